Context: an optimization exercise on an open-source flow, tuned for small area. The choices shown serve that exercise and are no tape-out recipe.
At most, simulation tests tie the RTL to the original design; equivalence was not proved.
Order is by start time. A run may have started before the one above it ended, and the first run may already hold edits.
The series may have gaps, and a smaller design here may also do less where the tests do not look.
No functional check of the RTL was part of runs 3 to 8.

File: flow/run.sh
#!/bin/bash
# synth_recipe.tcl (not shown) runs the flow's synth.tcl, then flattens the netlist and writes it again
# the make line also repeats each setting of config.mk as NAME=value (left out here)
make -C /OpenROAD-flow-scripts/flow DESIGN_CONFIG=/design/flow/config.mk WORK_HOME=/design/flow/orfs CLKGATE_MAP_FILE= SYNTH_SCRIPT=/design/flow/synth_recipe.tcl finish
File: flow/config.mk
export PLATFORM = sky130hd
export DESIGN_NAME = ddr4_fine_sweep
export DESIGN_NICKNAME = ddr4_fine_sweep
export VERILOG_FILES = /design/flow/design.v
export SDC_FILE = /design/flow/constraint.sdc
export NUM_CORES = 4
export LEC_CHECK = 0
export CAP_MARGIN = 20
export CORE_MARGIN = 2
export CORE_UTILIZATION = 40
export SLEW_MARGIN = 20
File: flow/constraint.sdc
create_clock -name core_clock -period 5.0 [get_ports {clk}]
set_input_delay 1.0000 -clock core_clock [delete_from_list [all_inputs] [get_ports {clk}]]
set_output_delay 1.0000 -clock core_clock [all_outputs]
set_load 0.01 [all_outputs]
File: flow/design.v
module ddr4_fine_sweep #(
  parameter int LANES        = 16,
  parameter int DELAY_TAPS   = 64,
  parameter int COARSE_STEPS = 8,
  parameter int SPAN         = 32,
  parameter int SAMPLES      = 4,
  parameter int SETTLE       = 2,
  parameter int MIN_WIDTH    = 6,
  parameter int TIMEOUT      = 256
) (
  input  logic                                        clk,
  input  logic                                        rst,
  input  logic                                        fine_start,
  input  logic [$clog2(COARSE_STEPS)-1:0]             coarse_sel,
  input  logic [LANES-1:0]                            read_ok,
  input  logic                                        read_valid,
  output logic [$clog2(DELAY_TAPS)-1:0]               delay_tap,
  output logic                                        read_req,
  output logic                                        busy,
  output logic                                        fine_done,
  output logic                                        fine_failed,
  output logic [LANES-1:0]                            lane_valid,
  output logic [LANES*$clog2(DELAY_TAPS)-1:0]         best_start,
  output logic [LANES*$clog2(DELAY_TAPS)-1:0]         best_end,
  output logic [LANES*$clog2(DELAY_TAPS+1)-1:0]       best_width
);
  localparam int TAPW  = $clog2(DELAY_TAPS);
  localparam int WW    = $clog2(DELAY_TAPS + 1);
  localparam int STEP  = DELAY_TAPS / COARSE_STEPS;
  localparam int SCW   = $clog2(SETTLE + 1);
  localparam int SMW   = $clog2(SAMPLES + 1);
  localparam int TOW   = $clog2(TIMEOUT + 1);
  localparam int LASTW = TAPW + 2;
  localparam logic [2:0] S_IDLE   = 3'd0;
  localparam logic [2:0] S_SETTLE = 3'd1;
  localparam logic [2:0] S_RREQ   = 3'd2;
  localparam logic [2:0] S_RWAIT  = 3'd3;
  localparam logic [2:0] S_EVAL   = 3'd4;
  localparam logic [2:0] S_FINISH = 3'd5;
  localparam logic [2:0] S_REPORT = 3'd6;
  logic [2:0]       r_state;
  logic [TAPW-1:0]  r_tap;
  logic [TAPW-1:0]  r_last;
  logic [SCW-1:0]   r_settle;
  logic [SMW-1:0]   r_cnt;
  logic [TOW-1:0]   r_to;
  logic [LANES-1:0] r_pass_acc;
  logic [LANES-1:0] r_run_open;
  logic [LANES-1:0] r_lane_valid;
  logic             r_done;
  logic             r_failed;
  logic [TAPW-1:0]  r_run_start  [LANES];
  logic [WW-1:0]    r_run_len    [LANES];
  logic [TAPW-1:0]  r_best_start [LANES];
  logic [WW-1:0]    r_best_width [LANES];
  logic [LASTW-1:0] w_base_x;
  logic [LASTW-1:0] w_last_x;
  logic [TAPW-1:0]  w_last;
  logic [TAPW-1:0]  w_close_start [LANES];
  logic [WW-1:0]    w_close_width [LANES];
  assign w_base_x = LASTW'(coarse_sel) * LASTW'(STEP);
  assign w_last_x = w_base_x + LASTW'(SPAN - 1);
  assign w_last   = (w_last_x > LASTW'(DELAY_TAPS - 1)) ? TAPW'(DELAY_TAPS - 1)
                                                        : w_last_x[TAPW-1:0];
  always_comb begin
    for (int l = 0; l < LANES; l++) begin
      w_close_start[l] = r_best_start[l];
      w_close_width[l] = r_best_width[l];
      if (r_run_open[l] && (r_run_len[l] > r_best_width[l])) begin
        w_close_start[l] = r_run_start[l];
        w_close_width[l] = r_run_len[l];
      end
    end
  end
  always_ff @(posedge clk or posedge rst) begin
    if (rst) begin
      r_state      <= S_IDLE;
      r_tap        <= '0;
      r_last       <= '0;
      r_settle     <= '0;
      r_cnt        <= '0;
      r_to         <= '0;
      r_pass_acc   <= '0;
      r_run_open   <= '0;
      r_lane_valid <= '0;
      r_done       <= 1'b0;
      r_failed     <= 1'b0;
      for (int l = 0; l < LANES; l++) begin
        r_run_start[l]  <= '0;
        r_run_len[l]    <= '0;
        r_best_start[l] <= '0;
        r_best_width[l] <= '0;
      end
    end else begin
      r_done   <= 1'b0;
      r_failed <= 1'b0;
      case (r_state)
        S_IDLE: begin
          if (fine_start) begin
            r_tap        <= w_base_x[TAPW-1:0];
            r_last       <= w_last;
            r_pass_acc   <= '1;
            r_cnt        <= '0;
            r_settle     <= '0;
            r_run_open   <= '0;
            r_lane_valid <= '0;
            for (int l = 0; l < LANES; l++) begin
              r_run_start[l]  <= '0;
              r_run_len[l]    <= '0;
              r_best_start[l] <= '0;
              r_best_width[l] <= '0;
            end
            r_state <= S_SETTLE;
          end
        end
        S_SETTLE: begin
          if (r_settle == SCW'(SETTLE - 1)) begin
            r_settle <= '0;
            r_state  <= S_RREQ;
          end else begin
            r_settle <= r_settle + 1'b1;
          end
        end
        S_RREQ: begin
          r_to    <= '0;
          r_state <= S_RWAIT;
        end
        S_RWAIT: begin
          if (read_valid) begin
            r_pass_acc <= r_pass_acc & read_ok;
            r_cnt      <= r_cnt + 1'b1;
            r_state    <= (r_cnt == SMW'(SAMPLES - 1)) ? S_EVAL : S_RREQ;
          end else if (r_to == TOW'(TIMEOUT - 1)) begin
            r_lane_valid <= '0;
            r_run_open   <= '0;
            for (int l = 0; l < LANES; l++) begin
              r_best_start[l] <= '0;
              r_best_width[l] <= '0;
            end
            r_failed <= 1'b1;
            r_state  <= S_IDLE;
          end else begin
            r_to <= r_to + 1'b1;
          end
        end
        S_EVAL: begin
          for (int l = 0; l < LANES; l++) begin
            if (r_pass_acc[l]) begin
              if (!r_run_open[l]) begin
                r_run_open[l]  <= 1'b1;
                r_run_start[l] <= r_tap;
                r_run_len[l]   <= WW'(1);
              end else if (r_run_len[l] != '1) begin
                r_run_len[l] <= r_run_len[l] + 1'b1;
              end
            end else begin
              r_best_start[l] <= w_close_start[l];
              r_best_width[l] <= w_close_width[l];
              r_run_open[l]   <= 1'b0;
            end
          end
          if (r_tap == r_last) begin
            r_state <= S_FINISH;
          end else begin
            r_tap      <= r_tap + 1'b1;
            r_pass_acc <= '1;
            r_cnt      <= '0;
            r_settle   <= '0;
            r_state    <= S_SETTLE;
          end
        end
        S_FINISH: begin
          for (int l = 0; l < LANES; l++) begin
            r_best_start[l] <= w_close_start[l];
            r_best_width[l] <= w_close_width[l];
            r_lane_valid[l] <= (w_close_width[l] >= WW'(MIN_WIDTH));
          end
          r_run_open <= '0;
          r_state    <= S_REPORT;
        end
        S_REPORT: begin
          r_done   <= &r_lane_valid;
          r_failed <= ~&r_lane_valid;
          r_state  <= S_IDLE;
        end
        default: r_state <= S_IDLE;
      endcase
    end
  end
  assign delay_tap   = r_tap;
  assign read_req    = (r_state == S_RREQ);
  assign busy        = (r_state != S_IDLE);
  assign fine_done   = r_done;
  assign fine_failed = r_failed;
  assign lane_valid  = r_lane_valid;
  for (genvar g = 0; g < LANES; g++) begin : g_lane
    assign best_start[g*TAPW +: TAPW] = r_best_start[g];
    assign best_width[g*WW +: WW]     = r_best_width[g];
    assign best_end[g*TAPW +: TAPW]   = (r_best_width[g] == '0) ? '0 :
        r_best_start[g] + TAPW'(r_best_width[g]) - TAPW'(1);
  end
endmodule
==> results of run 1 <==
## worst paths after layout
path	from	end	depth (start not counted)
min	r_run_start[6][4]$_DFFE_PP0P_	r_run_start[6][4]$_DFFE_PP0P_	2
max	r_best_width[8][1]$_DFFE_PP0P_	best_end[53]	10
max reg2reg	r_state[2]$_DFFE_PP0P_	r_lane_valid[13]$_DFFE_PP0P_	6
max in group asynchronous	rst	r_state[0]$_DFFE_PP0P_	3
min in group asynchronous	rst	r_best_start[5][1]$_DFFE_PP0P_	2
min reg2reg	r_run_start[6][4]$_DFFE_PP0P_	r_run_start[6][4]$_DFFE_PP0P_	2
## cell usage in the layout, fill, tap and decap left out, drive strengths merged, types with 6 or more instances in the layout
master         count
nor2b             35
and4bb             9
a21oi            170
a211oi            12
xor2              62
a21o              59
dfrtp            493
o21ai            193
nand4             55
buf               37
nor3              27
nor4              24
nor2             146
o311ai            15
clkdlybuf4s50    352
mux2              18
nand3             82
clkinv            10
nand2            292
inv              351
xnor2             73
o31a              12
a22o             207
bufinv             7
ha               278
o41ai             18
fa                16
or4               21
clkbuf            82
o211ai            10
nand3b            18
nand2b             9
o221ai            17
and2              33
o2111ai            7
and3              23
mux2i              6
diode              7
## stage by stage
step                      cell area, sq um  setup WS, ns  std cells
after global placement               33100          1.30       4180
after global routing                 35100         0.647       4290
after detailed placement             33100          1.21       4181
after floorplan                      28500         -2.69       2963
after CTS                            35000         0.764       4284
final                                35100         0.831       4291
## flip-flops by register name (all words and copies together) (netlist names), 6 cells and up
| signal | cells |
|---|---|
| r_best_width | 112 |
| r_run_len | 112 |
| r_best_start | 96 |
| r_run_start | 96 |
| r_lane_valid | 16 |
| r_pass_acc | 16 |
| r_run_open | 16 |
| r_to | 9 |
| r_tap | 6 |
## worst register-to-register path, cell delays in order (launching register included)
cell     delay (ns)
dfrtp_2        0.73
buf_4          0.42
inv_1          0.37
nor2_1         0.76
nand2_2        0.65
nand3_1        0.25
o21ai_0        0.11
## cell type report
type                    count  area share
clock inverters            21     0.00846
diodes                      7    0.000500
clock buffers              82      0.0468
well taps                 940      0.0335
inverters                 350      0.0376
flip-flops and latches    493       0.352
multi-input cells        2009       0.412
repair buffers            389       0.109
## metal layers
metal / GRT usage / routed length, microns / vias to the layer above
met4: 0.0721 / 2220 / 8
met3: 0.0388 / 4970 / 142
met1: 0.320 / 38600 / 11700
met5: 0 / 57 / -
li1: - / - / 11200
met2: 0.373 / 39700 / 696
## logic make-up after synthesis
logic type / share of synthesized area
compound gates: 0.181
xor+xnor: 0.0415
simple gates: 0.139
mux: 0.00922
flops: 0.433
fa+ha+maj: 0.133
buf+inv: 0.0632
==> results.json, run 1 <==
{
  "avgSynthCellArea_sq_um": 9.62,
  "drt-vias-per-instance": 5.51,
  "final_util": 0.499,
  "path_clk_slew_ns": 0.06,
  "synth.distinct_cells": 70,
  "cts-resized-gates": 0,
  "coreArea_sq_um": 70300,
  "fin_hold_ws_ns": 0.481,
  "grt_max_degree": 151,
  "drive_above_1_share": 0.0547,
  "final.period_utilization": 0.834,
  "start_util": 0.405,
  "critical_path_arrival_ns": 3.17,
  "cp-end-kind": "output port",
  "io_buffer_count": 352,
  "worst_pin_slew_ns": 1.08,
  "fmax_mhz": 240,
  "die_h_microns": 271,
  "ant_nets": 0,
  "ys_top_cells_by_count": "dfrtp_1, inv_1, nand2_1, ha_1, a22o_1",
  "min_period_ns": 4.17,
  "grt_overflow_total": 0,
  "cts_made_buffers": 56,
  "area_growth_pct": 23.1,
  "yosys_warnings": 7,
  "antenna_found_initial": 13,
  "io_pins": 353,
  "r2r_slack_ns": 1.54,
  "grt_pass1_vias": 23700,
  "finalSetupViolations": 0,
  "path_delay_family": "adder cells",
  "gp_congestion": 0.865,
  "place_hpwl_mm": 61.2,
  "max_stage_delay_ns": 0.57,
  "path_max_fanout": 5,
  "final.setup_skew_ns": 0.0244,
  "regArea_sq_um": 12300,
  "synth_top_cell_area_share": 0.433,
  "ys_top_cells_by_area": "dfrtp_1, ha_1, a22o_1",
  "cts.sinks": 493,
  "seq_area_frac_synth": 0.433,
  "synth_edf_count": 0,
  "synth.largest_area_cell": "dfrtp_1",
  "grt_first_pass_wirelength_mm": 136,
  "finalSetupTns_ns": 0,
  "cp_slowest_cell": "clkdlybuf4s50_1",
  "cts_root_buffer": "clkbuf_16",
  "clk-insertion-delay-late_ns": 0.62,
  "clock_path_buffers": 3,
  "yosys_most_used_dff": "dfrtp_1",
  "rsz0062_at_grt": "false",
  "outcome": "no timing/DRC/antenna violations",
  "totalWireLength_mm": 85.6,
  "routedWlPerCell_microns": 19.9,
  "cts_setup_buffers": 0,
  "slew_headroom": 0.275,
  "critPathRequiredTime_ns": 4.00,
  "cts_tree": "done",
  "drv_slew": 0,
  "cap_violations": 0,
  "fillCellCount": 6421,
  "synthCells": 2963,
  "async_flop_share": 1.00,
  "drc": 0,
  "path_cells": "inv_1 -> ha_1 -> inv_1 -> ha_1 -> fa_1 -> a21o_1 -> a21oi_1 -> xnor2_1 -> nor2_1 -> clkdlybuf4s50_1",
  "die_x_microns": 271,
  "drt_iter0_drc": 1538,
  "grt_use_total": 0.232,
  "drt_first_pass_iters": 5,
  "hold_path.class": "reg -> reg",
  "dr_total_vias": 23700,
  "ctsHoldBuffers": 0,
  "yosysMostFrequentCell": "dfrtp_1",
  "ys_ff_latch": 493,
  "synth_area_sq_um": 28500,
  "dieArea_sq_um": 73400,
  "critical_path_class": "reg -> out",
  "setup.worst_path.start_class": "flip-flop",
  "nNetsFinal": 3616,
  "finalHoldViolCount": 0,
  "multi_input_area_sq_um": 14400,
  "path_buf_inv": 3,
  "h-tree-depth": 2,
  "rows": 97
}
Power of run 1 is not shown: the default activity estimate is doubtful for this run.
==> run 2, diff against run 1 <==
==> flow/design.v (replaced) <==
module ddr4_fine_sweep #(
  parameter int LANES        = 16,
  parameter int DELAY_TAPS   = 64,
  parameter int COARSE_STEPS = 8,
  parameter int SPAN         = 32,
  parameter int SAMPLES      = 4,
  parameter int SETTLE       = 2,
  parameter int MIN_WIDTH    = 6,
  parameter int TIMEOUT      = 256
) (
  input  logic                                        clk,
  input  logic                                        rst,
  input  logic                                        fine_start,
  input  logic [$clog2(COARSE_STEPS)-1:0]             coarse_sel,
  input  logic [LANES-1:0]                            read_ok,
  input  logic                                        read_valid,
  output logic [$clog2(DELAY_TAPS)-1:0]               delay_tap,
  output logic                                        read_req,
  output logic                                        busy,
  output logic                                        fine_done,
  output logic                                        fine_failed,
  output logic [LANES-1:0]                            lane_valid,
  output logic [LANES*$clog2(DELAY_TAPS)-1:0]         best_start,
  output logic [LANES*$clog2(DELAY_TAPS)-1:0]         best_end,
  output logic [LANES*$clog2(DELAY_TAPS+1)-1:0]       best_width
);
  localparam int TAPW = $clog2(DELAY_TAPS);
  localparam int WW   = $clog2(DELAY_TAPS + 1);
  localparam int RW   = $clog2(SPAN + 1);       
  localparam logic [2:0] S_IDLE   = 3'd0;
  localparam logic [2:0] S_SETTLE = 3'd1;
  localparam logic [2:0] S_RREQ   = 3'd2;
  localparam logic [2:0] S_RWAIT  = 3'd3;
  localparam logic [2:0] S_EVAL   = 3'd4;
  localparam logic [2:0] S_FINISH = 3'd5;
  localparam logic [2:0] S_REPORT = 3'd6;
  logic [2:0]      r_state;
  logic [TAPW-1:0] r_tap;
  logic [1:0]      r_blk;     
  logic [7:0]      r_to;      
  logic [1:0]      r_smp;     
  logic            r_done;
  logic            r_failed;
  logic [LANES-1:0] r_fail;   
  logic [RW-1:0]   r_run [LANES];   
  logic [RW-1:0]   r_bw  [LANES];   
  logic [TAPW-1:0] r_be  [LANES];   
  wire st_idle   = (r_state == S_IDLE);
  wire st_settle = (r_state == S_SETTLE);
  wire st_rwait  = (r_state == S_RWAIT);
  wire st_eval   = (r_state == S_EVAL);
  wire st_finish = (r_state == S_FINISH);
  wire st_report = (r_state == S_REPORT);
  wire w_start   = st_idle & fine_start;
  wire w_acc     = st_rwait & read_valid;
  wire w_tmo     = st_rwait & ~read_valid & (&r_to);
  wire w_last    = (&r_tap[2:0]) & ((&r_tap[5:3]) | (&r_blk));
  wire [TAPW-1:0] w_end = r_tap - {{(TAPW-1){1'b0}}, st_eval};
  logic [LANES-1:0] w_wide;
  for (genvar g = 0; g < LANES; g++) begin : g_wide
    assign w_wide[g] = (r_bw[g] >= RW'(MIN_WIDTH));
  end
  always_ff @(posedge clk or posedge rst) begin
    if (rst) begin
      r_state  <= S_IDLE;
      r_tap    <= '0;
      r_done   <= 1'b0;
      r_failed <= 1'b0;
    end else begin
      r_done   <= st_report & (&w_wide);
      r_failed <= (st_report & ~&w_wide) | w_tmo;
      case (r_state)
        S_IDLE: if (fine_start) begin
          r_tap   <= {coarse_sel, 3'b000};
          r_state <= S_SETTLE;
        end
        S_SETTLE: if (r_to[0]) r_state <= S_RREQ;
        S_RREQ:   r_state <= S_RWAIT;
        S_RWAIT: begin
          if (read_valid)  r_state <= (&r_smp) ? S_EVAL : S_RREQ;
          else if (&r_to)  r_state <= S_IDLE;
        end
        S_EVAL: begin
          if (w_last) r_state <= S_FINISH;
          else begin
            r_tap   <= r_tap + 1'b1;
            r_state <= S_SETTLE;
          end
        end
        S_FINISH: r_state <= S_REPORT;
        default:  r_state <= S_IDLE;
      endcase
    end
  end
  always_ff @(posedge clk) begin
    r_to <= (st_settle | st_rwait) ? r_to + 1'b1 : 8'd0;
    if (st_settle)  r_smp <= 2'd0;
    else if (w_acc) r_smp <= r_smp + 1'b1;
    if (st_idle) r_blk <= 2'd0;
    else if (st_eval & ~w_last & (&r_tap[2:0])) r_blk <= r_blk + 1'b1;
  end
  for (genvar g = 0; g < LANES; g++) begin : g_lane
    wire w_upd = ((st_eval & r_fail[g]) | st_finish) & (r_run[g] > r_bw[g]);
    always_ff @(posedge clk) begin
      r_fail[g] <= ~st_settle & (r_fail[g] | (w_acc & ~read_ok[g]));
      if (st_eval)      r_run[g] <= r_fail[g] ? '0 : r_run[g] + 1'b1;
      else if (st_idle) r_run[g] <= '0;
    end
    always_ff @(posedge clk or posedge rst) begin
      if (rst) begin
        r_bw[g] <= '0;
        r_be[g] <= '0;
      end else if (w_start | w_tmo) begin
        r_bw[g] <= '0;
        r_be[g] <= '0;
      end else if (w_upd) begin
        r_bw[g] <= r_run[g];
        r_be[g] <= w_end;
      end
    end
    assign lane_valid[g]              = (st_idle | st_report) & w_wide[g];
    assign best_width[g*WW +: WW]     = WW'(r_bw[g]);
    assign best_end[g*TAPW +: TAPW]   = r_be[g];
    assign best_start[g*TAPW +: TAPW] = (r_be[g] - TAPW'(r_bw[g]) + 1'b1) & {TAPW{|r_bw[g]}};
  end
  assign delay_tap   = r_tap;
  assign read_req    = (r_state == S_RREQ);
  assign busy        = ~st_idle;
  assign fine_done   = r_done;
  assign fine_failed = r_failed;
endmodule
--- a/flow/config.mk
+++ b/flow/config.mk
@@ -5,6 +5,7 @@
 export SDC_FILE = /design/flow/constraint.sdc
 export NUM_CORES = 4
 export LEC_CHECK = 0
+export ABC_AREA = 1
 export CAP_MARGIN = 20
 export CORE_MARGIN = 2
 export CORE_UTILIZATION = 40
==> run 2 against run 1 <==
Worst hold slack got worse by 0.028 ns. Core utilization hardly changed. Synthesized cell count is 7.2% lower. First-iteration DRC count fell by 28%. Sequential share of layout area is 3.5 points lower. Via count fell by 19%. Critical path depth decreased by 2. Setup slack got worse by 0.037 ns. Fmax down 0.88%. Routed wire length down 25%. Final cell count is 12% lower.
==> results.json, run 2 <==
{
  "outcome": "no timing/DRC/antenna violations",
  "drt-vias-per-instance": 5.03,
  "avgSynthCellArea_sq_um": 7.94,
  "top_regs": "r_be: 96 flops, r_bw: 96 flops, r_run: 96 flops",
  "path_cells": "nor2_4 -> inv_2 -> nor2_1 -> inv_1 -> nand2_1 -> nand2_1 -> inv_1 -> clkdlybuf4s50_1",
  "drive_above_1_share": 0.0368,
  "ctsHoldBuffers": 0,
  "synth_area_sq_um": 21800,
  "grt-busiest-layer": "met2",
  "final.setup_skew_ns": 0.00936,
  "area_growth_pct": 23.4,
  "cts-resized-gates": 0,
  "yosys_most_used_dff": "dfrtp_1",
  "synth.largest_area_cell": "dfrtp_1",
  "final_common_cell": "nand2_1",
  "nNetsFinal": 3376,
  "grt_pass1_vias": 18600,
  "dp_cells": 3727,
  "finalHoldViolCount": 0,
  "async_flop_share": 0.621,
  "final_cell_mix": "nand2_1, inv_1, nand3_1, clkdlybuf4s50_1, ha_1",
  "fin_ws_ns": 0.794,
  "totalWireLength_mm": 63.8,
  "die_h_microns": 238,
  "critical_path_arrival_ns": 3.21,
  "dr_total_vias": 19100,
  "diodes": 0,
  "stdcell_count": 3797,
  "grt_first_pass_wirelength_mm": 100,
  "start_util": 0.405,
  "grt_use_met2": 0.377,
  "setup.worst_path.start_class": "flip-flop",
  "drc": 0,
  "critPathRequiredTime_ns": 4.00,
  "ys_top_cells_by_area": "dfrtp_1, ha_1, edfxtp_1",
  "synth.distinct_cells": 39,
  "grt_use_met1": 0.299,
  "cts_setup_buffers": 0,
  "ys_top_cells_by_count": "nand2_1, inv_1, nand3_1, ha_1, nor2_1",
  "drt_first_pass_iters": 6,
  "gp_congestion": 0.852,
  "h-tree-depth": 2,
  "antenna_found_initial": 1,
  "dieArea_sq_um": 56400,
  "cts_tree": "done",
  "drv_slew": 0,
  "dp_slack_ns": 1.37,
  "gr-usage-met3": 0.0379,
  "ant_nets": 0,
  "place_hpwl_mm": 46.8,
  "fmax_mhz": 238,
  "clk-insertion-delay-late_ns": 0.55,
  "io_pins": 353,
  "routedWlPerCell_microns": 16.8,
  "path_clk_slew_ns": 0.06,
  "drt_iter0_drc": 1109,
  "grt_use_total": 0.224,
  "finalSetupTns_ns": 0,
  "worst_pin_slew_ns": 1.11,
  "final.period_utilization": 0.841,
  "final_util": 0.499,
  "seq_area_frac_synth": 0.391,
  "path_max_fanout": 16,
  "coreArea_sq_um": 53900,
  "rows": 85,
  "cp-end-kind": "output port",
  "clock_path_buffers": 3,
  "synthCells": 2749,
  "synth_edf_count": 96,
  "cts.sinks": 327,
  "cts_made_buffers": 40,
  "yosys_warnings": 4,
  "die_x_microns": 238,
  "cts_root_buffer": "clkbuf_16",
  "hold_path.class": "reg -> reg",
  "min_period_ns": 4.21,
  "ys_ff_latch": 327,
  "synth_top_cell_area_share": 0.233,
  "grt_max_degree": 129,
  "rsz0062_at_grt": "false",
  "io_buffer_count": 336,
  "cp_slowest_cell": "nand2_1",
  "finalSetupViolations": 0,
  "grt_overflow_total": 0,
  "critical_path_class": "reg -> out",
  "yosysMostFrequentCell": "nand2_1",
  "slew_headroom": 0.256,
  "cap_violations": 0,
  "max_stage_delay_ns": 0.83
}
run 2: metal layers:
| metal | part of all wire | vias up |
|---|---|---|
| met5 | 0.00020 | - |
| met1 | 0.45 | 9017 |
| li1 | - | 9510 |
| met4 | 0.027 | 2 |
| met2 | 0.47 | 472 |
| met3 | 0.057 | 99 |
run 2: kinds of logic after synthesis:
family                   Yosys count  share of synthesized area
other                              1                   0.000172
AND/OR/NAND/NOR                 1397                      0.273
XOR/XNOR                          44                     0.0177
flip-flops                       327                      0.391
adder cells (fa/ha/maj)          280                      0.166
buffers and inverters            509                      0.101
AO/OA/AOI/OAI                    191                     0.0508
run 2: worst paths after layout:
check                                       start                      end  slack [ns]  depth (start not counted)
max in group asynchronous                     rst   r_be[5][2]$_DFFE_PP0P_        3.07                          3
setup reg to reg           r_state[0]$_DFFE_PP0P_  r_be[10][4]$_DFFE_PP0P_        1.97                         11
setup / recovery           r_state[0]$_DFFE_PP0P_            lane_valid[4]        0.79                          8
hold / removal              r_blk[1]$_SDFFE_PP0P_    r_blk[1]$_SDFFE_PP0P_        0.45                          2
hold reg to reg             r_blk[1]$_SDFFE_PP0P_    r_blk[1]$_SDFFE_PP0P_        0.45                          2
min in group asynchronous                     rst  r_be[11][5]$_DFFE_PP0P_        1.01                          2
run 2: area by class of cell:
cell class | count | area, sq um
clock inverter | 16 | 155
clock buffer | 54 | 1100
fill | 5175 | 27000
sequential | 327 | 8520
inverter | 423 | 1600
multi-input combinational | 1928 | 11100
timing repair buffer | 353 | 3530
tap | 696 | 871
run 2: metrics by stage:
step	area, sq um	hold slack (ns)
after CTS	26900	0.452
after global placement	25700	0.439
after detailed placement	25700	0.443
after floorplan	21900	0.427
after global routing	26900	0.482
final	26900	0.453
run 2: worst max-delay path, delay by kind of cell, from the launching register on:
| family | cells | cell delay, ns |
|---|---|---|
| flops | 1 | 0.47 |
| simple gates | 4 | 1.36 |
| buf+inv | 4 | 0.82 |
Power of run 2 is not shown: the default activity estimate is doubtful for this run.
==> run 3, diff against run 2 <==
--- a/flow/design.v
+++ b/flow/design.v
@@ -121,7 +121,7 @@
     assign lane_valid[g]              = (st_idle | st_report) & w_wide[g];
     assign best_width[g*WW +: WW]     = WW'(r_bw[g]);
     assign best_end[g*TAPW +: TAPW]   = r_be[g];
-    assign best_start[g*TAPW +: TAPW] = (r_be[g] - TAPW'(r_bw[g]) + 1'b1) & {TAPW{|r_bw[g]}};
+    assign best_start[g*TAPW +: TAPW] = {r_be[g][5:1] - r_bw[g][5:1] + (r_be[g][0] & ~r_bw[g][0]), ~(r_be[g][0] ^ r_bw[g][0]) & (|r_bw[g])};
   end
   assign delay_tap   = r_tap;
   assign read_req    = (r_state == S_RREQ);
==> flow/flow/run.sh (new file) <==
#!/bin/bash
# Own layout flow: the standard ORFS flow with an area-oriented synthesis mapping, the
# smallest buffer on every port, and no dummy clock-tree loads. Each tool's output is logged.
set -euo pipefail
W=$(pwd)
F=$W/flow
bash standard.sh \
  SYNTH_SCRIPT=$F/synth.tcl \
  FLOW_ABC_SCRIPT=$F/area.abc \
  BUFFER_PORTS_ARGS="-buffer_cell sky130_fd_sc_hd__buf_1" \
  CTS_ARGS="-sink_clustering_enable -repair_clock_nets -dont_use_dummy_load" \
  finish > $W/flow_make.log 2>&1
cp -r $W/orfs/logs $W/flow_logs 2>/dev/null || true
==> flow/flow/area.abc (new file) <==
strash
ifraig
dc2
dch -f
map -a
mfs2
strash
dc2
dch -f
map -a
mfs2
strash
dch -f
map -a
topo
==> flow/flow/synth.tcl (new file) <==
# The standard synthesis (synth_recipe.tcl) with two changes to the combinational mapping only:
# Yosys's extract_fa is skipped and abc runs an area-oriented script (flow/area.abc).
# Flip-flop mapping and register names are unchanged.
proc synth {args} { yosys synth -nofsm -noshare {*}$args }
proc extract_fa {args} { puts "flow: extract_fa skipped" }
proc abc {args} {
  set i [lsearch $args -script]
  lset args [expr {$i + 1}] $::env(FLOW_ABC_SCRIPT)
  puts "flow: abc $args"
  yosys abc {*}$args
}
source $::env(SCRIPTS_DIR)/synth.tcl
# left out here: clear keep_hierarchy, flatten, clean up, hide names made inside functions, write 1_2_yosys.v
==> flow/standard.sh (new file) <==
#!/bin/bash
# synth_recipe.tcl (not shown) runs the flow's synth.tcl, then flattens the netlist and writes it again
# the make line also repeats each setting of config.mk as NAME=value (left out here)
make -C /OpenROAD-flow-scripts/flow DESIGN_CONFIG=/design/flow/config.mk WORK_HOME=/design/flow/orfs CLKGATE_MAP_FILE= SYNTH_SCRIPT=/design/flow/synth_recipe.tcl "${@:-finish}"
--- a/flow/config.mk
+++ b/flow/config.mk
@@ -5,7 +5,6 @@
 export SDC_FILE = /design/flow/constraint.sdc
 export NUM_CORES = 4
 export LEC_CHECK = 0
-export ABC_AREA = 1
 export CAP_MARGIN = 20
 export CORE_MARGIN = 2
 export CORE_UTILIZATION = 40
removed: flow/run.sh
==> run 3 against run 2 <==
Still clean. Worst hold slack worse by 0.0023 ns. Area after synthesis is 21% lower. Non-clock buffer count is 3 lower. Critical path type unchanged. Highest routed layer unchanged.
==> results.json, run 3 <==
{
  "rows": 76,
  "outcome": "no timing/DRC/antenna violations",
  "ant_nets": 0,
  "critPathRequiredTime_ns": 4.00,
  "max_stage_delay_ns": 0.43,
  "path_clk_slew_ns": 0.06,
  "antenna_found_initial": 1,
  "drt_iter0_drc": 1000,
  "grt_use_total": 0.240,
  "synth_edf_count": 96,
  "coreArea_sq_um": 42900,
  "synth_fa_ha_area_frac": 0.000578,
  "stdcell_count": 3149,
  "worst_pin_slew_ns": 1.16,
  "clk-insertion-delay-late_ns": 0.54,
  "synth_area_sq_um": 17300,
  "cts_tree": "done",
  "drc": 0,
  "slew_headroom": 0.225,
  "finalSetupTns_ns": 0,
  "fin_ws_ns": 0.859,
  "final_common_cell": "nor2_1",
  "cp_slowest_cell": "o21ai_0",
  "io_pins": 353,
  "cts-resized-gates": 0,
  "h-tree-depth": 2,
  "ys_ff_latch": 327,
  "diodes": 0,
  "area_growth_pct": 17.9,
  "dp_slack_ns": 1.47,
  "final.setup_skew_ns": 0.0208,
  "drt-vias-per-instance": 5.20,
  "setup.worst_path.start_class": "flip-flop",
  "seq_area_frac_synth": 0.492,
  "die_x_microns": 212,
  "clock_path_buffers": 3,
  "final_area_sq_um": 20400,
  "final.period_utilization": 0.828,
  "hold_path.class": "reg -> reg",
  "yosysMostFrequentCell": "nor2_1",
  "top_regs": "r_be: 96 flops, r_bw: 96 flops, r_run: 96 flops",
  "synthCells": 2176,
  "ys_top_cells_by_count": "nor2_1, clkinv_1, nand2_1, dfrtp_1, a21oi_1",
  "synth.distinct_cells": 34,
  "io_buffer_count": 336,
  "drive_above_1_share": 0.0273,
  "yosys.area_share.simple": 0.200,
  "cts_root_buffer": "clkbuf_16",
  "finalSetupViolations": 0,
  "place_hpwl_mm": 40.1,
  "dp_cells": 3110,
  "min_period_ns": 4.14,
  "grt_pass1_vias": 15200,
  "ys_top_cells_by_area": "dfrtp_1, edfxtp_1, nor2_1",
  "synth_xor_area_frac": 0.0617,
  "grt_overflow_total": 0,
  "final_cell_mix": "nor2_1, clkinv_1, buf_1, nand2_1, dfrtp_1",
  "totalWireLength_mm": 54.6,
  "cts_made_buffers": 39,
  "die_h_microns": 212,
  "grt_max_degree": 125,
  "synthMuxAreaShare": 0.00130,
  "gp_congestion": 0.871,
  "avgSynthCellArea_sq_um": 7.96,
  "start_util": 0.404,
  "yosys_most_used_dff": "dfrtp_1",
  "routedWlPerCell_microns": 17.3,
  "r2r_slack_ns": 1.49,
  "async_flop_share": 0.621,
  "path_max_fanout": 5,
  "nNetsFinal": 2589,
  "cts.sinks": 327,
  "dpl-instance-area_sq_um": 19500,
  "fmax_mhz": 242,
  "yosys_warnings": 4,
  "finalHoldViolCount": 0,
  "dr_total_vias": 16400,
  "ctsHoldBuffers": 0,
  "dieArea_sq_um": 45000,
  "cts_setup_buffers": 0,
  "cap_violations": 0,
  "path_cells": "clkinv_1 -> nor2_1 -> clkinv_1 -> nand2_1 -> nand2_1 -> nor3_1 -> nor3_1 -> o21ai_0 -> nor2_1 -> o21ai_0 -> xor2_1 -> buf_1",
  "synth_top_cell_area_share": 0.293,
  "drv_slew": 0,
  "critical_path_class": "reg -> out",
  "synth_compound_area_frac": 0.160,
  "synth_comb_area_leader": "simple AND/OR/NAND/NOR gates",
  "synth.largest_area_cell": "dfrtp_1",
  "cp-end-kind": "output port",
  "critical_path_arrival_ns": 3.14,
  "drt_first_pass_iters": 5,
  "rsz0062_at_grt": "false",
  "grt_first_pass_wirelength_mm": 83.8
}
-- run 3: kinds of logic after synthesis --
family	Yosys count
AO/OA/AOI/OAI	476
XOR/XNOR	122
adder cells (fa/ha/maj)	1
buffers and inverters	373
flip-flops	327
multiplexers	2
other	1
AND/OR/NAND/NOR	874
-- run 3: layer usage --
metal / part of all wire / GRT usage
met1: 0.45 / 0.327
met2: 0.46 / 0.384
met3: 0.071 / 0.0493
met4: 0.025 / 0.0746
met5: 0.00031 / 0
-- run 3: cell type report --
cell class | count | area (sq um)
fillers | 4348 | 22500
flip-flops and latches | 327 | 8520
multi-input cells | 1491 | 7460
repair buffers | 350 | 1400
inverters | 357 | 1350
clock buffers | 39 | 976
well taps | 585 | 732
-- run 3: critical path, delay by kind of cell (launching register included) --
family          cells  cell delay, ns
buf+inv             3            0.45
simple gates        6            0.94
xor+xnor            1            0.19
compound gates      2            0.63
flops               1            0.40
-- run 3: worst paths after layout --
kind / startpoint / cells past startpoint / to
max: r_bw[7][1]$_DFFE_PP0P_ / 12 / best_start[47]
min: r_to[0]$_SDFF_PN0_ / 1 / r_to[0]$_SDFF_PN0_
max reg2reg: r_state[0]$_DFFE_PP0P_ / 11 / r_be[11][0]$_DFFE_PP0P_
min reg2reg: r_to[0]$_SDFF_PN0_ / 1 / r_to[0]$_SDFF_PN0_
max in group asynchronous: rst / 3 / r_be[15][1]$_DFFE_PP0P_
min in group asynchronous: rst / 2 / r_bw[3][1]$_DFFE_PP0P_
-- run 3: metrics by stage --
stage	hold slack (ns)	util
after global routing	0.470	0.476
final	0.450	0.476
after global placement	0.440	0.453
after floorplan	0.420	-
after CTS	0.454	0.476
after detailed placement	0.446	0.454
Power of run 3 is not shown: the default activity estimate is doubtful for this run.
==> run 4, diff against run 3 <==
--- a/flow/flow/run.sh
+++ b/flow/flow/run.sh
@@ -8,6 +8,6 @@
   SYNTH_SCRIPT=$F/synth.tcl \
   FLOW_ABC_SCRIPT=$F/area.abc \
   BUFFER_PORTS_ARGS="-buffer_cell sky130_fd_sc_hd__buf_1" \
-  CTS_ARGS="-sink_clustering_enable -repair_clock_nets -dont_use_dummy_load" \
+  CTS_ARGS="-sink_clustering_enable -repair_clock_nets -dont_use_dummy_load -buf_list sky130_fd_sc_hd__clkbuf_4" \
   finish > $W/flow_make.log 2>&1
 cp -r $W/orfs/logs $W/flow_logs 2>/dev/null || true
==> run 4 against run 3 <==
Still clean. Routed wire length grew 0.79%. Core utilization fell by 0.70 points. Synthesized cell count is the same. First-iteration DRC count grew 3.7%. Worst hold slack better by 0.0018 ns. Final cell count is 1.7% higher. Critical path depth unchanged. Setup slack worse by 0.21 ns. Critical path type unchanged. Critical endpoint unchanged. Largest cell class unchanged.
==> results.json, run 4 <==
{
  "gp_congestion": 0.871,
  "synth_top_cell_area_share": 0.293,
  "die_h_microns": 212,
  "hold_path.class": "reg -> reg",
  "fmax_mhz": 230,
  "cts.sinks": 327,
  "grt-busiest-layer": "met2",
  "path_cells": "clkinv_1 -> nor2_1 -> clkinv_1 -> nand2_1 -> nand2_1 -> nor3_1 -> nor3_1 -> o21ai_0 -> nor2_1 -> o21ai_0 -> xor2_1 -> buf_1",
  "ys_top_cells_by_count": "nor2_1, clkinv_1, nand2_1, dfrtp_1, a21oi_1",
  "cts-resized-gates": 0,
  "drt-vias-per-instance": 5.19,
  "antenna_found_initial": 2,
  "dieArea_sq_um": 45000,
  "area_growth_pct": 16.2,
  "r2r_cells": 11,
  "start_util": 0.404,
  "synth.largest_area_cell": "dfrtp_1",
  "final.setup_skew_ns": 0.0745,
  "drc": 0,
  "clk-insertion-delay-late_ns": 0.76,
  "cap_violations": 0,
  "rsz0062_at_grt": "false",
  "io_pins": 353,
  "path_clk_slew_ns": 0.07,
  "max_stage_delay_ns": 0.44,
  "grt_max_degree": 125,
  "grt_use_total": 0.243,
  "top_regs": "r_be: 96 flops, r_bw: 96 flops, r_run: 96 flops",
  "grt_overflow_total": 0,
  "grt_use_met1": 0.326,
  "cp-end-kind": "output port",
  "yosys_warnings": 4,
  "holdPathEnd": "r_to[0]$_SDFF_PN0_",
  "ant_nets": 0,
  "coreArea_sq_um": 42900,
  "critPathRequiredTime_ns": 4.00,
  "async_flop_share": 0.621,
  "grt_use_met2": 0.383,
  "setup.worst_path.start_class": "flip-flop",
  "routedWlPerCell_microns": 17.2,
  "final_cell_mix": "nor2_1, clkinv_1, buf_1, nand2_1, dfrtp_1",
  "r2r-start": "r_state[0]$_DFFE_PP0P_",
  "r2r_slack_ns": 1.44,
  "grt_pass1_vias": 15600,
  "drv_slew": 0,
  "slew_headroom": 0.202,
  "hold_depth": 1,
  "final.period_utilization": 0.869,
  "finalHoldViolCount": 0,
  "ys_top_cells_by_area": "dfrtp_1, edfxtp_1, nor2_1",
  "seq_area_frac_synth": 0.492,
  "cts_root_buffer": "clkbuf_4",
  "min_period_ns": 4.35,
  "cts_tree": "done",
  "outcome": "no timing/DRC/antenna violations",
  "synth_edf_count": 96,
  "nNetsFinal": 2639,
  "totalWireLength_mm": 55.0,
  "final_common_cell": "nor2_1",
  "regArea_sq_um": 8520,
  "avgSynthCellArea_sq_um": 7.96,
  "drt_first_pass_iters": 5,
  "h-tree-depth": 3,
  "ys_ff_latch": 327,
  "path_max_fanout": 5,
  "rows": 76,
  "yosys_most_used_dff": "dfrtp_1",
  "critical_path_class": "reg -> out",
  "worst_pin_slew_ns": 1.19,
  "path_buf_inv": 3,
  "cp_slowest_cell": "o21ai_0",
  "grt_first_pass_wirelength_mm": 84.8,
  "min_from": "r_to[0]$_SDFF_PN0_",
  "synth_area_sq_um": 17300,
  "cts_setup_buffers": 0,
  "fillCellCount": 4438,
  "cts_made_buffers": 89,
  "place_hpwl_mm": 40.1,
  "path_delay_family": "simple AND/OR/NAND/NOR gates",
  "critical_path_arrival_ns": 3.35,
  "io_buffer_count": 336,
  "yosysMostFrequentCell": "nor2_1",
  "synth.distinct_cells": 34,
  "clock_path_buffers": 3,
  "timing.rr.end": "r_be[3][0]$_DFFE_PP0P_",
  "finalSetupTns_ns": 0,
  "multi_input_area_sq_um": 7460,
  "ctsHoldBuffers": 0,
  "dr_total_vias": 16600,
  "drive_above_1_share": 0.0459,
  "drt_iter0_drc": 1037,
  "die_x_microns": 212,
  "finalSetupViolations": 0,
  "gr-usage-met3": 0.0592,
  "synthCells": 2176
}
run 4: cell counts after synthesis:
Identical to the previous run, type by type.
run 4: metrics by stage:
step,area [sq um],setup WS (ns),std cells,hold slack (ns),utilization
global placement,19400,1.61,3109,0.440,0.453
CTS,20100,0.637,3199,0.412,0.469
detailed placement,19500,1.47,3110,0.446,0.454
global route,20100,0.357,3201,0.441,0.469
finish,20100,0.653,3202,0.452,0.469
floorplan,17400,0.324,2191,0.420,-
run 4: final cells by class:
type / count / area share
diodes: 3 / 0.000373
inverters: 357 / 0.0669
well taps: 585 / 0.0364
flip-flops and latches: 327 / 0.423
clock buffers: 89 / 0.0332
multi-input cells: 1491 / 0.370
repair buffers: 350 / 0.0695
run 4: worst max path at each step:
| stage | start | cells after the start | to | slack, ns |
|---|---|---|---|---|
| after floorplan | rst | 1 | r_be[0][0]$_DFFE_PP0P_ | 0.32 |
| after global placement | r_bw[7][1]$_DFFE_PP0P_ | 12 | best_start[47] | 1.61 |
| after detailed placement | r_bw[7][1]$_DFFE_PP0P_ | 12 | best_start[47] | 1.47 |
| after CTS | r_bw[7][1]$_DFFE_PP0P_ | 12 | best_start[47] | 0.64 |
| after global routing | r_bw[0][2]$_DFFE_PP0P_ | 12 | best_start[5] | 0.36 |
| final | r_bw[7][1]$_DFFE_PP0P_ | 12 | best_start[47] | 0.65 |
run 4: routing by layer:
layer  vias up  share of wire
met5         -              0
met4         0          0.024
met3        84          0.077
met1      7792           0.45
li1       8173              -
met2       566           0.45
run 4: cells by family after synthesis:
kind of cell | count (synthesis) | share of synthesized area
flip-flops | 327 | 0.492
AO/OA/AOI/OAI | 476 | 0.160
AND/OR/NAND/NOR | 874 | 0.200
buffers and inverters | 373 | 0.0843
adder cells (fa/ha/maj) | 1 | 0.000578
XOR/XNOR | 122 | 0.0617
multiplexers | 2 | 0.00130
other | 1 | 0.000216
Power of run 4 is not shown: the default activity estimate is doubtful for this run.
==> run 5, diff against run 4 <==
--- a/flow/flow/run.sh
+++ b/flow/flow/run.sh
@@ -8,6 +8,6 @@
   SYNTH_SCRIPT=$F/synth.tcl \
   FLOW_ABC_SCRIPT=$F/area.abc \
   BUFFER_PORTS_ARGS="-buffer_cell sky130_fd_sc_hd__buf_1" \
-  CTS_ARGS="-sink_clustering_enable -repair_clock_nets -dont_use_dummy_load -buf_list sky130_fd_sc_hd__clkbuf_4" \
+  CTS_ARGS="-sink_clustering_enable -repair_clock_nets -dont_use_dummy_load -buf_list {sky130_fd_sc_hd__clkbuf_2 sky130_fd_sc_hd__clkbuf_4 sky130_fd_sc_hd__clkbuf_8} -sink_clustering_size 20" \
   finish > $W/flow_make.log 2>&1
 cp -r $W/orfs/logs $W/flow_logs 2>/dev/null || true
==> run 5 against run 4 <==
Critical path depth is the same. Count of clock-buffer cells in the layout fell by 31. Sequential share of layout area is 0.26 points lower. Core utilization is 0.29 points higher. Via count shrank 1.3%. Clock skew decreased by 0.035 ns. Area after synthesis did not move. Highest routed layer is now met5. Global-route usage down 0.20 points. Final cell count is 1.1% lower. Flip-flop and latch count unchanged. Largest cell class unchanged.
==> results.json, run 5 <==
{
  "drt_iter0_drc": 991,
  "die_x_microns": 212,
  "path_clk_slew_ns": 0.06,
  "drc": 0,
  "antenna_found_initial": 1,
  "ant_nets": 0,
  "finalHoldViolCount": 0,
  "cts_setup_buffers": 0,
  "totalWireLength_mm": 54.9,
  "drt-vias-per-instance": 5.18,
  "r2r_cells": 11,
  "ys_top_cells_by_count": "nor2_1, clkinv_1, nand2_1, dfrtp_1, a21oi_1",
  "finalSetupViolations": 0,
  "hold_path.class": "reg -> reg",
  "critPathRequiredTime_ns": 4.00,
  "avgSynthCellArea_sq_um": 7.96,
  "grt_first_pass_wirelength_mm": 84.2,
  "crit_start": "r_bw[7][1]$_DFFE_PP0P_",
  "routedWlPerCell_microns": 17.3,
  "seq_area_frac_synth": 0.492,
  "synth.largest_area_cell": "dfrtp_1",
  "drive_above_1_share": 0.0345,
  "coreArea_sq_um": 42900,
  "grt_use_total": 0.241,
  "yosys_warnings": 4,
  "synth_area_sq_um": 17300,
  "final.setup_skew_ns": 0.0393,
  "nNetsFinal": 2608,
  "cts-resized-gates": 0,
  "rows": 76,
  "clk-insertion-delay-late_ns": 0.64,
  "die_h_microns": 212,
  "ys_top_cells_by_area": "dfrtp_1, edfxtp_1, nor2_1",
  "io_buffer_count": 336,
  "start_util": 0.404,
  "synth_edf_count": 96,
  "synthCells": 2176,
  "worst_pin_slew_ns": 1.16,
  "top_regs": "r_be: 96 flops, r_bw: 96 flops, r_run: 96 flops",
  "final_common_cell": "nor2_1",
  "area_growth_pct": 16.9,
  "cp-end-kind": "output port",
  "yosysMostFrequentCell": "nor2_1",
  "ctsHoldBuffers": 0,
  "cp-endpoint": "best_start[47]",
  "cts_root_buffer": "clkbuf_8",
  "dr_total_vias": 16400,
  "synth.distinct_cells": 34,
  "fmax_mhz": 236,
  "outcome": "no timing/DRC/antenna violations",
  "critical_path_class": "reg -> out",
  "diodes": 0,
  "min_period_ns": 4.24,
  "h-tree-depth": 2,
  "place_hpwl_mm": 40.1,
  "final.period_utilization": 0.848,
  "cts_made_buffers": 58,
  "fillCellCount": 4389,
  "drt_first_pass_iters": 5,
  "final_cell_mix": "nor2_1, clkinv_1, buf_1, nand2_1, dfrtp_1",
  "grt_overflow_total": 0,
  "r2r_slack_ns": 1.51,
  "yosys_most_used_dff": "dfrtp_1",
  "path_max_fanout": 5,
  "synth_top_cell_area_share": 0.293,
  "r2r-start": "r_state[0]$_DFFE_PP0P_",
  "async_flop_share": 0.621,
  "rsz0062_at_grt": "false",
  "grt_pass1_vias": 15300,
  "gp_congestion": 0.871,
  "drv_slew": 0,
  "clock_path_buffers": 3,
  "grt_max_degree": 125,
  "final_util": 0.472,
  "critical_path_arrival_ns": 3.24,
  "cap_violations": 0,
  "io_pins": 353,
  "setup.worst_path.start_class": "flip-flop",
  "cts_tree": "done",
  "ys_ff_latch": 327,
  "dieArea_sq_um": 45000,
  "slew_headroom": 0.222,
  "cts.sinks": 327,
  "finalSetupTns_ns": 0,
  "timing.rr.end": "r_be[0][0]$_DFFE_PP0P_"
}
==> run 5: layout make-up <==
cell class                 instances  area (sq um)  area share
inverter                         357          1350      0.0665
clock buffer                      58           798      0.0394
timing repair buffer             350          1400      0.0691
multi-input combinational       1491          7460       0.368
sequential                       327          8520       0.421
tap                              585           732      0.0361
==> run 5: routing by layer <==
metal,share of wire,global-route usage,up-vias
li1,-,-,8070
met1,0.45,0.329,7707
met2,0.45,0.383,536
met3,0.077,0.0524,86
met4,0.024,0.0758,2
met5,0.00031,0,-
==> run 5: stage by stage <==
step	area (sq um)	hold slack, ns	setup slack, ns	cells
6_report	20300	0.456	0.758	3168
5_1_grt	20300	0.470	0.496	3168
4_1_cts	20300	0.454	0.762	3168
3_5_place_dp	19500	0.446	1.47	3110
3_3_place_gp	19400	0.440	1.61	3109
2_1_floorplan	17400	0.420	0.324	2191
==> run 5: cells by family after synthesis <==
| group | count (synthesis) | synth area share |
|---|---|---|
| flops | 327 | 0.492 |
| mux | 2 | 0.00130 |
| fa+ha+maj | 1 | 0.000578 |
| compound gates | 476 | 0.160 |
| buf+inv | 373 | 0.0843 |
| other cells | 1 | 0.000216 |
| simple gates | 874 | 0.200 |
| xor+xnor | 122 | 0.0617 |
==> run 5: worst min-delay path by stage <==
stage                        from                  to  slack, ns  cells after the start
2_1_floorplan  r_to[0]$_SDFF_PN0_  r_to[0]$_SDFF_PN0_       0.42                      1
3_3_place_gp   r_to[0]$_SDFF_PN0_  r_to[0]$_SDFF_PN0_       0.44                      1
3_5_place_dp   r_to[0]$_SDFF_PN0_  r_to[0]$_SDFF_PN0_       0.45                      1
4_1_cts        r_to[0]$_SDFF_PN0_  r_to[0]$_SDFF_PN0_       0.45                      1
5_1_grt        r_to[0]$_SDFF_PN0_  r_to[0]$_SDFF_PN0_       0.47                      1
6_report       r_to[0]$_SDFF_PN0_  r_to[0]$_SDFF_PN0_       0.46                      1
==> run 5: critical path, stage by stage, from the launching register on <==
cell and delay, ns:
dfrtp_1 0.40, clkinv_1 0.16, nor2_1 0.14, clkinv_1 0.10, nand2_1 0.09, nand2_1 0.08, nor3_1 0.41, nor3_1 0.13
o21ai_0 0.42, nor2_1 0.11, o21ai_0 0.20, xor2_1 0.19, buf_1 0.18
Power of run 5 is not shown: the default activity estimate is doubtful for this run.
==> run 6, diff against run 5 <==
--- a/flow/design.v
+++ b/flow/design.v
@@ -94,34 +94,34 @@
   end
   always_ff @(posedge clk) begin
     r_to <= (st_settle | st_rwait) ? r_to + 1'b1 : 8'd0;
-    if (st_settle)  r_smp <= 2'd0;
-    else if (w_acc) r_smp <= r_smp + 1'b1;
-    if (st_idle) r_blk <= 2'd0;
-    else if (st_eval & ~w_last & (&r_tap[2:0])) r_blk <= r_blk + 1'b1;
+    r_smp <= ~st_settle ? (w_acc ? r_smp + 1'b1 : r_smp) : 2'd0;
+    r_blk <= ~st_idle ? ((st_eval & ~w_last & (&r_tap[2:0])) ? r_blk + 1'b1 : r_blk) : 2'd0;
   end
+  wire w_clr      = w_start | w_tmo;          
+  wire w_run_hold = ~st_eval & ~st_idle;       
   for (genvar g = 0; g < LANES; g++) begin : g_lane
-    wire w_upd = ((st_eval & r_fail[g]) | st_finish) & (r_run[g] > r_bw[g]);
+    wire            w_pass = st_eval & ~r_fail[g];
+    wire            w_upd  = ((st_eval & r_fail[g]) | st_finish) & (r_run[g] > r_bw[g]);
+    wire            w_hold = ~w_upd & ~w_clr;
+    wire [RW-1:0]   w_inc  = r_run[g] + 1'b1;
     always_ff @(posedge clk) begin
       r_fail[g] <= ~st_settle & (r_fail[g] | (w_acc & ~read_ok[g]));
-      if (st_eval)      r_run[g] <= r_fail[g] ? '0 : r_run[g] + 1'b1;
-      else if (st_idle) r_run[g] <= '0;
+      r_run[g]  <= ({RW{w_pass}} & w_inc) | ({RW{w_run_hold}} & r_run[g]);
     end
     always_ff @(posedge clk or posedge rst) begin
       if (rst) begin
         r_bw[g] <= '0;
         r_be[g] <= '0;
-      end else if (w_start | w_tmo) begin
-        r_bw[g] <= '0;
-        r_be[g] <= '0;
-      end else if (w_upd) begin
-        r_bw[g] <= r_run[g];
-        r_be[g] <= w_end;
+      end else begin
+        r_bw[g] <= ({RW{w_upd}} & r_run[g]) | ({RW{w_hold}} & r_bw[g]);
+        r_be[g] <= ({TAPW{w_upd}} & w_end) | ({TAPW{w_hold}} & r_be[g]);
       end
     end
     assign lane_valid[g]              = (st_idle | st_report) & w_wide[g];
     assign best_width[g*WW +: WW]     = WW'(r_bw[g]);
     assign best_end[g*TAPW +: TAPW]   = r_be[g];
-    assign best_start[g*TAPW +: TAPW] = {r_be[g][5:1] - r_bw[g][5:1] + (r_be[g][0] & ~r_bw[g][0]), ~(r_be[g][0] ^ r_bw[g][0]) & (|r_bw[g])};
+    assign best_start[g*TAPW +: TAPW] = {r_be[g][TAPW-1:1] - r_bw[g][TAPW-1:1] + (r_be[g][0] & ~r_bw[g][0]),
+                                         ~(r_be[g][0] ^ r_bw[g][0]) & (|r_bw[g])};
   end
   assign delay_tap   = r_tap;
   assign read_req    = (r_state == S_RREQ);
==> flow/flow/run.sh (replaced) <==
#!/bin/bash
# Own layout flow: the standard ORFS flow with an area-oriented synthesis mapping, the
# smallest buffer on every port, and no dummy clock-tree loads. Each tool's output is logged.
set -euo pipefail
W=$(pwd)
F=$W/flow
bash standard.sh \
  SYNTH_SCRIPT=$F/synth.tcl \
  FLOW_ABC_SCRIPT=$F/area.abc \
  BUFFER_PORTS_ARGS="-buffer_cell sky130_fd_sc_hd__buf_1" \
  CTS_ARGS="-sink_clustering_enable -repair_clock_nets -dont_use_dummy_load -buf_list sky130_fd_sc_hd__clkbuf_8 -sink_clustering_size 24 -sink_clustering_max_diameter 60" \
  finish > $W/flow_make.log 2>&1
cp -r $W/orfs/logs $W/flow_logs 2>/dev/null || true
==> run 6 against run 5 <==
Worst hold slack better by 0.0040 ns. Core utilization is 0.36 points lower. Sequential share of layout area is 2.6 points lower. Cell area is 5.5% lower. Die area is 4.5% lower. Via count is 1.1% lower. Count of clock-buffer cells in the layout is 27 lower. Flip-flop and latch count stayed put. Clock skew is 0.026 ns higher. Fmax is 1.7% higher. Area after synthesis is 4.6% lower. Non-clock buffer count is 11 higher. Critical endpoint is now r_be[9][4]$_DFF_PP0_.
==> results.json, run 6 <==
{
  "outcome": "no timing/DRC/antenna violations",
  "place_hpwl_mm": 37.1,
  "synth_area_sq_um": 16500,
  "async_flop_share": 0.621,
  "ys_top_cells_by_count": "clkinv_1, nor2_1, nand2_1, dfrtp_1, o22ai_1",
  "path_max_fanout": 23,
  "dp_cells": 3027,
  "area_growth_pct": 15.8,
  "h-tree-depth": 1,
  "cp-end-kind": "flip-flop",
  "die_x_microns": 207,
  "fin_hold_ws_ns": 0.460,
  "cts-resized-gates": 0,
  "path_clk_slew_ns": 0.10,
  "cp-endpoint": "r_be[9][4]$_DFF_PP0_",
  "stdcell_count": 3065,
  "ant_nets": 0,
  "slew_headroom": 0.282,
  "worst_pin_slew_ns": 1.08,
  "drv_slew": 0,
  "finalSetupTns_ns": 0,
  "synthCells": 2139,
  "drc": 0,
  "synth.largest_area_cell": "dfrtp_1",
  "r2r_cells": 11,
  "crit_start": "r_state[2]$_DFFE_PP0P_",
  "ctsHoldBuffers": 0,
  "io_buffer_count": 336,
  "cts_tree": "done",
  "final.period_utilization": 0.835,
  "grt_overflow_total": 0,
  "synth_edf_count": 0,
  "r2r-start": "r_state[2]$_DFFE_PP0P_",
  "coreArea_sq_um": 40800,
  "seq_area_frac_synth": 0.458,
  "fmax_mhz": 240,
  "die_h_microns": 207,
  "antenna_found_initial": 2,
  "cts.sinks": 327,
  "drt_iter0_drc": 946,
  "dieArea_sq_um": 43000,
  "dr_total_vias": 16200,
  "yosys_warnings": 4,
  "synth.distinct_cells": 30,
  "clock_path_buffers": 3,
  "io_pins": 353,
  "cap_violations": 0,
  "final_cell_mix": "clkinv_1, buf_1, nor2_1, nand2_1, dfrtp_1",
  "gp_congestion": 0.860,
  "final_common_cell": "clkinv_1",
  "min_period_ns": 4.17,
  "yosysMostFrequentCell": "clkinv_1",
  "cts_root_buffer": "clkbuf_8",
  "final.setup_skew_ns": 0.0652,
  "start_util": 0.405,
  "drive_above_1_share": 0.0308,
  "grt_pass1_vias": 14900,
  "rsz0062_at_grt": "false",
  "yosys_most_used_dff": "dfrtp_1",
  "ys_top_cells_by_area": "dfrtp_1, dfxtp_1, clkinv_1",
  "nNetsFinal": 2555,
  "grt_use_total": 0.234,
  "cts_made_buffers": 31,
  "setup.worst_path.start_class": "flip-flop",
  "drt-vias-per-instance": 5.29,
  "routedWlPerCell_microns": 17.0,
  "drt_first_pass_iters": 5,
  "critical_path_class": "reg -> reg",
  "synth_top_cell_area_share": 0.307,
  "critPathRequiredTime_ns": 5.41,
  "grt_max_degree": 121,
  "hold_path.class": "reg -> reg",
  "critical_path_arrival_ns": 4.58,
  "grt_first_pass_wirelength_mm": 81.1,
  "timing.rr.end": "r_be[9][4]$_DFF_PP0_",
  "totalWireLength_mm": 52.2,
  "rows": 74,
  "top_regs": "r_be: 96 flops, r_bw: 96 flops, r_run: 96 flops",
  "cts_setup_buffers": 0,
  "r2r_slack_ns": 0.83,
  "finalSetupViolations": 0,
  "finalHoldViolCount": 0,
  "clk-insertion-delay-late_ns": 0.63,
  "avgSynthCellArea_sq_um": 7.73,
  "ys_ff_latch": 327
}
==> run 6: changes by cell type after synthesis, moves of 5 or more <==
cell      previous run  this run
nor3_1              91        38
o21ai_0            100       140
nor2_1             474       311
nand2_1            266       258
xnor2_1             54        42
edfxtp_1            96         0
o221ai_1            13        19
nand4_1              1         8
dfxtp_1             28       124
nand3_1             30        89
a22oi_1             16        29
o21a_1               1         6
o22ai_1            126       186
xor2_1              68        77
==> run 6: logic make-up after synthesis <==
group | after synthesis | synth area share
AOI/OAI and AO/OA | 603 | 0.215
xor gates and xnor gates | 119 | 0.0631
buffers and inverters | 373 | 0.0883
DFF | 327 | 0.458
other | 1 | 0.000227
and+or+nand+nor | 716 | 0.176
==> run 6: metrics by stage <==
step                      area, sq um  setup slack, ns  utilization
after floorplan                 16600            0.145            -
after global placement          18700            0.961        0.457
after detailed placement        18700            0.852        0.457
after CTS                       19100            0.800        0.467
after global routing            19100            0.476        0.469
final                           19100            0.827        0.469
==> run 6: cell type report <==
type	count	area (sq um)
Fill cell	4128	21700
Timing Repair Buffer	361	1470
Multi-Input combinational cell	1454	7660
Antenna cell	3	7.51
Tap cell	532	666
Inverter	357	1350
Clock buffer	31	427
Sequential cell	327	7560
==> run 6: worst min-delay path by stage <==
stage	from	end	slack, ns	depth (start not counted)
finish	r_to[0]$_SDFF_PN0_	r_to[0]$_SDFF_PN0_	0.46	1
global route	r_to[0]$_SDFF_PN0_	r_to[0]$_SDFF_PN0_	0.48	1
CTS	r_to[0]$_SDFF_PN0_	r_to[0]$_SDFF_PN0_	0.46	1
detailed placement	r_to[0]$_SDFF_PN0_	r_to[0]$_SDFF_PN0_	0.44	1
global placement	r_to[0]$_SDFF_PN0_	r_to[0]$_SDFF_PN0_	0.45	1
floorplan	r_to[0]$_SDFF_PN0_	r_to[0]$_SDFF_PN0_	0.42	1
==> run 6: per-layer routing <==
metal | share of wire | up-vias | wire (microns) | track usage
met3 | 0.057 | 97 | 2960 | 0.0354
met5 | 0 | - | 0 | 0
met2 | 0.47 | 457 | 24600 | 0.385
met1 | 0.44 | 7587 | 23100 | 0.315
li1 | - | 8075 | - | -
met4 | 0.031 | 0 | 1630 | 0.0825
==> run 6: critical path: stages, from the launching register on <==
cell      delay [ns]
dfrtp_1         0.42
clkinv_1        0.43
nor2_1          0.47
clkinv_1        0.11
buf_4           0.27
nor2_1          0.38
clkinv_1        0.13
or2_2           0.35
nor2_1          0.32
a21oi_1         0.18
nor2_4          0.68
o21ai_0         0.19
Power of run 6 is not shown: the default activity estimate is doubtful for this run.
==> run 7, diff against run 6 <==
--- a/flow/flow/run.sh
+++ b/flow/flow/run.sh
@@ -8,6 +8,6 @@
   SYNTH_SCRIPT=$F/synth.tcl \
   FLOW_ABC_SCRIPT=$F/area.abc \
   BUFFER_PORTS_ARGS="-buffer_cell sky130_fd_sc_hd__buf_1" \
-  CTS_ARGS="-sink_clustering_enable -repair_clock_nets -dont_use_dummy_load -buf_list sky130_fd_sc_hd__clkbuf_8 -sink_clustering_size 24 -sink_clustering_max_diameter 60" \
+  CTS_ARGS="-sink_clustering_enable -repair_clock_nets -dont_use_dummy_load -buf_list {sky130_fd_sc_hd__clkbuf_4 sky130_fd_sc_hd__clkbuf_8} -sink_clustering_size 14 -sink_clustering_max_diameter 50" \
   finish > $W/flow_make.log 2>&1
 cp -r $W/orfs/logs $W/flow_logs 2>/dev/null || true
==> run 7 against run 6 <==
Critical path depth unchanged. Still clean on timing, DRC and antenna. Non-clock buffer count unchanged. Clock skew decreased by 0.0085 ns. Synthesized cell count did not move. Cell area is 0.43% higher. Fmax rose by 0.86%. Critical path type unchanged. Worst hold slack lost 0.0066 ns. Critical endpoint unchanged. First-iteration DRC count down 2.0%. Global-route usage increased by 0.10 points. Highest routed layer unchanged. Flip-flop and latch count unchanged. Register-to-register slack improved by 0.04 ns.
==> results.json, run 7 <==
{
  "async_flop_share": 0.621,
  "min_period_ns": 4.14,
  "finalSetupTns_ns": 0,
  "drv_slew": 0,
  "gp_congestion": 0.860,
  "grt_use_met2": 0.391,
  "r2r_cells": 11,
  "fillCellCount": 4117,
  "grt_pass1_vias": 14900,
  "cts.sinks": 327,
  "outcome": "no timing/DRC/antenna violations",
  "critical_path_arrival_ns": 4.48,
  "synthMuxAreaShare": 0,
  "yosys.area_share.simple": 0.176,
  "grt_max_degree": 121,
  "dpl-instance-area_sq_um": 18700,
  "io_buffer_count": 336,
  "fmax_mhz": 242,
  "die_x_microns": 207,
  "final.period_utilization": 0.827,
  "synth_area_sq_um": 16500,
  "critPathRequiredTime_ns": 5.34,
  "hold_path.class": "reg -> reg",
  "cts_root_buffer": "clkbuf_8",
  "drt-vias-per-instance": 5.29,
  "coreArea_sq_um": 40800,
  "cts_tree": "done",
  "rows": 74,
  "synth_top_cell_area_share": 0.307,
  "synthCells": 2139,
  "cts_setup_buffers": 0,
  "final_common_cell": "clkinv_1",
  "final_cell_mix": "clkinv_1, buf_1, nor2_1, nand2_1, dfrtp_1",
  "gr-usage-met3": 0.0375,
  "synth_xor_area_frac": 0.0631,
  "cts-resized-gates": 0,
  "r2r_slack_ns": 0.86,
  "ys_top_cells_by_area": "dfrtp_1, dfxtp_1, clkinv_1",
  "start_util": 0.405,
  "path_clk_slew_ns": 0.05,
  "nNetsFinal": 2561,
  "cts_made_buffers": 37,
  "grt_first_pass_wirelength_mm": 81.3,
  "worst_pin_slew_ns": 1.10,
  "yosys_most_used_dff": "dfrtp_1",
  "dieArea_sq_um": 43000,
  "avgSynthCellArea_sq_um": 7.73,
  "drive_above_1_share": 0.0331,
  "grt_use_total": 0.235,
  "synth_fa_ha_area_frac": 0,
  "io_pins": 353,
  "drt_iter0_drc": 927,
  "stdcell_count": 3071,
  "grt-busiest-layer": "met2",
  "final_area_sq_um": 19200,
  "routedWlPerCell_microns": 17.0,
  "grt_use_met1": 0.316,
  "timing.rr.end": "r_be[9][4]$_DFF_PP0_",
  "top_regs": "r_be: 96 flops, r_bw: 96 flops, r_run: 96 flops",
  "synth_compound_area_frac": 0.215,
  "area_growth_pct": 16.3,
  "rsz0062_at_grt": "false",
  "finalHoldViolCount": 0,
  "cp-endpoint": "r_be[9][4]$_DFF_PP0_",
  "ys_ff_latch": 327,
  "grt_overflow_total": 0,
  "dr_total_vias": 16200,
  "ctsHoldBuffers": 0,
  "yosys_warnings": 4,
  "finalSetupViolations": 0,
  "r2r-start": "r_state[2]$_DFFE_PP0P_",
  "dp_cells": 3027,
  "crit_start": "r_state[2]$_DFFE_PP0P_",
  "critical_path_class": "reg -> reg",
  "synth_comb_area_leader": "compound AO/OA/AOI/OAI gates",
  "die_h_microns": 207,
  "place_hpwl_mm": 37.1,
  "ant_nets": 0,
  "final_util": 0.471,
  "antenna_found_initial": 3,
  "seq_area_frac_synth": 0.458,
  "synth_edf_count": 0,
  "clock_path_buffers": 3,
  "totalWireLength_mm": 52.3,
  "h-tree-depth": 2,
  "yosysMostFrequentCell": "clkinv_1",
  "path_max_fanout": 23,
  "ys_top_cells_by_count": "clkinv_1, nor2_1, nand2_1, dfrtp_1, o22ai_1",
  "slew_headroom": 0.266,
  "synth.distinct_cells": 30,
  "setup.worst_path.start_class": "flip-flop",
  "drc": 0,
  "cp-end-kind": "flip-flop",
  "clk-insertion-delay-late_ns": 0.55,
  "cap_violations": 0,
  "final.setup_skew_ns": 0.0567,
  "drt_first_pass_iters": 6,
  "synth.largest_area_cell": "dfrtp_1"
}
run 7: cell count changes in the layout (fill, tap and decap cells not counted):
cell and delta:
clkbuf_8 +6
run 7: cells by family (layout without fill, tap and decap cells):
family / after synthesis / in the layout
other: 1 / 19
XOR/XNOR: 119 / 119
flip-flops: 327 / 327
buffers and inverters: 373 / 755
AND/OR/NAND/NOR: 716 / 716
AO/OA/AOI/OAI: 603 / 603
run 7: worst min-delay path by stage:
stage                               endpoint  depth (start not counted)  slack, ns               start
after global placement    r_to[0]$_SDFF_PN0_                          1       0.45  r_to[0]$_SDFF_PN0_
after CTS                 r_to[0]$_SDFF_PN0_                          1       0.45  r_to[0]$_SDFF_PN0_
after detailed placement  r_to[0]$_SDFF_PN0_                          1       0.44  r_to[0]$_SDFF_PN0_
after global routing      r_to[0]$_SDFF_PN0_                          1       0.48  r_to[0]$_SDFF_PN0_
after floorplan           r_to[0]$_SDFF_PN0_                          1       0.42  r_to[0]$_SDFF_PN0_
final                     r_to[0]$_SDFF_PN0_                          1       0.45  r_to[0]$_SDFF_PN0_
run 7: worst max-delay path: stages, from the launching register on:
cell and delay (ns):
dfrtp_1 0.40, clkinv_1 0.43, nor2_1 0.48, clkinv_1 0.11, buf_4 0.28, nor2_1 0.38, clkinv_1 0.13, or2_2 0.35
nor2_1 0.32, a21oi_1 0.18, nor2_4 0.69, o21ai_0 0.20
run 7: layout make-up:
cell class              instances  area (sq um)  area share
multi-input cells            1454          7660       0.399
flip-flops and latches        327          7560       0.393
repair buffers                361          1470      0.0763
inverters                     357          1350      0.0701
well taps                     532           666      0.0346
clock buffers                  37           509      0.0265
diodes                          3          7.51    0.000391
run 7: metal layers:
| metal | vias to the layer above | routed length (microns) |
|---|---|---|
| met4 | 0 | 1340 |
| li1 | 8090 | - |
| met3 | 80 | 2850 |
| met2 | 418 | 24700 |
| met1 | 7647 | 23400 |
| met5 | - | 0 |
run 7: through the flow:
step	hold WS (ns)	setup slack, ns
after detailed placement	0.442	0.852
after CTS	0.448	0.881
after floorplan	0.420	0.145
after global routing	0.477	0.561
after global placement	0.446	0.961
final	0.454	0.863
Power of run 7 is not shown: the default activity estimate is doubtful for this run.
==> run 8, diff against run 7 <==
==> flow/flow/run.sh (replaced) <==
#!/bin/bash
# Own layout flow: the standard ORFS flow with an area-oriented synthesis mapping, the
# smallest buffer on every port, and no dummy clock-tree loads. Each tool's output is logged.
set -euo pipefail
W=$(pwd)
F=$W/flow
bash standard.sh \
  SYNTH_SCRIPT=$F/synth.tcl \
  FLOW_ABC_SCRIPT=$F/area.abc \
  BUFFER_PORTS_ARGS="-buffer_cell sky130_fd_sc_hd__buf_1" \
  CTS_ARGS="-sink_clustering_enable -repair_clock_nets -dont_use_dummy_load -buf_list sky130_fd_sc_hd__clkbuf_8 -sink_clustering_size 18 -sink_clustering_max_diameter 50" \
  finish > $W/flow_make.log 2>&1
cp -r $W/orfs/logs $W/flow_logs 2>/dev/null || true
==> run 8 against run 7 <==
Still clean on timing, DRC and antenna. Final cell count about the same. Routed wire length rose by 0.29%. Via count is 0.51% higher. Critical endpoint unchanged. Register-to-register slack worse by 0.06 ns.
==> results.json, run 8 <==
{
  "outcome": "no timing/DRC/antenna violations",
  "path_cells": "clkinv_1 -> nor2_1 -> clkinv_1 -> buf_4 -> nor2_1 -> clkinv_1 -> or2_2 -> nor2_1 -> a21oi_1 -> nor2_4 -> o21ai_0",
  "path_delay_family": "simple AND/OR/NAND/NOR gates",
  "cts-resized-gates": 0,
  "cts_tree": "done",
  "yosys_warnings": 4,
  "setup.worst_path.start_class": "flip-flop",
  "cap_violations": 0,
  "critical_path_class": "reg -> reg",
  "drive_above_1_share": 0.0327,
  "final.setup_skew_ns": 0.0506,
  "cts.sinks": 327,
  "routedWlPerCell_microns": 17.1,
  "synth_top_cell_area_share": 0.307,
  "finalSetupViolations": 0,
  "path_max_fanout": 23,
  "path_buf_inv": 4,
  "dieArea_sq_um": 43000,
  "io_buffer_count": 336,
  "min_period_ns": 4.20,
  "clk-insertion-delay-late_ns": 0.55,
  "finalSetupTns_ns": 0,
  "drt_iter0_drc": 986,
  "final_cell_mix": "clkinv_1, buf_1, nor2_1, nand2_1, dfrtp_1",
  "die_x_microns": 207,
  "r2r_slack_ns": 0.80,
  "grt_use_total": 0.235,
  "slew_headroom": 0.277,
  "ant_nets": 0,
  "drv_slew": 0,
  "place_hpwl_mm": 37.1,
  "seq_area_frac_synth": 0.458,
  "drt_first_pass_iters": 5,
  "rsz0062_at_grt": "false",
  "max_stage_delay_ns": 0.70,
  "h-tree-depth": 2,
  "io_pins": 353,
  "top_regs": "r_be: 96 flops, r_bw: 96 flops, r_run: 96 flops",
  "cts_setup_buffers": 0,
  "critPathRequiredTime_ns": 5.34,
  "worst_pin_slew_ns": 1.08,
  "start_util": 0.405,
  "yosysMostFrequentCell": "clkinv_1",
  "grt_pass1_vias": 14900,
  "cts_made_buffers": 36,
  "ys_top_cells_by_area": "dfrtp_1, dfxtp_1, clkinv_1",
  "cp_slowest_cell": "nor2_4",
  "clock_path_buffers": 3,
  "hold_path.class": "reg -> reg",
  "gp_congestion": 0.860,
  "synthCells": 2139,
  "grt_max_degree": 121,
  "cp-end-kind": "flip-flop",
  "final.period_utilization": 0.840,
  "fillCellCount": 4108,
  "avgSynthCellArea_sq_um": 7.73,
  "grt_overflow_total": 0,
  "drt-vias-per-instance": 5.31,
  "path_clk_slew_ns": 0.07,
  "coreArea_sq_um": 40800,
  "dr_total_vias": 16300,
  "synth.distinct_cells": 30,
  "critical_path_arrival_ns": 4.54,
  "synth_area_sq_um": 16500,
  "synth_edf_count": 0,
  "drc": 0,
  "regArea_sq_um": 7560,
  "synth.largest_area_cell": "dfrtp_1",
  "yosys_most_used_dff": "dfrtp_1",
  "fmax_mhz": 238,
  "multi_input_area_sq_um": 7660,
  "grt_first_pass_wirelength_mm": 81.3,
  "nNetsFinal": 2560,
  "rows": 74,
  "ys_top_cells_by_count": "clkinv_1, nor2_1, nand2_1, dfrtp_1, o22ai_1",
  "ys_ff_latch": 327,
  "area_growth_pct": 16.2,
  "finalHoldViolCount": 0,
  "async_flop_share": 0.621,
  "totalWireLength_mm": 52.4,
  "cts_root_buffer": "clkbuf_8",
  "ctsHoldBuffers": 0,
  "die_h_microns": 207,
  "final_common_cell": "clkinv_1",
  "antenna_found_initial": 3
}
run 8: cell count changes in the layout (fill, tap and decap cells not counted):
cell and delta:
clkbuf_8 -1
run 8: area by class of cell:
type / instances / area share
Multi-Input combinational cell: 1454 / 0.399
Sequential cell: 327 / 0.394
Timing Repair Buffer: 361 / 0.0763
Inverter: 357 / 0.0701
Tap cell: 532 / 0.0347
Clock buffer: 36 / 0.0258
Antenna cell: 3 / 0.000391
run 8: metal layers:
metal  routed length, microns  GRT usage  vias up
li1                         -          -     8085
met1                    23700      0.317     7721
met2                    24600      0.391      433
met3                     2720     0.0386       78
met4                     1430     0.0680        0
met5                        0          0        -
run 8: final timing paths:
path / start / cells past startpoint / endpoint
max: r_state[2]$_DFFE_PP0P_ / 11 / r_be[9][4]$_DFF_PP0_
min: r_to[0]$_SDFF_PN0_ / 1 / r_to[0]$_SDFF_PN0_
max reg2reg: r_state[2]$_DFFE_PP0P_ / 11 / r_be[9][4]$_DFF_PP0_
min reg2reg: r_to[0]$_SDFF_PN0_ / 1 / r_to[0]$_SDFF_PN0_
max in group asynchronous: rst / 3 / r_be[5][2]$_DFF_PP0_
min in group asynchronous: rst / 2 / r_be[8][0]$_DFF_PP0_
run 8: metrics by stage:
stage	utilization	std cells	hold slack (ns)	instance area [sq um]	worst slack, ns
5_1_grt	0.470	3069	0.477	19200	0.521
3_5_place_dp	0.457	3027	0.442	18700	0.852
2_1_floorplan	-	2154	0.420	16600	0.145
4_1_cts	0.469	3063	0.448	19200	0.844
3_3_place_gp	0.457	3027	0.446	18700	0.961
6_report	0.470	3070	0.453	19200	0.802
run 8: logic make-up after synthesis:
| kind of cell | share of synthesized area |
|---|---|
| other | 0.000227 |
| buffers and inverters | 0.0883 |
| xor gates and xnor gates | 0.0631 |
| DFF | 0.458 |
| AOI/OAI and AO/OA | 0.215 |
| and+or+nand+nor | 0.176 |
Power of run 8 is not shown: the default activity estimate is doubtful for this run.
==> run 9, diff against run 8 <==
--- a/flow/design.v
+++ b/flow/design.v
@@ -41,10 +41,12 @@
   logic [1:0]      r_smp;     
   logic            r_done;
   logic            r_failed;
-  logic [LANES-1:0] r_fail;   
-  logic [RW-1:0]   r_run [LANES];   
-  logic [RW-1:0]   r_bw  [LANES];   
-  logic [TAPW-1:0] r_be  [LANES];   
+  logic [LANES-1:0] r_fail;    
+  logic [LANES-1:0] r_open;    
+  logic [RW-2:0]    r_rm [LANES];   
+  logic [LANES-1:0] r_nz;      
+  logic [RW-2:0]    r_bm [LANES];   
+  logic [TAPW-1:0]  r_be [LANES];   
   wire st_idle   = (r_state == S_IDLE);
   wire st_settle = (r_state == S_SETTLE);
   wire st_rwait  = (r_state == S_RWAIT);
@@ -58,7 +60,7 @@
   wire [TAPW-1:0] w_end = r_tap - {{(TAPW-1){1'b0}}, st_eval};
   logic [LANES-1:0] w_wide;
   for (genvar g = 0; g < LANES; g++) begin : g_wide
-    assign w_wide[g] = (r_bw[g] >= RW'(MIN_WIDTH));
+    assign w_wide[g] = r_nz[g] & (r_bm[g] >= (RW-1)'(MIN_WIDTH - 1));
   end
   always_ff @(posedge clk or posedge rst) begin
     if (rst) begin
@@ -100,28 +102,31 @@
   wire w_clr      = w_start | w_tmo;          
   wire w_run_hold = ~st_eval & ~st_idle;       
   for (genvar g = 0; g < LANES; g++) begin : g_lane
-    wire            w_pass = st_eval & ~r_fail[g];
-    wire            w_upd  = ((st_eval & r_fail[g]) | st_finish) & (r_run[g] > r_bw[g]);
-    wire            w_hold = ~w_upd & ~w_clr;
-    wire [RW-1:0]   w_inc  = r_run[g] + 1'b1;
+    wire          w_pass = st_eval & ~r_fail[g];
+    wire          w_gt   = r_open[g] & (~r_nz[g] | (r_rm[g] > r_bm[g]));
+    wire          w_upd  = ((st_eval & r_fail[g]) | st_finish) & w_gt;
+    wire          w_hold = ~w_upd & ~w_clr;
+    wire [RW-1:0] w_bw   = r_bm[g] + 1'b1;
     always_ff @(posedge clk) begin
       r_fail[g] <= ~st_settle & (r_fail[g] | (w_acc & ~read_ok[g]));
-      r_run[g]  <= ({RW{w_pass}} & w_inc) | ({RW{w_run_hold}} & r_run[g]);
+      r_open[g] <= w_pass | (w_run_hold & r_open[g]);
+      r_rm[g]   <= ({(RW-1){w_pass & r_open[g]}} & (r_rm[g] + 1'b1)) | ({(RW-1){w_run_hold}} & r_rm[g]);
     end
     always_ff @(posedge clk or posedge rst) begin
       if (rst) begin
-        r_bw[g] <= '0;
+        r_nz[g] <= 1'b0;
+        r_bm[g] <= '0;
         r_be[g] <= '0;
       end else begin
-        r_bw[g] <= ({RW{w_upd}} & r_run[g]) | ({RW{w_hold}} & r_bw[g]);
+        r_nz[g] <= w_upd | (w_hold & r_nz[g]);
+        r_bm[g] <= ({(RW-1){w_upd}} & r_rm[g]) | ({(RW-1){w_hold}} & r_bm[g]);
         r_be[g] <= ({TAPW{w_upd}} & w_end) | ({TAPW{w_hold}} & r_be[g]);
       end
     end
     assign lane_valid[g]              = (st_idle | st_report) & w_wide[g];
-    assign best_width[g*WW +: WW]     = WW'(r_bw[g]);
+    assign best_width[g*WW +: WW]     = WW'({w_bw[RW-1:1], r_nz[g] & ~r_bm[g][0]});
     assign best_end[g*TAPW +: TAPW]   = r_be[g];
-    assign best_start[g*TAPW +: TAPW] = {r_be[g][TAPW-1:1] - r_bw[g][TAPW-1:1] + (r_be[g][0] & ~r_bw[g][0]),
-                                         ~(r_be[g][0] ^ r_bw[g][0]) & (|r_bw[g])};
+    assign best_start[g*TAPW +: TAPW] = r_be[g] - TAPW'(r_bm[g]);
   end
   assign delay_tap   = r_tap;
   assign read_req    = (r_state == S_RREQ);
--- a/flow/flow/run.sh
+++ b/flow/flow/run.sh
@@ -8,6 +8,6 @@
   SYNTH_SCRIPT=$F/synth.tcl \
   FLOW_ABC_SCRIPT=$F/area.abc \
   BUFFER_PORTS_ARGS="-buffer_cell sky130_fd_sc_hd__buf_1" \
-  CTS_ARGS="-sink_clustering_enable -repair_clock_nets -dont_use_dummy_load -buf_list sky130_fd_sc_hd__clkbuf_8 -sink_clustering_size 18 -sink_clustering_max_diameter 50" \
+  CTS_ARGS="-sink_clustering_enable -repair_clock_nets -dont_use_dummy_load -buf_list sky130_fd_sc_hd__clkbuf_8 -sink_clustering_size 24 -sink_clustering_max_diameter 60" \
   finish > $W/flow_make.log 2>&1
 cp -r $W/orfs/logs $W/flow_logs 2>/dev/null || true
==> run 9 against run 8 <==
First-iteration DRC count rose by 9.2%. Worst hold slack got worse by 0.0054 ns. Fmax up 1.7%. Via count down 0.81%. Register-to-register slack gained 0.81 ns. Global-route usage increased by 0.83 points. Critical path type is now reg -> out. Cell area fell by 2.8%. Largest cell class is now sequential cells. Setup slack improved by 0.072 ns. Core utilization about the same. Sequential share of layout area rose by 1.1 points.
==> results.json, run 9 <==
{
  "path_clk_slew_ns": 0.12,
  "cts_made_buffers": 29,
  "rows": 73,
  "totalWireLength_mm": 52.3,
  "synth.largest_area_cell": "dfrtp_1",
  "area_growth_pct": 15.9,
  "avgSynthCellArea_sq_um": 7.66,
  "path_cells": "nor2_4 -> clkinv_2 -> buf_4 -> nor2_1 -> nor2_2 -> nor2_1 -> buf_1",
  "die_x_microns": 205,
  "cts.sinks": 327,
  "nNetsFinal": 2521,
  "grt_first_pass_wirelength_mm": 80.5,
  "outcome": "no timing/DRC/antenna violations",
  "antenna_found_initial": 2,
  "cts_root_buffer": "clkbuf_8",
  "yosys_most_used_dff": "dfrtp_1",
  "slew_headroom": 0.266,
  "final_util": 0.470,
  "gp_congestion": 0.864,
  "seq_area_frac_synth": 0.469,
  "async_flop_share": 0.621,
  "dp_slack_ns": 1.44,
  "critical_path_class": "reg -> out",
  "start_util": 0.406,
  "crit_top_cell": "nor2_1",
  "final_common_cell": "nor2_1",
  "io_pins": 353,
  "critPathRequiredTime_ns": 4.00,
  "clk-insertion-delay-late_ns": 0.62,
  "drt-vias-per-instance": 5.36,
  "stdcell_count": 3021,
  "ant_nets": 0,
  "final.period_utilization": 0.825,
  "dr_total_vias": 16200,
  "synth.distinct_cells": 24,
  "top_register": "r_be",
  "hold_path.class": "reg -> reg",
  "path_max_fanout": 49,
  "die_h_microns": 205,
  "drv_slew": 0,
  "fillCellCount": 4091,
  "yosys_warnings": 4,
  "final_cell_mix": "nor2_1, clkinv_1, buf_1, nand2_1, o22ai_1",
  "worst_pin_slew_ns": 1.10,
  "cap_violations": 0,
  "ys_ff_latch": 327,
  "max_stage_delay_ns": 0.83,
  "place_hpwl_mm": 36.5,
  "min_from": "r_fail[3]$_DFF_P_",
  "synth_top_cell_area_share": 0.315,
  "coreArea_sq_um": 39700,
  "yosysMostFrequentCell": "nor2_1",
  "grt_overflow_total": 0,
  "hold_depth": 1,
  "cts_setup_buffers": 0,
  "setup.worst_path.start_class": "flip-flop",
  "ctsHoldBuffers": 0,
  "critical_path_arrival_ns": 3.13,
  "rsz0062_at_grt": "false",
  "r2r-start": "r_state[1]$_DFFE_PP0P_",
  "final.setup_skew_ns": 0.0671,
  "drt_first_pass_iters": 5,
  "min_period_ns": 4.13,
  "timing.rr.end": "r_be[2][5]$_DFF_PP0_",
  "r2r_slack_ns": 1.61,
  "path_buf_inv": 3,
  "diodes": 0,
  "drt_iter0_drc": 1077,
  "dp_cells": 2992,
  "io_buffer_count": 336,
  "grt_use_total": 0.244,
  "dieArea_sq_um": 41900,
  "fmax_mhz": 242,
  "drive_above_1_share": 0.0296,
  "path_delay_family": "simple AND/OR/NAND/NOR gates",
  "finalSetupViolations": 0,
  "largest_register_ff_count": 96,
  "top_regs": "r_be: 96 flops, r_bm: 80 flops, r_rm: 80 flops",
  "synth_area_sq_um": 16100,
  "cp_slowest_cell": "nor2_2",
  "cts-resized-gates": 0,
  "ys_top_cells_by_count": "nor2_1, clkinv_1, nand2_1, o22ai_1, dfrtp_1",
  "clock_path_buffers": 3,
  "fin_ws_ns": 0.874,
  "routedWlPerCell_microns": 17.3,
  "finalHoldViolCount": 0,
  "cts_tree": "done",
  "r2r_cells": 14,
  "drc": 0,
  "synth_edf_count": 0,
  "cp-end-kind": "output port",
  "finalSetupTns_ns": 0,
  "holdPathEnd": "r_open[3]$_DFF_P_",
  "synthCells": 2105,
  "grt_pass1_vias": 15000,
  "h-tree-depth": 1,
  "grt_max_degree": 126,
  "ys_top_cells_by_area": "dfrtp_1, dfxtp_1, nor2_1"
}
run 9: cells by family after synthesis:
family | after synthesis | share of synthesized area
AOI/OAI and AO/OA | 585 | 0.213
xor gates and xnor gates | 89 | 0.0484
buffers and inverters | 367 | 0.0892
DFF | 327 | 0.469
other | 1 | 0.000233
and+or+nand+nor | 736 | 0.180
run 9: worst register-to-register path, cell delays in order, from the launching register on:
cell and delay (ns):
dfrtp_1 0.49, nor2_4 0.15, clkinv_2 0.06, nor2_1 0.34, inv_2 0.08, nor2_1 0.15
clkinv_1 0.10, nor2_1 0.26, clkinv_1 0.14, nor3_1 0.15, buf_4 0.19, nand2_1 0.12
xor2_4 0.60, buf_4 0.33, o22ai_1 0.10
run 9: worst max-delay path by stage:
stage | startpoint | end | slack (ns) | cells after the start
final | r_state[1]$_DFFE_PP0P_ | lane_valid[10] | 0.87 | 7
after global routing | r_bm[15][0]$_DFF_PP0_ | best_start[95] | 0.56 | 14
after CTS | r_state[1]$_DFFE_PP0P_ | lane_valid[10] | 0.82 | 7
after detailed placement | r_state[1]$_DFFE_PP0P_ | lane_valid[10] | 1.44 | 7
after global placement | r_state[1]$_DFFE_PP0P_ | lane_valid[10] | 1.50 | 7
after floorplan | r_state[0]$_DFFE_PP0P_ | r_be[10][5]$_DFF_PP0_ | 0.17 | 12
run 9: area by class of cell:
cell class / count / area, sq um / area share
Inverter: 351 / 1330 / 0.0710
Tap cell: 525 / 657 / 0.0352
Clock buffer: 29 / 399 / 0.0214
Multi-Input combinational cell: 1426 / 7270 / 0.389
Sequential cell: 327 / 7560 / 0.405
Timing Repair Buffer: 363 / 1460 / 0.0784
run 9: per-stage QoR:
step                hold slack (ns)  area (sq um)
finish                        0.447         18700
global route                  0.478         18700
CTS                           0.440         18700
detailed placement            0.465         18300
global placement              0.452         18300
floorplan                     0.434         16200
run 9: metal layers:
layer,vias up,global-route usage,wire [microns]
li1,7891,-,-
met1,7744,0.337,23500
met2,456,0.399,24300
met3,90,0.0339,3160
met4,4,0.0675,1350
met5,-,0,24
Power of run 9 is not shown: the default activity estimate is doubtful for this run.
==> run 10, diff against run 9 <==
--- a/flow/flow/run.sh
+++ b/flow/flow/run.sh
@@ -8,6 +8,7 @@
   SYNTH_SCRIPT=$F/synth.tcl \
   FLOW_ABC_SCRIPT=$F/area.abc \
   BUFFER_PORTS_ARGS="-buffer_cell sky130_fd_sc_hd__buf_1" \
-  CTS_ARGS="-sink_clustering_enable -repair_clock_nets -dont_use_dummy_load -buf_list sky130_fd_sc_hd__clkbuf_8 -sink_clustering_size 24 -sink_clustering_max_diameter 60" \
+  CTS_ARGS="-sink_clustering_enable -repair_clock_nets -dont_use_dummy_load -buf_list sky130_fd_sc_hd__clkbuf_8 -sink_clustering_size 16 -sink_clustering_max_diameter 40" \
+  SKIP_REPAIR_TIE_FANOUT=1 CAP_MARGIN=0 SLEW_MARGIN=0 \
   finish > $W/flow_make.log 2>&1
 cp -r $W/orfs/logs $W/flow_logs 2>/dev/null || true
==> run 10 against run 9 <==
Sequential share of layout area fell by 0.48 points. Setup slack improved by 0.20 ns. Global-route usage barely moved. Final cell count rose by 0.17%. Clock skew fell by 0.030 ns. Register-to-register slack got worse by 0.54 ns. Area after synthesis did not move. Count of clock-buffer cells in the layout rose by 22. Critical endpoint is now r_be[13][5]$_DFF_PP0_. Highest routed layer unchanged.
==> results.json, run 10 <==
{
  "routedWlPerCell_microns": 17.2,
  "drv_slew": 0,
  "r2r_slack_ns": 1.07,
  "yosys_most_used_dff": "dfrtp_1",
  "die_x_microns": 205,
  "die_h_microns": 205,
  "path_cells": "nor2_4 -> clkinv_2 -> nor2_1 -> clkinv_1 -> nor2_1 -> clkinv_1 -> nor2_1 -> clkinv_1 -> nor3_1 -> nand2_1 -> xor2_4 -> o21ai_0",
  "finalSetupViolations": 0,
  "synthCells": 2105,
  "largest_register_ff_count": 96,
  "cts.sinks": 327,
  "antenna_found_initial": 2,
  "yosys_warnings": 4,
  "dieArea_sq_um": 41900,
  "finalHoldViolCount": 0,
  "critical_path_class": "reg -> reg",
  "grt_max_degree": 125,
  "rsz0062_at_grt": "false",
  "grt_use_total": 0.244,
  "dp_cells": 2975,
  "final.setup_skew_ns": 0.0376,
  "setup.worst_path.start_class": "flip-flop",
  "grt_first_pass_wirelength_mm": 80.5,
  "critical_path_arrival_ns": 4.34,
  "avgSynthCellArea_sq_um": 7.66,
  "area_growth_pct": 17.3,
  "place_hpwl_mm": 36.7,
  "top_register": "r_be",
  "start_util": 0.406,
  "seq_area_frac_synth": 0.469,
  "yosysMostFrequentCell": "nor2_1",
  "synth.largest_area_cell": "dfrtp_1",
  "coreArea_sq_um": 39700,
  "ys_ff_latch": 327,
  "holdPathEnd": "r_open[8]$_DFF_P_",
  "final.period_utilization": 0.786,
  "dp_slack_ns": 1.07,
  "clock_path_buffers": 3,
  "stdcell_count": 3026,
  "worst_pin_slew_ns": 1.17,
  "synth_top_cell_area_share": 0.315,
  "cts_setup_buffers": 0,
  "io_buffer_count": 336,
  "cap_violations": 0,
  "path_buf_inv": 4,
  "drt_iter0_drc": 844,
  "finalSetupTns_ns": 0,
  "clk-insertion-delay-late_ns": 0.58,
  "io_pins": 353,
  "fmax_mhz": 254,
  "top_regs": "r_be: 96 flops, r_bm: 80 flops, r_rm: 80 flops",
  "r2r_cells": 12,
  "rows": 73,
  "dr_total_vias": 16000,
  "fin_ws_ns": 1.07,
  "synth_edf_count": 0,
  "final_cell_mix": "nor2_1, clkinv_1, buf_1, nand2_1, o22ai_1",
  "ctsHoldBuffers": 0,
  "gp_congestion": 0.855,
  "final_common_cell": "nor2_1",
  "r2r-start": "r_state[1]$_DFFE_PP0P_",
  "ant_nets": 0,
  "hold_path.class": "reg -> reg",
  "path_delay_family": "simple AND/OR/NAND/NOR gates",
  "drive_above_1_share": 0.0364,
  "synth.distinct_cells": 24,
  "diodes": 0,
  "totalWireLength_mm": 52.0,
  "drc": 0,
  "timing.rr.end": "r_be[13][5]$_DFF_PP0_",
  "drt-vias-per-instance": 5.29,
  "async_flop_share": 0.621,
  "max_stage_delay_ns": 0.84,
  "cts_tree": "done",
  "hold_depth": 1,
  "synth_area_sq_um": 16100,
  "fin_hold_ws_ns": 0.466,
  "ys_top_cells_by_area": "dfrtp_1, dfxtp_1, nor2_1",
  "cts_root_buffer": "clkbuf_8",
  "h-tree-depth": 2,
  "slew_headroom": 0.222,
  "drt_first_pass_iters": 6,
  "min_period_ns": 3.93,
  "min_from": "r_fail[8]$_DFF_P_",
  "grt_pass1_vias": 14900,
  "grt_overflow_total": 0,
  "cp-end-kind": "flip-flop",
  "cts_made_buffers": 51,
  "cts-resized-gates": 0,
  "nNetsFinal": 2526,
  "ys_top_cells_by_count": "nor2_1, clkinv_1, nand2_1, o22ai_1, dfrtp_1",
  "cp_slowest_cell": "xor2_4",
  "critPathRequiredTime_ns": 5.40,
  "path_clk_slew_ns": 0.06,
  "outcome": "no timing/DRC/antenna violations",
  "path_max_fanout": 16
}
-- run 10: cell counts after synthesis --
Identical to the previous run, type by type.
-- run 10: worst max path at each step --
stage                            from                    end  slack (ns)  cells past startpoint
6_report       r_state[1]$_DFFE_PP0P_  r_be[13][5]$_DFF_PP0_        1.07                     12
2_1_floorplan  r_state[0]$_DFFE_PP0P_  r_be[10][5]$_DFF_PP0_        0.17                     12
4_1_cts         r_bm[15][0]$_DFF_PP0_         best_start[94]        1.06                     15
3_3_place_gp   r_state[1]$_DFFE_PP0P_  r_be[13][5]$_DFF_PP0_        1.23                     12
5_1_grt         r_bm[15][0]$_DFF_PP0_         best_start[94]        0.63                     15
3_5_place_dp   r_state[1]$_DFFE_PP0P_  r_be[13][5]$_DFF_PP0_        1.07                     12
-- run 10: worst reg2reg max path, delay by kind of cell, from the launching register on --
kind / cells / cell delay [ns]
simple gates: 6 / 1.83
flops: 1 / 0.47
xor+xnor: 1 / 0.84
buf+inv: 4 / 0.47
compound gates: 1 / 0.20
-- run 10: logic make-up (layout without fill, tap and decap cells) --
group	after synthesis	after routing	share of synthesized area
DFF	327	327	0.469
xor gates and xnor gates	89	89	0.0484
AOI/OAI and AO/OA	585	585	0.213
other	1	1	0.000233
and+or+nand+nor	736	736	0.180
buffers and inverters	367	763	0.0892
-- run 10: layout make-up --
type / count / area [sq um]
inverters: 351 / 1330
flip-flops and latches: 327 / 7560
well taps: 525 / 657
fillers: 4095 / 20800
repair buffers: 361 / 1450
clock buffers: 51 / 702
multi-input cells: 1411 / 7200
-- run 10: through the flow --
stage | utilization | area, sq um
2_1_floorplan | - | 16100
3_3_place_gp | 0.458 | 18200
3_5_place_dp | 0.458 | 18200
4_1_cts | 0.476 | 18900
5_1_grt | 0.476 | 18900
6_report | 0.476 | 18900
-- run 10: layer usage --
layer  part of all wire  up-vias  GRT usage
li1                   -     7934          -
met1               0.46     7582      0.336
met2               0.45      410      0.389
met3              0.056       79     0.0445
met4              0.028        2     0.0748
met5            0.00025        -          0
Power of run 10 is not shown: the default activity estimate is doubtful for this run.
==> run 11, diff against run 10 <==
==> flow/flow/run.sh (replaced) <==
#!/bin/bash
# Own layout flow: the standard ORFS flow with an area-oriented synthesis mapping, the
# smallest buffer on every port, and no dummy clock-tree loads. Each tool's output is logged.
set -euo pipefail
W=$(pwd)
F=$W/flow
bash standard.sh \
  SYNTH_SCRIPT=$F/synth.tcl \
  FLOW_ABC_SCRIPT=$F/area.abc \
  BUFFER_PORTS_ARGS="-buffer_cell sky130_fd_sc_hd__buf_1" \
  CTS_ARGS="-sink_clustering_enable -repair_clock_nets -dont_use_dummy_load -buf_list sky130_fd_sc_hd__clkbuf_8 -sink_clustering_size 20 -sink_clustering_max_diameter 50" \
  SKIP_REPAIR_TIE_FANOUT=1 \
  finish > $W/flow_make.log 2>&1
cp -r $W/orfs/logs $W/flow_logs 2>/dev/null || true
==> run 11 against run 10 <==
Register-to-register slack gained 0.02 ns. Global-route usage fell by 0.24 points. Setup slack better by 0.017 ns.
==> results.json, run 11 <==
{
  "io_pins": 353,
  "cap_violations": 0,
  "seq_area_frac_synth": 0.469,
  "cts_root_buffer": "clkbuf_8",
  "grt_max_degree": 125,
  "clk-insertion-delay-late_ns": 0.55,
  "dr_wl_met2_mm": 23.5,
  "cts_setup_buffers": 0,
  "worst_pin_slew_ns": 1.06,
  "drive_above_1_share": 0.0322,
  "async_flop_share": 0.621,
  "finalSetupViolations": 0,
  "dieArea_sq_um": 41900,
  "h-tree-depth": 2,
  "grt_overflow_total": 0,
  "fmax_mhz": 255,
  "ctsHoldBuffers": 0,
  "wl_met3_mm": 2.95,
  "die_x_microns": 205,
  "ant_nets": 0,
  "final.setup_skew_ns": 0.0525,
  "largest_register_ff_count": 96,
  "nNetsFinal": 2513,
  "min_period_ns": 3.91,
  "die_h_microns": 205,
  "r2r_slack_ns": 1.09,
  "avgSynthCellArea_sq_um": 7.66,
  "ys_ff_latch": 327,
  "finalHoldViolCount": 0,
  "rsz0062_at_grt": "false",
  "drc": 0,
  "grt_first_pass_wirelength_mm": 79.9,
  "coreArea_sq_um": 39700,
  "rows": 73,
  "path_clk_slew_ns": 0.06,
  "cts_made_buffers": 37,
  "grt_pass1_vias": 14800,
  "finalSetupTns_ns": 0,
  "setup.worst_path.start_class": "flip-flop",
  "synth_edf_count": 0,
  "hold_path.class": "reg -> reg",
  "drt-vias-per-instance": 5.28,
  "top_regs": "r_be: 96 flops, r_bm: 80 flops, r_rm: 80 flops",
  "drt_iter0_drc": 957,
  "clock_path_buffers": 3,
  "synth_area_sq_um": 16100,
  "cp-end-kind": "flip-flop",
  "fillCellCount": 4090,
  "antenna_found_initial": 3,
  "cts.sinks": 327,
  "drv_slew": 0,
  "ys_top_cells_by_area": "dfrtp_1, dfxtp_1, nor2_1",
  "io_buffer_count": 336,
  "path_max_fanout": 16,
  "wl_met1_mm": 24.0,
  "totalWireLength_mm": 51.8,
  "critPathRequiredTime_ns": 5.35,
  "top_register": "r_be",
  "place_hpwl_mm": 36.7,
  "cts_tree": "done",
  "synth.largest_area_cell": "dfrtp_1",
  "critical_path_arrival_ns": 4.26,
  "synth_top_cell_area_share": 0.315,
  "final_common_cell": "nor2_1",
  "gp_congestion": 0.855,
  "critical_path_class": "reg -> reg",
  "yosysMostFrequentCell": "nor2_1",
  "yosys_most_used_dff": "dfrtp_1",
  "yosys_warnings": 4,
  "final.period_utilization": 0.783,
  "final_cell_mix": "nor2_1, clkinv_1, buf_1, nand2_1, o22ai_1",
  "timing.rr.end": "r_be[15][5]$_DFF_PP0_",
  "outcome": "no timing/DRC/antenna violations",
  "area_growth_pct": 16.2,
  "grt_use_total": 0.241,
  "synth.distinct_cells": 24,
  "start_util": 0.406,
  "r2r-start": "r_state[1]$_DFFE_PP0P_",
  "routedWlPerCell_microns": 17.2,
  "slew_headroom": 0.294,
  "drt_first_pass_iters": 5,
  "top_layer_used": "met5",
  "ys_top_cells_by_count": "nor2_1, clkinv_1, nand2_1, o22ai_1, dfrtp_1",
  "cp-endpoint": "r_be[15][5]$_DFF_PP0_",
  "crit_start": "r_state[1]$_DFFE_PP0P_",
  "cts-resized-gates": 0,
  "r2r_cells": 12,
  "dr_total_vias": 15900,
  "synthCells": 2105
}
[run 11: cell counts after synthesis]
Identical to the previous run, type by type.
[run 11: stage by stage]
stage	worst slack [ns]	instance area, sq um	hold WS [ns]	instances	utilization
floorplan	0.172	16100	0.434	2105	-
global placement	1.23	18200	0.457	2975	0.458
detailed placement	1.07	18200	0.467	2975	0.458
CTS	1.06	18700	0.480	3012	0.471
global route	0.642	18700	0.508	3014	0.471
finish	1.09	18700	0.479	3014	0.471
[run 11: logic make-up (layout without fill, tap and decap cells)]
kind of cell	Yosys count	after routing	synth area share
xor gates and xnor gates	89	89	0.0484
buffers and inverters	367	750	0.0892
DFF	327	327	0.469
and+or+nand+nor	736	736	0.180
AOI/OAI and AO/OA	585	585	0.213
other	1	2	0.000233
[run 11: worst max-delay path, cell delays in order, from the launching register on]
cell and delay (ns):
dfrtp_1 0.47, nor2_4 0.14, clkinv_2 0.06, nor2_1 0.30, clkinv_1 0.15, nor2_1 0.16
clkinv_1 0.09, nor2_1 0.27, clkinv_1 0.15, nor3_1 0.68, nand2_1 0.27, xor2_4 0.83
o21ai_0 0.17
[run 11: area by class of cell]
class                   instances  area [sq um]  area share
flip-flops and latches        327          7560       0.404
multi-input cells            1411          7210       0.385
repair buffers                362          1460      0.0778
inverters                     351          1330      0.0708
well taps                     525           657      0.0351
clock buffers                  37           509      0.0272
diodes                          1          2.50    0.000134
[run 11: worst min-delay path by stage]
| stage | start | end | cells past startpoint |
|---|---|---|---|
| after floorplan | r_to[0]$_SDFF_PN0_ | r_to[0]$_SDFF_PN0_ | 1 |
| after global placement | r_blk[1]$_SDFFE_PP0P_ | r_blk[1]$_SDFFE_PP0P_ | 2 |
| after detailed placement | r_to[0]$_SDFF_PN0_ | r_to[0]$_SDFF_PN0_ | 1 |
| after CTS | r_fail[8]$_DFF_P_ | r_open[8]$_DFF_P_ | 1 |
| after global routing | r_rm[12][2]$_DFF_P_ | r_rm[12][2]$_DFF_P_ | 2 |
| final | r_rm[6][2]$_DFF_P_ | r_rm[6][2]$_DFF_P_ | 2 |
[run 11: per-layer routing]
layer  vias to the layer above  global-route usage
met4                         2              0.0673
met1                      7511               0.338
met5                         -                   0
met2                       417               0.386
li1                       7911                   -
met3                        76              0.0395
Power of run 11 is not shown: the default activity estimate is doubtful for this run.
==> run 12, diff against run 11 <==
--- a/flow/flow/run.sh
+++ b/flow/flow/run.sh
@@ -6,9 +6,9 @@
 F=$W/flow
 bash standard.sh \
   SYNTH_SCRIPT=$F/synth.tcl \
-  FLOW_ABC_SCRIPT=$F/area.abc \
+  FLOW_ABC_SCRIPTS="$F/a1.abc $F/a2.abc $F/a3.abc" \
   BUFFER_PORTS_ARGS="-buffer_cell sky130_fd_sc_hd__buf_1" \
   CTS_ARGS="-sink_clustering_enable -repair_clock_nets -dont_use_dummy_load -buf_list sky130_fd_sc_hd__clkbuf_8 -sink_clustering_size 20 -sink_clustering_max_diameter 50" \
-  SKIP_REPAIR_TIE_FANOUT=1 \
+  SKIP_REPAIR_TIE_FANOUT=1 CORE_UTILIZATION=65 PLACE_DENSITY=0.75 \
   finish > $W/flow_make.log 2>&1
 cp -r $W/orfs/logs $W/flow_logs 2>/dev/null || true
==> flow/flow/a1.abc (new file) <==
strash
ifraig
dc2
dch -f
map -a
mfs2
strash
dc2
dch -f
map -a
mfs2
strash
dch -f
map -a
topo
==> flow/flow/a2.abc (new file) <==
strash
balance -l
resub -K 6 -l
rewrite -l
resub -K 6 -N 2 -l
refactor -l
resub -K 8 -l
balance -l
resub -K 8 -N 2 -l
rewrite -l
resub -K 10 -l
rewrite -z -l
resub -K 10 -N 2 -l
balance -l
resub -K 12 -l
refactor -z -l
resub -K 12 -N 2 -l
rewrite -z -l
balance -l
dch -f
map -a
mfs2
strash
dch -f
map -a
mfs2
strash
balance -l
resub -K 6 -l
rewrite -l
resub -K 6 -N 2 -l
refactor -l
resub -K 8 -l
balance -l
resub -K 8 -N 2 -l
rewrite -l
resub -K 10 -l
rewrite -z -l
resub -K 10 -N 2 -l
balance -l
resub -K 12 -l
refactor -z -l
resub -K 12 -N 2 -l
rewrite -z -l
balance -l
dch -f
map -a
topo
dnsize
==> flow/flow/a3.abc (new file) <==
strash
ifraig
balance -l
resub -K 6 -l
rewrite -l
resub -K 6 -N 2 -l
refactor -l
resub -K 8 -l
balance -l
resub -K 8 -N 2 -l
rewrite -l
resub -K 10 -l
rewrite -z -l
resub -K 10 -N 2 -l
balance -l
resub -K 12 -l
refactor -z -l
resub -K 12 -N 2 -l
rewrite -z -l
balance -l
dc2
dch -f
map -a
mfs2
strash
dc2
balance -l
resub -K 6 -l
rewrite -l
resub -K 6 -N 2 -l
refactor -l
resub -K 8 -l
balance -l
resub -K 8 -N 2 -l
rewrite -l
resub -K 10 -l
rewrite -z -l
resub -K 10 -N 2 -l
balance -l
resub -K 12 -l
refactor -z -l
resub -K 12 -N 2 -l
rewrite -z -l
balance -l
dch -f
map -a
mfs2
strash
dch -f
map -a
topo
dnsize
==> flow/flow/synth.tcl (replaced) <==
# The standard synthesis (synth_recipe.tcl) with two changes to the combinational mapping only:
# Yosys's extract_fa is skipped, and abc is run with each area-oriented script listed in
# FLOW_ABC_SCRIPTS, keeping the result with the smallest cell area.
# Flip-flop mapping and register names are unchanged.
proc synth {args} { yosys synth -nofsm -noshare {*}$args }
proc extract_fa {args} { puts "flow: extract_fa skipped" }
proc flow_area {f} {
  set fh [open $f r]; set t [read $fh]; close $fh
  if {[regexp {Chip area for module '[^']*': ([0-9.eE+-]+)} $t -> a]} { return $a }
  return 1e30
}
proc abc {args} {
  set i [lsearch $args -script]
  set libargs {}
  foreach lib $::env(LIB_FILES) { lappend libargs -liberty $lib }
  yosys design -save flow_pre_abc
  set best 1e30
  set n 0
  foreach scr $::env(FLOW_ABC_SCRIPTS) {
    yosys design -load flow_pre_abc
    lset args [expr {$i + 1}] $scr
    puts "flow: abc $args"
    yosys abc {*}$args
    set f $::env(RESULTS_DIR)/flow_abc_$n.stat
    yosys tee -q -o $f stat {*}$libargs
    set a [flow_area $f]
    puts "flow: abc script [file tail $scr]: area $a"
    if {$a < $best} {
      set best $a
      yosys design -save flow_best_abc
    }
    incr n
  }
  yosys design -load flow_best_abc
  puts "flow: kept abc result with area $best"
}
source $::env(SCRIPTS_DIR)/synth.tcl
# left out here: clear keep_hierarchy, flatten, clean up, hide names made inside functions, write 1_2_yosys.v
removed: flow/flow/area.abc
==> run 12 against run 11 <==
Still clean. Core utilization grew 28 points. Sequential share of layout area grew 0.84 points. Critical path depth is the same. Count of clock-buffer cells in the layout shrank 3. Setup slack gained 0.027 ns. Area after synthesis shrank 0.34%. Non-clock buffer count shrank 4. Worst hold slack lost 0.031 ns. Global-route usage grew 12 points. Routed wire length shrank 7.8%. Synthesized cell count shrank 4.2%. Critical path type is now reg -> out. Critical endpoint is now best_start[41]. Largest cell class unchanged.
==> results.json, run 12 <==
{
  "synth_compound_area_frac": 0.203,
  "max_stage_delay_ns": 0.43,
  "cp-end-kind": "output port",
  "path_max_fanout": 5,
  "dpl-instance-area_sq_um": 17800,
  "area_growth_pct": 14.2,
  "grt_overflow_total": 0,
  "place_hpwl_mm": 33.8,
  "grt_first_pass_wirelength_mm": 75.7,
  "yosys.area_share.simple": 0.184,
  "synth_xor_area_frac": 0.0627,
  "finalHoldViolCount": 0,
  "totalWireLength_mm": 47.7,
  "rsz0062_at_grt": "false",
  "top_register": "r_be",
  "h-tree-depth": 2,
  "ys_top_cells_by_count": "nor2_1, clkinv_1, nand2_1, dfrtp_1, o21ai_0",
  "min_period_ns": 3.89,
  "wl_met3_mm": 4.03,
  "finalSetupTns_ns": 0,
  "finalSetupViolations": 0,
  "path_delay_family": "compound AO/OA/AOI/OAI gates",
  "routedWlPerCell_microns": 17.6,
  "cts_made_buffers": 34,
  "critPathRequiredTime_ns": 4.00,
  "fmax_mhz": 257,
  "multi_input_area_sq_um": 7480,
  "final.setup_skew_ns": 0.0731,
  "synth_fa_ha_area_frac": 0.00997,
  "drt-vias-per-instance": 5.99,
  "final.period_utilization": 0.777,
  "path_cells": "clkinv_1 -> nor2_1 -> nor2_1 -> a31oi_1 -> maj3_1 -> nand2_1 -> a21oi_1 -> clkinv_1 -> nand2_1 -> o21ai_0 -> xor2_1 -> buf_1",
  "top_layer_used": "met4",
  "fillCellCount": 1934,
  "outcome": "no timing/DRC/antenna violations",
  "dr_wl_met2_mm": 22.0,
  "worst_pin_slew_ns": 1.01,
  "nNetsFinal": 2417,
  "grt_use_total": 0.362,
  "hold_path.class": "reg -> reg",
  "coreArea_sq_um": 24300,
  "final_area_sq_um": 18300,
  "largest_register_ff_count": 96,
  "wl_met1_mm": 19.9,
  "setup.worst_path.start_class": "flip-flop",
  "drive_above_1_share": 0.0322,
  "ys_ff_latch": 327,
  "final_common_cell": "buf_1",
  "start_util": 0.660,
  "cts_root_buffer": "clkbuf_8",
  "seq_area_frac_synth": 0.471,
  "grt_pass1_vias": 15000,
  "drc": 0,
  "async_flop_share": 0.621,
  "die_x_microns": 161,
  "ctsHoldBuffers": 0,
  "yosys_warnings": 4,
  "synthCells": 2016,
  "dieArea_sq_um": 26000,
  "drv_slew": 0,
  "gp_congestion": 0.943,
  "cts_setup_buffers": 0,
  "yosysMostFrequentCell": "nor2_1",
  "final_cell_mix": "buf_1, nor2_1, clkinv_1, nand2_1, dfrtp_1",
  "crit_start": "r_bm[6][1]$_DFF_PP0_",
  "avgSynthCellArea_sq_um": 7.97,
  "cts.sinks": 327,
  "slew_headroom": 0.328,
  "synthMuxAreaShare": 0,
  "clk-insertion-delay-late_ns": 0.55,
  "ant_nets": 0,
  "path_clk_slew_ns": 0.09,
  "antenna_found_initial": 0,
  "synth.distinct_cells": 28,
  "drt_iter0_drc": 1416,
  "drt_first_pass_iters": 6,
  "critical_path_class": "reg -> out",
  "diodes": 0,
  "cts-resized-gates": 0,
  "synth_area_sq_um": 16100,
  "synth_edf_count": 0,
  "regArea_sq_um": 7560,
  "io_pins": 353,
  "path_buf_inv": 3,
  "io_buffer_count": 336,
  "top_regs": "r_be: 96 flops, r_bm: 80 flops, r_rm: 80 flops",
  "rows": 57,
  "synth.largest_area_cell": "dfrtp_1",
  "ys_top_cells_by_area": "dfrtp_1, dfxtp_1, nor2_1",
  "cp_slowest_cell": "dfrtp_1",
  "synth_top_cell_area_share": 0.316,
  "critical_path_arrival_ns": 2.89,
  "yosys_most_used_dff": "dfrtp_1",
  "timing.rr.end": "r_be[4][5]$_DFF_PP0_",
  "cap_violations": 0,
  "r2r-start": "r_state[2]$_DFFE_PP0P_",
  "cts_tree": "done",
  "dr_total_vias": 16300,
  "grt_max_degree": 138,
  "cp-endpoint": "best_start[41]",
  "r2r_cells": 11,
  "die_h_microns": 161,
  "r2r_slack_ns": 1.66,
  "clock_path_buffers": 3,
  "cp.depth": 12,
  "synth_comb_area_leader": "compound AO/OA/AOI/OAI gates"
}
run 12: worst register-to-register path, stage by stage, from the launching register on:
cell and delay (ns):
dfrtp_1 0.55, nand2_1 0.12, nor2_1 0.31, inv_2 0.06
nor2_1 0.22, clkinv_1 0.16, nor3_1 0.50, nand2_1 0.10
nor2_1 0.25, xor2_2 0.48, buf_4 0.33, o21ai_0 0.10
run 12: metrics by stage:
stage | hold WS, ns | std cells | utilization | setup WS (ns)
3_5_place_dp | 0.432 | 2677 | 0.731 | 1.70
4_1_cts | 0.445 | 2711 | 0.751 | 1.14
6_report | 0.448 | 2716 | 0.754 | 1.11
2_1_floorplan | 0.416 | 2016 | - | 0.324
5_1_grt | 0.461 | 2716 | 0.754 | 0.838
3_3_place_gp | 0.430 | 2676 | 0.731 | 1.84
run 12: area by class of cell:
| class | count | area share |
|---|---|---|
| multi-input combinational | 1408 | 0.408 |
| sequential | 327 | 0.412 |
| timing repair buffer | 358 | 0.0777 |
| inverter | 265 | 0.0547 |
| tap | 324 | 0.0221 |
| clock buffer | 34 | 0.0255 |
run 12: routing by layer:
layer  vias up  GRT usage
met5         -          0
met4         0      0.155
met3       129     0.0634
met2       744      0.579
met1      7690      0.489
li1       7710          -
run 12: worst min path at each step:
stage                           from               endpoint  slack (ns)  depth (start not counted)
4_1_cts        r_smp[0]$_SDFFE_PN0P_  r_smp[0]$_SDFFE_PN0P_        0.45                          2
2_1_floorplan  r_smp[0]$_SDFFE_PN0P_  r_smp[0]$_SDFFE_PN0P_        0.42                          2
3_5_place_dp   r_smp[0]$_SDFFE_PN0P_  r_smp[0]$_SDFFE_PN0P_        0.43                          2
3_3_place_gp   r_smp[0]$_SDFFE_PN0P_  r_smp[0]$_SDFFE_PN0P_        0.43                          2
5_1_grt        r_smp[0]$_SDFFE_PN0P_  r_smp[0]$_SDFFE_PN0P_        0.46                          2
6_report       r_smp[0]$_SDFFE_PN0P_  r_smp[0]$_SDFFE_PN0P_        0.45                          2
run 12: logic make-up after synthesis:
logic type / after synthesis
compound gates: 556
xor+xnor: 115
fa+ha+maj: 16
buf+inv: 281
flops: 327
other cells: 1
simple gates: 720
Power of run 12 is not shown: the default activity estimate is doubtful for this run.
==> run 13, diff against run 12 <==
--- a/flow/flow/run.sh
+++ b/flow/flow/run.sh
@@ -9,6 +9,6 @@
   FLOW_ABC_SCRIPTS="$F/a1.abc $F/a2.abc $F/a3.abc" \
   BUFFER_PORTS_ARGS="-buffer_cell sky130_fd_sc_hd__buf_1" \
   CTS_ARGS="-sink_clustering_enable -repair_clock_nets -dont_use_dummy_load -buf_list sky130_fd_sc_hd__clkbuf_8 -sink_clustering_size 20 -sink_clustering_max_diameter 50" \
-  SKIP_REPAIR_TIE_FANOUT=1 CORE_UTILIZATION=65 PLACE_DENSITY=0.75 \
+  SKIP_REPAIR_TIE_FANOUT=1 CORE_UTILIZATION=55 PLACE_DENSITY=0.65 \
   finish > $W/flow_make.log 2>&1
 cp -r $W/orfs/logs $W/flow_logs 2>/dev/null || true
==> run 13 against run 12 <==
Clock skew decreased by 0.014 ns. Count of clock-buffer cells in the layout increased by 3. Core utilization decreased by 11 points. Via count decreased by 1.5%. Worst hold slack improved by 0.00097 ns. Die area increased by 18%. Non-clock buffer count unchanged. Flip-flop and latch count unchanged. Routed wire length increased by 1.3%. Fmax decreased by 1.4%. Register-to-register slack improved by 0.03 ns. Sequential share of layout area decreased by 0.29 points. Largest cell class unchanged.
==> results.json, run 13 <==
{
  "ctsHoldBuffers": 0,
  "ys_top_cells_by_area": "dfrtp_1, dfxtp_1, nor2_1",
  "nNetsFinal": 2420,
  "drt_first_pass_iters": 5,
  "wl_met1_mm": 21.2,
  "drv_slew": 0,
  "place_hpwl_mm": 34.1,
  "dieArea_sq_um": 30600,
  "drive_above_1_share": 0.0330,
  "io_buffer_count": 336,
  "ant_nets": 0,
  "final.period_utilization": 0.788,
  "crit_top_cell": "nor2_1",
  "critical_path_class": "reg -> out",
  "cts_made_buffers": 37,
  "finalSetupViolations": 0,
  "drt_iter0_drc": 1282,
  "final_common_cell": "buf_1",
  "cts-resized-gates": 0,
  "synth.distinct_cells": 28,
  "top_layer_used": "met4",
  "clk-insertion-delay-late_ns": 0.56,
  "gp_congestion": 0.898,
  "setup.worst_path.start_class": "flip-flop",
  "path_cells": "nor2_4 -> inv_2 -> nor2_1 -> nor2_1 -> buf_4 -> nor2_1 -> buf_1",
  "ys_ff_latch": 327,
  "hold_path.class": "reg -> reg",
  "grt_max_degree": 134,
  "max_stage_delay_ns": 0.62,
  "grt_first_pass_wirelength_mm": 75.3,
  "synth.largest_area_cell": "dfrtp_1",
  "final.setup_skew_ns": 0.0593,
  "avgSynthCellArea_sq_um": 7.97,
  "totalWireLength_mm": 48.4,
  "start_util": 0.560,
  "yosys_warnings": 4,
  "synthCells": 2016,
  "largest_register_ff_count": 96,
  "die_h_microns": 175,
  "path_buf_inv": 3,
  "grt_overflow_total": 0,
  "cts_tree": "done",
  "synth_area_sq_um": 16100,
  "clock_path_buffers": 3,
  "finalHoldViolCount": 0,
  "slew_headroom": 0.333,
  "yosysMostFrequentCell": "nor2_1",
  "drt-vias-per-instance": 5.77,
  "cts_root_buffer": "clkbuf_8",
  "routedWlPerCell_microns": 17.4,
  "fmax_mhz": 254,
  "rows": 62,
  "ys_top_cells_by_count": "nor2_1, clkinv_1, nand2_1, dfrtp_1, o21ai_0",
  "diodes": 0,
  "drc": 0,
  "cts.sinks": 327,
  "coreArea_sq_um": 28700,
  "wl_met3_mm": 3.69,
  "cap_violations": 0,
  "min_period_ns": 3.94,
  "outcome": "no timing/DRC/antenna violations",
  "path_clk_slew_ns": 0.09,
  "io_pins": 353,
  "dr_wl_met2_mm": 21.9,
  "cp-end-kind": "output port",
  "grt_pass1_vias": 14300,
  "final_cell_mix": "buf_1, nor2_1, clkinv_1, nand2_1, dfrtp_1",
  "seq_area_frac_synth": 0.471,
  "h-tree-depth": 2,
  "die_x_microns": 175,
  "top_regs": "r_be: 96 flops, r_bm: 80 flops, r_rm: 80 flops",
  "area_growth_pct": 15.0,
  "top_register": "r_be",
  "grt_use_total": 0.308,
  "critical_path_arrival_ns": 2.94,
  "critPathRequiredTime_ns": 4.00,
  "async_flop_share": 0.621,
  "path_max_fanout": 34,
  "cp_slowest_cell": "inv_2",
  "finalSetupTns_ns": 0,
  "cts_setup_buffers": 0,
  "dr_total_vias": 16000,
  "path_delay_family": "buffers and inverters",
  "synth_edf_count": 0,
  "rsz0062_at_grt": "false",
  "yosys_most_used_dff": "dfrtp_1",
  "antenna_found_initial": 0,
  "worst_pin_slew_ns": 1.00,
  "synth_top_cell_area_share": 0.316
}
==> run 13: stage by stage <==
stage               setup slack (ns)  hold WS, ns  std cells   util  area [sq um]
floorplan                      0.324        0.416       2016      -         16100
global route                   0.852        0.475       2779  0.644         18500
finish                          1.06        0.449       2779  0.644         18500
CTS                             1.03        0.448       2775  0.642         18400
detailed placement              1.61        0.435       2738  0.624         17900
global placement                1.66        0.431       2738  0.623         17900
==> run 13: kinds of logic (layout without fill, tap and decap cells) <==
group | Yosys count | in the layout | share of synthesized area
AOI/OAI and AO/OA | 556 | 556 | 0.203
and+or+nand+nor | 720 | 720 | 0.184
other | 1 | 1 | 0.000233
buffers and inverters | 281 | 660 | 0.0694
DFF | 327 | 327 | 0.471
xor gates and xnor gates | 115 | 115 | 0.0627
adders and majority gates | 16 | 16 | 0.00997
==> run 13: layer usage <==
layer	track usage	vias up
li1	-	7717
met1	0.428	7630
met2	0.482	583
met3	0.0616	106
met4	0.105	0
met5	0	-
==> run 13: worst paths after layout <==
check	from	to	slack, ns	depth (start not counted)
hold reg to reg	r_smp[0]$_SDFFE_PN0P_	r_smp[0]$_SDFFE_PN0P_	0.45	2
max in group asynchronous	rst	r_bm[12][4]$_DFF_PP0_	3.23	3
setup reg to reg	r_state[1]$_DFFE_PP0P_	r_be[8][3]$_DFF_PP0_	1.69	10
setup / recovery	r_state[0]$_DFFE_PP0P_	lane_valid[5]	1.06	7
min in group asynchronous	rst	r_bm[10][0]$_DFF_PP0_	0.68	2
hold / removal	r_smp[0]$_SDFFE_PN0P_	r_smp[0]$_SDFFE_PN0P_	0.45	2
==> run 13: worst register-to-register path: stages (launching register included) <==
cell	delay [ns]
dfrtp_1	0.45
clkinv_1	0.14
nand2_1	0.08
nor2_1	0.30
inv_2	0.06
nor2_1	0.21
clkinv_1	0.14
nor3_1	0.51
xor2_2	0.82
buf_4	0.33
o21ai_0	0.11
==> run 13: layout make-up <==
class | instances | area (sq um)
fillers | 2641 | 10200
flip-flops and latches | 327 | 7560
multi-input cells | 1408 | 7470
repair buffers | 358 | 1450
inverters | 265 | 1000
clock buffers | 37 | 509
well taps | 384 | 480
Power of run 13 is not shown: the default activity estimate is doubtful for this run.
==> run 14, diff against run 13 <==
==> flow/flow/run.sh (replaced) <==
#!/bin/bash
# Own layout flow: the standard ORFS flow with an area-oriented synthesis mapping, the
# smallest buffer on every port, and no dummy clock-tree loads. Each tool's output is logged.
set -euo pipefail
W=$(pwd)
F=$W/flow
bash standard.sh \
  SYNTH_SCRIPT=$F/synth.tcl \
  FLOW_ABC_SCRIPTS="$F/a1.abc $F/a2.abc $F/a3.abc" \
  BUFFER_PORTS_ARGS="-buffer_cell sky130_fd_sc_hd__buf_1" \
  CTS_ARGS="-sink_clustering_enable -repair_clock_nets -dont_use_dummy_load -buf_list sky130_fd_sc_hd__clkbuf_8 -sink_clustering_size 16 -sink_clustering_max_diameter 40" \
  SKIP_REPAIR_TIE_FANOUT=1 CORE_UTILIZATION=55 PLACE_DENSITY=0.65 CAP_MARGIN=0 SLEW_MARGIN=0 \
  finish > $W/flow_make.log 2>&1
cp -r $W/orfs/logs $W/flow_logs 2>/dev/null || true
==> run 14 against run 13 <==
Clock skew shrank 0.0090 ns. Highest routed layer is now met5. Critical path depth unchanged. Critical path type unchanged. Core utilization down 0.057 points. Fmax fell by 1.1%. Still clean on timing, DRC and antenna. Via count is 0.32% lower. Area after synthesis unchanged.
==> results.json, run 14 <==
{
  "final.setup_skew_ns": 0.0504,
  "ys_top_cells_by_area": "dfrtp_1, dfxtp_1, nor2_1",
  "top_regs": "r_be: 96 flops, r_bm: 80 flops, r_rm: 80 flops",
  "outcome": "no timing/DRC/antenna violations",
  "final_common_cell": "buf_1",
  "hold_path.class": "reg -> reg",
  "drc": 0,
  "crit_top_cell": "nor2_1",
  "cts_root_buffer": "clkbuf_8",
  "top_register": "r_be",
  "dp_slack_ns": 1.59,
  "fin_ws_ns": 1.01,
  "drt-vias-per-instance": 5.75,
  "cts-resized-gates": 0,
  "yosys_warnings": 4,
  "grt_use_met1": 0.442,
  "ant_nets": 0,
  "drt_iter0_drc": 1316,
  "ys_top_cells_by_count": "nor2_1, clkinv_1, nand2_1, dfrtp_1, o21ai_0",
  "avgSynthCellArea_sq_um": 7.97,
  "cts_made_buffers": 41,
  "place_hpwl_mm": 34.0,
  "cts.sinks": 327,
  "dr_total_vias": 16000,
  "dieArea_sq_um": 30600,
  "yosysMostFrequentCell": "nor2_1",
  "h-tree-depth": 2,
  "path_clk_slew_ns": 0.09,
  "stdcell_count": 2779,
  "slew_headroom": 0.150,
  "ctsHoldBuffers": 0,
  "dp_cells": 2738,
  "final_util": 0.643,
  "grt_use_met2": 0.483,
  "grt-busiest-layer": "met2",
  "routedWlPerCell_microns": 17.4,
  "drt_first_pass_iters": 7,
  "finalSetupViolations": 0,
  "path_max_fanout": 34,
  "async_flop_share": 0.621,
  "ys_ff_latch": 327,
  "clock_path_buffers": 3,
  "die_x_microns": 175,
  "grt_first_pass_wirelength_mm": 75.6,
  "finalHoldViolCount": 0,
  "rsz0062_at_grt": "false",
  "cp.depth": 7,
  "seq_area_frac_synth": 0.471,
  "fmax_mhz": 251,
  "antenna_found_initial": 1,
  "critPathRequiredTime_ns": 4.00,
  "synth_area_sq_um": 16100,
  "yosys_most_used_dff": "dfrtp_1",
  "critical_path_arrival_ns": 2.99,
  "cp-end-kind": "output port",
  "grt_overflow_total": 0,
  "rows": 62,
  "start_util": 0.560,
  "path_delay_family": "buffers and inverters",
  "clk-insertion-delay-late_ns": 0.56,
  "synth.distinct_cells": 28,
  "final_cell_mix": "buf_1, nor2_1, clkinv_1, nand2_1, dfrtp_1",
  "gr-usage-met3": 0.0511,
  "totalWireLength_mm": 48.3,
  "diodes": 0,
  "gp_congestion": 0.898,
  "die_h_microns": 175,
  "nNetsFinal": 2420,
  "cts_tree": "done",
  "min_period_ns": 3.99,
  "synth_top_cell_area_share": 0.316,
  "grt_pass1_vias": 14400,
  "fillCellCount": 2641,
  "final.period_utilization": 0.797,
  "worst_pin_slew_ns": 1.27,
  "largest_register_ff_count": 96,
  "io_buffer_count": 336,
  "max_stage_delay_ns": 0.63,
  "r2r_cells": 10,
  "grt_max_degree": 134,
  "finalSetupTns_ns": 0,
  "hold_depth": 2,
  "grt_use_total": 0.308,
  "drv_slew": 0,
  "cts_setup_buffers": 0,
  "path_cells": "nor2_4 -> inv_2 -> nor2_1 -> nor2_1 -> buf_4 -> nor2_1 -> buf_1",
  "drive_above_1_share": 0.0301,
  "synth.largest_area_cell": "dfrtp_1",
  "setup.worst_path.start_class": "flip-flop",
  "area_growth_pct": 14.9,
  "path_buf_inv": 3,
  "synth_edf_count": 0,
  "io_pins": 353,
  "cap_violations": 0,
  "critical_path_class": "reg -> out",
  "coreArea_sq_um": 28700,
  "synthCells": 2016,
  "cp_slowest_cell": "inv_2"
}
-- run 14: cell counts after synthesis --
No cell type changed its count.
-- run 14: metal layers --
| metal | vias to the layer above | part of all wire | wire length, microns |
|---|---|---|---|
| met4 | 2 | 0.029 | 1410 |
| met2 | 596 | 0.45 | 21800 |
| met1 | 7546 | 0.44 | 21300 |
| met3 | 92 | 0.076 | 3690 |
| met5 | - | 0.00023 | 11 |
| li1 | 7748 | - | - |
-- run 14: path summary, 6_finish.rpt --
path / slack [ns] / from / endpoint
setup / recovery: 1.01 / r_state[0]$_DFFE_PP0P_ / lane_valid[0]
hold / removal: 0.45 / r_smp[0]$_SDFFE_PN0P_ / r_smp[0]$_SDFFE_PN0P_
setup reg to reg: 1.71 / r_state[1]$_DFFE_PP0P_ / r_be[1][3]$_DFF_PP0_
hold reg to reg: 0.45 / r_smp[0]$_SDFFE_PN0P_ / r_smp[0]$_SDFFE_PN0P_
max in group asynchronous: 3.25 / rst / r_bm[10][1]$_DFF_PP0_
min in group asynchronous: 0.65 / rst / r_nz[6]$_DFF_PP0_
-- run 14: final cells by class --
type                       instances  area, sq um  area share
sequential                       327         7560       0.410
multi-input combinational       1408         7430       0.402
timing repair buffer             354         1420      0.0770
inverter                         265         1000      0.0544
clock buffer                      41          564      0.0306
tap                              384          480      0.0260
-- run 14: metrics by stage --
stage          cell area, sq um  hold slack [ns]
6_report                  18500            0.453
5_1_grt                   18500            0.483
4_1_cts                   18500            0.453
3_5_place_dp              17900            0.440
3_3_place_gp              17900            0.431
2_1_floorplan             16100            0.416
-- run 14: logic make-up (layout without fill, tap and decap cells) --
logic type	Yosys count	after routing	share of synthesized area
flops	327	327	0.471
simple gates	720	720	0.184
buf+inv	281	660	0.0694
other cells	1	1	0.000233
fa+ha+maj	16	16	0.00997
xor+xnor	115	115	0.0627
compound gates	556	556	0.203
-- run 14: worst min-delay path, delay by kind of cell, from the launching register on --
family	cells	cell delay, ns
buffers and inverters	1	0.05
AO/OA/AOI/OAI	1	0.05
flip-flops	1	0.31
Power of run 14 is not shown: the default activity estimate is doubtful for this run.
==> run 15, diff against run 14 <==
==> flow/flow/run.sh (replaced) <==
#!/bin/bash
# Own layout flow: the standard ORFS flow with an area-oriented synthesis mapping, the
# smallest buffer on every port, and no dummy clock-tree loads. Each tool's output is logged.
set -euo pipefail
W=$(pwd)
F=$W/flow
bash standard.sh \
  SYNTH_SCRIPT=$F/synth.tcl \
  FLOW_ABC_SCRIPTS="$F/a1.abc $F/a2.abc $F/a3.abc" \
  BUFFER_PORTS_ARGS="-buffer_cell sky130_fd_sc_hd__buf_1" \
  CTS_ARGS="-sink_clustering_enable -repair_clock_nets -dont_use_dummy_load -buf_list sky130_fd_sc_hd__clkbuf_8 -sink_clustering_size 20 -sink_clustering_max_diameter 50" \
  SKIP_REPAIR_TIE_FANOUT=1 CORE_UTILIZATION=55 PLACE_DENSITY=0.65 CAP_MARGIN=0 GPL_TIMING_DRIVEN=0 \
  finish > $W/flow_make.log 2>&1
cp -r $W/orfs/logs $W/flow_logs 2>/dev/null || true
==> run 15 against run 14 <==
Fmax shrank 14%. Core utilization grew 1.1 points. Clock skew shrank 0.012 ns. Non-clock buffer count grew 15. Flip-flop and latch count is the same. Synthesized cell count is the same. Die area is the same. Routed wire length grew 0.58%. Count of clock-buffer cells in the layout shrank 5. Cell area grew 1.8%. Via count shrank 0.54%. Final cell count grew 0.47%. Critical path type unchanged. Highest routed layer is now met4.
==> results.json, run 15 <==
{
  "clock_path_buffers": 3,
  "ys_top_cells_by_area": "dfrtp_1, dfxtp_1, nor2_1",
  "die_h_microns": 175,
  "r2r-start": "r_state[2]$_DFFE_PP0P_",
  "ant_nets": 0,
  "setup.worst_path.start_class": "flip-flop",
  "routedWlPerCell_microns": 17.4,
  "rsz0062_at_grt": "false",
  "dieArea_sq_um": 30600,
  "place_hpwl_mm": 34.5,
  "antenna_found_initial": 1,
  "nNetsFinal": 2430,
  "r2r_cells": 12,
  "seq_area_frac_synth": 0.471,
  "hold_path.class": "reg -> reg",
  "yosys_warnings": 4,
  "max_stage_delay_ns": 0.59,
  "final.period_utilization": 0.925,
  "crit_start": "r_state[0]$_DFFE_PP0P_",
  "clk-insertion-delay-late_ns": 0.55,
  "cts_made_buffers": 36,
  "largest_register_ff_count": 96,
  "gp_congestion": 0.887,
  "drive_above_1_share": 0.0395,
  "synth.distinct_cells": 28,
  "yosysMostFrequentCell": "nor2_1",
  "crit_top_cell": "nor2_1",
  "grt_overflow_total": 0,
  "critical_path_class": "reg -> out",
  "cap_violations": 0,
  "outcome": "no timing/DRC/antenna violations",
  "ys_ff_latch": 327,
  "fmax_mhz": 216,
  "h-tree-depth": 2,
  "finalSetupViolations": 0,
  "die_x_microns": 175,
  "grt_pass1_vias": 14400,
  "drt_first_pass_iters": 6,
  "area_growth_pct": 17.0,
  "cts_root_buffer": "clkbuf_8",
  "path_max_fanout": 34,
  "grt_use_total": 0.312,
  "coreArea_sq_um": 28700,
  "grt_first_pass_wirelength_mm": 76.5,
  "io_buffer_count": 336,
  "critPathRequiredTime_ns": 4.00,
  "synthCells": 2016,
  "worst_pin_slew_ns": 0.763,
  "finalSetupTns_ns": 0,
  "synth.largest_area_cell": "dfrtp_1",
  "cp_slowest_cell": "clkinv_2",
  "min_from": "r_blk[1]$_SDFFE_PP0P_",
  "path_clk_slew_ns": 0.08,
  "slew_headroom": 0.492,
  "min_period_ns": 4.63,
  "critical_path_arrival_ns": 3.63,
  "drt-vias-per-instance": 5.69,
  "final_common_cell": "buf_1",
  "finalHoldViolCount": 0,
  "cts.sinks": 327,
  "synth_top_cell_area_share": 0.316,
  "dr_total_vias": 15900,
  "start_util": 0.560,
  "drv_slew": 0,
  "cp-end-kind": "output port",
  "async_flop_share": 0.621,
  "drt_iter0_drc": 1227,
  "top_regs": "r_be: 96 flops, r_bm: 80 flops, r_rm: 80 flops",
  "top_register": "r_be",
  "synth_area_sq_um": 16100,
  "drc": 0,
  "final_cell_mix": "buf_1, nor2_1, clkinv_1, nand2_1, dfrtp_1",
  "hold_depth": 2,
  "avgSynthCellArea_sq_um": 7.97,
  "rows": 62,
  "final.setup_skew_ns": 0.0380,
  "synth_edf_count": 0,
  "cts_tree": "done",
  "ys_top_cells_by_count": "nor2_1, clkinv_1, nand2_1, dfrtp_1, o21ai_0",
  "yosys_most_used_dff": "dfrtp_1",
  "grt_max_degree": 78,
  "path_cells": "nor2_4 -> buf_12 -> clkinv_2 -> nor2_1 -> nor2_2 -> nor2_1 -> buf_1",
  "totalWireLength_mm": 48.5,
  "io_pins": 353
}
==> run 15: critical path, delay by kind of cell, from the launching register on <==
family | cells | cell delay [ns]
simple gates | 4 | 1.52
buf+inv | 3 | 1.04
flops | 1 | 0.49
==> run 15: per-layer routing <==
layer  track usage  part of all wire
met5             0                 0
met4        0.0951             0.028
met3        0.0598             0.072
met2         0.499              0.46
met1         0.431              0.44
==> run 15: path summary, 6_finish.rpt <==
check | slack [ns] | endpoint
worst max-delay path | 0.37 | lane_valid[11]
worst min register to register | 0.45 | r_blk[1]$_SDFFE_PP0P_
worst min-delay path | 0.45 | r_blk[1]$_SDFFE_PP0P_
min in group asynchronous | 0.49 | r_be[10][2]$_DFF_PP0_
worst max register to register | 0.41 | r_be[15][5]$_DFF_PP0_
max in group asynchronous | 3.66 | r_be[15][3]$_DFF_PP0_
==> run 15: area by class of cell <==
cell class / count / area (sq um)
Fill cell: 2635 / 9910
Timing Repair Buffer: 353 / 1570
Antenna cell: 3 / 7.51
Multi-Input combinational cell: 1408 / 7550
Inverter: 265 / 1010
Clock buffer: 36 / 495
Buffer: 16 / 120
Sequential cell: 327 / 7560
Tap cell: 384 / 480
==> run 15: cells by family (layout without fill, tap and decap cells) <==
| kind of cell | after synthesis | in the layout | synth area share |
|---|---|---|---|
| adder cells (fa/ha/maj) | 16 | 16 | 0.00997 |
| XOR/XNOR | 115 | 115 | 0.0627 |
| AO/OA/AOI/OAI | 556 | 556 | 0.203 |
| other | 1 | 4 | 0.000233 |
| AND/OR/NAND/NOR | 720 | 720 | 0.184 |
| flip-flops | 327 | 327 | 0.471 |
| buffers and inverters | 281 | 670 | 0.0694 |
==> run 15: metrics by stage <==
step	cell area [sq um]	util	setup WS (ns)	std cells	hold WS, ns
after floorplan	16100	-	0.324	2016	0.416
after global placement	17800	0.620	-4.80	2736	0.425
after detailed placement	18200	0.634	-0.244	2748	0.441
after CTS	18700	0.651	0.0172	2784	0.454
after global routing	18800	0.654	0.188	2790	0.477
final	18800	0.655	0.373	2792	0.449
==> run 15: timing repair <==
item / CTS / global route
hold buffers: 0 / 0
setup buffers: 0 / 0
gates cloned: 0 / 0
gates resized for setup: 1 / 1
endpoints found under the setup margin: 25 / 16
Power of run 15 is not shown: the default activity estimate is doubtful for this run.
==> run 16, diff against run 15 <==
--- a/flow/flow/run.sh
+++ b/flow/flow/run.sh
@@ -9,6 +9,6 @@
   FLOW_ABC_SCRIPTS="$F/a1.abc $F/a2.abc $F/a3.abc" \
   BUFFER_PORTS_ARGS="-buffer_cell sky130_fd_sc_hd__buf_1" \
   CTS_ARGS="-sink_clustering_enable -repair_clock_nets -dont_use_dummy_load -buf_list sky130_fd_sc_hd__clkbuf_8 -sink_clustering_size 20 -sink_clustering_max_diameter 50" \
-  SKIP_REPAIR_TIE_FANOUT=1 CORE_UTILIZATION=55 PLACE_DENSITY=0.65 CAP_MARGIN=0 GPL_TIMING_DRIVEN=0 \
+  SKIP_REPAIR_TIE_FANOUT=1 CORE_UTILIZATION=70 PLACE_DENSITY=0.8 CAP_MARGIN=0 GPL_TIMING_DRIVEN=0 \
   finish > $W/flow_make.log 2>&1
 cp -r $W/orfs/logs $W/flow_logs 2>/dev/null || true
==> run 16 against run 15 <==
Critical path depth up 6. Clock skew grew 0.028 ns. Count of clock-buffer cells in the layout stayed put. Critical path type is now reg -> reg. Largest cell class unchanged. Highest routed layer unchanged.
==> results.json, run 16 <==
{
  "ys_top_cells_by_count": "nor2_1, clkinv_1, nand2_1, dfrtp_1, o21ai_0",
  "hold_path.class": "reg -> reg",
  "yosys_most_used_dff": "dfrtp_1",
  "cts.sinks": 327,
  "dr_total_vias": 16700,
  "drt-vias-per-instance": 6.21,
  "area_growth_pct": 16.3,
  "cp-end-kind": "flip-flop",
  "ys_ff_latch": 327,
  "synth.largest_area_cell": "dfrtp_1",
  "grt_max_degree": 82,
  "coreArea_sq_um": 22600,
  "synth_area_sq_um": 16100,
  "synth_edf_count": 0,
  "path_max_fanout": 34,
  "final_cell_mix": "buf_1, nor2_1, clkinv_1, nand2_1, dfrtp_1",
  "place_hpwl_mm": 33.9,
  "grt_overflow_total": 0,
  "io_buffer_count": 336,
  "crit_top_cell": "nor2_1",
  "final_common_cell": "buf_1",
  "grt_pass1_vias": 15600,
  "cp-endpoint": "r_be[6][5]$_DFF_PP0_",
  "dp_cells": 2649,
  "grt_first_pass_wirelength_mm": 76.3,
  "h-tree-depth": 2,
  "max_stage_delay_ns": 0.48,
  "final.setup_skew_ns": 0.0655,
  "yosys_warnings": 4,
  "r2r_cells": 13,
  "routedWlPerCell_microns": 18.2,
  "die_x_microns": 155,
  "finalSetupViolations": 0,
  "top_register": "r_be",
  "drt_first_pass_iters": 6,
  "fmax_mhz": 214,
  "avgSynthCellArea_sq_um": 7.97,
  "path_delay_family": "simple AND/OR/NAND/NOR gates",
  "top_regs": "r_be: 96 flops, r_bm: 80 flops, r_rm: 80 flops",
  "ys_top_cells_by_area": "dfrtp_1, dfxtp_1, nor2_1",
  "async_flop_share": 0.621,
  "die_h_microns": 155,
  "drv_slew": 0,
  "cp.depth": 13,
  "cap_violations": 0,
  "path_clk_slew_ns": 0.09,
  "min_period_ns": 4.67,
  "stdcell_count": 2691,
  "gp_congestion": 0.918,
  "outcome": "no timing/DRC/antenna violations",
  "critical_path_arrival_ns": 5.02,
  "ctsHoldBuffers": 0,
  "synthCells": 2016,
  "path_buf_inv": 5,
  "synth.distinct_cells": 28,
  "cts_root_buffer": "clkbuf_8",
  "setup.worst_path.start_class": "flip-flop",
  "crit_start": "r_state[1]$_DFFE_PP0P_",
  "cts_made_buffers": 36,
  "totalWireLength_mm": 48.9,
  "drive_above_1_share": 0.0395,
  "fin_hold_ws_ns": 0.443,
  "seq_area_frac_synth": 0.471,
  "clock_path_buffers": 3,
  "critPathRequiredTime_ns": 5.35,
  "r2r_slack_ns": 0.33,
  "worst_pin_slew_ns": 0.822,
  "critical_path_class": "reg -> reg",
  "timing.rr.end": "r_be[6][5]$_DFF_PP0_",
  "r2r-start": "r_state[1]$_DFFE_PP0P_",
  "final.period_utilization": 0.935,
  "drc": 0,
  "fillCellCount": 1524,
  "clk-insertion-delay-late_ns": 0.57,
  "nNetsFinal": 2430,
  "path_cells": "clkinv_1 -> nand2_2 -> nor2_1 -> clkinv_2 -> buf_12 -> nor2_1 -> clkinv_1 -> nor3_4 -> nand2_1 -> nor2_1 -> xor2_4 -> buf_16 -> o21ai_0",
  "start_util": 0.712,
  "grt_use_total": 0.392,
  "finalHoldViolCount": 0,
  "synth_top_cell_area_share": 0.316,
  "slew_headroom": 0.451,
  "yosysMostFrequentCell": "nor2_1",
  "dieArea_sq_um": 24200,
  "cts_tree": "done",
  "cp_slowest_cell": "nor2_1",
  "ant_nets": 0,
  "drt_iter0_drc": 1733,
  "rows": 55,
  "rsz0062_at_grt": "false",
  "largest_register_ff_count": 96,
  "min_from": "r_smp[0]$_SDFFE_PN0P_",
  "io_pins": 353,
  "antenna_found_initial": 1
}
## run 16: cell families (layout without fill, tap and decap cells)
group / Yosys count / count (layout) / share of synthesized area
fa+ha+maj: 16 / 16 / 0.00997
other cells: 1 / 2 / 0.000233
compound gates: 556 / 556 / 0.203
flops: 327 / 327 / 0.471
xor+xnor: 115 / 115 / 0.0627
buf+inv: 281 / 670 / 0.0694
simple gates: 720 / 720 / 0.184
## run 16: layer usage
layer / share of wire / global-route usage / vias up
li1: - / - / 7738
met1: 0.38 / 0.493 / 7841
met2: 0.47 / 0.640 / 960
met3: 0.10 / 0.0930 / 184
met4: 0.045 / 0.191 / 0
met5: 0 / 0 / -
## run 16: worst min-delay path by stage
stage / cells past startpoint / endpoint / slack, ns
5_1_grt: 2 / r_blk[1]$_SDFFE_PP0P_ / 0.47
3_5_place_dp: 2 / r_smp[0]$_SDFFE_PN0P_ / 0.43
2_1_floorplan: 2 / r_smp[0]$_SDFFE_PN0P_ / 0.42
3_3_place_gp: 2 / r_smp[0]$_SDFFE_PN0P_ / 0.43
6_report: 2 / r_smp[0]$_SDFFE_PN0P_ / 0.44
4_1_cts: 2 / r_smp[0]$_SDFFE_PN0P_ / 0.44
## run 16: repair_timing
action | in CTS | in global routing
setup buffers | 0 | 0
resized for setup | 2 | 1
setup endpoints to repair | 32 | 9
## run 16: tightest hold or removal path, cell delays in order (launching register included)
cell	delay (ns)
dfxtp_1	0.30
clkinv_1	0.05
a21oi_1	0.05
## run 16: final cells by class
type | instances | area, sq um | share of cell area
Sequential cell | 327 | 7560 | 0.405
Inverter | 265 | 1010 | 0.0539
Antenna cell | 1 | 2.50 | 0.000134
Multi-Input combinational cell | 1408 | 7550 | 0.404
Tap cell | 285 | 357 | 0.0191
Buffer | 16 | 120 | 0.00643
Timing Repair Buffer | 353 | 1580 | 0.0847
Clock buffer | 36 | 495 | 0.0265
## run 16: through the flow
step                instance area, sq um  setup slack (ns)  setup TNS, ns  utilization
global placement                   17700             -4.32       -1017.58        0.783
detailed placement                 18100            -0.229          -3.75        0.801
floorplan                          16100             0.324              0            -
finish                             18700             0.326              0        0.827
global route                       18700            0.0450              0        0.827
CTS                                18600             0.366              0        0.823
Power of run 16 is not shown: the default activity estimate is doubtful for this run.
==> run 17, diff against run 16 <==
--- a/flow/design.v
+++ b/flow/design.v
@@ -27,29 +27,26 @@
   localparam int TAPW = $clog2(DELAY_TAPS);
   localparam int WW   = $clog2(DELAY_TAPS + 1);
   localparam int RW   = $clog2(SPAN + 1);       
-  localparam logic [2:0] S_IDLE   = 3'd0;
-  localparam logic [2:0] S_SETTLE = 3'd1;
-  localparam logic [2:0] S_RREQ   = 3'd2;
-  localparam logic [2:0] S_RWAIT  = 3'd3;
-  localparam logic [2:0] S_EVAL   = 3'd4;
-  localparam logic [2:0] S_FINISH = 3'd5;
-  localparam logic [2:0] S_REPORT = 3'd6;
-  logic [2:0]      r_state;
+  localparam logic [3:0] S_IDLE   = 4'd0;
+  localparam logic [3:0] S_SETTLE = 4'd1;
+  localparam logic [3:0] S_EVAL   = 4'd2;
+  localparam logic [3:0] S_FINISH = 4'd3;
+  localparam logic [3:0] S_REPORT = 4'd4;
+  localparam logic [3:0] S_DONE   = 4'd6;   
+  localparam logic [3:0] S_FAIL   = 4'd7;   
+  logic [3:0]      r_state;
   logic [TAPW-1:0] r_tap;
   logic [1:0]      r_blk;     
   logic [7:0]      r_to;      
-  logic [1:0]      r_smp;     
-  logic            r_done;
-  logic            r_failed;
   logic [LANES-1:0] r_fail;    
   logic [LANES-1:0] r_open;    
   logic [RW-2:0]    r_rm [LANES];   
   logic [LANES-1:0] r_nz;      
   logic [RW-2:0]    r_bm [LANES];   
   logic [TAPW-1:0]  r_be [LANES];   
-  wire st_idle   = (r_state == S_IDLE);
+  wire st_idle   = (r_state == S_IDLE) | (r_state == S_DONE) | (r_state == S_FAIL);
   wire st_settle = (r_state == S_SETTLE);
-  wire st_rwait  = (r_state == S_RWAIT);
+  wire st_rwait  = r_state[3] & r_state[0];
   wire st_eval   = (r_state == S_EVAL);
   wire st_finish = (r_state == S_FINISH);
   wire st_report = (r_state == S_REPORT);
@@ -66,22 +63,17 @@
     if (rst) begin
       r_state  <= S_IDLE;
       r_tap    <= '0;
-      r_done   <= 1'b0;
-      r_failed <= 1'b0;
     end else begin
-      r_done   <= st_report & (&w_wide);
-      r_failed <= (st_report & ~&w_wide) | w_tmo;
       case (r_state)
-        S_IDLE: if (fine_start) begin
-          r_tap   <= {coarse_sel, 3'b000};
-          r_state <= S_SETTLE;
+        S_IDLE, S_DONE, S_FAIL: begin
+          if (fine_start) begin
+            r_tap   <= {coarse_sel, 3'b000};
+            r_state <= S_SETTLE;
+          end else begin
+            r_state <= S_IDLE;
+          end
         end
-        S_SETTLE: if (r_to[0]) r_state <= S_RREQ;
-        S_RREQ:   r_state <= S_RWAIT;
-        S_RWAIT: begin
-          if (read_valid)  r_state <= (&r_smp) ? S_EVAL : S_RREQ;
-          else if (&r_to)  r_state <= S_IDLE;
-        end
+        S_SETTLE: if (r_to[0]) r_state <= 4'b1000;
         S_EVAL: begin
           if (w_last) r_state <= S_FINISH;
           else begin
@@ -90,13 +82,17 @@
           end
         end
         S_FINISH: r_state <= S_REPORT;
-        default:  r_state <= S_IDLE;
+        S_REPORT: r_state <= (&w_wide) ? S_DONE : S_FAIL;
+        default: begin
+          if (~r_state[0])      r_state <= r_state | 4'b0001;
+          else if (read_valid)  r_state <= (&r_state[2:1]) ? S_EVAL : {1'b1, r_state[2:1] + 2'd1, 1'b0};
+          else if (&r_to)       r_state <= S_FAIL;
+        end
       endcase
     end
   end
   always_ff @(posedge clk) begin
     r_to <= (st_settle | st_rwait) ? r_to + 1'b1 : 8'd0;
-    r_smp <= ~st_settle ? (w_acc ? r_smp + 1'b1 : r_smp) : 2'd0;
     r_blk <= ~st_idle ? ((st_eval & ~w_last & (&r_tap[2:0])) ? r_blk + 1'b1 : r_blk) : 2'd0;
   end
   wire w_clr      = w_start | w_tmo;          
@@ -129,8 +125,8 @@
     assign best_start[g*TAPW +: TAPW] = r_be[g] - TAPW'(r_bm[g]);
   end
   assign delay_tap   = r_tap;
-  assign read_req    = (r_state == S_RREQ);
+  assign read_req    = r_state[3] & ~r_state[0];
   assign busy        = ~st_idle;
-  assign fine_done   = r_done;
-  assign fine_failed = r_failed;
+  assign fine_done   = (r_state == S_DONE);
+  assign fine_failed = (r_state == S_FAIL);
 endmodule
==> flow/flow/run.sh (replaced) <==
#!/bin/bash
# Own layout flow: the standard ORFS flow with an area-oriented synthesis mapping, the
# smallest buffer on every port, and no dummy clock-tree loads. Each tool's output is logged.
set -euo pipefail
W=$(pwd)
F=$W/flow
bash standard.sh \
  SYNTH_SCRIPT=$F/synth.tcl \
  FLOW_ABC_SCRIPTS="$F/a1.abc $F/a2.abc $F/a3.abc" \
  BUFFER_PORTS_ARGS="-buffer_cell sky130_fd_sc_hd__buf_1" \
  CTS_ARGS="-sink_clustering_enable -repair_clock_nets -dont_use_dummy_load -buf_list sky130_fd_sc_hd__clkbuf_4 -tree_buf sky130_fd_sc_hd__clkbuf_8 -sink_clustering_size 10 -sink_clustering_max_diameter 30" \
  SKIP_REPAIR_TIE_FANOUT=1 CORE_UTILIZATION=55 PLACE_DENSITY=0.65 \
  finish > $W/flow_make.log 2>&1
cp -r $W/orfs/logs $W/flow_logs 2>/dev/null || true
==> run 17 against run 16 <==
Still clean. Fmax rose by 13%. First-iteration DRC count down 42%. Register-to-register slack gained 1.2 ns. Die area is 27% higher. Final cell count increased by 6.3%. Largest cell class unchanged.
==> results.json, run 17 <==
{
  "outcome": "no timing/DRC/antenna violations",
  "cap_violations": 0,
  "path_clk_slew_ns": 0.07,
  "grt_first_pass_wirelength_mm": 77.3,
  "slew_headroom": 0.428,
  "ys_ff_latch": 324,
  "yosys_most_used_dff": "dfrtp_1",
  "ant_nets": 0,
  "r2r_cells": 16,
  "yosys_warnings": 4,
  "cts.sinks": 324,
  "io_buffer_count": 336,
  "yosysMostFrequentCell": "nor2_1",
  "synth_edf_count": 0,
  "drt_first_pass_iters": 8,
  "place_hpwl_mm": 34.7,
  "rsz0062_at_grt": "false",
  "rows": 62,
  "cts_root_buffer": "clkbuf_4",
  "ys_top_cells_by_count": "nor2_1, clkinv_1, nand2_1, dfrtp_1, o22ai_1",
  "synth.largest_area_cell": "dfrtp_1",
  "drive_above_1_share": 0.0413,
  "synth_area_sq_um": 16100,
  "drv_slew": 0,
  "setup.worst_path.start_class": "flip-flop",
  "cts_setup_buffers": 0,
  "coreArea_sq_um": 28800,
  "ctsHoldBuffers": 0,
  "synth.distinct_cells": 29,
  "path_max_fanout": 5,
  "area_growth_pct": 14.8,
  "finalHoldViolCount": 0,
  "gp_congestion": 0.913,
  "cp-end-kind": "output port",
  "final_cell_mix": "nor2_1, buf_1, clkinv_1, nand2_1, dfrtp_1",
  "cp_slowest_cell": "dfrtp_1",
  "clock_path_buffers": 3,
  "drc": 0,
  "critical_path_arrival_ns": 3.13,
  "largest_register_ff_count": 96,
  "die_h_microns": 175,
  "synthCells": 2062,
  "h-tree-depth": 3,
  "seq_area_frac_synth": 0.466,
  "routedWlPerCell_microns": 16.9,
  "path_buf_inv": 3,
  "dieArea_sq_um": 30600,
  "cts-resized-gates": 0,
  "max_stage_delay_ns": 0.40,
  "start_util": 0.559,
  "finalSetupViolations": 0,
  "hold_depth": 1,
  "worst_pin_slew_ns": 0.858,
  "grt_overflow_total": 0,
  "grt_max_degree": 119,
  "critPathRequiredTime_ns": 4.00,
  "antenna_found_initial": 2,
  "final.setup_skew_ns": 0.0982,
  "crit_top_cell": "a21oi_1",
  "top_regs": "r_be: 96 flops, r_bm: 80 flops, r_rm: 80 flops",
  "finalSetupTns_ns": 0,
  "cts_tree": "done",
  "top_register": "r_be",
  "totalWireLength_mm": 48.2,
  "drt-vias-per-instance": 5.64,
  "clk-insertion-delay-late_ns": 0.69,
  "cts_made_buffers": 68,
  "fmax_mhz": 242,
  "grt_use_total": 0.312,
  "nNetsFinal": 2496,
  "die_x_microns": 175,
  "hold_path.class": "reg -> reg",
  "io_pins": 353,
  "drt_iter0_drc": 1007,
  "synth_top_cell_area_share": 0.314,
  "cp.depth": 13,
  "avgSynthCellArea_sq_um": 7.80,
  "final.period_utilization": 0.825,
  "path_cells": "clkinv_1 -> nor2_1 -> nor2_1 -> a21oi_1 -> xor2_1 -> a21oi_1 -> nand2_1 -> a21oi_1 -> clkinv_1 -> nand2_1 -> o21ai_0 -> xor2_1 -> buf_1",
  "critical_path_class": "reg -> out",
  "ys_top_cells_by_area": "dfrtp_1, dfxtp_1, nor2_1",
  "async_flop_share": 0.623,
  "min_period_ns": 4.13,
  "path_delay_family": "compound AO/OA/AOI/OAI gates",
  "dr_total_vias": 16100,
  "grt_pass1_vias": 15300
}
==> run 17: path summary, 6_finish.rpt <==
| path | from | end | slack (ns) |
|---|---|---|---|
| max | r_bm[9][1]$_DFF_PP0_ | best_start[59] | 0.87 |
| min | r_to[0]$_SDFF_PN0_ | r_to[0]$_SDFF_PN0_ | 0.46 |
| max reg2reg | r_state[1]$_DFFE_PP0P_ | r_be[4][5]$_DFF_PP0_ | 1.57 |
| min reg2reg | r_to[0]$_SDFF_PN0_ | r_to[0]$_SDFF_PN0_ | 0.46 |
| max in group asynchronous | rst | r_tap[5]$_DFFE_PP0P_ | 3.39 |
| min in group asynchronous | rst | r_be[2][3]$_DFF_PP0_ | 0.54 |
==> run 17: cell families after synthesis <==
| logic type | share of synthesized area |
|---|---|
| buffers and inverters | 0.0805 |
| and+or+nand+nor | 0.182 |
| other | 0.000233 |
| DFF | 0.466 |
| AOI/OAI and AO/OA | 0.201 |
| xor gates and xnor gates | 0.0626 |
| adders and majority gates | 0.00809 |
==> run 17: worst register-to-register path, stage by stage, from the launching register on <==
cell      delay [ns]
dfrtp_1         0.41
clkinv_1        0.14
nor2_1          0.12
clkinv_1        0.13
nor2_2          0.12
clkinv_1        0.09
nor2_1          0.09
buf_4           0.17
clkinv_1        0.09
nor2_1          0.20
clkinv_1        0.14
nor3_1          0.48
nand2_1         0.11
nor2_1          0.25
xnor2_2         0.26
buf_4           0.35
o21ai_0         0.12
==> run 17: layout make-up <==
type                    instances  area, sq um
multi-input cells            1409         7360
flip-flops and latches        324         7500
diodes                          5         12.5
repair buffers                357         1430
clock buffers                  68          510
fillers                      2698        10300
well taps                     384          480
inverters                     313         1180
==> run 17: through the flow <==
step / cells / utilization / instance area [sq um] / hold slack, ns / worst slack (ns)
2_1_floorplan: 2062 / - / 16100 / 0.425 / 0.343
4_1_cts: 2855 / 0.641 / 18500 / 0.460 / 0.879
6_report: 2860 / 0.642 / 18500 / 0.459 / 0.873
5_1_grt: 2859 / 0.642 / 18500 / 0.475 / 0.559
3_5_place_dp: 2787 / 0.624 / 17900 / 0.448 / 1.56
3_3_place_gp: 2787 / 0.624 / 17900 / 0.439 / 1.69
==> run 17: layer usage <==
layer | share of wire | track usage | wire length, microns
met5 | 0 | 0 | 0
met4 | 0.022 | 0.0958 | 1080
met3 | 0.067 | 0.0577 | 3240
met2 | 0.46 | 0.513 | 22400
met1 | 0.45 | 0.421 | 21500
Power of run 17 is not shown: the default activity estimate is doubtful for this run.
==> run 18, diff against run 17 <==
==> flow/flow/run.sh (replaced) <==
#!/bin/bash
# Own layout flow: the standard ORFS flow with an area-oriented synthesis mapping, the
# smallest buffer on every port, and no dummy clock-tree loads. Each tool's output is logged.
set -euo pipefail
W=$(pwd)
F=$W/flow
bash standard.sh \
  SYNTH_SCRIPT=$F/synth.tcl \
  FLOW_ABC_SCRIPTS="$F/a1.abc $F/a2.abc $F/a3.abc" \
  BUFFER_PORTS_ARGS="-buffer_cell sky130_fd_sc_hd__buf_1" \
  CTS_ARGS="-sink_clustering_enable -repair_clock_nets -dont_use_dummy_load -buf_list sky130_fd_sc_hd__clkbuf_8 -sink_clustering_size 24 -sink_clustering_max_diameter 50" \
  SKIP_REPAIR_TIE_FANOUT=1 CORE_UTILIZATION=55 PLACE_DENSITY=0.65 \
  finish > $W/flow_make.log 2>&1
cp -r $W/orfs/logs $W/flow_logs 2>/dev/null || true
==> run 18 against run 17 <==
Final cell count shrank 1.3%. Flip-flop and latch count is the same. Global-route usage shrank 0.29 points. Largest cell class unchanged. Die area is the same. Non-clock buffer count is the same. Count of clock-buffer cells in the layout shrank 33. First-iteration DRC count grew 1.3%. Via count shrank 1.4%. Core utilization shrank 0.13 points.
==> results.json, run 18 <==
{
  "cap_violations": 0,
  "avgSynthCellArea_sq_um": 7.80,
  "cts_root_buffer": "clkbuf_8",
  "regArea_sq_um": 7500,
  "critical_path_arrival_ns": 3.03,
  "finalSetupTns_ns": 0,
  "worst_pin_slew_ns": 0.867,
  "die_h_microns": 175,
  "seq_area_frac_synth": 0.466,
  "synthCells": 2062,
  "synth_area_sq_um": 16100,
  "cp-end-kind": "output port",
  "drt_iter0_drc": 1020,
  "grt_overflow_total": 0,
  "cts-resized-gates": 0,
  "synth.distinct_cells": 29,
  "timing.rr.end": "r_be[1][4]$_DFF_PP0_",
  "antenna_found_initial": 1,
  "async_flop_share": 0.623,
  "rsz0062_at_grt": "false",
  "ys_ff_latch": 324,
  "ys_top_cells_by_count": "nor2_1, clkinv_1, nand2_1, dfrtp_1, o22ai_1",
  "path_clk_slew_ns": 0.08,
  "final.setup_skew_ns": 0.0436,
  "r2r_slack_ns": 1.54,
  "synth.largest_area_cell": "dfrtp_1",
  "final_cell_mix": "nor2_1, buf_1, clkinv_1, nand2_1, dfrtp_1",
  "path_delay_family": "compound AO/OA/AOI/OAI gates",
  "routedWlPerCell_microns": 17.0,
  "cts.sinks": 324,
  "dp_slack_ns": 1.56,
  "gp_congestion": 0.913,
  "nNetsFinal": 2463,
  "top_register": "r_be",
  "place_hpwl_mm": 34.7,
  "max_stage_delay_ns": 0.40,
  "critical_path_class": "reg -> out",
  "path_max_fanout": 5,
  "ctsHoldBuffers": 0,
  "setup.worst_path.start_class": "flip-flop",
  "fillCellCount": 2703,
  "grt_use_total": 0.309,
  "min_from": "r_to[0]$_SDFF_PN0_",
  "critPathRequiredTime_ns": 4.00,
  "synth_top_cell_area_share": 0.314,
  "rows": 62,
  "clk-insertion-delay-late_ns": 0.55,
  "drt-vias-per-instance": 5.63,
  "yosys_warnings": 4,
  "finalSetupViolations": 0,
  "cts_tree": "done",
  "hold_path.class": "reg -> reg",
  "min_period_ns": 4.03,
  "grt_first_pass_wirelength_mm": 76.6,
  "ant_nets": 0,
  "coreArea_sq_um": 28800,
  "path_buf_inv": 3,
  "io_buffer_count": 336,
  "slew_headroom": 0.418,
  "holdPathEnd": "r_to[0]$_SDFF_PN0_",
  "h-tree-depth": 2,
  "finalHoldViolCount": 0,
  "start_util": 0.559,
  "drc": 0,
  "path_cells": "clkinv_1 -> nor2_1 -> nor2_1 -> a21oi_1 -> xor2_1 -> a21oi_1 -> nand2_1 -> a21oi_1 -> clkinv_1 -> nand2_1 -> o21ai_0 -> xor2_1 -> buf_1",
  "fmax_mhz": 248,
  "area_growth_pct": 14.6,
  "cts_made_buffers": 35,
  "grt_pass1_vias": 15000,
  "yosys_most_used_dff": "dfrtp_1",
  "crit_top_cell": "a21oi_1",
  "dr_total_vias": 15900,
  "dieArea_sq_um": 30600,
  "io_pins": 353,
  "drv_slew": 0,
  "final.period_utilization": 0.805,
  "die_x_microns": 175,
  "cts_setup_buffers": 0,
  "largest_register_ff_count": 96,
  "grt_max_degree": 119,
  "top_regs": "r_be: 96 flops, r_bm: 80 flops, r_rm: 80 flops",
  "totalWireLength_mm": 48.1,
  "outcome": "no timing/DRC/antenna violations",
  "drt_first_pass_iters": 5,
  "yosysMostFrequentCell": "nor2_1",
  "drive_above_1_share": 0.0283,
  "cp_slowest_cell": "dfrtp_1",
  "hold_depth": 1,
  "multi_input_area_sq_um": 7360,
  "synth_edf_count": 0,
  "r2r_cells": 15,
  "ys_top_cells_by_area": "dfrtp_1, dfxtp_1, nor2_1",
  "r2r-start": "r_state[1]$_DFFE_PP0P_",
  "clock_path_buffers": 3,
  "fin_ws_ns": 0.973
}
==> run 18: cell counts after synthesis <==
No cell type changed its count.
==> run 18: area by class of cell <==
class / instances / share of cell area
Clock buffer: 35 / 0.0261
Inverter: 313 / 0.0642
Tap cell: 384 / 0.0261
Timing Repair Buffer: 357 / 0.0777
Multi-Input combinational cell: 1409 / 0.399
Antenna cell: 1 / 0.000136
Sequential cell: 324 / 0.407
==> run 18: metrics by stage <==
step	area [sq um]	hold slack (ns)	instances	utilization
6_report	18400	0.461	2823	0.640
3_5_place_dp	17900	0.448	2787	0.624
4_1_cts	18400	0.463	2822	0.640
2_1_floorplan	16100	0.425	2062	-
5_1_grt	18400	0.478	2822	0.640
3_3_place_gp	17900	0.439	2787	0.624
==> run 18: worst max-delay path by stage <==
stage | from | end | slack (ns) | cells past startpoint
after global routing | r_bm[9][1]$_DFF_PP0_ | best_start[59] | 0.71 | 13
final | r_bm[9][1]$_DFF_PP0_ | best_start[59] | 0.97 | 13
after floorplan | rst | r_be[0][0]$_DFF_PP0_ | 0.34 | 1
after global placement | r_state[1]$_DFFE_PP0P_ | r_be[2][4]$_DFF_PP0_ | 1.69 | 15
after detailed placement | r_state[1]$_DFFE_PP0P_ | r_be[1][4]$_DFF_PP0_ | 1.56 | 15
after CTS | r_bm[9][1]$_DFF_PP0_ | best_start[59] | 0.99 | 13
==> run 18: per-layer routing <==
layer,share of wire,up-vias,global-route usage
met1,0.45,7487,0.424
met4,0.032,0,0.106
met5,0,-,0
li1,-,7796,-
met3,0.064,93,0.0446
met2,0.46,531,0.506
==> run 18: kinds of logic after synthesis <==
group                    share of synthesized area
AND/OR/NAND/NOR                              0.182
AO/OA/AOI/OAI                                0.201
buffers and inverters                       0.0805
flip-flops                                   0.466
XOR/XNOR                                    0.0626
adder cells (fa/ha/maj)                    0.00809
other                                     0.000233
Power of run 18 is not shown: the default activity estimate is doubtful for this run.
==> run 19, diff against run 18 <==
--- a/flow/flow/run.sh
+++ b/flow/flow/run.sh
@@ -8,7 +8,7 @@
   SYNTH_SCRIPT=$F/synth.tcl \
   FLOW_ABC_SCRIPTS="$F/a1.abc $F/a2.abc $F/a3.abc" \
   BUFFER_PORTS_ARGS="-buffer_cell sky130_fd_sc_hd__buf_1" \
-  CTS_ARGS="-sink_clustering_enable -repair_clock_nets -dont_use_dummy_load -buf_list sky130_fd_sc_hd__clkbuf_8 -sink_clustering_size 24 -sink_clustering_max_diameter 50" \
+  CTS_ARGS="-sink_clustering_enable -repair_clock_nets -dont_use_dummy_load -buf_list sky130_fd_sc_hd__clkbuf_8 -sink_clustering_size 20 -sink_clustering_max_diameter 50" \
   SKIP_REPAIR_TIE_FANOUT=1 CORE_UTILIZATION=55 PLACE_DENSITY=0.65 \
   finish > $W/flow_make.log 2>&1
 cp -r $W/orfs/logs $W/flow_logs 2>/dev/null || true
==> run 19 against run 18 <==
Still clean. Synthesized cell count did not move. Final cell count stayed put. Area after synthesis unchanged. Clock skew unchanged. Register-to-register slack about the same. Non-clock buffer count is the same. Fmax did not move. Sequential share of layout area is the same.
==> results.json, run 19 <==
{
  "h-tree-depth": 2,
  "async_flop_share": 0.623,
  "largest_register_ff_count": 96,
  "drive_above_1_share": 0.0283,
  "nNetsFinal": 2463,
  "synth.distinct_cells": 29,
  "hold_depth": 1,
  "ctsHoldBuffers": 0,
  "io_pins": 353,
  "final_cell_mix": "nor2_1, buf_1, clkinv_1, nand2_1, dfrtp_1",
  "grt_first_pass_wirelength_mm": 76.6,
  "antenna_found_initial": 1,
  "drt-vias-per-instance": 5.63,
  "cts.sinks": 324,
  "die_h_microns": 175,
  "critical_path_class": "reg -> out",
  "grt_overflow_total": 0,
  "critical_path_arrival_ns": 3.03,
  "ys_top_cells_by_area": "dfrtp_1, dfxtp_1, nor2_1",
  "cap_violations": 0,
  "io_buffer_count": 336,
  "r2r_cells": 15,
  "clock_path_buffers": 3,
  "start_util": 0.559,
  "drt_first_pass_iters": 5,
  "clk-insertion-delay-late_ns": 0.55,
  "finalSetupTns_ns": 0,
  "r2r_slack_ns": 1.54,
  "cts-resized-gates": 0,
  "hold_path.class": "reg -> reg",
  "dieArea_sq_um": 30600,
  "cts_tree": "done",
  "ys_ff_latch": 324,
  "final.setup_skew_ns": 0.0436,
  "synthCells": 2062,
  "outcome": "no timing/DRC/antenna violations",
  "yosys_most_used_dff": "dfrtp_1",
  "rows": 62,
  "grt_pass1_vias": 15000,
  "yosys_warnings": 4,
  "rsz0062_at_grt": "false",
  "ant_nets": 0,
  "final_util": 0.640,
  "finalHoldViolCount": 0,
  "path_clk_slew_ns": 0.08,
  "synth_edf_count": 0,
  "yosysMostFrequentCell": "nor2_1",
  "setup.worst_path.start_class": "flip-flop",
  "dr_total_vias": 15900,
  "cp-end-kind": "output port",
  "top_register": "r_be",
  "grt_max_degree": 119,
  "cts_root_buffer": "clkbuf_8",
  "place_hpwl_mm": 34.7,
  "finalSetupViolations": 0,
  "critPathRequiredTime_ns": 4.00,
  "die_x_microns": 175,
  "drc": 0,
  "gp_congestion": 0.913,
  "grt_use_total": 0.309,
  "path_max_fanout": 5,
  "seq_area_frac_synth": 0.466,
  "min_period_ns": 4.03,
  "synth_top_cell_area_share": 0.314,
  "top_regs": "r_be: 96 flops, r_bm: 80 flops, r_rm: 80 flops",
  "drv_slew": 0,
  "area_growth_pct": 14.6,
  "drt_iter0_drc": 1020,
  "cts_made_buffers": 35,
  "totalWireLength_mm": 48.1,
  "synth.largest_area_cell": "dfrtp_1",
  "synth_area_sq_um": 16100,
  "final.period_utilization": 0.805,
  "worst_pin_slew_ns": 0.867,
  "ys_top_cells_by_count": "nor2_1, clkinv_1, nand2_1, dfrtp_1, o22ai_1",
  "cts_setup_buffers": 0,
  "routedWlPerCell_microns": 17.0,
  "slew_headroom": 0.418,
  "coreArea_sq_um": 28800,
  "avgSynthCellArea_sq_um": 7.80,
  "fillCellCount": 2703,
  "fmax_mhz": 248
}
==> run 19: cell counts after synthesis <==
Identical to the previous run, type by type.
==> run 19: critical path: stages, from the launching register on <==
cell	delay, ns
dfrtp_1	0.40
clkinv_1	0.16
nor2_1	0.15
nor2_1	0.09
a21oi_1	0.22
xor2_1	0.14
a21oi_1	0.26
nand2_1	0.11
a21oi_1	0.26
clkinv_1	0.10
nand2_1	0.07
o21ai_0	0.12
xor2_1	0.22
buf_1	0.18
==> run 19: cell families after synthesis <==
| kind of cell | synth area share |
|---|---|
| other cells | 0.000233 |
| buf+inv | 0.0805 |
| compound gates | 0.201 |
| simple gates | 0.182 |
| flops | 0.466 |
| fa+ha+maj | 0.00809 |
| xor+xnor | 0.0626 |
==> run 19: final timing paths <==
kind | from | to
setup / recovery | r_bm[9][1]$_DFF_PP0_ | best_start[59]
hold / removal | r_to[0]$_SDFF_PN0_ | r_to[0]$_SDFF_PN0_
setup reg to reg | r_state[1]$_DFFE_PP0P_ | r_be[1][4]$_DFF_PP0_
hold reg to reg | r_to[0]$_SDFF_PN0_ | r_to[0]$_SDFF_PN0_
max in group asynchronous | rst | r_bm[15][1]$_DFF_PP0_
min in group asynchronous | rst | r_be[6][4]$_DFF_PP0_
==> run 19: area by class of cell <==
type | count | area (sq um) | area share
clock buffer | 35 | 482 | 0.0261
sequential | 324 | 7500 | 0.407
multi-input combinational | 1409 | 7360 | 0.399
inverter | 313 | 1180 | 0.0642
tap | 384 | 480 | 0.0261
antenna | 1 | 2.50 | 0.000136
timing repair buffer | 357 | 1430 | 0.0777
==> run 19: stage by stage <==
stage                     hold WS, ns  cell area [sq um]  cells  worst slack [ns]
after floorplan                 0.425              16100   2062             0.343
after global placement          0.439              17900   2787              1.69
after detailed placement        0.448              17900   2787              1.56
after CTS                       0.463              18400   2822             0.994
after global routing            0.478              18400   2822             0.712
final                           0.461              18400   2823             0.973
==> run 19: routing by layer <==
layer	track usage	vias up	wire, microns
li1	-	7796	-
met1	0.424	7487	21500
met2	0.506	531	22000
met3	0.0446	93	3090
met4	0.106	0	1540
met5	0	-	0
Power of run 19 is not shown: the default activity estimate is doubtful for this run.
==> run 20, diff against run 19 <==
--- a/flow/design.v
+++ b/flow/design.v
@@ -39,8 +39,7 @@
   logic [1:0]      r_blk;     
   logic [7:0]      r_to;      
   logic [LANES-1:0] r_fail;    
-  logic [LANES-1:0] r_open;    
-  logic [RW-2:0]    r_rm [LANES];   
+  logic [RW-2:0]    r_rm [LANES];
   logic [LANES-1:0] r_nz;      
   logic [RW-2:0]    r_bm [LANES];   
   logic [TAPW-1:0]  r_be [LANES];   
@@ -99,14 +98,15 @@
   wire w_run_hold = ~st_eval & ~st_idle;       
   for (genvar g = 0; g < LANES; g++) begin : g_lane
     wire          w_pass = st_eval & ~r_fail[g];
-    wire          w_gt   = r_open[g] & (~r_nz[g] | (r_rm[g] > r_bm[g]));
+    wire          w_open = ~&r_rm[g] | (st_finish & ~r_fail[g]);
+    wire          w_gt   = w_open & (~r_nz[g] | (r_rm[g] > r_bm[g]));
     wire          w_upd  = ((st_eval & r_fail[g]) | st_finish) & w_gt;
     wire          w_hold = ~w_upd & ~w_clr;
     wire [RW-1:0] w_bw   = r_bm[g] + 1'b1;
     always_ff @(posedge clk) begin
       r_fail[g] <= ~st_settle & (r_fail[g] | (w_acc & ~read_ok[g]));
-      r_open[g] <= w_pass | (w_run_hold & r_open[g]);
-      r_rm[g]   <= ({(RW-1){w_pass & r_open[g]}} & (r_rm[g] + 1'b1)) | ({(RW-1){w_run_hold}} & r_rm[g]);
+      r_rm[g]   <= ({(RW-1){w_pass}} & (r_rm[g] + 1'b1)) | ({(RW-1){w_run_hold}} & r_rm[g])
+                 | {(RW-1){~w_pass & ~w_run_hold}};
     end
     always_ff @(posedge clk or posedge rst) begin
       if (rst) begin
==> run 20 against run 19 <==
Sequential share of layout area shrank 0.79 points. Non-clock buffer count decreased by 6. Setup slack worse by 0.13 ns. Clock skew is 0.016 ns higher. Fmax fell by 3.2%. Die area decreased by 2.1%. Count of clock-buffer cells in the layout down 4. Area after synthesis decreased by 2.2%. Synthesized cell count fell by 2.9%. Highest routed layer unchanged. Worst hold slack improved by 0.024 ns. Via count down 0.25%. Final cell count down 2.7%.
==> results.json, run 20 <==
{
  "cts_setup_buffers": 0,
  "dp_cells": 2715,
  "io_buffer_count": 336,
  "finalSetupViolations": 0,
  "final_common_cell": "buf_1",
  "synth_edf_count": 0,
  "stdcell_count": 2746,
  "drc": 0,
  "drt_iter0_drc": 1289,
  "path_cells": "clkinv_1 -> nor2_1 -> nor2_1 -> nor3_1 -> nor2_2 -> nor2_1 -> buf_1",
  "grt_first_pass_wirelength_mm": 75.3,
  "synth.distinct_cells": 26,
  "crit_top_cell": "nor2_1",
  "holdPathEnd": "r_fail[4]$_DFF_P_",
  "min_from": "r_fail[4]$_DFF_P_",
  "critical_path_class": "reg -> out",
  "async_flop_share": 0.656,
  "dr_total_vias": 15900,
  "min_period_ns": 4.16,
  "critPathRequiredTime_ns": 4.00,
  "r2r-start": "r_state[2]$_DFFE_PP0P_",
  "diodes": 0,
  "cts-resized-gates": 0,
  "synth_area_sq_um": 15700,
  "h-tree-depth": 1,
  "critical_path_arrival_ns": 3.16,
  "ctsHoldBuffers": 0,
  "io_pins": 353,
  "grt_pass1_vias": 14500,
  "rows": 61,
  "die_x_microns": 173,
  "dieArea_sq_um": 30000,
  "r2r_cells": 9,
  "antenna_found_initial": 0,
  "yosysMostFrequentCell": "clkinv_1",
  "clk-insertion-delay-late_ns": 0.60,
  "clock_path_buffers": 3,
  "cts_made_buffers": 31,
  "ant_nets": 0,
  "routedWlPerCell_microns": 17.1,
  "ys_top_cells_by_count": "clkinv_1, nor2_1, nand2_1, dfrtp_1, o22ai_1",
  "hold_depth": 2,
  "start_util": 0.562,
  "synthCells": 2002,
  "cp-end-kind": "output port",
  "timing.rr.end": "r_be[1][4]$_DFF_PP0_",
  "setup.worst_path.start_class": "flip-flop",
  "seq_area_frac_synth": 0.456,
  "place_hpwl_mm": 33.8,
  "worst_pin_slew_ns": 1.04,
  "outcome": "no timing/DRC/antenna violations",
  "ys_top_cells_by_area": "dfrtp_1, dfxtp_1, o22ai_1",
  "final.period_utilization": 0.832,
  "dp_slack_ns": 1.40,
  "synth.largest_area_cell": "dfrtp_1",
  "cts.sinks": 308,
  "synth_top_cell_area_share": 0.321,
  "drt-vias-per-instance": 5.78,
  "finalSetupTns_ns": 0,
  "hold_path.class": "reg -> reg",
  "rsz0062_at_grt": "false",
  "fin_ws_ns": 0.838,
  "coreArea_sq_um": 28000,
  "drt_first_pass_iters": 5,
  "path_max_fanout": 16,
  "final_util": 0.642,
  "final_cell_mix": "buf_1, clkinv_1, nor2_1, nand2_1, dfrtp_1",
  "avgSynthCellArea_sq_um": 7.86,
  "top_regs": "r_be: 96 flops, r_bm: 80 flops, r_rm: 80 flops",
  "yosys_most_used_dff": "dfrtp_1",
  "slew_headroom": 0.304,
  "gp_congestion": 0.872,
  "drive_above_1_share": 0.0253,
  "fmax_mhz": 240,
  "grt_overflow_total": 0,
  "top_register": "r_be",
  "nNetsFinal": 2393,
  "grt_use_total": 0.304,
  "path_clk_slew_ns": 0.10,
  "final.setup_skew_ns": 0.0599,
  "cap_violations": 0,
  "ys_ff_latch": 308,
  "fillCellCount": 2568,
  "area_growth_pct": 14.3,
  "grt_max_degree": 126,
  "drv_slew": 0,
  "max_stage_delay_ns": 0.77,
  "cp_slowest_cell": "nor3_1",
  "r2r_slack_ns": 1.33,
  "finalHoldViolCount": 0,
  "totalWireLength_mm": 46.9,
  "largest_register_ff_count": 96,
  "die_h_microns": 173,
  "cts_root_buffer": "clkbuf_8",
  "cts_tree": "done",
  "yosys_warnings": 4
}
## run 20: worst max path at each step
stage / start / slack (ns) / to
after floorplan: r_state[0]$_DFFE_PP0P_ / 0.05 / r_nz[0]$_DFF_PP0_
after global placement: r_state[3]$_DFFE_PP0P_ / 1.29 / r_be[9][5]$_DFF_PP0_
after detailed placement: r_state[3]$_DFFE_PP0P_ / 1.40 / r_be[15][5]$_DFF_PP0_
after CTS: r_state[1]$_DFFE_PP0P_ / 0.78 / lane_valid[1]
after global routing: r_state[1]$_DFFE_PP0P_ / 0.56 / lane_valid[1]
final: r_state[1]$_DFFE_PP0P_ / 0.84 / lane_valid[1]
## run 20: cell families after synthesis
| logic type | Yosys count | synth area share |
|---|---|---|
| AOI/OAI and AO/OA | 552 | 0.205 |
| xor gates and xnor gates | 122 | 0.0679 |
| adders and majority gates | 19 | 0.0121 |
| buffers and inverters | 309 | 0.0775 |
| DFF | 308 | 0.456 |
| other | 1 | 0.000238 |
| and+or+nand+nor | 691 | 0.181 |
## run 20: per-layer routing
| metal | GRT usage | share of wire |
|---|---|---|
| met1 | 0.430 | 0.44 |
| met2 | 0.497 | 0.46 |
| met3 | 0.0367 | 0.068 |
| met4 | 0.0823 | 0.024 |
| met5 | 0 | 0 |
## run 20: cell type report
cell class                 instances  area [sq um]  area share
tap                              378           473      0.0263
timing repair buffer             351          1390      0.0770
inverter                         293          1110      0.0615
multi-input combinational       1385          7420       0.413
clock buffer                      31           427      0.0237
sequential                       308          7180       0.399
## run 20: worst max-delay path: cells and delay by family, from the launching register on
family                 cells  cell delay [ns]
buffers and inverters      2             0.38
and+or+nand+nor            5             1.75
DFF                        1             0.44
## run 20: through the flow
stage / hold slack, ns / cell area, sq um
after floorplan: 0.427 / 15700
after global placement: 0.452 / 17600
after detailed placement: 0.458 / 17600
after CTS: 0.483 / 18000
after global routing: 0.499 / 18000
final: 0.485 / 18000
Power of run 20 is not shown: the default activity estimate is doubtful for this run.
==> run 21, diff against run 20 <==
--- a/flow/flow/run.sh
+++ b/flow/flow/run.sh
@@ -6,7 +6,7 @@
 F=$W/flow
 bash standard.sh \
   SYNTH_SCRIPT=$F/synth.tcl \
-  FLOW_ABC_SCRIPTS="$F/a1.abc $F/a2.abc $F/a3.abc" \
+  FLOW_ABC_SCRIPTS="$F/m1.abc $F/m2.abc $F/m3.abc $F/m4.abc $F/m5.abc $F/m6.abc" \
   BUFFER_PORTS_ARGS="-buffer_cell sky130_fd_sc_hd__buf_1" \
   CTS_ARGS="-sink_clustering_enable -repair_clock_nets -dont_use_dummy_load -buf_list sky130_fd_sc_hd__clkbuf_8 -sink_clustering_size 20 -sink_clustering_max_diameter 50" \
   SKIP_REPAIR_TIE_FANOUT=1 CORE_UTILIZATION=55 PLACE_DENSITY=0.65 \
==> flow/flow/m1.abc (new file) <==
strash
balance -l
resub -K 6 -l
rewrite -l
resub -K 6 -N 2 -l
refactor -l
resub -K 8 -l
balance -l
resub -K 8 -N 2 -l
rewrite -l
resub -K 10 -l
rewrite -z -l
resub -K 10 -N 2 -l
balance -l
resub -K 12 -l
refactor -z -l
resub -K 12 -N 2 -l
rewrite -z -l
balance -l
dch -f
amap
mfs2
strash
dch -f
amap
mfs2
strash
balance -l
resub -K 6 -l
rewrite -l
resub -K 6 -N 2 -l
refactor -l
resub -K 8 -l
balance -l
resub -K 8 -N 2 -l
rewrite -l
resub -K 10 -l
rewrite -z -l
resub -K 10 -N 2 -l
balance -l
resub -K 12 -l
refactor -z -l
resub -K 12 -N 2 -l
rewrite -z -l
balance -l
dch -f
amap
topo
dnsize
==> flow/flow/m2.abc (new file) <==
strash
balance -l
resub -K 6 -l
rewrite -l
resub -K 6 -N 2 -l
refactor -l
resub -K 8 -l
balance -l
resub -K 8 -N 2 -l
rewrite -l
resub -K 10 -l
rewrite -z -l
resub -K 10 -N 2 -l
balance -l
resub -K 12 -l
refactor -z -l
resub -K 12 -N 2 -l
rewrite -z -l
balance -l
dch -f
amap -F 4 -A 10
mfs2
strash
dch -f
amap -F 4 -A 10
mfs2
strash
balance -l
resub -K 6 -l
rewrite -l
resub -K 6 -N 2 -l
refactor -l
resub -K 8 -l
balance -l
resub -K 8 -N 2 -l
rewrite -l
resub -K 10 -l
rewrite -z -l
resub -K 10 -N 2 -l
balance -l
resub -K 12 -l
refactor -z -l
resub -K 12 -N 2 -l
rewrite -z -l
balance -l
dch -f
amap -F 4 -A 10
topo
dnsize
==> flow/flow/m3.abc (new file) <==
strash
balance -l
resub -K 6 -l
rewrite -l
resub -K 6 -N 2 -l
refactor -l
resub -K 8 -l
balance -l
resub -K 8 -N 2 -l
rewrite -l
resub -K 10 -l
rewrite -z -l
resub -K 10 -N 2 -l
balance -l
resub -K 12 -l
refactor -z -l
resub -K 12 -N 2 -l
rewrite -z -l
balance -l
dch -f
amap -m
mfs2
strash
dch -f
amap -m
mfs2
strash
balance -l
resub -K 6 -l
rewrite -l
resub -K 6 -N 2 -l
refactor -l
resub -K 8 -l
balance -l
resub -K 8 -N 2 -l
rewrite -l
resub -K 10 -l
rewrite -z -l
resub -K 10 -N 2 -l
balance -l
resub -K 12 -l
refactor -z -l
resub -K 12 -N 2 -l
rewrite -z -l
balance -l
dch -f
amap -m
topo
dnsize
==> flow/flow/m4.abc (new file) <==
strash
balance -l
resub -K 6 -l
rewrite -l
resub -K 6 -N 2 -l
refactor -l
resub -K 8 -l
balance -l
resub -K 8 -N 2 -l
rewrite -l
resub -K 10 -l
rewrite -z -l
resub -K 10 -N 2 -l
balance -l
resub -K 12 -l
refactor -z -l
resub -K 12 -N 2 -l
rewrite -z -l
balance -l
dch -f
amap -F 2 -A 8 -C 1000
mfs2
strash
dch -f
amap -F 2 -A 8 -C 1000
mfs2
strash
balance -l
resub -K 6 -l
rewrite -l
resub -K 6 -N 2 -l
refactor -l
resub -K 8 -l
balance -l
resub -K 8 -N 2 -l
rewrite -l
resub -K 10 -l
rewrite -z -l
resub -K 10 -N 2 -l
balance -l
resub -K 12 -l
refactor -z -l
resub -K 12 -N 2 -l
rewrite -z -l
balance -l
dch -f
amap -F 2 -A 8 -C 1000
topo
dnsize
==> flow/flow/m5.abc (new file) <==
strash
balance -l
resub -K 6 -l
rewrite -l
resub -K 6 -N 2 -l
refactor -l
resub -K 8 -l
balance -l
resub -K 8 -N 2 -l
rewrite -l
resub -K 10 -l
rewrite -z -l
resub -K 10 -N 2 -l
balance -l
resub -K 12 -l
refactor -z -l
resub -K 12 -N 2 -l
rewrite -z -l
balance -l
dch -f
amap
mfs2
strash
dch -f
amap
mfs2
strash
dch -f
amap
mfs2
strash
balance -l
resub -K 6 -l
rewrite -l
resub -K 6 -N 2 -l
refactor -l
resub -K 8 -l
balance -l
resub -K 8 -N 2 -l
rewrite -l
resub -K 10 -l
rewrite -z -l
resub -K 10 -N 2 -l
balance -l
resub -K 12 -l
refactor -z -l
resub -K 12 -N 2 -l
rewrite -z -l
balance -l
dch -f
amap
topo
dnsize
==> flow/flow/m6.abc (new file) <==
strash
balance -l
resub -K 6 -l
rewrite -l
resub -K 6 -N 2 -l
refactor -l
resub -K 8 -l
balance -l
resub -K 8 -N 2 -l
rewrite -l
resub -K 10 -l
rewrite -z -l
resub -K 10 -N 2 -l
balance -l
resub -K 12 -l
refactor -z -l
resub -K 12 -N 2 -l
rewrite -z -l
balance -l
dch -f
map -a
mfs2
strash
dch -f
map -a
mfs2
strash
balance -l
resub -K 6 -l
rewrite -l
resub -K 6 -N 2 -l
refactor -l
resub -K 8 -l
balance -l
resub -K 8 -N 2 -l
rewrite -l
resub -K 10 -l
rewrite -z -l
resub -K 10 -N 2 -l
balance -l
resub -K 12 -l
refactor -z -l
resub -K 12 -N 2 -l
rewrite -z -l
balance -l
dch -f
map -a
topo
dnsize
removed: flow/flow/a1.abc
removed: flow/flow/a2.abc
removed: flow/flow/a3.abc
==> run 21 against run 20 <==
Synthesized cell count is 2.8% lower. Worst hold slack got worse by 0.012 ns. Register-to-register slack got worse by 0.66 ns. Still clean on timing, DRC and antenna. Clock skew is 0.021 ns lower. Setup slack got worse by 0.17 ns. Non-clock buffer count rose by 12.
==> results.json, run 21 <==
{
  "drv_slew": 0,
  "drt_iter0_drc": 1416,
  "top_regs": "r_be: 96 flops, r_bm: 80 flops, r_rm: 80 flops",
  "ys_top_cells_by_area": "dfrtp_1, dfxtp_1, clkinv_1",
  "synth.distinct_cells": 36,
  "cp-endpoint": "r_be[9][5]$_DFF_PP0_",
  "final.setup_skew_ns": 0.0389,
  "grt_pass1_vias": 14100,
  "coreArea_sq_um": 27600,
  "top_register": "r_be",
  "grt_use_total": 0.315,
  "path_max_fanout": 11,
  "worst_pin_slew_ns": 1.13,
  "start_util": 0.554,
  "timing.rr.end": "r_be[9][5]$_DFF_PP0_",
  "min_from": "r_rm[9][0]$_DFF_P_",
  "async_flop_share": 0.656,
  "final_cell_mix": "clkinv_1, buf_1, o21ai_0, nor2_1, o22ai_1",
  "multi_input_area_sq_um": 6670,
  "totalWireLength_mm": 47.0,
  "routedWlPerCell_microns": 17.4,
  "drt_first_pass_iters": 6,
  "gp_congestion": 0.880,
  "ctsHoldBuffers": 0,
  "seq_area_frac_synth": 0.469,
  "nNetsFinal": 2353,
  "critical_path_class": "reg -> reg",
  "slew_headroom": 0.248,
  "ys_top_cells_by_count": "clkinv_1, o21ai_0, nor2_1, o22ai_1, dfrtp_1",
  "largest_register_ff_count": 96,
  "die_h_microns": 171,
  "cts.sinks": 308,
  "finalSetupViolations": 0,
  "clk-insertion-delay-late_ns": 0.55,
  "cts-resized-gates": 0,
  "finalSetupTns_ns": 0,
  "cts_made_buffers": 36,
  "grt_first_pass_wirelength_mm": 73.1,
  "setup.worst_path.start_class": "flip-flop",
  "critPathRequiredTime_ns": 5.39,
  "min_period_ns": 4.33,
  "antenna_found_initial": 0,
  "h-tree-depth": 2,
  "r2r_slack_ns": 0.67,
  "finalHoldViolCount": 0,
  "io_buffer_count": 336,
  "synth_area_sq_um": 15300,
  "diodes": 0,
  "place_hpwl_mm": 33.0,
  "rows": 61,
  "synth.largest_area_cell": "dfrtp_1",
  "drt-vias-per-instance": 5.83,
  "outcome": "no timing/DRC/antenna violations",
  "cap_violations": 0,
  "drc": 0,
  "dr_total_vias": 15800,
  "cts_setup_buffers": 0,
  "regArea_sq_um": 7180,
  "r2r-start": "r_state[1]$_DFFE_PP0P_",
  "critical_path_arrival_ns": 4.72,
  "synthCells": 1945,
  "r2r_cells": 18,
  "dieArea_sq_um": 29200,
  "cts_root_buffer": "clkbuf_8",
  "hold_path.class": "reg -> reg",
  "avgSynthCellArea_sq_um": 7.87,
  "yosys_warnings": 4,
  "yosys_most_used_dff": "dfrtp_1",
  "cts_tree": "done",
  "fillCellCount": 2599,
  "rsz0062_at_grt": "false",
  "ys_ff_latch": 308,
  "yosysMostFrequentCell": "clkinv_1",
  "synth_top_cell_area_share": 0.330,
  "crit_start": "r_state[1]$_DFFE_PP0P_",
  "final_common_cell": "clkinv_1",
  "io_pins": 353,
  "grt_overflow_total": 0,
  "drive_above_1_share": 0.0331,
  "die_x_microns": 171,
  "area_growth_pct": 16.1,
  "cp-end-kind": "flip-flop",
  "fin_hold_ws_ns": 0.473,
  "grt_max_degree": 140,
  "path_clk_slew_ns": 0.10,
  "final.period_utilization": 0.867,
  "clock_path_buffers": 3,
  "fmax_mhz": 231,
  "synth_edf_count": 0,
  "ant_nets": 0
}
[run 21: changes by cell type in the layout (fill, tap and decap cells not counted), moves of 19 or more]
cell	before	now
o22ai_1	178	210
nor2_1	268	240
nand2_1	227	144
a22oi_1	14	66
o21ai_0	162	259
nand3_1	105	29
a21oi_1	117	90
xor2_1	95	0
xnor2_1	25	0
nor3_1	66	19
o221ai_1	19	50
maj3_1	19	0
clkinv_1	292	382
[run 21: cell families after synthesis]
| family | after synthesis | share of synthesized area |
|---|---|---|
| simple gates | 486 | 0.131 |
| flops | 308 | 0.469 |
| other cells | 1 | 0.000245 |
| buf+inv | 400 | 0.102 |
| compound gates | 750 | 0.298 |
[run 21: critical path, cell delays in order, from the launching register on]
cell	delay [ns]
dfrtp_1	0.45
clkinv_1	0.22
nor2_1	0.25
clkinv_1	0.18
nor3_4	0.16
inv_2	0.05
nor2_1	0.22
clkinv_1	0.21
nor2_1	0.26
clkinv_1	0.19
nor2_1	0.26
clkinv_1	0.19
nor2_1	0.25
clkinv_1	0.18
nor2_1	0.30
nand2_1	0.11
o21ai_2	0.21
buf_4	0.37
o22ai_1	0.11
[run 21: worst min path at each step]
stage,end,depth (start not counted)
after floorplan,r_to[0]$_SDFF_PN0_,1
after global placement,r_to[0]$_SDFF_PN0_,1
after detailed placement,r_to[0]$_SDFF_PN0_,1
after CTS,r_rm[5][0]$_DFF_P_,1
after global routing,r_rm[9][0]$_DFF_P_,1
final,r_rm[9][0]$_DFF_P_,1
[run 21: metal layers]
layer,global-route usage,part of all wire,vias to the layer above
met5,0,0,-
met3,0.0504,0.074,102
met2,0.503,0.46,613
met4,0.120,0.037,0
li1,-,-,7718
met1,0.433,0.43,7347
[run 21: area by class of cell]
type | count | area share
clock buffers | 36 | 0.0279
inverters | 384 | 0.0815
multi-input cells | 1237 | 0.375
flip-flops and latches | 308 | 0.404
well taps | 378 | 0.0266
repair buffers | 363 | 0.0846
[run 21: stage by stage]
stage	std cells	util	setup WS [ns]	instance area, sq um
3_5_place_dp	2668	0.623	0.767	17200
4_1_cts	2704	0.641	0.721	17700
2_1_floorplan	1945	-	0.343	15300
5_1_grt	2706	0.643	0.346	17800
3_3_place_gp	2668	0.623	0.924	17200
6_report	2706	0.643	0.667	17800
Power of run 21 is not shown: the default activity estimate is doubtful for this run.
==> run 22, diff against run 21 <==
--- a/flow/flow/run.sh
+++ b/flow/flow/run.sh
@@ -6,7 +6,7 @@
 F=$W/flow
 bash standard.sh \
   SYNTH_SCRIPT=$F/synth.tcl \
-  FLOW_ABC_SCRIPTS="$F/m1.abc $F/m2.abc $F/m3.abc $F/m4.abc $F/m5.abc $F/m6.abc" \
+  FLOW_ABC_SCRIPTS="$F/m1.abc $F/m2.abc $F/m3.abc $F/m4.abc $F/m5.abc $F/m6.abc $F/m7.abc $F/m8.abc" \
   BUFFER_PORTS_ARGS="-buffer_cell sky130_fd_sc_hd__buf_1" \
   CTS_ARGS="-sink_clustering_enable -repair_clock_nets -dont_use_dummy_load -buf_list sky130_fd_sc_hd__clkbuf_8 -sink_clustering_size 20 -sink_clustering_max_diameter 50" \
   SKIP_REPAIR_TIE_FANOUT=1 CORE_UTILIZATION=55 PLACE_DENSITY=0.65 \
==> flow/flow/m7.abc (new file) <==
strash
balance -l
resub -K 6 -l
rewrite -l
resub -K 6 -N 2 -l
refactor -l
resub -K 8 -l
balance -l
resub -K 8 -N 2 -l
rewrite -l
resub -K 10 -l
rewrite -z -l
resub -K 10 -N 2 -l
balance -l
resub -K 12 -l
refactor -z -l
resub -K 12 -N 2 -l
rewrite -z -l
balance -l
dch -f
amap -F 2 -A 8 -C 1000
mfs2
strash
dch -f
amap -F 2 -A 8 -C 1000
mfs2
strash
balance -l
resub -K 6 -l
rewrite -l
resub -K 6 -N 2 -l
refactor -l
resub -K 8 -l
balance -l
resub -K 8 -N 2 -l
rewrite -l
resub -K 10 -l
rewrite -z -l
resub -K 10 -N 2 -l
balance -l
resub -K 12 -l
refactor -z -l
resub -K 12 -N 2 -l
rewrite -z -l
balance -l
dch -f
amap -F 2 -A 8 -C 1000
mfs2
strash
dch -f
amap -F 2 -A 8 -C 1000
topo
dnsize
==> flow/flow/m8.abc (new file) <==
strash
ifraig
balance -l
resub -K 6 -l
rewrite -l
resub -K 6 -N 2 -l
refactor -l
resub -K 8 -l
balance -l
resub -K 8 -N 2 -l
rewrite -l
resub -K 10 -l
rewrite -z -l
resub -K 10 -N 2 -l
balance -l
resub -K 12 -l
refactor -z -l
resub -K 12 -N 2 -l
rewrite -z -l
balance -l
dch -f
amap -F 2 -A 8 -C 1000
mfs2
strash
balance -l
resub -K 6 -l
rewrite -l
resub -K 6 -N 2 -l
refactor -l
resub -K 8 -l
balance -l
resub -K 8 -N 2 -l
rewrite -l
resub -K 10 -l
rewrite -z -l
resub -K 10 -N 2 -l
balance -l
resub -K 12 -l
refactor -z -l
resub -K 12 -N 2 -l
rewrite -z -l
balance -l
dch -f
amap -F 2 -A 8 -C 1000
mfs2
strash
balance -l
resub -K 6 -l
rewrite -l
resub -K 6 -N 2 -l
refactor -l
resub -K 8 -l
balance -l
resub -K 8 -N 2 -l
rewrite -l
resub -K 10 -l
rewrite -z -l
resub -K 10 -N 2 -l
balance -l
resub -K 12 -l
refactor -z -l
resub -K 12 -N 2 -l
rewrite -z -l
balance -l
dch -f
amap -F 2 -A 8 -C 1000
topo
dnsize
==> run 22 against run 21 <==
Largest cell class unchanged. Count of clock-buffer cells in the layout shrank 6. Via count up 1.3%. Die area shrank 0.32%. Cell area is 1.3% lower. Area after synthesis decreased by 0.33%. Global-route usage up 0.27 points. Routed wire length rose by 1.6%. First-iteration DRC count is 1.6% lower. Final cell count shrank 0.33%.
==> results.json, run 22 <==
{
  "outcome": "no timing/DRC/antenna violations",
  "slew_headroom": 0.263,
  "drive_above_1_share": 0.0280,
  "io_pins": 353,
  "hold_depth": 1,
  "finalHoldViolCount": 0,
  "antenna_found_initial": 0,
  "cts.sinks": 308,
  "nNetsFinal": 2350,
  "rows": 60,
  "hold_path.class": "reg -> reg",
  "fillCellCount": 2450,
  "cts_setup_buffers": 0,
  "crit_start": "r_bm[14][1]$_DFF_PP0_",
  "h-tree-depth": 1,
  "seq_area_frac_synth": 0.470,
  "critical_path_arrival_ns": 2.84,
  "finalSetupTns_ns": 0,
  "worst_pin_slew_ns": 1.10,
  "grt_pass1_vias": 14200,
  "grt_first_pass_wirelength_mm": 73.6,
  "grt_max_degree": 140,
  "dieArea_sq_um": 29100,
  "timing.rr.end": "r_be[1][5]$_DFF_PP0_",
  "drv_slew": 0,
  "synth_area_sq_um": 15300,
  "cts_root_buffer": "clkbuf_8",
  "avgSynthCellArea_sq_um": 7.82,
  "setup.worst_path.start_class": "flip-flop",
  "dr_total_vias": 16000,
  "clk-insertion-delay-late_ns": 0.62,
  "path_max_fanout": 6,
  "cts-resized-gates": 0,
  "cap_violations": 0,
  "totalWireLength_mm": 47.8,
  "final_cell_mix": "clkinv_1, buf_1, o22ai_1, o21ai_0, nor2_1",
  "top_regs": "r_be: 96 flops, r_bm: 80 flops, r_rm: 80 flops",
  "r2r_slack_ns": 1.37,
  "ant_nets": 0,
  "largest_register_ff_count": 96,
  "grt_overflow_total": 0,
  "async_flop_share": 0.656,
  "drt-vias-per-instance": 5.92,
  "final.period_utilization": 0.768,
  "cp-end-kind": "output port",
  "place_hpwl_mm": 33.7,
  "coreArea_sq_um": 27100,
  "yosysMostFrequentCell": "clkinv_1",
  "drt_iter0_drc": 1393,
  "cp-endpoint": "best_start[89]",
  "r2r-start": "r_state[1]$_DFFE_PP0P_",
  "dpl-instance-area_sq_um": 17100,
  "r2r_cells": 16,
  "ctsHoldBuffers": 0,
  "die_h_microns": 171,
  "final.setup_skew_ns": 0.0863,
  "clock_path_buffers": 3,
  "routedWlPerCell_microns": 17.7,
  "start_util": 0.563,
  "final_area_sq_um": 17500,
  "synth.distinct_cells": 40,
  "path_clk_slew_ns": 0.09,
  "die_x_microns": 171,
  "cts_made_buffers": 30,
  "ys_ff_latch": 308,
  "critPathRequiredTime_ns": 4.00,
  "gp_congestion": 0.916,
  "yosys_warnings": 4,
  "final_common_cell": "clkinv_1",
  "min_period_ns": 3.84,
  "synth.largest_area_cell": "dfrtp_1",
  "fmax_mhz": 261,
  "diodes": 0,
  "drc": 0,
  "top_register": "r_be",
  "yosys_most_used_dff": "dfrtp_1",
  "critical_path_class": "reg -> out",
  "synthCells": 1952,
  "grt_use_total": 0.318,
  "ys_top_cells_by_area": "dfrtp_1, dfxtp_1, o22ai_1",
  "finalSetupViolations": 0,
  "ys_top_cells_by_count": "clkinv_1, o21ai_0, o22ai_1, nor2_1, dfrtp_1",
  "io_buffer_count": 336,
  "drt_first_pass_iters": 6,
  "synth_top_cell_area_share": 0.331,
  "rsz0062_at_grt": "false",
  "synth_edf_count": 0,
  "cts_tree": "done",
  "area_growth_pct": 14.9
}
-- run 22: worst max-delay path, cell delays in order (launching register included) --
cell and delay (ns):
dfrtp_1 0.40, clkinv_1 0.18, o22ai_1 0.19, nand2_1 0.09, o21ai_0 0.10, nand2_1 0.09
o21ai_0 0.12, o21ai_0 0.15, nand2_1 0.09, o21ai_0 0.11, nand2_1 0.09, o21ai_0 0.09
o21ai_0 0.33, buf_1 0.20
-- run 22: how the worst min path moves through the flow --
stage / start / endpoint / slack (ns)
floorplan: r_to[0]$_SDFF_PN0_ / r_to[0]$_SDFF_PN0_ / 0.42
global placement: r_to[0]$_SDFF_PN0_ / r_to[0]$_SDFF_PN0_ / 0.44
detailed placement: r_to[0]$_SDFF_PN0_ / r_to[0]$_SDFF_PN0_ / 0.45
CTS: r_to[0]$_SDFF_PN0_ / r_to[0]$_SDFF_PN0_ / 0.46
global route: r_to[0]$_SDFF_PN0_ / r_to[0]$_SDFF_PN0_ / 0.49
finish: r_to[0]$_SDFF_PN0_ / r_to[0]$_SDFF_PN0_ / 0.46
-- run 22: cells by family (layout without fill, tap and decap cells) --
kind of cell	count (synthesis)	in the layout	synth area share
xor+xnor	1	1	0.000574
flops	308	308	0.470
simple gates	499	499	0.136
buf+inv	396	769	0.101
other cells	1	1	0.000246
compound gates	747	747	0.291
-- run 22: metal layers --
layer  global-route usage  vias to the layer above  share of wire
met3               0.0509                      116          0.078
met1                0.440                     7491           0.43
li1                     -                     7707              -
met2                0.509                      664           0.45
met5                    0                        -              0
met4                0.109                        0          0.034
-- run 22: cell type report --
class / count / area (sq um) / area share
inverters: 380 / 1430 / 0.0818
flip-flops and latches: 308 / 7180 / 0.409
well taps: 372 / 465 / 0.0265
clock buffers: 30 / 413 / 0.0235
multi-input cells: 1248 / 6610 / 0.377
repair buffers: 359 / 1430 / 0.0818
-- run 22: per-stage QoR --
step / hold slack (ns) / util / instances / setup slack, ns
global placement: 0.440 / 0.632 / 2667 / 1.47
detailed placement: 0.446 / 0.632 / 2667 / 1.43
finish: 0.463 / 0.647 / 2697 / 1.16
CTS: 0.464 / 0.647 / 2697 / 1.23
floorplan: 0.423 / - / 1952 / 0.343
global route: 0.492 / 0.647 / 2697 / 0.791
Power of run 22 is not shown: the default activity estimate is doubtful for this run.
==> run 23, diff against run 22 <==
==> flow/flow/run.sh (replaced) <==
#!/bin/bash
# Own layout flow: the standard ORFS flow with an area-oriented synthesis mapping, the
# smallest buffer on every port, and no dummy clock-tree loads. Each tool's output is logged.
set -euo pipefail
W=$(pwd)
F=$W/flow
bash standard.sh \
  SYNTH_SCRIPT=$F/synth.tcl \
  FLOW_ABC_SCRIPTS="$F/m1.abc $F/m2.abc $F/m3.abc $F/m4.abc $F/m5.abc $F/m6.abc $F/m7.abc $F/m8.abc" \
  BUFFER_PORTS_ARGS="-buffer_cell sky130_fd_sc_hd__buf_1" \
  CTS_ARGS="-sink_clustering_enable -repair_clock_nets -dont_use_dummy_load -buf_list sky130_fd_sc_hd__clkbuf_8 -sink_clustering_size 16 -sink_clustering_max_diameter 40" \
  SKIP_REPAIR_TIE_FANOUT=1 CORE_UTILIZATION=55 PLACE_DENSITY=0.65 CAP_MARGIN=0 SLEW_MARGIN=0 \
  finish > $W/flow_make.log 2>&1
cp -r $W/orfs/logs $W/flow_logs 2>/dev/null || true
==> run 23 against run 22 <==
Clock skew fell by 0.028 ns. Critical endpoint unchanged. Critical path type unchanged. Routed wire length increased by 0.20%. First-iteration DRC count fell by 3.1%. Still clean on timing, DRC and antenna. Fmax increased by 1.5%. Largest cell class unchanged.
==> results.json, run 23 <==
{
  "drt_iter0_drc": 1350,
  "antenna_found_initial": 0,
  "die_h_microns": 171,
  "path_cells": "clkinv_1 -> o22ai_1 -> nand2_1 -> o21ai_0 -> nand2_1 -> o21ai_0 -> o21ai_0 -> nand2_1 -> o21ai_0 -> nand2_1 -> o21ai_0 -> o21ai_0 -> buf_1",
  "outcome": "no timing/DRC/antenna violations",
  "dieArea_sq_um": 29100,
  "nNetsFinal": 2360,
  "io_buffer_count": 336,
  "routedWlPerCell_microns": 17.7,
  "synth_fa_ha_area_frac": 0,
  "critPathRequiredTime_ns": 4.00,
  "wl_met1_mm": 20.6,
  "area_growth_pct": 15.8,
  "dr_wl_met2_mm": 21.7,
  "drt-vias-per-instance": 5.93,
  "drc": 0,
  "synth_edf_count": 0,
  "max_stage_delay_ns": 0.40,
  "synthCells": 1952,
  "gp_congestion": 0.916,
  "dr_total_vias": 16000,
  "synth_xor_area_frac": 0.000574,
  "largest_register_ff_count": 96,
  "synthMuxAreaShare": 0,
  "grt_use_total": 0.321,
  "top_register": "r_be",
  "final_cell_mix": "clkinv_1, buf_1, o22ai_1, o21ai_0, nor2_1",
  "path_clk_slew_ns": 0.07,
  "final_common_cell": "clkinv_1",
  "top_layer_used": "met4",
  "yosys_warnings": 4,
  "finalSetupViolations": 0,
  "path_max_fanout": 6,
  "grt_overflow_total": 0,
  "final.setup_skew_ns": 0.0580,
  "grt_first_pass_wirelength_mm": 73.9,
  "grt_max_degree": 140,
  "dp_slack_ns": 1.43,
  "coreArea_sq_um": 27100,
  "synth_compound_area_frac": 0.291,
  "fin_ws_ns": 1.22,
  "cp_slowest_cell": "dfrtp_1",
  "synth.distinct_cells": 40,
  "setup.worst_path.start_class": "flip-flop",
  "grt_pass1_vias": 14200,
  "io_pins": 353,
  "ys_ff_latch": 308,
  "drv_slew": 0,
  "ant_nets": 0,
  "diodes": 0,
  "ys_top_cells_by_area": "dfrtp_1, dfxtp_1, o22ai_1",
  "ctsHoldBuffers": 0,
  "yosys.area_share.simple": 0.136,
  "die_x_microns": 171,
  "rows": 60,
  "drive_above_1_share": 0.0317,
  "cts_tree": "done",
  "worst_pin_slew_ns": 1.11,
  "slew_headroom": 0.260,
  "cts_made_buffers": 40,
  "cts_setup_buffers": 0,
  "top_regs": "r_be: 96 flops, r_bm: 80 flops, r_rm: 80 flops",
  "finalSetupTns_ns": 0,
  "cts.sinks": 308,
  "synth.largest_area_cell": "dfrtp_1",
  "ys_top_cells_by_count": "clkinv_1, o21ai_0, o22ai_1, nor2_1, dfrtp_1",
  "synth_area_sq_um": 15300,
  "rsz0062_at_grt": "false",
  "hold_depth": 1,
  "cts-resized-gates": 0,
  "cap_violations": 0,
  "r2r_cells": 16,
  "drt_first_pass_iters": 5,
  "cts_root_buffer": "clkbuf_8",
  "hold_path.class": "reg -> reg",
  "crit_top_cell": "o21ai_0",
  "clk-insertion-delay-late_ns": 0.57,
  "seq_area_frac_synth": 0.470,
  "cp-end-kind": "output port",
  "final.period_utilization": 0.756,
  "wl_met3_mm": 3.89,
  "async_flop_share": 0.656,
  "min_period_ns": 3.78,
  "yosys_most_used_dff": "dfrtp_1",
  "start_util": 0.563,
  "h-tree-depth": 2,
  "final_util": 0.652,
  "critical_path_arrival_ns": 2.78,
  "finalHoldViolCount": 0,
  "avgSynthCellArea_sq_um": 7.82,
  "synth_top_cell_area_share": 0.331,
  "synth_comb_area_leader": "compound AO/OA/AOI/OAI gates",
  "totalWireLength_mm": 47.9,
  "yosysMostFrequentCell": "clkinv_1",
  "place_hpwl_mm": 33.7,
  "clock_path_buffers": 3,
  "critical_path_class": "reg -> out",
  "fmax_mhz": 264
}
## run 23: metal layers
layer  global-route usage  vias to the layer above
li1                     -                     7737
met1                0.438                     7508
met5                    0                        -
met2                0.509                      684
met3               0.0606                      110
met4                0.124                        0
## run 23: final timing paths
check,start,endpoint,slack [ns]
worst min register to register,r_to[0]$_SDFF_PN0_,r_to[0]$_SDFF_PN0_,0.46
max in group asynchronous,rst,r_be[3][4]$_DFF_PP0_,3.15
min in group asynchronous,rst,r_bm[13][3]$_DFF_PP0_,0.68
worst max register to register,r_state[1]$_DFFE_PP0P_,r_be[11][5]$_DFF_PP0_,1.35
worst max-delay path,r_bm[14][1]$_DFF_PP0_,best_start[89],1.22
worst min-delay path,r_to[0]$_SDFF_PN0_,r_to[0]$_SDFF_PN0_,0.46
## run 23: cell type report
class                      instances  area, sq um
fill                            2440         9430
sequential                       308         7180
multi-input combinational       1248         6610
timing repair buffer             359         1430
inverter                         380         1430
clock buffer                      40          551
tap                              372          465
## run 23: logic make-up after synthesis
group,Yosys count
buf+inv,396
xor+xnor,1
flops,308
compound gates,747
simple gates,499
other cells,1
## run 23: per-stage QoR
step | cell area, sq um | hold WS, ns | cells
final | 17700 | 0.461 | 2707
after global placement | 17100 | 0.440 | 2667
after floorplan | 15300 | 0.423 | 1952
after global routing | 17700 | 0.492 | 2707
after CTS | 17700 | 0.464 | 2707
after detailed placement | 17100 | 0.446 | 2667
## run 23: worst max-delay path, delay by kind of cell, from the launching register on
| family | cells | cell delay, ns |
|---|---|---|
| DFF | 1 | 0.40 |
| AOI/OAI and AO/OA | 7 | 1.09 |
| and+or+nand+nor | 4 | 0.35 |
| buffers and inverters | 2 | 0.38 |
Power of run 23 is not shown: the default activity estimate is doubtful for this run.
==> run 24, diff against run 23 <==
--- a/flow/flow/run.sh
+++ b/flow/flow/run.sh
@@ -9,6 +9,6 @@
   FLOW_ABC_SCRIPTS="$F/m1.abc $F/m2.abc $F/m3.abc $F/m4.abc $F/m5.abc $F/m6.abc $F/m7.abc $F/m8.abc" \
   BUFFER_PORTS_ARGS="-buffer_cell sky130_fd_sc_hd__buf_1" \
   CTS_ARGS="-sink_clustering_enable -repair_clock_nets -dont_use_dummy_load -buf_list sky130_fd_sc_hd__clkbuf_8 -sink_clustering_size 16 -sink_clustering_max_diameter 40" \
-  SKIP_REPAIR_TIE_FANOUT=1 CORE_UTILIZATION=55 PLACE_DENSITY=0.65 CAP_MARGIN=0 SLEW_MARGIN=0 \
+  SKIP_REPAIR_TIE_FANOUT=1 CORE_UTILIZATION=65 PLACE_DENSITY=0.75 \
   finish > $W/flow_make.log 2>&1
 cp -r $W/orfs/logs $W/flow_logs 2>/dev/null || true
==> run 24 against run 23 <==
Register-to-register slack worse by 0.11 ns. Still clean on timing, DRC and antenna. Fmax is 3.0% lower. Area after synthesis stayed put. Clock skew is 0.0019 ns lower. First-iteration DRC count is 19% higher. Count of clock-buffer cells in the layout is 2 lower. Core utilization is 10 points higher. Die area is 15% lower. Flip-flop and latch count stayed put. Largest cell class unchanged. Final cell count is 2.1% lower.
==> results.json, run 24 <==
{
  "cap_violations": 0,
  "routedWlPerCell_microns": 17.6,
  "yosysMostFrequentCell": "clkinv_1",
  "synth.distinct_cells": 40,
  "ant_nets": 0,
  "area_growth_pct": 14.9,
  "path_max_fanout": 17,
  "cts-resized-gates": 0,
  "cts.sinks": 308,
  "h-tree-depth": 2,
  "avgSynthCellArea_sq_um": 7.82,
  "cp-end-kind": "output port",
  "slew_headroom": 0.229,
  "coreArea_sq_um": 23300,
  "setup.worst_path.start_class": "flip-flop",
  "cts_made_buffers": 38,
  "cts_setup_buffers": 0,
  "critical_path_arrival_ns": 2.90,
  "dieArea_sq_um": 24700,
  "path_clk_slew_ns": 0.08,
  "critical_path_class": "reg -> out",
  "die_h_microns": 157,
  "finalSetupTns_ns": 0,
  "drv_slew": 0,
  "grt_use_total": 0.371,
  "synth_edf_count": 0,
  "clk-insertion-delay-late_ns": 0.57,
  "rows": 56,
  "dr_total_vias": 16200,
  "nNetsFinal": 2356,
  "ctsHoldBuffers": 0,
  "grt_max_degree": 140,
  "fin_ws_ns": 1.10,
  "final.period_utilization": 0.780,
  "min_period_ns": 3.90,
  "totalWireLength_mm": 46.6,
  "synthCells": 1952,
  "synth.largest_area_cell": "dfrtp_1",
  "synth_area_sq_um": 15300,
  "fmax_mhz": 256,
  "drt-vias-per-instance": 6.12,
  "drive_above_1_share": 0.0300,
  "yosys_warnings": 4,
  "synth_top_cell_area_share": 0.331,
  "worst_pin_slew_ns": 1.15,
  "rsz0062_at_grt": "false",
  "grt_overflow_total": 0,
  "grt_first_pass_wirelength_mm": 72.7,
  "ys_ff_latch": 308,
  "seq_area_frac_synth": 0.470,
  "ys_top_cells_by_count": "clkinv_1, o21ai_0, o22ai_1, nor2_1, dfrtp_1",
  "io_pins": 353,
  "outcome": "no timing/DRC/antenna violations",
  "max_stage_delay_ns": 0.82,
  "cts_root_buffer": "clkbuf_8",
  "die_x_microns": 157,
  "fillCellCount": 1922,
  "start_util": 0.656,
  "dp_slack_ns": 1.37,
  "top_register": "r_be",
  "final.setup_skew_ns": 0.0560,
  "top_regs": "r_be: 96 flops, r_bm: 80 flops, r_rm: 80 flops",
  "cts_tree": "done",
  "antenna_found_initial": 0,
  "ys_top_cells_by_area": "dfrtp_1, dfxtp_1, o22ai_1",
  "io_buffer_count": 336,
  "drt_iter0_drc": 1608,
  "finalSetupViolations": 0,
  "cp_slowest_cell": "clkinv_1",
  "grt_pass1_vias": 14300,
  "finalHoldViolCount": 0,
  "path_cells": "clkinv_1 -> nor2_1 -> nor3_1 -> clkinv_1 -> nor2_1 -> buf_1",
  "hold_path.class": "reg -> reg",
  "final_common_cell": "clkinv_1",
  "yosys_most_used_dff": "dfrtp_1",
  "critPathRequiredTime_ns": 4.00,
  "gp_congestion": 0.905,
  "clock_path_buffers": 3,
  "largest_register_ff_count": 96,
  "final_cell_mix": "clkinv_1, buf_1, o22ai_1, o21ai_0, nor2_1",
  "place_hpwl_mm": 33.2,
  "drt_first_pass_iters": 6,
  "async_flop_share": 0.656,
  "diodes": 0,
  "drc": 0
}
## run 24: per-layer routing
metal  share of wire  track usage  up-vias
met1            0.41        0.493     7529
li1                -            -     7730
met2            0.46        0.593      812
met5               0            0        -
met3           0.088       0.0686      141
met4           0.046        0.174        0
## run 24: worst paths after layout
kind	start	end	slack [ns]	cells after the start
min in group asynchronous	rst	r_bm[5][0]$_DFF_PP0_	0.69	2
min	r_to[0]$_SDFF_PN0_	r_to[0]$_SDFF_PN0_	0.47	1
max in group asynchronous	rst	r_bm[1][0]$_DFF_PP0_	3.41	3
min reg2reg	r_to[0]$_SDFF_PN0_	r_to[0]$_SDFF_PN0_	0.47	1
max reg2reg	r_state[1]$_DFFE_PP0P_	r_be[6][5]$_DFF_PP0_	1.24	17
max	r_state[0]$_DFFE_PP0P_	lane_valid[12]	1.10	6
## run 24: cells by family after synthesis
| kind of cell | after synthesis | synth area share |
|---|---|---|
| compound gates | 747 | 0.291 |
| xor+xnor | 1 | 0.000574 |
| buf+inv | 396 | 0.101 |
| flops | 308 | 0.470 |
| other cells | 1 | 0.000246 |
| simple gates | 499 | 0.136 |
## run 24: area by class of cell
cell class	count	area, sq um	area share
Tap cell	319	399	0.0228
Timing Repair Buffer	357	1430	0.0816
Sequential cell	308	7180	0.409
Inverter	380	1430	0.0818
Multi-Input combinational cell	1248	6570	0.375
Clock buffer	38	523	0.0298
## run 24: critical path: cells and delay by family (launching register included)
kind	cells	cell delay, ns
buffers and inverters	3	1.15
flip-flops	1	0.41
AND/OR/NAND/NOR	3	0.79
## run 24: through the flow
stage | instance area (sq um) | instances | hold WS [ns] | util
after floorplan | 15300 | 1952 | 0.423 | -
after detailed placement | 17000 | 2612 | 0.448 | 0.731
after CTS | 17500 | 2650 | 0.464 | 0.754
final | 17500 | 2650 | 0.466 | 0.754
after global placement | 17000 | 2612 | 0.443 | 0.731
after global routing | 17500 | 2650 | 0.484 | 0.754
Power of run 24 is not shown: the default activity estimate is doubtful for this run.
==> run 25, diff against run 24 <==
--- a/flow/flow/run.sh
+++ b/flow/flow/run.sh
@@ -8,7 +8,7 @@
   SYNTH_SCRIPT=$F/synth.tcl \
   FLOW_ABC_SCRIPTS="$F/m1.abc $F/m2.abc $F/m3.abc $F/m4.abc $F/m5.abc $F/m6.abc $F/m7.abc $F/m8.abc" \
   BUFFER_PORTS_ARGS="-buffer_cell sky130_fd_sc_hd__buf_1" \
-  CTS_ARGS="-sink_clustering_enable -repair_clock_nets -dont_use_dummy_load -buf_list sky130_fd_sc_hd__clkbuf_8 -sink_clustering_size 16 -sink_clustering_max_diameter 40" \
+  CTS_ARGS="-sink_clustering_enable -repair_clock_nets -dont_use_dummy_load -buf_list sky130_fd_sc_hd__clkbuf_8 -sink_clustering_size 20 -sink_clustering_max_diameter 50" \
   SKIP_REPAIR_TIE_FANOUT=1 CORE_UTILIZATION=65 PLACE_DENSITY=0.75 \
   finish > $W/flow_make.log 2>&1
 cp -r $W/orfs/logs $W/flow_logs 2>/dev/null || true
==> run 25 against run 24 <==
Flip-flop and latch count unchanged. Fmax decreased by 2.1%. Cell area decreased by 0.55%. Sequential share of layout area is 0.23 points higher. Die area stayed put. First-iteration DRC count rose by 6.5%. Critical path depth unchanged. Synthesized cell count is the same. Clock skew up 0.020 ns. Via count hardly changed. Non-clock buffer count is the same. Core utilization fell by 0.41 points. Critical endpoint is now lane_valid[0]. Largest cell class unchanged. Highest routed layer unchanged.
==> results.json, run 25 <==
{
  "final.setup_skew_ns": 0.0762,
  "grt_first_pass_wirelength_mm": 72.6,
  "routedWlPerCell_microns": 17.6,
  "diodes": 0,
  "rsz0062_at_grt": "false",
  "ctsHoldBuffers": 0,
  "io_pins": 353,
  "r2r_cells": 17,
  "dr_total_vias": 16200,
  "min_period_ns": 3.99,
  "final_common_cell": "clkinv_1",
  "yosys_most_used_dff": "dfrtp_1",
  "yosysMostFrequentCell": "clkinv_1",
  "area_growth_pct": 14.3,
  "final.period_utilization": 0.797,
  "slew_headroom": 0.215,
  "seq_area_frac_synth": 0.470,
  "die_x_microns": 157,
  "start_util": 0.656,
  "dieArea_sq_um": 24700,
  "yosys_warnings": 4,
  "final_cell_mix": "clkinv_1, buf_1, o22ai_1, o21ai_0, nor2_1",
  "grt_overflow_total": 0,
  "top_register": "r_be",
  "fillCellCount": 1930,
  "dpl-instance-area_sq_um": 17000,
  "cts_root_buffer": "clkbuf_8",
  "h-tree-depth": 1,
  "critical_path_class": "reg -> out",
  "rows": 56,
  "r2r-start": "r_state[1]$_DFFE_PP0P_",
  "synth_top_cell_area_share": 0.331,
  "cts.sinks": 308,
  "path_max_fanout": 17,
  "hold_depth": 1,
  "clock_path_buffers": 3,
  "outcome": "no timing/DRC/antenna violations",
  "gp_congestion": 0.905,
  "drt_first_pass_iters": 7,
  "hold_path.class": "reg -> reg",
  "drc": 0,
  "setup.worst_path.start_class": "flip-flop",
  "grt_use_total": 0.368,
  "finalSetupTns_ns": 0,
  "synthCells": 1952,
  "holdPathEnd": "r_to[0]$_SDFF_PN0_",
  "synth_area_sq_um": 15300,
  "path_delay_family": "buffers and inverters",
  "synth.distinct_cells": 40,
  "drv_slew": 0,
  "synth.largest_area_cell": "dfrtp_1",
  "cts_tree": "done",
  "clk-insertion-delay-late_ns": 0.62,
  "critPathRequiredTime_ns": 4.00,
  "r2r_slack_ns": 1.17,
  "avgSynthCellArea_sq_um": 7.82,
  "min_from": "r_to[0]$_SDFF_PN0_",
  "totalWireLength_mm": 46.6,
  "worst_pin_slew_ns": 1.17,
  "coreArea_sq_um": 23300,
  "antenna_found_initial": 0,
  "cts_made_buffers": 31,
  "cp_slowest_cell": "clkinv_1",
  "grt_max_degree": 140,
  "path_buf_inv": 3,
  "ant_nets": 0,
  "finalHoldViolCount": 0,
  "path_clk_slew_ns": 0.12,
  "max_stage_delay_ns": 0.83,
  "top_regs": "r_be: 96 flops, r_bm: 80 flops, r_rm: 80 flops",
  "io_buffer_count": 336,
  "cap_violations": 0,
  "cp-end-kind": "output port",
  "drive_above_1_share": 0.0271,
  "ys_top_cells_by_count": "clkinv_1, o21ai_0, o22ai_1, nor2_1, dfrtp_1",
  "cts_setup_buffers": 0,
  "grt_pass1_vias": 14300,
  "finalSetupViolations": 0,
  "ys_top_cells_by_area": "dfrtp_1, dfxtp_1, o22ai_1",
  "drt_iter0_drc": 1712,
  "drt-vias-per-instance": 6.14,
  "largest_register_ff_count": 96,
  "die_h_microns": 157,
  "place_hpwl_mm": 33.2,
  "synth_edf_count": 0,
  "fmax_mhz": 251,
  "critical_path_arrival_ns": 2.99,
  "cts-resized-gates": 0,
  "final_util": 0.750,
  "async_flop_share": 0.656,
  "ys_ff_latch": 308,
  "timing.rr.end": "r_be[1][5]$_DFF_PP0_",
  "path_cells": "clkinv_1 -> nor2_1 -> nor3_1 -> clkinv_1 -> nor2_1 -> buf_1",
  "final_area_sq_um": 17400,
  "nNetsFinal": 2349
}
[run 25: changes by cell type in the layout (fill, tap and decap cells not counted), sizes merged]
cell / delta
clkbuf: -7
[run 25: cells by family after synthesis]
kind of cell,synth area share
AND/OR/NAND/NOR,0.136
flip-flops,0.470
XOR/XNOR,0.000574
buffers and inverters,0.101
other,0.000246
AO/OA/AOI/OAI,0.291
[run 25: area by class of cell]
type                    instances  area (sq um)  area share
flip-flops and latches        308          7180       0.412
well taps                     319           399      0.0229
multi-input cells            1248          6570       0.377
repair buffers                357          1430      0.0821
inverters                     380          1430      0.0822
clock buffers                  31           427      0.0245
[run 25: per-layer routing]
metal | GRT usage | share of wire
met4 | 0.145 | 0.045
met2 | 0.598 | 0.46
met3 | 0.0575 | 0.085
met1 | 0.499 | 0.41
met5 | 0 | 0
[run 25: worst max path at each step]
stage,from,end,slack (ns),cells past startpoint
final,r_state[0]$_DFFE_PP0P_,lane_valid[0],1.01,6
after global routing,r_state[0]$_DFFE_PP0P_,lane_valid[12],0.83,6
after CTS,r_state[0]$_DFFE_PP0P_,lane_valid[12],1.10,6
after detailed placement,r_state[1]$_DFFE_PP0P_,r_be[10][5]$_DFF_PP0_,1.37,17
after global placement,r_state[1]$_DFFE_PP0P_,r_be[6][5]$_DFF_PP0_,1.63,17
after floorplan,rst,r_be[0][0]$_DFF_PP0_,0.34,1
[run 25: stage by stage]
stage	cells	setup slack [ns]	hold WS [ns]
floorplan	1952	0.343	0.423
finish	2643	1.01	0.470
CTS	2643	1.10	0.466
global placement	2612	1.63	0.443
detailed placement	2612	1.37	0.448
global route	2643	0.832	0.483
Power of run 25 is not shown: the default activity estimate is doubtful for this run.

## separate check: timing with driven ports
How much do the figures lean on ideal ports? The routed layouts below were timed once more, with nothing changed but the port constraints.
Step 1 sets driving cells, clkbuf_16 on the clock port and buf_2 on the other inputs (assumed; they add their load-dependent delay and slew).
Step 2 also shifts input and output timing later by t, the mid clock arrival at the registers, as if the neighbouring blocks saw the same clock.
Slacks: no drivers / after step 1 / after step 2; pairs: no drivers / after step 1.
run | shift t [ns] | slack for setup (ns) | worst slew at a driven data input, ns
run 1 | 0.671 | 0.831 / 0.768 / 1.122 | 0.14
run 2 | 0.605 | 0.794 / 0.738 / 1.343 | 0.08
run 3 | 0.582 | 0.859 / 0.806 / 1.388 | 0.08
run 4 | 0.776 | 0.653 / 0.603 / 1.379 | 0.09
run 5 | 0.663 | 0.758 / 0.711 / 1.374 | 0.08
run 6 | 0.644 | 0.827 / 0.827 / 0.827 | 0.08
run 7 | 0.574 | 0.863 / 0.863 / 0.863 | 0.08
run 8 | 0.574 | 0.802 / 0.802 / 0.802 | 0.08
run 9 | 0.640 | 0.874 / 0.823 / 1.463 | 0.07
run 10 | 0.617 | 1.069 / 1.046 / 1.069 | 0.07
run 11 | 0.575 | 1.086 / 1.074 / 1.086 | 0.08
run 12 | 0.560 | 1.113 / 1.065 / 1.625 | 0.07
run 13 | 0.587 | 1.059 / 1.008 / 1.595 | 0.06
run 14 | 0.586 | 1.014 / 0.966 / 1.551 | 0.07
run 15 | 0.585 | 0.373 / 0.323 / 0.407 | 0.08
run 16 | 0.578 | 0.326 / 0.326 / 0.326 | 0.10
run 17 | 0.691 | 0.873 / 0.821 / 1.511 | 0.08
run 18 | 0.582 | 0.973 / 0.924 / 1.506 | 0.07
run 19 | 0.582 | 0.973 / 0.924 / 1.506 | 0.07
run 20 | 0.619 | 0.838 / 0.793 / 1.328 | 0.08
run 21 | 0.582 | 0.667 / 0.667 / 0.667 | 0.05
run 22 | 0.623 | 1.162 / 1.112 / 1.375 | 0.06
run 23 | 0.579 | 1.218 / 1.169 / 1.347 | 0.05
run 24 | 0.590 | 1.099 / 1.047 / 1.244 | 0.06
run 25 | 0.624 | 1.014 / 0.967 / 1.175 | 0.06
After both steps setup and hold are still met in every run listed.
